Background: an optimization exercise with open tools, aiming at small area, a short achievable clock period and few clock cycles per item. Do not read the settings as production practice. RTL that was checked went through simulation tests only; none was proved equivalent to the original. The runs stand in the order in which they began. Some may have run side by side, so a run need not build on the results above it, and the first need not be the original design. Some runs may be left out. An edit can pass the tests and still lose a function that they never use. Only the layout flow was run in runs 3, 4, 12, 13 and 24; the RTL was not checked for function there.

**flow/design.v**
```verilog
package astar_pkg;
	typedef union packed
	{
		logic [2*8-1:0] raw;
		struct packed
		{
			logic [8-1:0] x;    
			logic [8-1:0] y;    
		} coord;
	} node_word_u;
endpackage
`timescale 1ns/1ps
module octile_cost (
	input  logic                Clk,
	input  logic                Reset,
	input  logic                in,
	input  logic [8-1:0] x,
	input  logic [8-1:0] y,
	input  logic [8-1:0] start_x,
	input  logic [8-1:0] start_y,
	input  logic [8-1:0] goal_x,
	input  logic [8-1:0] goal_y,
	output logic [10-1:0]  cost,
	output logic                cost_valid
);
	logic [10-1:0] to_goal;
	logic [10-1:0] to_start;
	function automatic logic [10-1:0] octile(
		input logic [8-1:0] ax,
		input logic [8-1:0] ay,
		input logic [8-1:0] bx,
		input logic [8-1:0] by
	);
		logic [8-1:0]             dx;
		logic [8-1:0]             dy;
		logic [8-1:0]             d_hi;
		logic [8-1:0]             d_lo;
		logic [8+8-1:0] diag;
		dx   = (ax > bx) ? ax - bx : bx - ax;
		dy   = (ay > by) ? ay - by : by - ay;
		d_hi = (dx > dy) ? dx : dy;
		d_lo = (dx > dy) ? dy : dx;
		diag = d_lo * 106;    
		octile = {{(10-8){1'b0}}, d_hi} + {{(10-8){1'b0}}, diag[8+8-1:8]};
	endfunction
	assign to_goal  = octile(x, y, goal_x, goal_y);
	assign to_start = octile(x, y, start_x, start_y);
	always_ff @(posedge Clk or posedge Reset)
	begin
		if (Reset)
			cost_valid <= 1'b0;
		else
			cost_valid <= in;
	end
	always_ff @(posedge Clk)
	begin
		if (in)
			cost <= to_goal + to_start;    
	end
endmodule
`timescale 1ns/1ps
module open_list_loader (
	input  logic                Clk,
	input  logic                Reset,
	input  logic                node_valid,
	output logic                node_ready,
	input  logic [8-1:0] node_x,
	input  logic [8-1:0] node_y,
	input  logic [8-1:0] start_x,
	input  logic [8-1:0] start_y,
	input  logic [8-1:0] goal_x,
	input  logic [8-1:0] goal_y,
	input  logic                busy,
	input  logic                list_clear,
	output logic [5-1:0] count,
	output logic                wr_en,
	output logic [4-1:0]   wr_idx,
	output astar_pkg::node_word_u          wr_word,
	output logic [10-1:0]  wr_cost
);
	logic                accept;
	logic                cost_valid;
	logic [10-1:0]  cost;
	logic [5-1:0] fill;
	astar_pkg::node_word_u          pend_word;
	assign fill       = count + {{(5-1){1'b0}}, cost_valid};    
	assign node_ready = !busy && (fill < 16);
	assign accept     = node_valid && node_ready;
	octile_cost i_cost (
		.Clk        (Clk),
		.Reset      (Reset),
		.in         (accept),
		.x          (node_x),
		.y          (node_y),
		.start_x    (start_x),
		.start_y    (start_y),
		.goal_x     (goal_x),
		.goal_y     (goal_y),
		.cost       (cost),
		.cost_valid (cost_valid)
	);
	always_ff @(posedge Clk)
	begin
		if (accept)
		begin
			pend_word.coord.x <= node_x;    
			pend_word.coord.y <= node_y;
		end
	end
	assign wr_en   = cost_valid;
	assign wr_idx  = count[4-1:0];
	assign wr_word = pend_word;
	assign wr_cost = cost;
	always_ff @(posedge Clk or posedge Reset)
	begin
		if (Reset)
			count <= '0;
		else if (list_clear)
			count <= '0;
		else if (wr_en)
			count <= count + 1'b1;
	end
endmodule
`timescale 1ns/1ps
module open_list_ram (
	input  logic               Clk,
	input  logic               Reset,
	input  logic               wr_en,
	input  logic [4-1:0]  wr_idx,
	input  astar_pkg::node_word_u         wr_word,
	input  logic [10-1:0] wr_cost,
	input  logic               swap,
	input  logic [4-1:0]  swap_idx,
	input  logic [4-1:0]  rd_idx,
	output astar_pkg::node_word_u         rd_word_a,
	output logic [10-1:0] rd_cost_a,
	output astar_pkg::node_word_u         rd_word_b,
	output logic [10-1:0] rd_cost_b
);
	logic [2*8-1:0] word_mem [16];
	logic [10-1:0]    cost_mem [16];
	logic [4-1:0]     rd_idx_b;
	logic [4-1:0]     swap_idx_b;
	assign rd_idx_b   = rd_idx + 1'b1;
	assign swap_idx_b = swap_idx + 1'b1;
	assign rd_word_a.raw = word_mem[rd_idx];
	assign rd_cost_a     = cost_mem[rd_idx];
	assign rd_word_b.raw = word_mem[rd_idx_b];
	assign rd_cost_b     = cost_mem[rd_idx_b];
	always_ff @(posedge Clk)
	begin
		if (wr_en)
		begin
			word_mem[wr_idx] <= wr_word.raw;
			cost_mem[wr_idx] <= wr_cost;
		end
		else if (swap)
		begin
			word_mem[swap_idx]   <= word_mem[swap_idx_b];    
			word_mem[swap_idx_b] <= word_mem[swap_idx];
			cost_mem[swap_idx]   <= cost_mem[swap_idx_b];
			cost_mem[swap_idx_b] <= cost_mem[swap_idx];
		end
	end
endmodule
`timescale 1ns/1ps
module bubble_sorter (
	input  logic                Clk,
	input  logic                Reset,
	input  logic                sort_start,
	input  logic [5-1:0] count,
	output logic                busy,
	output logic [4-1:0]   rd_idx,
	input  astar_pkg::node_word_u          rd_word_a,
	input  logic [10-1:0]  rd_cost_a,
	input  logic [10-1:0]  rd_cost_b,
	output logic                swap,
	output logic [4-1:0]   swap_idx,
	output logic                out_valid,
	input  logic                out_ready,
	output logic [8-1:0] out_x,
	output logic [8-1:0] out_y,
	output logic [10-1:0]  out_cost,
	output logic                out_last,
	output logic                list_clear
);
	localparam logic [1:0] IDLE     = 2'd0;
	localparam logic [1:0] COMPARE  = 2'd1;
	localparam logic [1:0] PASS_END = 2'd2;
	localparam logic [1:0] EMIT     = 2'd3;
	logic [1:0]          state;
	logic [4-1:0]   idx;
	logic                swapped;     
	logic [5-1:0] idx_next;
	logic                start_go;
	logic                pair_ok;
	logic                pair_last;
	logic                out_fire;
	assign idx_next  = {1'b0, idx} + 1'b1;
	assign pair_ok   = idx_next < count;             
	assign pair_last = idx_next >= count - 1'b1;     
	assign start_go  = sort_start && (state == IDLE) && (count != '0);
	assign busy      = (state != IDLE) || start_go;  
	assign rd_idx   = idx;
	assign swap_idx = idx;
	assign swap     = (state == COMPARE) && pair_ok && (rd_cost_a > rd_cost_b);
	assign out_valid  = (state == EMIT);
	assign out_x      = rd_word_a.coord.x;
	assign out_y      = rd_word_a.coord.y;
	assign out_cost   = rd_cost_a;
	assign out_last   = out_valid && (idx_next == count);
	assign out_fire   = out_valid && out_ready;
	assign list_clear = out_fire && out_last;       
	always_ff @(posedge Clk or posedge Reset)
	begin
		if (Reset)
		begin
			state   <= IDLE;
			idx     <= '0;
			swapped <= 1'b0;
		end
		else
		begin
			case (state)
				IDLE:
				begin
					if (start_go)
					begin
						state   <= COMPARE;
						idx     <= '0;
						swapped <= 1'b0;
					end
				end
				COMPARE:
				begin
					if (swap)
						swapped <= 1'b1;
					if (pair_last)
						state <= PASS_END;
					else
						idx <= idx + 1'b1;
				end
				PASS_END:
				begin
					idx <= '0;
					if (swapped)
					begin
						swapped <= 1'b0;    
						state   <= COMPARE;
					end
					else
						state <= EMIT;      
				end
				default:
				begin
					if (out_fire)
					begin
						if (out_last)
							state <= IDLE;
						else
							idx <= idx + 1'b1;
					end
				end
			endcase
		end
	end
endmodule
`timescale 1ns/1ps
module astar_open_sort_top (
	input  logic                Clk,
	input  logic                Reset,
	input  logic                node_valid,
	output logic                node_ready,
	input  logic [8-1:0] node_x,
	input  logic [8-1:0] node_y,
	input  logic [8-1:0] start_x,
	input  logic [8-1:0] start_y,
	input  logic [8-1:0] goal_x,
	input  logic [8-1:0] goal_y,
	input  logic                sort_start,
	output logic                out_valid,
	input  logic                out_ready,
	output logic [8-1:0] out_x,
	output logic [8-1:0] out_y,
	output logic [10-1:0]  out_cost,
	output logic                out_last,
	output logic                busy
);
	logic [5-1:0] count;
	logic                list_clear;
	logic                wr_en;
	logic [4-1:0]   wr_idx;
	astar_pkg::node_word_u          wr_word;
	logic [10-1:0]  wr_cost;
	logic [4-1:0]   rd_idx;
	astar_pkg::node_word_u          rd_word_a;
	logic [10-1:0]  rd_cost_a;
	logic [10-1:0]  rd_cost_b;
	logic                swap;
	logic [4-1:0]   swap_idx;
	open_list_loader i_loader (
		.Clk        (Clk),
		.Reset      (Reset),
		.node_valid (node_valid),
		.node_ready (node_ready),
		.node_x     (node_x),
		.node_y     (node_y),
		.start_x    (start_x),
		.start_y    (start_y),
		.goal_x     (goal_x),
		.goal_y     (goal_y),
		.busy       (busy),
		.list_clear (list_clear),
		.count      (count),
		.wr_en      (wr_en),
		.wr_idx     (wr_idx),
		.wr_word    (wr_word),
		.wr_cost    (wr_cost)
	);
	open_list_ram i_ram (
		.Clk       (Clk),
		.Reset     (Reset),
		.wr_en     (wr_en),
		.wr_idx    (wr_idx),
		.wr_word   (wr_word),
		.wr_cost   (wr_cost),
		.swap      (swap),
		.swap_idx  (swap_idx),
		.rd_idx    (rd_idx),
		.rd_word_a (rd_word_a),
		.rd_cost_a (rd_cost_a),
		.rd_word_b (),              
		.rd_cost_b (rd_cost_b)
	);
	bubble_sorter i_sorter (
		.Clk        (Clk),
		.Reset      (Reset),
		.sort_start (sort_start),
		.count      (count),
		.busy       (busy),
		.rd_idx     (rd_idx),
		.rd_word_a  (rd_word_a),
		.rd_cost_a  (rd_cost_a),
		.rd_cost_b  (rd_cost_b),
		.swap       (swap),
		.swap_idx   (swap_idx),
		.out_valid  (out_valid),
		.out_ready  (out_ready),
		.out_x      (out_x),
		.out_y      (out_y),
		.out_cost   (out_cost),
		.out_last   (out_last),
		.list_clear (list_clear)
	);
endmodule
```
**flow/run.sh**
```bash
#!/bin/bash
# synth_recipe.tcl (not shown) runs the flow's synth.tcl, then flattens the netlist and writes it again
# the make line also repeats each setting of config.mk as NAME=value (left out here)
make -C /OpenROAD-flow-scripts/flow DESIGN_CONFIG=/design/flow/config.mk WORK_HOME=/design/flow/orfs CLKGATE_MAP_FILE= SYNTH_SCRIPT=/design/flow/synth_recipe.tcl finish
```
**flow/config.mk**
```make
export PLATFORM = sky130hd
export DESIGN_NAME = astar_open_sort_top
export DESIGN_NICKNAME = astar_open_sort_top
export VERILOG_FILES = /design/flow/design.v
export SDC_FILE = /design/flow/constraint.sdc
export NUM_CORES = 4
export LEC_CHECK = 0
export CAP_MARGIN = 20
export CORE_MARGIN = 2
export CORE_UTILIZATION = 40
export SLEW_MARGIN = 20
```
**flow/constraint.sdc**
```tcl
create_clock -name core_clock -period 13.0 [get_ports {Clk}]
set_input_delay 2.6000 -clock core_clock [delete_from_list [all_inputs] [get_ports {Clk}]]
set_output_delay 2.6000 -clock core_clock [all_outputs]
set_load 0.01 [all_outputs]
```
==> summary.txt, run 1 <==
The run finished with no timing, DRC or antenna violations. Clock-pin slew was measured on the worst setup and hold paths at roughly 0.060 ns. Once detailed placement completed, the half-perimeter wirelength came to 60.9 mm. The final antenna diode count is 0. TritonCTS built the clock tree. The first global-routing pass estimated between 100 and 150 mm of wire.

The number of synthesized register bits is 455. Clock tree synthesis found a total of 455 sinks. The biggest cell delay along the critical path came out at between 0.5 and 0.6 ns.

The total setup violations reported at the end of the flow is 0. The root cell of the clock tree is clkbuf_16. The fraction of the cycle the final worst path needs came out at 0.945.

After detailed routing, the average wire length per cell comes to roughly 29 µm. The post-synthesis to final-layout area growth came out at 12.5%. The clock passes through at most 3 buffers.

The number of CTS-inserted buffers is 52. The number of distinct library cells after synthesis came out at between 70 and 80. The final max-slew violation count came out at 0. The largest fanout of any net on the critical path came out at 14. In this run the critical register-to-register path is captured at i_ram.cost_mem[4][8]. The transition time at the pin with the least slew margin came out at ~1.1 ns. The worst setup path is of the input pin to register kind.

The post-route minimum period came out at 12.29 ns. The effective utilization at floorplan is 0.403. The number of top-level pins is just over 80. The clock reaches the later pin of the worst-skew pair after about 0.62 ns. The per-cell via count in the routed design came out at 6.18.

The average size of a mapped cell came out at between 10 and 15 µm². Setup repair after global routing left no endpoint under its margin. The number of hold violations in the final report came out at 0. The total track usage is 0.241. The number of maximum-capacitance constraint violations is 0. The via count of the first global-routing pass is 21880. The critical path's slowest cell is fa_1. The cell count after synthesis came out at roughly 2400. The chip height is approximately 290 µm.

The library cell appearing most often on the critical path is inv_1. The cell count of the worst reg-to-reg path is 19. The post-synthesis cell area is between 30000 and 40000 µm².

The portion of the post-synthesis area used by sequential elements is 0.421. The H-tree level count is 2. The area of the die is 83000 µm².

The worst reg-to-reg setup slack came out at between 3 and 4 ns. The post-CTS repair timing setup buffer count came out at 0. Summed over all layers, the global routing overflow is 0.

Measured along the x axis, the die boundary spans approximately 290 µm. The post-route DRC violation count is 0. The startpoint identified for the worst register-to-register timing path is i_sorter.idx[1]. The most critical setup path has its endpoint at i_loader.i_cost.cost[8]. The post-route clock skew is around 0.031 ns. The number of fill cells came out at 7204. STA classifies the critical path endpoint as a register.

Entering global routing, the biggest net connects 127 pins. Once placement completed, the tool counted placed cells totaling 3426. The yosys synthesis warning count came out at 4. Routability-driven placement finished with a final weighted congestion of approximately 0.85.

The share of cells above drive strength 1 came out at 0.356. The startpoint class of the critical path is an input pin. The beginning of the critical path is node_y[0]. The final setup TNS came out at 0 ns. Summing over every cut layer, the via total after detailed routing is 21761.

The standard cell core area is roughly 80000 µm². The data required time of the critical path is 13.34 ns. The final wirelength came out at 101 mm. The data arrival time of the worst path came out at 12.63 ns. Counting flops with a built-in enable in the synthesized netlist gives about 440.

The maximum operating frequency came out at 81.4 MHz. The first-iteration detailed-routing DRC count came out at 2281. The first detailed-routing pass took 7 iterations. The remaining antenna violation count is 0. For this run, the leading register cell type out of synthesis is edfxtp_1. The initial antenna violation count came out at 0. Once layout is done, the placed cells without fillers occupy around 36000 µm². The async set-reset flop share out of synthesis came out at 0.0286. The cell area after placement is 34600 µm². In the final design database the tool counted 2680 nets. The cell row count came out at 104.

Buffers placed on the I/O ports in this run total just over 80. The buffers plus inverters on the worst setup path came out at 11. The worst pin sits at a relative slew slack of 0.252. The non-filler instance count after layout is 3522. The critical path crosses 46 cells after its start point. The class of the most critical hold timing path is register to register. The cell family contributing the most delay on the critical path is adder cells.
synthesized netlist by cell type (17+ instances only):
cell type | instances | area (µm²)
mux2i_1 | 138 | 1380
inv_1 | 165 | 619
edfxtp_1 | 442 | 13300
buf_2 | 17 | 85.1
o21ai_0 | 78 | 390
xnor2_1 | 41 | 359
a21oi_1 | 60 | 300
buf_1 | 24 | 90.1
clkbuf_1 | 131 | 492
ha_1 | 168 | 2100
a221oi_1 | 53 | 464
a22oi_1 | 25 | 188
mux4_2 | 182 | 4100
nor2_1 | 42 | 158
nand3_1 | 19 | 95.1
nand2_1 | 100 | 375
fa_1 | 39 | 781
xor2_1 | 18 | 158
mux2_2 | 468 | 5270
timing repair:
item	4_1_cts	5_1_grt
resized for setup	0	10
endpoints found under the setup margin	0	3
hold buffers	0	0
hold endpoints to repair	0	0
flip-flops by register name (all words and copies together), names as in the netlist:
signal,cells
i_sorter.idx,4
i_loader.count,5
i_sorter.swapped,1
i_ram.cost_mem,160
i_ram.word_mem,256
i_loader.i_cost.cost,10
i_sorter.state,2
i_loader.i_cost.cost_valid,1
i_loader.pend_word,16
logic make-up (layout without fill, tap and decap cells):
family / after synthesis / count (layout) / share of synthesized area
buffers and inverters: 340 / 415 / 0.0406
XOR/XNOR: 60 / 60 / 0.0165
AND/OR/NAND/NOR: 236 / 236 / 0.0347
multiplexers: 789 / 789 / 0.334
adder cells (fa/ha/maj): 211 / 211 / 0.0907
AO/OA/AOI/OAI: 296 / 296 / 0.0626
flip-flops: 455 / 455 / 0.421
how the worst min path moves through the flow:
stage | startpoint | endpoint | slack [ns] | cells past startpoint
floorplan | i_sorter.swapped | i_sorter.swapped | 0.47 | 1
global placement | i_sorter.swapped | i_sorter.swapped | 0.50 | 1
detailed placement | i_sorter.swapped | i_sorter.swapped | 0.50 | 1
CTS | i_sorter.swapped | i_sorter.swapped | 0.51 | 1
global route | i_sorter.swapped | i_sorter.swapped | 0.53 | 1
finish | i_sorter.swapped | i_sorter.swapped | 0.51 | 1
final cells by class:
class                      instances  area (µm²)  share of cell area
timing repair buffer             154        1400              0.0385
inverter                         165         619              0.0171
clock buffer                      62        1360              0.0375
multi-input combinational       1592       17700               0.487
sequential                       455       13600               0.375
clock inverter                    34         294             0.00810
tap                             1060        1330              0.0365
stage by stage:
| stage | setup slack (ns) | utilization | hold slack, ns |
|---|---|---|---|
| final | 0.715 | 0.453 | 0.507 |
| after global routing | 0.0246 | 0.453 | 0.532 |
| after CTS | 0.555 | 0.452 | 0.511 |
| after detailed placement | -0.0408 | 0.432 | 0.498 |
| after global placement | 0.166 | 0.432 | 0.498 |
| after floorplan | 1.25 | - | 0.471 |
layer usage:
layer	GRT usage	wire [µm]
met5	0	0
met4	0.0876	4000
met3	0.0451	9370
met2	0.373	45700
met1	0.337	41500
worst register-to-register path, delay by kind of cell, from the launching register on:
family	cells	cell delay, ns
flip-flops	1	0.96
multiplexers	2	1.19
AO/OA/AOI/OAI	3	1.34
adder cells (fa/ha/maj)	2	0.98
AND/OR/NAND/NOR	6	1.58
buffers and inverters	6	2.77
cell usage in the layout, fill, tap and decap left out, drive strengths merged, types with 7 or more instances in the layout:
cell type      instances
nand3                 19
mux2                 468
xor2                  18
a22oi                 25
nor2                  42
clkbuf                62
buf                   72
inv                  169
a31oi                  9
mux2i                139
o21ai                 85
a21oi                 65
a221oi                53
a21o                   9
dfrtp                 13
fa                    39
clkdlybuf4s50         82
edfxtp               442
o211ai                10
xnor2                 42
nand4                 13
nand2                100
nand2b                10
nor3                  15
ha                   168
clkinv                22
and3                   7
mux4                 182
Testbench counts, summed over its fixed seeds: cycles 153,089, batches 1,280.
Power of run 1 is not shown: default switching activity piles up to over one toggle a cycle in this logic, so the estimate is an artifact.
==> run 2: changes to the inputs <==
==> flow/design.v (replaced) <==
package astar_pkg;
	typedef union packed
	{
		logic [2*8-1:0] raw;
		struct packed
		{
			logic [8-1:0] x;    
			logic [8-1:0] y;    
		} coord;
	} node_word_u;
endpackage
`timescale 1ns/1ps
module abs_diff (
	input  logic [8-1:0] a,
	input  logic [8-1:0] b,
	output logic [8-1:0] d
);
	assign d = (a > b) ? a - b : b - a;
endmodule
module octile_cost (
	input  logic [8-1:0] dx,
	input  logic [8-1:0] dy,
	output logic [10-2:0]  oct
);
	logic [8-1:0]             d_hi;
	logic [8-1:0]             d_lo;
	logic [8+8-1:0] diag;
	assign d_hi = (dx > dy) ? dx : dy;
	assign d_lo = (dx > dy) ? dy : dx;
	assign diag = d_lo * 106;    
	assign oct = {1'b0, d_hi} + {2'b0, diag[8+8-2:8]};
endmodule
`timescale 1ns/1ps
module astar_open_sort_top (
	input  logic                Clk,
	input  logic                Reset,
	input  logic                node_valid,
	output logic                node_ready,
	input  logic [8-1:0] node_x,
	input  logic [8-1:0] node_y,
	input  logic [8-1:0] start_x,
	input  logic [8-1:0] start_y,
	input  logic [8-1:0] goal_x,
	input  logic [8-1:0] goal_y,
	input  logic                sort_start,
	output logic                out_valid,
	input  logic                out_ready,
	output logic [8-1:0] out_x,
	output logic [8-1:0] out_y,
	output logic [10-1:0]  out_cost,
	output logic                out_last,
	output logic                busy
);
	localparam int N = 16;
	logic                a_v;
	logic [8-1:0] a_x, a_y;
	logic [8-1:0] a_gx, a_gy, a_sx, a_sy;
	logic                b_v;
	logic [8-1:0] b_x, b_y;
	logic [10-1:0]  b_c;
	logic [8-1:0] e_x [N];
	logic [8-1:0] e_y [N];
	logic [10-1:0]  e_c [N];
	logic [N-1:0]        v;           
	logic                busy_r;      
	logic                nonempty;
	logic                full;
	logic                accept;
	logic                pop;
	logic [N-1:0]        gt;          
	assign nonempty   = v[0] | a_v | b_v;
	assign full       = v[N-1] | (v[N-2] & (a_v | b_v)) | (v[N-3] & a_v & b_v);
	assign busy       = busy_r | (sort_start & nonempty);
	assign node_ready = ~busy & ~full;
	assign accept     = node_valid & node_ready;
	assign out_valid  = busy_r;
	assign out_x      = e_x[0];
	assign out_y      = e_y[0];
	assign out_cost   = e_c[0];
	assign out_last   = busy_r & ~v[1];
	assign pop        = busy_r & out_ready;
	logic [8-1:0] d_gx, d_gy, d_sx, d_sy;
	logic [10-2:0]  to_goal, to_start;
	abs_diff i_dgx (.a(node_x), .b(goal_x),  .d(d_gx));
	abs_diff i_dgy (.a(node_y), .b(goal_y),  .d(d_gy));
	abs_diff i_dsx (.a(node_x), .b(start_x), .d(d_sx));
	abs_diff i_dsy (.a(node_y), .b(start_y), .d(d_sy));
	octile_cost i_goal  (.dx(a_gx), .dy(a_gy), .oct(to_goal));
	octile_cost i_start (.dx(a_sx), .dy(a_sy), .oct(to_start));
	always_ff @(posedge Clk or posedge Reset)
	begin
		if (Reset)
		begin
			a_v <= 1'b0;
			b_v <= 1'b0;
		end
		else
		begin
			a_v <= accept;
			b_v <= a_v;
		end
	end
	always_ff @(posedge Clk)
	begin
		a_x  <= node_x;
		a_y  <= node_y;
		a_gx <= d_gx;
		a_gy <= d_gy;
		a_sx <= d_sx;
		a_sy <= d_sy;
		b_x  <= a_x;
		b_y  <= a_y;
		b_c  <= {1'b0, to_goal} + {1'b0, to_start};
	end
	always_comb
		for (int i = 0; i < N; i++)
			gt[i] = ~v[i] | (e_c[i] > b_c);
	always_ff @(posedge Clk)
	begin
		for (int i = 0; i < N; i++)
		begin
			if (pop)
			begin
				if (i < N-1)
				begin
					e_x[i] <= e_x[i+1];
					e_y[i] <= e_y[i+1];
					e_c[i] <= e_c[i+1];
				end
			end
			else if (b_v && gt[i])
			begin
				if (i > 0 && gt[i-1])
				begin
					e_x[i] <= e_x[i-1];
					e_y[i] <= e_y[i-1];
					e_c[i] <= e_c[i-1];
				end
				else
				begin
					e_x[i] <= b_x;
					e_y[i] <= b_y;
					e_c[i] <= b_c;
				end
			end
		end
	end
	always_ff @(posedge Clk or posedge Reset)
	begin
		if (Reset)
		begin
			v      <= '0;
			busy_r <= 1'b0;
		end
		else
		begin
			if (pop)
				v <= {1'b0, v[N-1:1]};
			else if (b_v)
				v <= {v[N-2:0], 1'b1};
			if (!busy_r && sort_start && nonempty)
				busy_r <= 1'b1;
			else if (pop && !v[1])
				busy_r <= 1'b0;
		end
	end
endmodule
==> run 2 against run 1 <==
  * Setup slack improved by 4.2 ns
  * Non-clock buffer count fell by 12
  * Count of clock-buffer cells in the layout rose by 17
  * Final cell count rose by 32%
  * Sequential share of layout area rose by 0.92 points
  * First-iteration DRC count fell by 13%
  * Sequential cell count rose by 54
  * Synthesized area rose by 5.0%
==> summary.txt, run 2 <==
The run finished with no timing, DRC or antenna violations. The number of enable flip-flop cells after synthesis is ~420. The number of hold violations in the final report is 0. The worst setup path is launched from a register.

At the pin with the least slew margin, the transition time is around 1.1 ns. The worst register-to-register path ends at b_c[8]. The clock sink count came out at 509. The most area-hungry cell type in the Yosys netlist is edfxtp_1.

In this run the tightest slew margin relative to its limit is 0.235. The worst setup path is captured at a register. The endpoint of the worst hold-timing path is b_x[6]. The number of input and output port buffers inserted came out at a little over 80. The share of cells above drive strength 1 came out at 0.0676. For this run, design rule violations remaining after detail routing come to 0. Timing would allow up to ~120 MHz.

The number of maximum-capacitance constraint violations is 0. For the final database, setup skew stands at 0.0449 ns. The area of the die is slightly below 90000 µm². The startpoint identified for the worst register-to-register timing path is a_gx[0]. The root buffer cell chosen for the clock tree is clkbuf_16.

The total setup violations reported at the end of the flow came out at 0. The TritonCTS clock tree is built. The library cell appearing most often on the critical path is inv_1. The standard cell core area came out at ~84000 µm². The number of nets in the layout is 3868. Each instance of the synthesized netlist takes up on average approximately 9.6 µm². The post-synthesis cell area came out at 33900 µm². The async set-reset flop share out of synthesis came out at 0.0373. The number of top-level pins came out at a little over 80. The post-synthesis to final-layout area growth came out at 11.0%. The most critical setup path has its startpoint at a_gx[0]. Data arrives at the worst endpoint at about 8.6 ns.

The data required time of the critical path is roughly 14 ns. The final route contains 25977 vias. The instance count along the most critical hold path is 0. In the synthesized netlist, the cells that appear most often are nand2_1, edfxtp_1, o21ai_0. Across every metal layer, demand over resource in global routing totals 0.214.

The worst setup path is of the register to register kind. The worst reg-to-reg setup slack came out at around 5 ns. The weighted congestion at the end of routability-driven global placement is 0.857. The post-CTS repair timing setup buffer count is 0. The biggest cell delay along the critical path came out at roughly 0.70 ns. In the post-synthesis netlist, the cell with the most instances is nand2_1. The yosys synthesis warning count came out at 5. The detail route stage leaves a number of antenna-violating nets equal to 0. The number of CTS-inserted buffers came out at 60. The number of flip-flops in the largest register came out at 160. Yosys mapped the design onto 67 distinct sky130hd cell types. The count of hold-fix buffers inserted at cts came out at 0. The number of buffers on the longest clock path is 3.

The final max-slew violation count came out at 0. The global route total overflow is 0. The sum of net half-perimeters after detailed placement came out at between 60 and 70 mm.

Entering global routing, the biggest net connects 271 pins. The floorplan has between 100 and 150 rows. The startpoint of the tightest hold check path is a_x[6]. The fraction of the cycle the final worst path needs came out at 0.622. In the layout the commonest cells are nand2_1, edfxtp_1, o21ai_0. Setup total negative slack on the finished layout was measured at 0 ns.

The first detailed-routing pass ran for 7 iterations. The global-route wire length before repair is 148 mm. The initial antenna violation count is 1.

After clock tree synthesis, the repair step resized 0 gates. Of the post-synthesis cell area, the dominant cell type holds 0.369. The clock transition time at the flip-flop clock pins of the worst setup and hold paths is approximately 0.060 ns. The library cell used most frequently in the layout, excluding fill and tap cells, is nand2_1. The per-cell via count in the routed design is about 5.6.

For this run, the leading register cell type out of synthesis is edfxtp_1. The via count of the first global-routing pass came out at 25154. The final antenna diode count came out at 0. The number of synthesized register bits is a little over 500. The cell count of the worst reg-to-reg path is 31.

The largest fanout of any net on the critical path is 21. Synthesis produced a netlist whose cell count is around 3500. By area the synthesized netlist is led by edfxtp_1, ha_1, mux2i_1.

The clock latency of the later-clocked register in the worst-skew pair is 0.64 ns. The chip height came out at ~300 µm. After detailed routing, the average wire length per cell comes to ~20 µm.

The floorplan step set the die width to between 200 and 300 µm. The initial utilization of the core area, before any placement, comes to 0.404. The class of the most critical hold timing path is register to register. The final wirelength is about 94 mm. After the first detailed-routing iteration, the DRC count stood at 1994. The share of the Yosys chip area taken by registers is 0.426. On the critical path, the stage with the largest delay is an instance of o21ai_0. The smallest clock period supported by the final layout is computed as just over 8 ns. Setup repair after global routing left no endpoint under its margin. The H-tree level count is 2.
[run 2: layout make-up]
| cell class | instances | area [µm²] |
|---|---|---|
| Fill cell | 8098 | 46200 |
| Multi-Input combinational cell | 2571 | 17900 |
| Sequential cell | 509 | 14500 |
| Clock buffer | 79 | 1640 |
| Tap cell | 1134 | 1420 |
| Timing Repair Buffer | 142 | 1290 |
| Inverter | 189 | 709 |
| Clock inverter | 32 | 214 |
[run 2: critical path, delay by kind of cell (launching register included)]
family,cells,cell delay (ns)
buf+inv,6,0.38
compound gates,9,2.58
fa+ha+maj,8,3.44
flops,1,0.34
xor+xnor,2,0.27
simple gates,6,0.98
[run 2: worst max path at each step]
stage	endpoint	slack, ns
6_report	b_c[8]	4.91
5_1_grt	b_c[8]	4.49
4_1_cts	b_c[8]	4.76
3_5_place_dp	b_c[8]	4.79
3_3_place_gp	b_c[8]	4.89
2_1_floorplan	b_c[8]	5.77
[run 2: kinds of logic after synthesis]
group                    Yosys count  synth area share
AND/OR/NAND/NOR                 1084             0.142
AO/OA/AOI/OAI                    795             0.142
flip-flops                       509             0.426
multiplexers                     309            0.0929
XOR/XNOR                          41            0.0106
adder cells (fa/ha/maj)          342             0.135
buffers and inverters            435            0.0504
[run 2: routing by layer]
metal  up-vias  track usage  wire length [µm]
li1      12695            -                 -
met5         -            0                 0
met1     12505        0.293             42900
met2       648        0.362             44900
met4         0       0.0540              2080
met3       129       0.0237              3980
[run 2: stage by stage]
step	setup slack [ns]	cells	utilization	area [µm²]	hold slack, ns
3_5_place_dp	4.79	4544	0.427	35800	0.312
3_3_place_gp	4.89	4544	0.427	35800	0.311
5_1_grt	4.49	4656	0.449	37600	0.332
2_1_floorplan	5.77	3515	-	33900	0.310
6_report	4.91	4656	0.449	37600	0.324
4_1_cts	4.76	4655	0.449	37600	0.325
Testbench counts for the RTL of run 2, summed over its fixed seeds: cycles 29,278, batches 1,280.
Power of run 2 is left out for the same reason.
==> run 3: changes to the inputs <==
==> flow/design.v (replaced) <==
package astar_pkg;
	typedef union packed
	{
		logic [2*8-1:0] raw;
		struct packed
		{
			logic [8-1:0] x;    
			logic [8-1:0] y;    
		} coord;
	} node_word_u;
endpackage
`timescale 1ns/1ps
module octile_hilo (
	input  logic [8-1:0] ax,
	input  logic [8-1:0] ay,
	input  logic [8-1:0] bx,
	input  logic [8-1:0] by,
	output logic [8-1:0] d_hi,
	output logic [8-1:0] d_lo
);
	logic [8:0]   sx, sy;
	logic [8-1:0] dx, dy;
	logic                sw;
	assign sx   = {1'b0, ax} - {1'b0, bx};
	assign sy   = {1'b0, ay} - {1'b0, by};
	assign dx   = sx[8] ? -sx[8-1:0] : sx[8-1:0];
	assign dy   = sy[8] ? -sy[8-1:0] : sy[8-1:0];
	assign sw   = dx > dy;
	assign d_hi = sw ? dx : dy;
	assign d_lo = sw ? dy : dx;
endmodule
module octile_sum (
	input  logic [8-1:0] g_hi,
	input  logic [8-1:0] g_lo,
	input  logic [8-1:0] s_hi,
	input  logic [8-1:0] s_lo,
	output logic [10-1:0]  cost
);
	logic [8+6:0] g_diag, s_diag;
	assign g_diag = {g_lo, 6'b0} + {1'b0, g_lo, 5'b0} + {3'b0, g_lo, 3'b0} + {5'b0, g_lo, 1'b0};
	assign s_diag = {s_lo, 6'b0} + {1'b0, s_lo, 5'b0} + {3'b0, s_lo, 3'b0} + {5'b0, s_lo, 1'b0};
	assign cost   = {2'b0, g_hi} + {2'b0, s_hi}
	              + {3'b0, g_diag[8+6:8]} + {3'b0, s_diag[8+6:8]};
endmodule
`timescale 1ns/1ps
module astar_open_sort_top (
	input  logic                Clk,
	input  logic                Reset,
	input  logic                node_valid,
	output logic                node_ready,
	input  logic [8-1:0] node_x,
	input  logic [8-1:0] node_y,
	input  logic [8-1:0] start_x,
	input  logic [8-1:0] start_y,
	input  logic [8-1:0] goal_x,
	input  logic [8-1:0] goal_y,
	input  logic                sort_start,
	output logic                out_valid,
	input  logic                out_ready,
	output logic [8-1:0] out_x,
	output logic [8-1:0] out_y,
	output logic [10-1:0]  out_cost,
	output logic                out_last,
	output logic                busy
);
	localparam int N  = 16;
	localparam int EW = 2*8 + 10;    
	logic                a_v;
	logic [8-1:0] a_x, a_y;
	logic [8-1:0] a_ghi, a_glo, a_shi, a_slo;
	logic                b_v;
	logic [8-1:0] b_x, b_y;
	logic [10-1:0]  b_c;
	logic [8-1:0] e_x [N];
	logic [8-1:0] e_y [N];
	logic [10-1:0]  e_c [N];
	logic [N-1:0]        v;           
	logic                busy_r;      
	logic                ne_r;        
	logic                blk_r;       
	logic                accept;
	logic                pop;
	logic                done;
	logic                start_go;
	logic [N-1:0]        v_n;
	logic                busy_n;
	logic [N-1:0]        gt;          
	assign start_go   = sort_start & ne_r;
	assign busy       = busy_r | start_go;
	assign node_ready = ~(blk_r | start_go);
	assign accept     = node_valid & node_ready;
	assign out_valid  = busy_r;
	assign out_x      = e_x[0];
	assign out_y      = e_y[0];
	assign out_cost   = e_c[0];
	assign out_last   = busy_r & ~v[1];
	assign pop        = busy_r & out_ready;
	assign done       = pop & ~v[1];
	always_comb
	begin
		if (pop)
			v_n = {1'b0, v[N-1:1]};
		else if (b_v)
			v_n = {v[N-2:0], 1'b1};
		else
			v_n = v;
		busy_n = busy_r ? ~done : start_go;
	end
	always_ff @(posedge Clk or posedge Reset)
	begin
		if (Reset)
		begin
			a_v    <= 1'b0;
			b_v    <= 1'b0;
			v      <= '0;
			busy_r <= 1'b0;
			ne_r   <= 1'b0;
			blk_r  <= 1'b0;
		end
		else
		begin
			a_v    <= accept;
			b_v    <= a_v;
			v      <= v_n;
			busy_r <= busy_n;
			ne_r   <= v_n[0] | accept | a_v;
			blk_r  <= busy_n | v_n[N-1] | (v_n[N-2] & (accept | a_v)) | (v_n[N-3] & accept & a_v);
		end
	end
	logic [8-1:0] ghi, glo, shi, slo;
	logic [10-1:0]  cost;
	octile_hilo i_goal  (.ax(node_x), .ay(node_y), .bx(goal_x),  .by(goal_y),  .d_hi(ghi), .d_lo(glo));
	octile_hilo i_start (.ax(node_x), .ay(node_y), .bx(start_x), .by(start_y), .d_hi(shi), .d_lo(slo));
	octile_sum  i_sum   (.g_hi(a_ghi), .g_lo(a_glo), .s_hi(a_shi), .s_lo(a_slo), .cost(cost));
	always_ff @(posedge Clk)
	begin
		a_x   <= node_x;
		a_y   <= node_y;
		a_ghi <= ghi;
		a_glo <= glo;
		a_shi <= shi;
		a_slo <= slo;
		b_x   <= a_x;
		b_y   <= a_y;
		b_c   <= cost;
	end
	function automatic logic cost_gt(input logic [10-1:0] a, input logic [10-1:0] b);
		logic g;
		g = 1'b0;
		for (int k = 0; k < 10; k++)
			g = (a[k] & ~b[k]) | ((a[k] | ~b[k]) & g);
		cost_gt = g;
	endfunction
	always_comb
		for (int i = 0; i < N; i++)
			gt[i] = ~v[i] | cost_gt(e_c[i], b_c);
	logic [EW-1:0] e_q [N];
	logic [EW-1:0] e_d [N];
	logic [EW-1:0] b_e;
	logic [N-1:0]  s_pop, s_sh, s_new, s_hold;
	assign b_e = {b_x, b_y, b_c};
	always_comb
		for (int i = 0; i < N; i++)
		begin
			e_q[i]    = {e_x[i], e_y[i], e_c[i]};
			s_pop[i]  = pop;
			s_sh[i]   = ~pop & b_v & gt[i] & ((i > 0) ? gt[(i > 0) ? i-1 : 0] : 1'b0);
			s_new[i]  = ~pop & b_v & gt[i] & ((i > 0) ? ~gt[(i > 0) ? i-1 : 0] : 1'b1);
			s_hold[i] = ~pop & ~(b_v & gt[i]);
		end
	always_comb
		for (int i = 0; i < N; i++)
			e_d[i] = ({EW{s_pop[i]}}  & ((i < N-1) ? e_q[(i < N-1) ? i+1 : i] : e_q[i]))
			       | ({EW{s_sh[i]}}   & ((i > 0)   ? e_q[(i > 0) ? i-1 : 0]     : b_e))
			       | ({EW{s_new[i]}}  & b_e)
			       | ({EW{s_hold[i]}} & e_q[i]);
	always_ff @(posedge Clk)
		for (int i = 0; i < N; i++)
			{e_x[i], e_y[i], e_c[i]} <= e_d[i];
endmodule
==> flow/flow/run.sh (new file) <==
#!/bin/bash
# Standard layout, with timing repair aimed 7.5 ns below the clock period.
set -euo pipefail
bash standard.sh SETUP_SLACK_MARGIN=7.5 finish > standard_flow.log 2>&1
==> flow/standard.sh (new file) <==
#!/bin/bash
# synth_recipe.tcl (not shown) runs the flow's synth.tcl, then flattens the netlist and writes it again
# the make line also repeats each setting of config.mk as NAME=value (left out here)
make -C /OpenROAD-flow-scripts/flow DESIGN_CONFIG=/design/flow/config.mk WORK_HOME=/design/flow/orfs CLKGATE_MAP_FILE= SYNTH_SCRIPT=/design/flow/synth_recipe.tcl "${@:-finish}"
removed: flow/run.sh
==> run 3 against run 2 <==
  * Core utilization is 1.4 points higher
  * Register-to-register slack gained 3.0 ns
  * Clock skew shrank 0.011 ns
  * Sequential share of layout area shrank 7.2 points
  * Maximum frequency rose by 45%
  * Die area down 14%
  * Synthesized area is 15% lower
  * Synthesized cell count down 9.3%
  * Global-route usage shrank 0.51 points
  * Hold slack lost 0.010 ns
  * Sequential cell count is 2 higher
  * Largest cell class unchanged
==> summary.txt, run 3 <==
During synthesis, Yosys emitted a total of 6 warnings. TritonCTS built the clock tree. The clock sink count is a little over 500. The average routed wire per standard cell came out at 19.2 µm. The worst setup path is captured at an output pin. The buffers plus inverters on the worst setup path came out at 2. The effective utilization at floorplan is 0.405. Setup repair after global routing could not meet its margin everywhere. The share of cells above drive strength 1 is 0.142. The remaining max-slew budget at the tightest pin came out at 0.284. The worst hold path passes through 0 cells. The net count of the finished layout is between 3000 and 4000. The worst hold path belongs to the class register to register. The commonest cells after synthesis are dfxtp_1, nand2_1, mux2i_1. The sum of net half-perimeters after detailed placement is between 50 and 60 mm. Static timing analysis puts the maximum clock frequency at 179 MHz. The most common cell in the synthesized netlist is dfxtp_1. The clock latency of the later-clocked register in the worst-skew pair came out at around 0.64 ns. The chip height is 273 µm. The flow ran to the end and the layout has no timing, DRC or antenna violations. The worst reg-to-reg setup slack is between 7 and 8 ns. The standard cell core area came out at approximately 71000 µm². The post-route clock skew is 0.0343 ns. In this run the number of H-tree levels came out at 2.

The cell row count is 98. The number of CTS-inserted buffers is between 50 and 60. The total setup violations reported at the end of the flow is 0. In this run, synthesis produced a sequential element count of 511. The number of detailed-routing iterations run before antenna repair is 9.

The initial antenna violation count came to 0. In the post-synthesis netlist, the biggest area contributors are dfxtp_1, mux2i_1, nand2_1. The terminus of the critical flop-to-flop path is b_c[8]. The final wirelength came out at around 80 mm. The post-route minimum period is between 5 and 6 ns. For this run, the leading register cell type out of synthesis is dfxtp_1. The portion of the post-synthesis area used by sequential elements is 0.357. On the critical path the largest part of the delay comes from buffers and inverters. In this design, the stage delay of the slowest critical-path cell is ~0.15 ns. Summed over all instances, the cell type with the most area after synthesis is dfxtp_1. The clock transition time at the flip-flop clock pins of the worst setup and hold paths came out at ~0.060 ns.

The cell sitting at the root of the clock tree is a clkbuf_16. The via total after detailed routing came out at around 24000. The cell count of the worst reg-to-reg path came out at 20.

The number of top-level pins came out at 83. The library cell used most frequently in the layout, excluding fill and tap cells, is dfxtp_1. The async set-reset flop share out of synthesis came out at 0.0411. The number of fill cells came out at roughly 6800. The number of stages on the worst setup path came out at 3. The startpoint of the tightest hold check path is a_y[2]. The final antenna diode count is 0.

The worst hold path terminates at b_y[2]. The post-synthesis to final-layout area growth came out at 14.3%. The via count of the first global-routing pass is roughly 23000. The weighted congestion at the end of routability-driven global placement is between 0.8 and 0.9. The per-cell via count in the routed design came out at 5.71. The synthesized design contains 0 enable-type register cells. The transition time at the pin with the least slew margin is ~1.1 ns. The number of input and output port buffers inserted came out at 82. The die width is ~270 µm. Leaving out fill and tap cells, the most frequent cells in the layout are dfxtp_1, nand2_1, mux2i_1. The final standard cell area without fillers came out at 33100 µm². The worst setup path is launched from an input pin. The cell area after placement is between 30000 and 40000 µm². The signal on the critical path passes through buf_6, a21o_1, buf_2. The post-synthesis cell area came out at slightly below 30000 µm². The total track usage is 0.209. The netlist uses 93 different library cells. The detailed router finished its first iteration with 2200 violations. The largest fanout of any net on the critical path is 2. The number of hold violations in the final report came out at 0. Dividing the synthesized area by the synthesized cell count gives 9.07 µm².

Registers take roughly 10000 µm². The cell count after synthesis is between 3000 and 4000. Of the post-synthesis cell area, the dominant cell type holds 0.339.

The type of the setup path with the least slack is input pin to output pin. The data arrival time of the worst path came out at 2.98 ns. The post-route DRC violation count came out at 0. For the final routed database, the setup TNS stands at 0 ns.

For this run the aggregate overflow at the end of global routing stands at 0. Entering global routing, the biggest net connects 82 pins. The data required time of the critical path came out at between 10 and 15 ns. The worst register-to-register path begins at a_glo[1].

The number of flip-flops in the largest register came out at 160. The number of buffers on the longest clock path came out at 3. The number of maximum-capacitance constraint violations came out at 0. The final max-slew violation count came to 0. The remaining antenna violation count came out at 0. The global-route wire length before repair came out at approximately 130 mm. The fraction of the cycle the final worst path needs is 0.429. The area of the die came out at between 70000 and 80000 µm². The slowest stage of the critical path belongs to the cell a21o_1. The combined area of the multi-input logic cells is between 15000 and 20000 µm².
==> run 3: cell types whose count changed after synthesis, sizes merged, moves of 66 or more <==
cell / delta
a221o: +68
a222oi: +74
a22oi: +66
dfxtp: +416
edfxtp: -416
ha: -200
nor2: -88
nor3: -237
o21ai: -182
==> run 3: final cells by class <==
cell class / instances / share of cell area
Clock buffer: 86 / 0.0520
Clock inverter: 18 / 0.00598
Inverter: 158 / 0.0186
Multi-Input combinational cell: 2270 / 0.527
Sequential cell: 511 / 0.313
Tap cell: 950 / 0.0359
Timing Repair Buffer: 178 / 0.0482
==> run 3: timing repair <==
action,in CTS,in global routing
hold buffers,0,0
setup buffers,29,17
hold endpoints to repair,0,0
pin swaps,31,48
cloned,0,0
resized for setup,61,92
setup endpoints to repair,60,59
==> run 3: worst max-delay path by stage <==
| stage | startpoint | endpoint | slack (ns) |
|---|---|---|---|
| floorplan | node_x[0] | a_slo[6] | 7.09 |
| global placement | node_x[0] | a_slo[5] | 5.95 |
| detailed placement | node_x[1] | a_shi[3] | 5.84 |
| CTS | sort_start | busy | 7.42 |
| global route | node_x[0] | a_glo[1] | 7.36 |
| finish | sort_start | busy | 7.42 |
==> run 3: cells by family after synthesis <==
group,after synthesis,share of synthesized area
AND/OR/NAND/NOR,835,0.131
AO/OA/AOI/OAI,813,0.209
flip-flops,511,0.357
buffers and inverters,407,0.0639
multiplexers,378,0.137
adder cells (fa/ha/maj),176,0.0810
XOR/XNOR,68,0.0206
==> run 3: worst register-to-register path: stages (launching register included) <==
cell and delay, ns:
dfxtp_1 0.42, inv_1 0.09, fa_1 0.47, fa_1 0.50, inv_1 0.04, ha_1 0.26
a41o_1 0.22, a21o_1 0.20, a21oi_1 0.31, o21ai_0 0.23, o21a_1 0.23, o21a_1 0.18
or2_2 0.32, fa_1 0.53, inv_1 0.04, ha_1 0.31, a21oi_1 0.23, nor2b_1 0.08
o21ai_0 0.15, nand2b_1 0.09, xnor2_1 0.12
==> run 3: stage by stage <==
stage	cells	hold slack [ns]	worst slack, ns	utilization
3_3_place_gp	4021	0.314	5.95	0.423
3_5_place_dp	4021	0.313	5.84	0.423
6_report	4171	0.314	7.42	0.463
5_1_grt	4171	0.320	7.36	0.463
4_1_cts	4154	0.316	7.42	0.456
2_1_floorplan	3188	0.310	7.09	-
==> run 3: per-layer routing <==
layer | global-route usage | wire, µm | vias up
li1 | - | - | 11609
met1 | 0.293 | 37600 | 11474
met2 | 0.337 | 36400 | 611
met3 | 0.0292 | 4100 | 122
met4 | 0.0538 | 1930 | 0
met5 | 0 | 0 | -
Power of run 3 is not shown: the default activity estimate is doubtful for this run.
==> run 4: changes to the inputs <==
==> flow/flow/run.sh (replaced) <==
#!/bin/bash
# Standard layout, with timing repair aimed 6.5 ns below the clock period.
set -euo pipefail
bash standard.sh SETUP_SLACK_MARGIN=6.5 finish > standard_flow.log 2>&1
==> run 4 against run 3 <==
  * Synthesized cell count is the same
  * Final cell count shrank 0.84%
  * Synthesized area stayed put
  * Critical path type unchanged
==> summary.txt, run 4 <==
The flow ran to the end and the layout has no timing, DRC or antenna violations. STA classifies the critical path startpoint as an input pin. The initial antenna violation count came to 0. Setup repair after global routing left no endpoint under its margin. The instance count along the most critical hold path is 0.

The first routing iteration left 1836 violations. Clock skew on the completed layout was measured at about 0.03 ns. The data required time of the critical path came out at ~10 ns. Clock-pin slew was measured on the worst setup and hold paths at about 0.05 ns. The register with the most flip-flops in the layout has 160 of them. The standard cell core area is ~71000 µm². Of the total synthesized cell area, the portion taken by AND, OR, NAND and NOR gates is 0.131.

The clock sink count is 511. The portion of synthesized cell area occupied by the leading cell type is 0.339. The data arrival time of the worst path came out at between 3 and 4 ns. By area, the combinational part of the netlist is dominated by compound AO/OA/AOI/OAI gates. The die width came out at 273 µm. The number of synthesized register bits came out at just over 500. Sorting the synthesized cells by area gives the leading types as dfxtp_1, mux2i_1, nand2_1. The total setup violations reported at the end of the flow is 0. The number of distinct library cells after synthesis came out at 93. The number of clock buffers added by TritonCTS is 57. For this run, the share of the core covered by cells in the final layout is 0.451. Prior to clock tree synthesis, the placed netlist has a worst setup slack of ~5.6 ns. The class of the most critical hold timing path is register to register. The final max-slew violation count came out at 0.

In the post-route analysis, the smallest setup slack over all paths is roughly 6.6 ns. For this run, the register share of the synthesized area comes to 0.357. The library cell used most frequently in the layout, excluding fill and tap cells, is dfxtp_1. The root cell of the clock tree is clkbuf_16.

The number of hold violations in the final report is 0. After synthesis the cells add up to slightly below 30000 µm². The async set-reset flop share out of synthesis is 0.0411. The chip height is between 200 and 300 µm.

The worst setup path is captured at an output pin. In the final layout, the share of cells above drive strength 1 is 0.103. The parity-gate share of the synthesized area counting xor and xnor cells came out at 0.0206. The number of top-level pins came out at between 80 and 90. The global-route wire length before repair is 128 mm. The cell row count is 98. The cell count after synthesis is between 3000 and 4000. The number of input and output port buffers inserted is slightly above 80. The final antenna diode count came out at 0. Dividing the detail-routed wire length by the instance count gives roughly 19 µm. The number of maximum-capacitance constraint violations came out at 0. The sum of net half-perimeters after detailed placement is 54.2 mm. The post-synthesis compound-gate area fraction came out at 0.209. The via count of the first global-routing pass was 23343. The commonest cells after synthesis are dfxtp_1, nand2_1, mux2i_1. The cell count of the worst reg-to-reg path came out at 20. The yosys synthesis warning count came out at 6. The number of enable flip-flop cells after synthesis is 0.

The post-synthesis to final-layout area growth is 11.5%. The number of nets in the layout came out at ~3300. The most used flip-flop cell after synthesis is dfxtp_1. The remaining max-slew budget at the tightest pin came out at 0.293. The transition time at the pin with the least slew margin came out at roughly 1.1 ns. Summed over all instances, the cell type with the most area after synthesis is dfxtp_1. The weighted congestion at the end of routability-driven global placement came out at roughly 0.83.

The post-route minimum period came out at around 6.4 ns. Once detail routing completed, the nets flagged for antenna violations numbered 0. Buffers inserted to repair hold after CTS numbered 0. The via total after detailed routing is between 20000 and 25000. For this run the aggregate overflow at the end of global routing stands at 0. The per-cell via count in the routed design came out at approximately 5.8.

The total track usage came out at 0.209. The initial utilization of the core area, before any placement, comes to 0.405. Yosys instantiated no cell more often than dfxtp_1. Measured against the total synthesized area, the mux share comes to 0.137.

The pin count of the biggest net entering global routing came out at 81. The arithmetic-cell share of the synthesized area counting full adders, half adders and majority gates came out at 0.0810. The largest fanout of any net on the critical path came out at 2.

The worst setup path is of the input pin to output pin kind. The average size of a mapped cell is ~9.1 µm². The maximum operating frequency is ~160 MHz. The area of the die is between 70000 and 80000 µm².

The final wirelength came out at 79.5 mm. Of the available clock period, the critical path in the final layout requires 0.490. The post-route DRC violation count is 0. TritonCTS built the clock tree. The clock latency of the later-clocked register in the worst-skew pair came out at 0.63 ns. The number of detailed-routing iterations run before antenna repair came out at 7.

The H-tree level count is 2. Setup total negative slack on the finished layout was measured at 0 ns. The top cell types in the final layout, fill and taps aside, are dfxtp_1, nand2_1, mux2i_1. The number of buffers on the longest clock path came out at 3.
run 4: cell type report:
cell class	instances	area (µm²)
Fill cell	6930	39200
Multi-Input combinational cell	2270	16900
Sequential cell	511	10300
Clock buffer	80	1610
Timing Repair Buffer	142	1290
Tap cell	950	1190
Inverter	158	596
Clock inverter	25	342
run 4: critical path, stage by stage:
cell             delay [ns]
clkdlybuf4s50_1        0.42
a21oi_1                0.19
clkdlybuf4s50_1        0.56
run 4: final timing paths:
kind,from,to,slack (ns)
worst max-delay path,sort_start,node_ready,6.63
worst min-delay path,a_x[3],b_x[3],0.33
worst max register to register,a_glo[3],b_c[8],7.82
worst min register to register,a_x[3],b_x[3],0.33
max in group asynchronous,Reset,b_v,9.99
min in group asynchronous,Reset,v[4],2.43
run 4: kinds of logic (layout without fill, tap and decap cells):
logic type	Yosys count	after routing
muxes	378	378
AOI/OAI and AO/OA	813	813
buffers and inverters	407	405
xor gates and xnor gates	68	68
DFF	511	511
adders and majority gates	176	176
and+or+nand+nor	835	835
run 4: timing repair:
| item | 4_1_cts | 5_1_grt |
|---|---|---|
| gates cloned | 0 | 1 |
| setup endpoints to repair | 27 | 16 |
| hold endpoints to repair | 0 | 0 |
| setup buffers | 2 | 4 |
| resized for setup | 2 | 6 |
| pin swaps | 1 | 1 |
run 4: metrics by stage:
stage	instance area, µm²	std cells	hold WS (ns)
3_3_place_gp	30200	4023	0.313
6_report	32300	4136	0.325
5_1_grt	32300	4136	0.328
4_1_cts	32200	4131	0.326
2_1_floorplan	28900	3188	0.310
3_5_place_dp	30200	4024	0.313
run 4: routing by layer:
layer  vias to the layer above  part of all wire  global-route usage
li1                      11545                 -                   -
met3                       128             0.038              0.0235
met2                       491              0.46               0.341
met5                         -                 0                   0
met4                         0             0.025              0.0597
met1                     11658              0.48               0.290
Power of run 4 is not shown: the default activity estimate is doubtful for this run.
==> run 5: changes to the inputs <==
--- a/flow/design.v
+++ b/flow/design.v
@@ -41,6 +41,36 @@
 	assign s_diag = {s_lo, 6'b0} + {1'b0, s_lo, 5'b0} + {3'b0, s_lo, 3'b0} + {5'b0, s_lo, 1'b0};
 	assign cost   = {2'b0, g_hi} + {2'b0, s_hi}
 	              + {3'b0, g_diag[8+6:8]} + {3'b0, s_diag[8+6:8]};
+endmodule
+`timescale 1ns/1ps
+module list_entry_next #(
+	parameter int W = 2*8 + 10
+) (
+	input  logic [W-1:0] q,
+	input  logic [W-1:0] q_prev,
+	input  logic [W-1:0] q_next,
+	input  logic [W-1:0] q_new,
+	input  logic         s_pop,
+	input  logic         s_sh,
+	input  logic         s_new,
+	input  logic         s_hold,
+	output logic [W-1:0] d
+);
+	assign d = ({W{s_pop}} & q_next) | ({W{s_sh}} & q_prev) | ({W{s_new}} & q_new) | ({W{s_hold}} & q);
+endmodule
+module cost_greater (
+	input  logic [10-1:0] a,
+	input  logic [10-1:0] b,
+	output logic               gt
+);
+	logic [10:0] g;
+	always_comb
+	begin
+		g[0] = 1'b0;
+		for (int k = 0; k < 10; k++)
+			g[k+1] = (a[k] & ~b[k]) | ((a[k] | ~b[k]) & g[k]);
+	end
+	assign gt = g[10];
 endmodule
 `timescale 1ns/1ps
 module astar_open_sort_top (
@@ -144,36 +174,37 @@
 		b_y   <= a_y;
 		b_c   <= cost;
 	end
-	function automatic logic cost_gt(input logic [10-1:0] a, input logic [10-1:0] b);
-		logic g;
-		g = 1'b0;
-		for (int k = 0; k < 10; k++)
-			g = (a[k] & ~b[k]) | ((a[k] | ~b[k]) & g);
-		cost_gt = g;
-	endfunction
-	always_comb
-		for (int i = 0; i < N; i++)
-			gt[i] = ~v[i] | cost_gt(e_c[i], b_c);
 	logic [EW-1:0] e_q [N];
 	logic [EW-1:0] e_d [N];
 	logic [EW-1:0] b_e;
+	logic [N-1:0]  c_gt;
 	logic [N-1:0]  s_pop, s_sh, s_new, s_hold;
 	assign b_e = {b_x, b_y, b_c};
 	always_comb
 		for (int i = 0; i < N; i++)
 		begin
 			e_q[i]    = {e_x[i], e_y[i], e_c[i]};
+			gt[i]     = ~v[i] | c_gt[i];
 			s_pop[i]  = pop;
 			s_sh[i]   = ~pop & b_v & gt[i] & ((i > 0) ? gt[(i > 0) ? i-1 : 0] : 1'b0);
 			s_new[i]  = ~pop & b_v & gt[i] & ((i > 0) ? ~gt[(i > 0) ? i-1 : 0] : 1'b1);
 			s_hold[i] = ~pop & ~(b_v & gt[i]);
 		end
-	always_comb
-		for (int i = 0; i < N; i++)
-			e_d[i] = ({EW{s_pop[i]}}  & ((i < N-1) ? e_q[(i < N-1) ? i+1 : i] : e_q[i]))
-			       | ({EW{s_sh[i]}}   & ((i > 0)   ? e_q[(i > 0) ? i-1 : 0]     : b_e))
-			       | ({EW{s_new[i]}}  & b_e)
-			       | ({EW{s_hold[i]}} & e_q[i]);
+	for (genvar i = 0; i < N; i++)
+	begin : g_entry
+		cost_greater i_gt (.a(e_c[i]), .b(b_c), .gt(c_gt[i]));
+		list_entry_next i_next (
+			.q      (e_q[i]),
+			.q_prev ((i > 0)   ? e_q[(i > 0) ? i-1 : 0]     : b_e),
+			.q_next ((i < N-1) ? e_q[(i < N-1) ? i+1 : i] : e_q[i]),
+			.q_new  (b_e),
+			.s_pop  (s_pop[i]),
+			.s_sh   (s_sh[i]),
+			.s_new  (s_new[i]),
+			.s_hold (s_hold[i]),
+			.d      (e_d[i])
+		);
+	end
 	always_ff @(posedge Clk)
 		for (int i = 0; i < N; i++)
 			{e_x[i], e_y[i], e_c[i]} <= e_d[i];
==> flow/flow/run.sh (replaced) <==
#!/bin/bash
# Standard layout, with timing repair aimed 7.5 ns below the clock period.
set -euo pipefail
bash standard.sh SETUP_SLACK_MARGIN=7.5 finish > standard_flow.log 2>&1
==> run 5 against run 4 <==
  * Maximum frequency up 14%
  * Still clean on timing, DRC and antenna
  * Critical path depth did not move
  * Hold slack better by 0.0015 ns
  * Die area decreased by 1.2%
==> summary.txt, run 5 <==
The tightest min-delay check is of the register to register type. After clock tree synthesis, the clock-pin slew on the worst setup and hold paths is approximately 0.060 ns. The cell count after synthesis came out at 3189.

The via count of the first global-routing pass is roughly 22000. For this run, design rule violations remaining after detail routing come to 0. The number of CTS-inserted buffers came out at 56. The remaining max-slew budget at the tightest pin is 0.266. On the critical path the largest part of the delay comes from buffers and inverters. The core region is approximately 70000 µm². The startpoint of the tightest hold check path is a_y[5]. After detailed routing, the average wire length per cell comes to roughly 18 µm. On the critical path, the stage with the largest delay is an instance of a21o_1. The weighted congestion at the end of routability-driven global placement is between 0.8 and 0.9. The post-synthesis to final-layout area growth came out at 15.3%. By area the synthesized netlist is led by dfxtp_1, mux2i_1, nand2_1. The flow ran to the end and the layout has no timing, DRC or antenna violations. Averaged over all synthesized cells, the footprint is between 8 and 9 µm².

The die width came out at 271 µm. The library cell used most frequently in the layout, excluding fill and tap cells, is dfxtp_1. Pin placement for this block handled 83 I/O pins.

The clock net in this run drives a total of approximately 500 sinks. After the last flow step, the layout net total stands at between 3000 and 4000. The yosys synthesis warning count is 11. Synthesis instantiated between 80 and 90 different standard cells from the library.

The portion of synthesized cell area occupied by the leading cell type is 0.343. The filler cells instantiated in the layout total 6736. The number of hold violations in the final report came out at 0. In the layout the commonest cells are dfxtp_1, nand2_1, mux2i_1. The remaining antenna violation count is 0. The final max-slew violation count is 0.

The post-route clock skew came out at ~0.048 ns. Of the cells placed in the final design, the portion with a size suffix greater than 1 is 0.131. The H-tree level count is 2. The largest fanout of any net on the critical path came out at 2. Among all cell types in the netlist, the one instantiated most often is dfxtp_1. Walking the worst path, the cells encountered are buf_8, a21o_1, buf_2. The worst reg-to-reg setup slack came out at 8.00 ns. The terminus of the critical flop-to-flop path is b_c[8]. Setup repair after global routing could not meet its margin everywhere. The smallest clock period supported by the final layout is computed as roughly 5.6 ns. Of the synthesized area, sequential elements account for 0.362. The final antenna diode count is 0. The number of enable flip-flop cells after synthesis came out at 0.

The biggest cell delay along the critical path is 0.15 ns. Counting flops with an async set or reset pin after synthesis yields a share of 0.0411. The area of the die is between 70000 and 80000 µm². Input and output buffers added on the ports amount to between 80 and 90. Entering global routing, the biggest net connects 203 pins. The first-iteration detailed-routing DRC count came out at 1735. The global-route wire length before repair is roughly 120 mm. The buffers plus inverters on the worst setup path is 2. The chip height is roughly 270 µm. The transition time at the pin with the least slew margin is 1.10 ns. Detailed placement finished with a half-perimeter wire length of 51.7 mm. In this run the deepest clock path goes through 3 buffers. In the synthesized netlist the dominant register cell turns out to be dfxtp_1. The number of synthesized register bits came out at just over 500.

The clock latency of the later-clocked register in the worst-skew pair is roughly 0.64 ns. The worst hold path terminates at b_y[5]. The first detailed-routing pass ran for 9 iterations. By count the netlist is led by dfxtp_1, nand2_1, mux2i_1.

The fraction of the cycle the final worst path needs came out at 0.430. The capturing element type of the critical path is an output pin. The number of maximum-capacitance constraint violations came out at 0. The cell row count came out at slightly below 100. Data arrives at the worst endpoint at between 2 and 3 ns.

The initial antenna violation count is 0. The per-cell via count in the routed design came out at 5.56. The total setup violations reported at the end of the flow came out at 0. For the worst setup path, the data required time is roughly 10 ns. The final wirelength is ~74 mm.

The maximum operating frequency came out at 179 MHz. The final setup TNS is 0 ns. The worst register-to-register path begins at a_glo[3]. Detailed routing inserted a total of 23157 vias. The cell sitting at the root of the clock tree is a clkbuf_16. TritonCTS built the clock tree.

The instance count along the most critical hold path is 0. The count of hold-fix buffers inserted at cts came out at 0. The global route total overflow is 0. The post-synthesis cell area is about 29000 µm². STA classifies the critical path startpoint as an input pin. The type of the setup path with the least slack is input pin to output pin. For this run, the total global-route usage over all layers was measured as 0.191.

For this configuration, the core starts out at a cell density of 0.406. Measured in cells, the most critical reg-to-reg path has a length of 21. The synthesized design spends more area on one cell type than any other, namely dfxtp_1. The number of flip-flops in the largest register came out at 160.
-- run 5: cell types whose count changed in the layout (fill, tap and decap cells not counted), moves of 28 or more --
cell / previous run / this run
o21ai_0: 119 / 196
o22ai_1: 14 / 84
nand3_1: 92 / 23
mux2i_1: 294 / 242
a21oi_1: 111 / 66
a32oi_1: 1 / 45
inv_1: 153 / 188
nor2_1: 117 / 88
a22o_1: 28 / 56
-- run 5: worst register-to-register path, cell delays in order, from the launching register on --
cell	delay, ns
dfxtp_1	0.45
inv_1	0.09
fa_1	0.45
fa_1	0.49
inv_1	0.04
ha_1	0.26
a41o_1	0.21
a21oi_1	0.23
o21bai_1	0.14
a21oi_1	0.28
o21ai_0	0.23
o21a_1	0.23
nor2_1	0.11
xor2_1	0.11
fa_1	0.53
inv_1	0.04
ha_1	0.31
a21oi_1	0.22
nor2b_1	0.07
o21ai_0	0.15
nand2b_1	0.08
xnor2_1	0.12
-- run 5: worst max-delay path by stage --
stage | start | end | depth (start not counted)
after global placement | node_x[0] | a_glo[2] | 21
after detailed placement | node_x[0] | a_ghi[1] | 21
after floorplan | node_y[0] | a_slo[4] | 22
after global routing | sort_start | busy | 3
final | sort_start | busy | 3
after CTS | sort_start | node_ready | 3
-- run 5: kinds of logic (layout without fill, tap and decap cells) --
logic type	Yosys count	after routing	synth area share
flip-flops	511	511	0.362
multiplexers	322	322	0.117
AND/OR/NAND/NOR	703	703	0.108
AO/OA/AOI/OAI	963	963	0.244
adder cells (fa/ha/maj)	177	177	0.0822
buffers and inverters	453	487	0.0685
XOR/XNOR	60	60	0.0184
-- run 5: routing by layer --
metal  track usage  part of all wire  routed length, µm
met1         0.263              0.47              34500
met4        0.0548             0.026               1930
met2         0.311              0.46              34100
met5             0                 0                  0
met3        0.0265             0.040               2950
-- run 5: through the flow --
step	util	hold WS [ns]	cell area, µm²	cells	setup WS (ns)
finish	0.468	0.327	32900	4163	7.41
global route	0.468	0.329	32900	4163	7.39
CTS	0.460	0.325	32400	4149	7.42
detailed placement	0.426	0.312	30000	4005	5.94
global placement	0.426	0.311	30000	4005	6.02
floorplan	-	0.310	28800	3189	7.23
-- run 5: timing repair --
action	CTS	global route
pin swaps	35	63
endpoints found under the setup margin	34	75
setup buffers	40	11
resized for setup	61	82
gates cloned	0	1
-- run 5: area by class of cell --
cell class	count	area, µm²	share of cell area
well taps	940	1180	0.0357
inverters	208	810	0.0246
multi-input cells	2225	17000	0.517
clock inverters	31	372	0.0113
repair buffers	175	1640	0.0497
flip-flops and latches	511	10300	0.314
clock buffers	73	1580	0.0479
Testbench counts for the RTL of run 5, summed over its fixed seeds: cycles 29,278, batches 1,280.
Power of run 5 is not shown: the default activity estimate is doubtful for this run.
==> run 6: changes to the inputs <==
--- a/flow/config.mk
+++ b/flow/config.mk
@@ -7,5 +7,5 @@
 export LEC_CHECK = 0
 export CAP_MARGIN = 20
 export CORE_MARGIN = 2
-export CORE_UTILIZATION = 40
+export CORE_UTILIZATION = 65
 export SLEW_MARGIN = 20
==> run 6 against run 5 <==
  * Still clean on timing, DRC and antenna
  * Synthesized area is the same
  * Cell area shrank 1.9%
  * First-iteration DRC count grew 59%
  * Core utilization grew 28 points
  * Hold slack is essentially flat
  * Synthesized cell count is the same
  * Non-clock buffer count grew 1
  * Global-route usage grew 13 points
  * Register-to-register slack lost 0.12 ns
  * Count of clock-buffer cells in the layout grew 7
  * Sequential share of layout area grew 0.60 points
==> summary.txt, run 6 <==
Counting buffers and inverters, the worst setup path is 3 cells deep. The async set-reset flop share out of synthesis is 0.0411. The number of hold violations in the final report is 0.

The post-route minimum period came out at approximately 5.6 ns. The number of flip-flops in the largest register is 160. By count the netlist is led by dfxtp_1, nand2_1, mux2i_1. The initial utilization of the core area, before any placement, comes to 0.660. The via total after detailed routing came out at 24393. The global-route wire length before repair came out at 121 mm. The floorplan has 76 rows.

The post-synthesis cell area came out at between 20000 and 30000 µm². The most common cell in the synthesized netlist is dfxtp_1. The startpoint of the tightest hold check path is a_y[4]. STA classifies the critical path endpoint as an output pin. The sequential cell area in the final layout is slightly above 10000 µm². For this run, the number of Yosys warnings is 11.

The standard cell core area is approximately 43000 µm². The initial antenna violation count came out at 0. Headroom to the max-slew limit came out at 0.270. The data arrival time of the worst path came out at 2.99 ns. In this run the critical register-to-register path is launched from a_glo[1].

For hold timing, the worst endpoint is b_y[4]. The post-synthesis to final-layout area growth is 13.2%. The average size of a mapped cell came out at around 9 µm². The library cells used most frequently in the layout, excluding fill and tap cells, are dfxtp_1, nand2_1, mux2i_1. The worst hold path was traced through 0 stages. The portion of the post-synthesis area used by sequential elements is 0.362. The kind of cell with the highest combined delay along the critical path is buffers and inverters. TritonCTS built the clock tree. The run finished with no timing, DRC or antenna violations. The number of fill cells is around 3200. The total setup violations reported at the end of the flow is 0.

The endpoint identified for the worst register-to-register timing path is b_c[8]. The remaining antenna violation count is 0. In the routed layout, each cell is associated on average with a via count of ~6.4. Among all stages on the critical path, the largest delay is contributed by a21o_1. Yosys attributes the largest share of cell area to dfxtp_1, mux2i_1, nand2_1. The share of cells above drive strength 1 is 0.130. The final wirelength came out at 75.9 mm. For this design the top-level I/O count stands at between 80 and 90. The buffers plus inverters on the worst setup path came out at 2. The portion of synthesized cell area occupied by the leading cell type is 0.343.

Clock tree synthesis selected as its root buffer the cell clkbuf_16. Leaving out fill and tap cells, the most frequent cell in the layout is dfxtp_1. The first-iteration detailed-routing DRC count came out at around 2800. The final standard cell area without fillers came out at ~32000 µm². The final max-slew violation count was 0. The worst setup path is of the input pin to output pin kind. The biggest cell delay along the critical path came out at 0.16 ns. The average routed wire per standard cell is 20.0 µm.

The final antenna diode count came out at 0. STA classifies the critical path startpoint as an input pin. The critical path starts at sort_start.

The number of nets in the layout came out at 3363. At the worst endpoint, the required time is around 10 ns. The class of the most critical hold timing path is register to register.

Measured along the x axis, the die boundary spans around 210 µm. The clock sink count is approximately 500. The chip height is between 200 and 250 µm.

The via count of the first global-routing pass came out at roughly 23000. The most used flip-flop cell after synthesis is dfxtp_1. The maximum operating frequency is 179 MHz. Yosys mapped a number of flops with a built-in enable equal to 0. The number of distinct library cells after synthesis came out at 83. The pre-antenna-repair detailed-routing pass consisted of 7 iterations. CTS built an H-tree with a depth of 2. After detailed routing, the number of remaining DRC violations is 0. Traced cell by cell, the critical path runs through buf_6, a21o_1, buf_2. The number of maximum-capacitance constraint violations is 0. The number of CTS-inserted buffers is 53. In the synthesized netlist, the number of instances is approximately 3200.

The worst register-to-register path has a depth of 21. The combined area of the multi-input logic cells is ~17000 µm². The cell area after placement came out at ~30000 µm². The final setup TNS is 0 ns. Setup repair after global routing could not meet its margin everywhere. The worst reg-to-reg setup slack came out at slightly below 8 ns.

The synthesized design contains approximately 510 register bits. The count of hold-fix buffers inserted at cts is 0. The global route total overflow came out at 0. In this run the worst path has a maximum fanout of 2. The weighted congestion at the end of routability-driven global placement is 0.909. At the later pin of the worst-skew pair, clock insertion delay measures 0.63 ns.

In this run the tool buffered the top-level ports with 82 buffer cells. Across every metal layer, demand over resource in global routing totals 0.324. Entering global routing, the biggest net connects between 100 and 150 pins. No sink is reached through more buffers than the 3 on the longest clock path. The fraction of the cycle the final worst path needs is 0.430. The sum of net half-perimeters after detailed placement is approximately 53 mm. The transition time at the pin with the least slew margin came out at 1.09 ns.

The biggest area contributor in the post-synthesis netlist is dfxtp_1. The area of the die is around 46000 µm². After clock tree synthesis, the clock-pin slew on the worst setup and hold paths is about 0.060 ns. The post-route clock skew came out at around 0.035 ns.
==> run 6: cell counts after synthesis <==
No cell type changed its count.
==> run 6: stage by stage <==
| stage | hold slack, ns | worst slack, ns | utilization | cells |
|---|---|---|---|---|
| 3_3_place_gp | 0.310 | 6.02 | 0.684 | 3656 |
| 2_1_floorplan | 0.310 | 7.23 | - | 3189 |
| 6_report | 0.327 | 7.41 | 0.747 | 3803 |
| 3_5_place_dp | 0.312 | 5.91 | 0.685 | 3657 |
| 5_1_grt | 0.331 | 7.40 | 0.747 | 3803 |
| 4_1_cts | 0.325 | 7.42 | 0.736 | 3786 |
==> run 6: area by class of cell <==
| type | instances | area share |
|---|---|---|
| Multi-Input combinational cell | 2226 | 0.528 |
| Sequential cell | 511 | 0.320 |
| Timing Repair Buffer | 176 | 0.0496 |
| Clock buffer | 80 | 0.0482 |
| Inverter | 208 | 0.0250 |
| Tap cell | 585 | 0.0226 |
| Clock inverter | 17 | 0.00739 |
==> run 6: cells by family after synthesis <==
kind of cell             count (synthesis)  share of synthesized area
AO/OA/AOI/OAI                          963                      0.244
AND/OR/NAND/NOR                        703                      0.108
flip-flops                             511                      0.362
buffers and inverters                  453                     0.0685
multiplexers                           322                      0.117
adder cells (fa/ha/maj)                177                     0.0822
XOR/XNOR                                60                     0.0184
==> run 6: repair_timing <==
action,in CTS,in global routing
gates resized for setup,81,79
cloned,1,0
setup buffers,31,16
pin swaps,43,46
endpoints found under the setup margin,46,92
==> run 6: worst max-delay path by stage <==
stage	to	slack, ns
2_1_floorplan	a_slo[4]	7.23
3_3_place_gp	a_slo[1]	6.02
3_5_place_dp	a_shi[1]	5.91
5_1_grt	busy	7.40
6_report	busy	7.41
4_1_cts	busy	7.42
==> run 6: routing by layer <==
metal | GRT usage | share of wire | up-vias
met4 | 0.0975 | 0.023 | 0
met3 | 0.0419 | 0.061 | 146
met1 | 0.437 | 0.44 | 11737
li1 | - | - | 11654
met2 | 0.543 | 0.47 | 856
met5 | 0 | 0 | -
Power of run 6 is not shown: the default activity estimate is doubtful for this run.
==> run 7: changes to the inputs <==
==> flow/flow/run.sh (replaced) <==
#!/bin/bash
# Standard layout with two changes:
#  - synthesis maps logic with flow/map.abc (ABC without its own buffering
#    and sizing; the placer's repair sizes and buffers instead). Registers
#    are mapped before ABC, exactly as in the standard synthesis.
#  - timing repair aims SETUP_SLACK_MARGIN below the clock period.
set -euo pipefail
W=$PWD
sed 's|^source \$::env(SCRIPTS_DIR)/synth_preamble.tcl$|&\nset abc_args [lreplace $abc_args 1 1 '"$W"'/flow/map.abc]|' \
	"$FLOW_HOME/scripts/synth.tcl" > "$W/map_synth.tcl"
grep -q "flow/map.abc" "$W/map_synth.tcl"
sed 's|^source \$::env(SCRIPTS_DIR)/synth.tcl$|source '"$W"'/map_synth.tcl|' "$W/synth_recipe.tcl" > "$W/map_synth_recipe.tcl"
grep -q "map_synth.tcl" "$W/map_synth_recipe.tcl"
bash standard.sh SYNTH_SCRIPT="$W/map_synth_recipe.tcl" SETUP_SLACK_MARGIN=7.4 finish > standard_flow.log 2>&1
==> flow/flow/map.abc (new file) <==
&get -n
&st
&dch
&nf
&put
--- a/flow/config.mk
+++ b/flow/config.mk
@@ -7,5 +7,5 @@
 export LEC_CHECK = 0
 export CAP_MARGIN = 20
 export CORE_MARGIN = 2
-export CORE_UTILIZATION = 65
+export CORE_UTILIZATION = 40
 export SLEW_MARGIN = 20
==> run 7 against run 6 <==
  * Still clean on timing, DRC and antenna
  * Critical path depth is the same
  * First-iteration DRC count decreased by 9.7%
  * Synthesized cell count decreased by 10%
  * Clock skew down 0.0078 ns
  * Setup slack improved by 0.0097 ns
  * Final cell count grew 5.4%
  * Global-route usage fell by 8.7 points
  * Core utilization fell by 25 points
  * Largest cell class unchanged
==> summary.txt, run 7 <==
The run finished with no timing, DRC or antenna violations. In the finished design, the share of the clock period the worst path needs comes to 0.429. The initial antenna violation count is 1. The remaining max-slew budget at the tightest pin is 0.245. The path class of the tightest hold or removal check is register to register. The portion of synthesized cell area occupied by the leading cell type came out at 0.375. The final setup TNS came out at 0 ns. The total track usage came out at 0.237.

Clock tree synthesis selected as its root buffer the cell clkbuf_16. Routability-driven placement finished with a final weighted congestion of roughly 0.82. The average routed wire per standard cell came out at about 21 µm. The effective utilization at floorplan is 0.405. The share of cells above drive strength 1 is 0.114. During I/O placement, the number of pins put on the boundary was 83. The first detailed-routing pass ran for 7 iterations. The remaining antenna violation count is 0. The library cell used most frequently in the layout, excluding fill and tap cells, is dfxtp_1. The number of input and output port buffers inserted came out at roughly 80.

The maximum operating frequency came out at between 150 and 200 MHz. After legalization and detailed placement, the total HPWL measured ~56 mm. The cell row count is 93. The beginning of the critical path is sort_start.

The floorplan step defined a core boundary enclosing approximately 65000 µm². On the critical path, the stage with the largest delay is an instance of a21o_1. The total setup violations reported at the end of the flow came out at 0. In this run the most critical hold path is launched from a_y[0]. Summed over all layers, the global routing overflow is 0.

Of all nets on the critical path, the largest fanout is 2. The type of the setup path with the least slack is input pin to output pin. At the worst endpoint, the arrival time is between 2 and 3 ns. The number of distinct library cells after synthesis is 51.

The number of CTS-inserted buffers came out at 57. The via total after detailed routing is between 20000 and 30000. The tree built by TritonCTS fans out to 511 sinks.

In the synthesized netlist, the cells that appear most often are dfxtp_1, nand2_1, nand3_1. In the post-synthesis netlist, the cell with the most instances is dfxtp_1. The clock passes through at most 3 buffers. The global-route wire length before repair came out at roughly 130 mm. The number of flip-flops in the largest register is 160. Walking the worst path, the cells encountered are buf_6, a21o_1, buf_2. The post-synthesis cell area is approximately 26000 µm². The number of nets in the layout came out at around 3300.

In this run the number of H-tree levels came out at 2. Counting flops with a built-in enable in the synthesized netlist gives 0. The biggest area contributor in the post-synthesis netlist is dfxtp_1. The worst register-to-register path begins at a_slo[1].

The post-route clock skew is between 0.02 and 0.03 ns. The number of maximum-capacitance constraint violations is 0. The data required time of the critical path is ~10 ns. The biggest cell delay along the critical path is about 0.15 ns.

By area the synthesized netlist is led by dfxtp_1, a32oi_1, nand3_1. The average size of a mapped cell is just over 9 µm². The worst path needs 5.58 ns of the cycle, external delays included. Together, buffers and inverters on the worst path number 2. The clock transition time at the flip-flop clock pins of the worst setup and hold paths came out at 0.06 ns. The final max-slew violation count was 0.

The number of hold violations in the final report was 0. The TritonCTS clock tree is built. On the critical path the largest part of the delay comes from buffers and inverters. Using the TritonRoute via totals, the vias-per-cell ratio works out to 6.37. Setup repair after global routing could not meet its margin everywhere. STA classifies the critical path startpoint as an input pin. The final wirelength came out at between 80 and 90 mm. After filler insertion, the fill cell instance count of the layout stands at 5995. The final core utilization is 0.494. After synthesis the netlist holds a flip-flop and latch count of 511. The most instantiated flip-flop cell in the synthesis netlist is dfxtp_1.

In the layout the commonest cells are dfxtp_1, nand2_1, nand3_1. The via count of the first global-routing pass came to around 26000. The worst setup path is captured at an output pin.

The die width is 260 µm. The clock latency of the later-clocked register in the worst-skew pair came out at about 0.63 ns. The cell count after synthesis is 2860. For this run, the number of Yosys warnings is 11.

The portion of the post-synthesis area used by sequential elements is 0.395. The first-iteration detailed-routing DRC count is approximately 2500. The chip height is approximately 260 µm.

The post-synthesis to final-layout area growth came out at 22.0%. The transition time at the pin with the least slew margin is 1.13 ns. In the synthesized netlist the async set-or-reset flop fraction comes to 0.0411.

The post-route DRC violation count came out at 0. Entering global routing, the biggest net connects between 100 and 150 pins. The area of the die came out at 67500 µm².
[run 7: changes by cell type after synthesis, sizes merged, moves of 158 or more]
cell and change:
inv -203, nand4 +199, clkinv +158, a32oi +161
nand3 +299, mux2i -209
[run 7: layout make-up]
type | count | area (µm²) | area share
Clock buffer | 85 | 1710 | 0.0536
Clock inverter | 20 | 315 | 0.00988
Multi-Input combinational cell | 2186 | 16100 | 0.505
Timing Repair Buffer | 188 | 1730 | 0.0540
Sequential cell | 511 | 10300 | 0.324
Tap cell | 855 | 1070 | 0.0335
Inverter | 163 | 656 | 0.0205
Antenna cell | 1 | 2.50 | 0.0000784
[run 7: worst reg2reg max path: cells and delay by family (launching register included)]
family | cells | cell delay [ns]
AOI/OAI and AO/OA | 10 | 1.88
DFF | 1 | 0.37
buffers and inverters | 3 | 0.31
xor gates and xnor gates | 2 | 0.46
and+or+nand+nor | 1 | 0.10
adders and majority gates | 5 | 2.06
[run 7: stage by stage]
stage,setup WS [ns],instances,instance area [µm²],hold slack [ns]
6_report,7.42,4009,31900,0.327
4_1_cts,7.40,3987,31300,0.329
2_1_floorplan,4.56,2860,26300,0.310
3_3_place_gp,6.12,3847,28700,0.313
3_5_place_dp,6.06,3848,28800,0.316
5_1_grt,7.34,4008,31900,0.332
[run 7: layer usage]
layer	share of wire	routed length [µm]	GRT usage
met3	0.044	3670	0.0243
met4	0.027	2260	0.0809
met1	0.43	35500	0.298
met2	0.50	41800	0.420
met5	0	0	0
[run 7: cells by family after synthesis]
family,after synthesis,share of synthesized area
multiplexers,33,0.0126
AO/OA/AOI/OAI,929,0.279
adder cells (fa/ha/maj),134,0.0730
XOR/XNOR,73,0.0244
flip-flops,511,0.395
AND/OR/NAND/NOR,1017,0.193
buffers and inverters,163,0.0234
[run 7: final timing paths]
kind | endpoint | slack [ns] | cells after the start
setup reg to reg | b_c[8] | 7.70 | 21
hold reg to reg | b_y[0] | 0.33 | 0
max in group asynchronous | v[5] | 10.30 | 2
hold / removal | b_y[0] | 0.33 | 0
min in group asynchronous | a_v | 2.32 | 2
setup / recovery | busy | 7.42 | 3
[run 7: what timing repair did]
action / in CTS / in global routing
endpoints found under the setup margin: 35 / 74
pin swaps: 24 / 47
setup buffers: 32 / 20
resized for setup: 66 / 101
gates cloned: 2 / 1
hold buffers: 0 / 0
Power of run 7 is not shown: the default activity estimate is doubtful for this run.
==> run 8: changes to the inputs <==
--- a/flow/flow/run.sh
+++ b/flow/flow/run.sh
@@ -11,4 +11,6 @@
 grep -q "flow/map.abc" "$W/map_synth.tcl"
 sed 's|^source \$::env(SCRIPTS_DIR)/synth.tcl$|source '"$W"'/map_synth.tcl|' "$W/synth_recipe.tcl" > "$W/map_synth_recipe.tcl"
 grep -q "map_synth.tcl" "$W/map_synth_recipe.tcl"
-bash standard.sh SYNTH_SCRIPT="$W/map_synth_recipe.tcl" SETUP_SLACK_MARGIN=7.4 finish > standard_flow.log 2>&1
+bash standard.sh SYNTH_SCRIPT="$W/map_synth_recipe.tcl" SETUP_SLACK_MARGIN=7.4 \
+	CTS_ARGS="-sink_clustering_enable -repair_clock_nets -dont_use_dummy_load -buf_list sky130_fd_sc_hd__clkbuf_16 -sink_clustering_size 20 -sink_clustering_max_diameter 80" \
+	finish > standard_flow.log 2>&1
==> run 8 against run 7 <==
  * Maximum frequency about the same
  * Setup slack about the same
  * Register-to-register slack better by 0.02 ns
  * Sequential cell count is the same
  * Final cell count fell by 1.8%
  * Critical path depth stayed put
  * Count of clock-buffer cells in the layout shrank 54
  * Sequential share of layout area is 1.3 points higher
  * Non-clock buffer count up 3
  * Core utilization shrank 1.9 points
  * Cell area shrank 3.8%
  * Synthesized cell count stayed put
==> summary.txt, run 8 <==
In this run the deepest clock path goes through 3 buffers. The post-route clock skew is between 0.04 and 0.05 ns. After synthesis, the most frequently instantiated cells are dfxtp_1, nand2_1, nand3_1. The post-synthesis cell area is approximately 26000 µm². The clock latency of the later-clocked register in the worst-skew pair is roughly 0.62 ns. The async set-reset flop share out of synthesis is 0.0411.

The final standard cell area without fillers is 30700 µm². The number of distinct library cells after synthesis is 51. The area of the die came out at a little under 70000 µm². The critical path's slowest cell is a21o_1.

The effective utilization at floorplan came out at 0.405. The number of hold violations in the final report came to 0. Hold repair after CTS inserted 0 buffers. Leaving out fill and tap cells, the most frequent cell in the layout is dfxtp_1. Traced cell by cell, the critical path runs through buf_6, a21o_1, buf_2. The number of input and output port buffers inserted is around 80.

The remaining antenna violation count came out at 0. The number of detailed-routing iterations run before antenna repair came out at 8. The portion of the post-synthesis area used by sequential elements is 0.395. The number of maximum-capacitance constraint violations is 0.

Of all nets on the critical path, the largest fanout is 2. The number of synthesized register bits is 511. The chip height came out at around 260 µm.

The number of nets in the layout came out at 3271. The data arrival time of the worst path is a little under 3 ns. TritonCTS built the clock tree.

In the global route stage, overall resource usage came out at 0.233. The number of enable flip-flop cells after synthesis came out at 0. The HPWL after detailed placement is roughly 56 mm.

The repair_antennas step left the layout with diodes totalling 0. The tightest min-delay check is of the register to register type. The cell count after synthesis is about 2900.

Of the available clock period, the critical path in the final layout requires 0.429. The initial antenna violation count is 1. The global-route wire length before repair is approximately 130 mm. The per-cell via count in the routed design is between 6 and 7.

The share of cells above drive strength 1 came out at 0.0990. The post-synthesis to final-layout area growth came out at 17.4%. The die width came out at around 260 µm. At the pin with the least slew margin, the transition time is around 1.1 ns. The cell area after placement came out at around 29000 µm². The yosys synthesis warning count came out at 11. The largest single stage delay on the critical path is about 0.15 ns.

The portion of synthesized cell area occupied by the leading cell type is 0.375. The number of fill cells is between 6000 and 7000. In the layout the commonest cells are dfxtp_1, nand2_1, nand3_1. The clock sink count came out at around 510. The number of flip-flops in the largest register came out at 160.

The weighted congestion at the end of routability-driven global placement came out at about 0.8. The root cell of the clock tree is clkbuf_16. The clock transition time at the flip-flop clock pins of the worst setup and hold paths is 0.08 ns. The combined area of the multi-input logic cells is approximately 16000 µm². The most area-hungry cell type in the Yosys netlist is dfxtp_1. The remaining max-slew budget at the tightest pin came out at 0.258.

The average size of a mapped cell is slightly above 9 µm². The sequential cell area in the final layout is 10300 µm². The via count of the first global-routing pass came to 25263. For the finished layout, the period the worst path requires is between 5 and 6 ns. The via total after detailed routing came out at ~25000. By area the synthesized netlist is led by dfxtp_1, a32oi_1, nand3_1.

CTS built an H-tree with a depth of 1. During I/O placement, the number of pins put on the boundary was just over 80. The post-route DRC violation count is 0. STA classifies the critical path endpoint as an output pin. At the end of the flow the core is filled with cells to 0.475. The run finished with no timing, DRC or antenna violations. The data required time of the critical path came out at ~10 ns. Setup violations remaining at the end of the flow were counted as 0. Adding up every negative setup slack in the final design gives 0 ns.

The critical path is of the input pin to output pin type. The floorplan has 93 rows. The final wirelength is approximately 80 mm. The first-iteration detailed-routing DRC count came out at 2451. The maximum operating frequency came out at 179 MHz. The total overflow left after global routing is 0. The pin count of the biggest net entering global routing is approximately 110. The core region is 64600 µm². The final max-slew violation count is 0. The average routed wire per standard cell came out at 20.9 µm.

dfxtp_1 is the most common cell in the netlist. In the synthesized netlist the dominant register cell turns out to be dfxtp_1. Setup repair after global routing could not meet its margin everywhere. The worst setup path is launched from an input pin. The number of CTS-inserted buffers came out at 31.
run 8: cell counts after synthesis:
Identical to the previous run, type by type.
run 8: area by class of cell:
cell class / instances / area share
multi-input cells: 2186 / 0.526
inverters: 163 / 0.0213
repair buffers: 191 / 0.0562
flip-flops and latches: 511 / 0.337
well taps: 855 / 0.0348
clock buffers: 31 / 0.0253
run 8: cells by family after synthesis:
kind of cell | share of synthesized area
simple gates | 0.193
compound gates | 0.279
flops | 0.395
buf+inv | 0.0234
fa+ha+maj | 0.0730
xor+xnor | 0.0244
mux | 0.0126
run 8: metal layers:
metal	share of wire	vias to the layer above	global-route usage
met1	0.43	12515	0.299
met2	0.50	713	0.418
met3	0.038	131	0.0157
met5	0	-	0
met4	0.025	0	0.0686
li1	-	11892	-
run 8: worst paths after layout:
check	end	slack (ns)	start	depth (start not counted)
worst max register to register	b_c[8]	7.72	a_slo[0]	21
worst min register to register	b_x[0]	0.33	a_x[0]	0
worst min-delay path	b_x[0]	0.33	a_x[0]	0
max in group asynchronous	v[8]	10.26	Reset	2
worst max-delay path	busy	7.42	sort_start	3
min in group asynchronous	v[3]	2.34	Reset	2
run 8: timing repair:
item,4_1_cts,5_1_grt
endpoints found under the setup margin,35,71
pin swaps,31,41
gates cloned,1,0
resized for setup,70,99
setup buffers,41,16
run 8: stage by stage:
step,std cells,hold WS (ns),worst slack (ns)
after global placement,3847,0.313,6.12
after CTS,3921,0.334,7.39
after detailed placement,3848,0.316,6.06
after global routing,3937,0.339,7.25
after floorplan,2860,0.310,4.56
final,3937,0.331,7.42
run 8: critical path, delay by kind of cell:
kind	cells	cell delay [ns]
AO/OA/AOI/OAI	1	0.15
buffers and inverters	2	0.22
Power of run 8 is not shown: the default activity estimate is doubtful for this run.
==> run 9: changes to the inputs <==
--- a/flow/flow/run.sh
+++ b/flow/flow/run.sh
@@ -12,5 +12,5 @@
 sed 's|^source \$::env(SCRIPTS_DIR)/synth.tcl$|source '"$W"'/map_synth.tcl|' "$W/synth_recipe.tcl" > "$W/map_synth_recipe.tcl"
 grep -q "map_synth.tcl" "$W/map_synth_recipe.tcl"
 bash standard.sh SYNTH_SCRIPT="$W/map_synth_recipe.tcl" SETUP_SLACK_MARGIN=7.4 \
-	CTS_ARGS="-sink_clustering_enable -repair_clock_nets -dont_use_dummy_load -buf_list sky130_fd_sc_hd__clkbuf_16 -sink_clustering_size 20 -sink_clustering_max_diameter 80" \
+	CTS_ARGS="-sink_clustering_enable -repair_clock_nets -dont_use_dummy_load -buf_list sky130_fd_sc_hd__clkbuf_8 -sink_clustering_size 14 -sink_clustering_max_diameter 60" \
 	finish > standard_flow.log 2>&1
==> run 9 against run 8 <==
  * Still clean on timing, DRC and antenna
  * Hold slack worse by 0.00072 ns
  * Register-to-register slack about the same
  * Via count up 0.49%
  * Count of clock-buffer cells in the layout up 17
  * First-iteration DRC count fell by 2.3%
  * Clock skew grew 0.033 ns
  * Largest cell class unchanged
==> summary.txt, run 9 <==
The cell row count came out at between 90 and 100. The total track usage is 0.235. The number of CTS-inserted buffers came out at 48. The number of maximum-capacitance constraint violations is 0.

The standard cell core area is between 60000 and 70000 µm². By area the synthesized netlist is led by dfxtp_1, a32oi_1, nand3_1. The most common library cell in the layout ignoring fill and taps is dfxtp_1. At the end of the flow, the number of nets in the layout was about 3300.

The clock sink count came out at approximately 500. Among cell families on the critical path, the largest total delay comes from buffers and inverters. Measured against its own limit, the worst slew margin works out to 0.248.

The average routed wire per standard cell came out at around 21 µm. Setup violations remaining at the end of the flow were counted as 0. The clock latency of the later-clocked register in the worst-skew pair is about 0.67 ns.

For this run, asynchronously set or reset flops after synthesis account for 0.0411. The via count of the first global-routing pass came out at about 25000. The number of hold violations in the final report is 0. The critical path's slowest cell is a21o_1. The fraction of the cycle the final worst path needs came out at 0.429. The beginning of the critical path is sort_start. The critical path in this run is classified as input pin to output pin. After the first detailed-routing iteration, the DRC count stood at between 2000 and 2500.

The worst hold path begins at a_y[0]. Summed over all instances, the cell type with the most area after synthesis is dfxtp_1. The largest fanout of any net on the critical path is 2.

The portion of synthesized cell area occupied by the leading cell type came out at 0.375. The initial utilization of the core area, before any placement, comes to 0.405. Setup repair after global routing left no endpoint under its margin.

The critical path ends at busy. Measured in cells, the most critical reg-to-reg path has a length of 21. The critical path runs through a total of 3 cells. The library cells used most frequently in the layout, excluding fill and tap cells, are dfxtp_1, nand2_1, nand3_1. The final wirelength came out at around 83 mm. The chip height is around 260 µm. The number of top-level pins came out at between 80 and 90. The root cell of the clock tree is clkbuf_8.

The global-route wire length before repair came out at ~130 mm. The worst register-to-register path begins at a_slo[1]. The pin count of the biggest net entering global routing came out at 105. The class of the most critical hold timing path is register to register. The worst register-to-register path ends at b_c[8]. The most instantiated flip-flop cell in the synthesis netlist is dfxtp_1.

The remaining antenna violation count is 0. The number of fill cells is slightly above 6000. Among all cell types in the netlist, the one instantiated most often is dfxtp_1.

The capturing element type of the critical path is an output pin. The number of distinct library cells after synthesis is 51. The average size of a mapped cell is between 9 and 10 µm². In this run the cell area of the synthesized design comes to 26200 µm².

The cell count after synthesis came out at 2860. The count of hold-fix buffers inserted at cts is 0. The yosys synthesis warning count came out at 11.

The post-route minimum period came out at 5.58 ns. The die width came out at around 260 µm. STA classifies the critical path startpoint as an input pin. The global route total overflow is 0. Traced cell by cell, the critical path runs through buf_6, a21o_1, buf_2. The portion of the post-synthesis area used by sequential elements is 0.395. The maximum operating frequency came out at ~180 MHz. The register with the most flip-flops in the layout has 160 of them. The congestion estimate from routability-driven global placement came to 0.824. The number of detailed-routing iterations run before antenna repair came out at 8. Of the cells placed in the final design, the portion with a size suffix greater than 1 is 0.105.

The sum of net half-perimeters after detailed placement came out at ~56 mm. The H-tree level count is 2. The commonest cells after synthesis are dfxtp_1, nand2_1, nand3_1. The final max-slew violation count came out at 0. Clock-pin slew was measured on the worst setup and hold paths at 0.08 ns. The worst reg-to-reg setup slack came out at 7.73 ns. The final setup TNS is 0 ns. The initial antenna violation count was 2. The via total after detailed routing came out at roughly 25000. TritonCTS built the clock tree. The transition time at the pin with the least slew margin is around 1.1 ns. The number of synthesized register bits came out at 511. The buffers plus inverters on the worst setup path came out at 2. The area of the die came out at between 60000 and 70000 µm².

For the final database, setup skew stands at roughly 0.08 ns. During placement, the flow inserted port buffers numbering 82. The sequential cell area in the final layout came out at just over 10000 µm². The flow ran to the end and the layout has no timing, DRC or antenna violations.

The post-route DRC violation count came out at 0. The data required time of the critical path came out at 10.40 ns. The biggest cell delay along the critical path came out at approximately 0.15 ns. The per-cell via count in the routed design is ~6.4. In this run the deepest clock path goes through 3 buffers. The combined area of the multi-input logic cells is between 15000 and 20000 µm². Data on the critical path arrives at its endpoint at ~3 ns.

The post-synthesis to final-layout area growth is 17.2%. The number of enable flip-flop cells after synthesis is 0.
run 9: timing repair:
action	4_1_cts	5_1_grt
resized for setup	51	123
cloned	2	0
endpoints found under the setup margin	35	37
setup buffers	36	19
pin swaps	21	46
run 9: cells by family (layout without fill, tap and decap cells):
group	count (synthesis)	in the layout	synth area share
AO/OA/AOI/OAI	929	929	0.279
adder cells (fa/ha/maj)	134	134	0.0730
other	0	1	0
multiplexers	33	33	0.0126
AND/OR/NAND/NOR	1017	1017	0.193
XOR/XNOR	73	73	0.0244
buffers and inverters	163	401	0.0234
flip-flops	511	511	0.395
run 9: how the worst min path moves through the flow:
stage / end / slack, ns / cells past startpoint
after global placement: b_y[5] / 0.31 / 0
after global routing: b_y[6] / 0.32 / 0
final: b_y[0] / 0.33 / 0
after detailed placement: b_x[0] / 0.32 / 0
after CTS: b_y[6] / 0.32 / 0
after floorplan: b_x[0] / 0.31 / 0
run 9: area by class of cell:
class	instances	area share
Clock buffer	48	0.0216
Sequential cell	511	0.337
Timing Repair Buffer	190	0.0565
Tap cell	855	0.0349
Antenna cell	1	0.0000816
Multi-Input combinational cell	2186	0.528
Inverter	163	0.0213
run 9: stage by stage:
step,std cells,utilization,hold WS [ns],setup slack [ns],area (µm²)
6_report,3954,0.475,0.330,7.42,30700
5_1_grt,3954,0.475,0.325,7.34,30700
4_1_cts,3934,0.464,0.324,7.34,29900
3_5_place_dp,3848,0.446,0.316,6.06,28800
3_3_place_gp,3847,0.445,0.313,6.12,28700
2_1_floorplan,2860,-,0.310,4.56,26300
run 9: metal layers:
metal  routed length, µm  GRT usage  vias up
met1               35400      0.298    12566
met3                3650     0.0250      143
met5                   0          0        -
met2               41900      0.416      743
met4                2030     0.0754        0
li1                    -          -    11923
run 9: worst register-to-register path: cells and delay by family (launching register included):
kind                       cells  cell delay (ns)
AOI/OAI and AO/OA             10             1.88
xor gates and xnor gates       2             0.46
adders and majority gates      5             2.05
buffers and inverters          3             0.31
DFF                            1             0.38
and+or+nand+nor                1             0.09
Power of run 9 is not shown: the default activity estimate is doubtful for this run.
==> run 10: changes to the inputs <==
--- a/flow/config.mk
+++ b/flow/config.mk
@@ -7,5 +7,5 @@
 export LEC_CHECK = 0
 export CAP_MARGIN = 20
 export CORE_MARGIN = 2
-export CORE_UTILIZATION = 40
+export CORE_UTILIZATION = 65
 export SLEW_MARGIN = 20
==> run 10 against run 9 <==
  * Synthesized cell count is the same
  * Critical path type is now input pin to register
  * Global-route usage grew 15 points
  * Synthesized area is the same
==> summary.txt, run 10 <==
Counting instances in the post-synthesis netlist gives the leading cell types as dfxtp_1, nand2_1, nand3_1. The routed design has between 80 and 90 mm of wire. The sum of net half-perimeters after detailed placement came out at between 50 and 60 mm.

The buffers plus inverters on the worst setup path is 5. The largest fanout of any net on the critical path is 4. The clock sink count came out at ~510. The async set-reset flop share out of synthesis is 0.0411. The worst hold path begins at a_x[5]. The number of hold violations in the final report came out at 0. The TritonCTS clock tree is built. The standard cell core area is between 30000 and 40000 µm². The cell row count came out at 73. The floorplan step defined a die boundary enclosing 41900 µm². The biggest cell delay along the critical path came out at roughly 0.47 ns.

The H-tree level count is 2. The data arrival time of the worst path came out at between 6 and 7 ns. The number of flip-flops in the largest register came out at 160. The chip height came out at 205 µm.

The average size of a mapped cell came out at a little over 9 µm². Counting the fill cells in the layout gives roughly 2800. STA classifies the critical path startpoint as an input pin. The via count of the first global-routing pass is 25981. The pin count of the biggest net entering global routing is ~110. The detail route stage leaves a number of antenna-violating nets equal to 0. The post-synthesis cell area came out at 26200 µm². In this run the critical register-to-register path is launched from a_slo[3]. Traced cell by cell, the critical path runs through clkdlybuf4s50_1, inv_2, ha_4, a21oi_1, o21ai_1, a21o_1, a21o_1, xor2_2, o41ai_2, xor2_1, inv_2, ha_4, nand4_1, nor2_2, o21bai_4, buf_6, buf_16, mux2i_1. The post-route clock skew came out at roughly 0.038 ns. The number of enable flip-flop cells after synthesis is 0. The average routed wire per standard cell is approximately 24 µm.

The clock latency of the later-clocked register in the worst-skew pair came out at 0.68 ns. The global route total overflow is 0. In the routed design, unresolved DRC markers number 0. The share of cells above drive strength 1 is 0.101. By area, the combinational part of the netlist is dominated by compound AO/OA/AOI/OAI gates. The share of synthesized area spent on multiplexers is 0.0126. The final max-slew violation count came out at 0. Max-cap violations in this run came to 0. The via total after detailed routing is approximately 27000. The flow ran to the end and the layout has no timing, DRC or antenna violations. In the final layout, flip-flops and latches occupy about 10000 µm². The number of input and output port buffers inserted came out at a little over 80. The first global-routing pass estimated approximately 130 mm of wire. The portion of synthesized cell area occupied by the leading cell type came out at 0.375. The number of distinct library cells after synthesis came out at 51. Summed over all instances, the cell type with the most area after synthesis is dfxtp_1. The parity-gate share of the synthesized area counting xor and xnor cells came out at 0.0244. After clock tree synthesis, the clock-pin slew on the worst setup and hold paths is 0.09 ns. In this run the count of I/O pins placed on the die edge is 83. The cell count after synthesis came out at 2860. The count of hold-fix buffers inserted at cts is 0. Dividing the final minimum period by the clock period gives 0.453. Counting the buffers created by CTS gives 43. The post-synthesis compound-gate area fraction is 0.279. Setup repair after global routing could not meet its margin everywhere.

In the post-synthesis netlist, the cell with the most instances is dfxtp_1. The critical path's slowest cell is clkdlybuf4s50_1. The area growth from synthesis to layout is 15.0%. At the pin with the least slew margin, the transition time is ~1.1 ns. For this run, the detailed router's first-pass iteration total came to 10. The effective utilization at floorplan came out at 0.659.

The final setup TNS is 0 ns. The maximum operating frequency came out at roughly 170 MHz. The total setup violations reported at the end of the flow is 0.

For this run, the leading register cell type out of synthesis is dfxtp_1. The top cell types in the final layout, fill and taps aside, are dfxtp_1, nand2_1, nand3_1. For this run, the register share of the synthesized area comes to 0.395.

The die width is between 200 and 250 µm. The critical path is of the input pin to register type. After synthesis, the cell types taking the most area are dfxtp_1, a32oi_1, nand3_1. In the routed layout, each cell is associated on average with a via count of about 7.4. The cell sitting at the root of the clock tree is a clkbuf_8. The number of buffers on the longest clock path is 3. In this run the worst setup path begins at goal_x[2].

The weighted congestion at the end of routability-driven global placement came out at a little under 0.9. The remaining max-slew budget at the tightest pin is 0.245. The initial antenna violation count is 0. The combined area of the multi-input logic cells came out at approximately 16000 µm². The kind of cell adding the most delay to the critical path is compound AO/OA/AOI/OAI gates.

After the last flow step, the layout net total stands at ~3300. The simple-gate area share of the yosys netlist is 0.193. The class of the most critical hold timing path is register to register. Of the total synthesized cell area, the portion taken by full adders, half adders and majority gates is 0.0730. The final antenna diode count came out at 0. Subtracting the final worst setup slack from the clock period gives 5.89 ns.

The most common library cell in the layout ignoring fill and taps is dfxtp_1. The total track usage is 0.381. Counting flops and latches in the post-synthesis netlist gives around 500. The detailed router finished its first iteration with 3551 violations. The data required time of the critical path came out at ~14 ns. The worst setup path is captured at a register. The Yosys step of the flow raised 11 warnings.
==> run 10: area by class of cell <==
type                            instances  share of cell area
Clock buffer                           43              0.0197
Inverter                              163              0.0217
Multi-Input combinational cell       2186               0.536
Sequential cell                       511               0.344
Tap cell                              525              0.0218
Timing Repair Buffer                  191              0.0576
==> run 10: layer usage <==
metal	share of wire	wire length [µm]	global-route usage
met1	0.39	33200	0.474
met2	0.49	42000	0.646
met3	0.076	6460	0.0579
met5	0	0	0
met4	0.043	3690	0.180
==> run 10: final timing paths <==
kind                       endpoint  slack (ns)  cells after the start
setup reg to reg             b_c[8]        7.63                     21
setup / recovery           a_glo[2]        7.11                     18
max in group asynchronous     v[13]       10.35                      2
hold / removal               b_x[5]        0.33                      0
hold reg to reg              b_x[5]        0.33                      0
min in group asynchronous      v[2]        2.28                      2
==> run 10: cells by family (layout without fill, tap and decap cells) <==
| kind of cell | after synthesis | count (layout) |
|---|---|---|
| buffers and inverters | 163 | 397 |
| AOI/OAI and AO/OA | 929 | 929 |
| DFF | 511 | 511 |
| xor gates and xnor gates | 73 | 73 |
| and+or+nand+nor | 1017 | 1017 |
| muxes | 33 | 33 |
| adders and majority gates | 134 | 134 |
==> run 10: through the flow <==
step | instances | util | area, µm² | hold WS [ns] | worst slack, ns
2_1_floorplan | 2860 | - | 26300 | 0.310 | 4.56
3_3_place_gp | 3516 | 0.713 | 28300 | 0.310 | 6.09
3_5_place_dp | 3517 | 0.713 | 28300 | 0.312 | 5.92
4_1_cts | 3591 | 0.740 | 29400 | 0.314 | 7.37
5_1_grt | 3619 | 0.757 | 30100 | 0.326 | 7.13
6_report | 3619 | 0.757 | 30100 | 0.326 | 7.11
==> run 10: what timing repair did <==
action                                  in CTS  in global routing
gates cloned                                 3                  0
resized for setup                           61                105
endpoints found under the setup margin      38                 38
pin swaps                                   25                 57
setup buffers                               28                 28
endpoints found under the hold margin        0                  0
Power of run 10 is not shown: the default activity estimate is doubtful for this run.
==> run 11: changes to the inputs <==
--- a/flow/flow/run.sh
+++ b/flow/flow/run.sh
@@ -11,6 +11,6 @@
 grep -q "flow/map.abc" "$W/map_synth.tcl"
 sed 's|^source \$::env(SCRIPTS_DIR)/synth.tcl$|source '"$W"'/map_synth.tcl|' "$W/synth_recipe.tcl" > "$W/map_synth_recipe.tcl"
 grep -q "map_synth.tcl" "$W/map_synth_recipe.tcl"
-bash standard.sh SYNTH_SCRIPT="$W/map_synth_recipe.tcl" SETUP_SLACK_MARGIN=7.4 \
+bash standard.sh SYNTH_SCRIPT="$W/map_synth_recipe.tcl" SETUP_SLACK_MARGIN=7.4 SYNTH_HIERARCHICAL=1 \
 	CTS_ARGS="-sink_clustering_enable -repair_clock_nets -dont_use_dummy_load -buf_list sky130_fd_sc_hd__clkbuf_8 -sink_clustering_size 14 -sink_clustering_max_diameter 60" \
 	finish > standard_flow.log 2>&1
--- a/flow/config.mk
+++ b/flow/config.mk
@@ -7,5 +7,5 @@
 export LEC_CHECK = 0
 export CAP_MARGIN = 20
 export CORE_MARGIN = 2
-export CORE_UTILIZATION = 65
+export CORE_UTILIZATION = 40
 export SLEW_MARGIN = 20
==> run 11 against run 10 <==
  * Cell area down 3.1%
  * Synthesized area down 4.1%
  * Critical path depth down 15
  * Maximum frequency up 5.4%
  * Global-route usage down 16 points
  * Via count down 12%
  * Core utilization down 29 points
  * Critical path type is now input pin to output pin
==> summary.txt, run 11 <==
The run finished with no timing, DRC or antenna violations. The async set-reset flop share out of synthesis is 0.0411. Along the worst path, the maximum fanout reaches 2. For the pin with the worst max-slew slack, the measured transition is around 1.2 ns.

The post-synthesis to final-layout area growth came out at 16.2%. STA puts the critical path data required time at 10.40 ns. Setup repair after global routing could not meet its margin everywhere. In this run the core area contains 91 standard-cell rows. Fill cells in the final layout number between 5000 and 6000. On the worst path, the slowest cell contributes a delay of 0.16 ns.

The H-tree level count is 2. The buffers plus inverters on the worst setup path is 2. nand2_1 is the most common cell in the netlist. The root cell of the clock tree is clkbuf_8.

The average size of a mapped cell is approximately 8.7 µm². In the global route stage, overall resource usage came out at 0.225. The commonest cells after synthesis are nand2_1, dfxtp_1, a222oi_1. The combined area of the multi-input logic cells came out at between 10000 and 15000 µm². After synthesis, the cell types taking the most area are dfxtp_1, a222oi_1, nand2_1.

The portion of the post-synthesis area used by sequential elements came out at 0.412. The clock latency of the later-clocked register in the worst-skew pair came out at 0.68 ns. The chip height is around 250 µm. The wire-length estimate of the detail-placed layout is ~53 mm. The final antenna diode count is 0.

The per-cell via count in the routed design is approximately 6. During synthesis, Yosys emitted a total of 17 warnings. Measured along the x axis, the die boundary spans roughly 250 µm.

The fraction of the cycle the final worst path needs came out at 0.430. The portion of synthesized cell area occupied by the leading cell type is 0.391. The weighted congestion at the end of routability-driven global placement is between 0.8 and 0.9. The via total after detailed routing came out at about 24000.

Clock-pin slew was measured on the worst setup and hold paths at 0.09 ns. The first global-routing pass estimated between 100 and 150 mm of wire. The type of the setup path with the least slack is input pin to output pin.

The standard cell core area came out at about 62000 µm². The TritonCTS clock tree is built. The number of hold violations in the final report is 0. The count of hold-fix buffers inserted at cts came out at 0. The data arrival time of the worst path came out at between 2 and 3 ns. The number of maximum-capacitance constraint violations came out at 0. The number of synthesized register bits is about 500.

Leaving out fill and tap cells, the most frequent cell in the layout is nand2_1. The total setup violations reported at the end of the flow came out at 0. The number of buffers on the longest clock path came out at 3. The worst setup path is captured at an output pin. The final max-slew violation count came to 0. The largest total area in the synthesized netlist belongs to dfxtp_1.

Measured against its own limit, the worst slew margin works out to 0.233. The post-route DRC violation count is 0. The via count of the first global-routing pass is 22140. The number of top-level pins came out at 83. The sequential cell area in the final layout came out at a little over 10000 µm². The share of cells above drive strength 1 is 0.0801. The post-synthesis cell area is between 20000 and 30000 µm². The final layout contains routed wiring with a total length of 74.2 mm.

The remaining antenna violation count came out at 0. The worst register-to-register path has a depth of 19. The pin count of the biggest net entering global routing came out at roughly 120. Yosys mapped the design onto between 40 and 50 distinct sky130hd cell types. The most instantiated flip-flop cell in the synthesis netlist is dfxtp_1.

The instance count along the most critical hold path is 0. Summed over all layers, the global routing overflow is 0. The library cells used most frequently in the layout, excluding fill and tap cells, are nand2_1, dfxtp_1, a222oi_1. After the first detailed-routing iteration, the DRC count stood at 3023.

Across the routed clock network, the largest skew measured is 0.0926 ns. The slowest stage of the critical path belongs to the cell a21o_1. The floorplan step defined a die boundary enclosing 64800 µm². The clock sink count is slightly above 500.

After detailed routing, the average wire length per cell comes to approximately 19 µm. Counting the buffers created by CTS gives 50. Buffers placed on the I/O ports in this run total 82. The number of nets in the layout came out at about 3300. The post-route minimum period came out at approximately 5.6 ns. The critical path goes through buf_6, a21o_1, buf_2. The class of the most critical hold timing path is register to register.

The effective utilization at floorplan came out at 0.406. The pre-antenna-repair detailed-routing pass consisted of 13 iterations. The startpoint class of the critical path is an input pin. The number of stages on the worst setup path came out at 3. The kind of cell adding the most delay to the critical path is buffers and inverters. The number of enable flip-flop cells after synthesis came out at 0.

The number of flip-flops in the largest register is 160. Timing would allow up to 179 MHz. The initial antenna violation count was 0.

The cell count after synthesis came out at 2870. The final setup TNS is 0 ns.
-- run 11: changes by cell type in the layout (fill, tap and decap cells not counted), sizes merged, moves of 28 or more --
cell,delta
nand4,-189
a22o,-79
nand2,+631
a31oi,+28
a221o,-76
a21o,-47
buf,-30
clkinv,+94
o211ai,-30
a32oi,-206
a22oi,-90
nand3,-308
o21ai,-68
a222oi,+373
-- run 11: layout make-up --
type / instances / share of cell area
repair buffers: 163 / 0.0513
clock buffers: 50 / 0.0236
multi-input cells: 2134 / 0.502
well taps: 837 / 0.0359
flip-flops and latches: 511 / 0.355
inverters: 250 / 0.0322
-- run 11: metrics by stage --
step | worst slack, ns | cells | hold slack [ns] | instance area [µm²] | utilization
floorplan | 7.00 | 2895 | 0.310 | 25200 | -
global placement | 5.99 | 3852 | 0.313 | 27400 | 0.444
detailed placement | 5.87 | 3852 | 0.315 | 27500 | 0.444
CTS | 7.40 | 3922 | 0.304 | 28500 | 0.462
global route | 7.31 | 3945 | 0.309 | 29200 | 0.472
finish | 7.41 | 3945 | 0.322 | 29200 | 0.472
-- run 11: final timing paths --
kind | from | endpoint | slack (ns)
worst max-delay path | sort_start | busy | 7.41
worst min-delay path | a_x[4] | b_x[4] | 0.32
worst max register to register | a_glo[0] | b_c[8] | 7.74
worst min register to register | a_x[4] | b_x[4] | 0.32
max in group asynchronous | Reset | b_v | 10.30
min in group asynchronous | Reset | v[15] | 2.28
-- run 11: routing by layer --
metal	GRT usage	up-vias	share of wire
li1	-	11276	-
met1	0.306	11399	0.45
met2	0.376	759	0.47
met3	0.0254	99	0.055
met4	0.0686	0	0.024
met5	0	-	0
-- run 11: logic make-up (layout without fill, tap and decap cells) --
kind of cell,after synthesis,in the layout,share of synthesized area
AO/OA/AOI/OAI,706,706,0.241
XOR/XNOR,68,68,0.0237
adder cells (fa/ha/maj),152,152,0.0853
buffers and inverters,250,463,0.0374
flip-flops,511,511,0.412
multiplexers,29,29,0.0116
other,1,26,0.000149
AND/OR/NAND/NOR,1153,1153,0.189
-- run 11: what timing repair did --
item | 4_1_cts | 5_1_grt
hold endpoints to repair | 0 | 0
pin swaps | 17 | 25
cloned | 0 | 1
setup endpoints to repair | 36 | 36
setup buffers | 20 | 22
gates resized for setup | 56 | 87
-- run 11: per-module statistics from Yosys (local to each module, per instance) --
module               cell area [µm²]  flip-flops and latches  cells
cost_greater                     140                       0     25
astar_open_sort_top            11100                     511    650
list_entry_next                  455                       0     78
octile_hilo                     1240                       0    171
octile_sum                      2030                       0    230
Power of run 11 is not shown: default switching activity piles up to over one toggle a cycle in this logic, so the estimate is an artifact.
==> run 12: changes to the inputs <==
--- a/flow/design.v
+++ b/flow/design.v
@@ -60,7 +60,7 @@
 endmodule
 module cost_greater (
 	input  logic [10-1:0] a,
-	input  logic [10-1:0] b,
+	input  logic [10-1:0] b_n,
 	output logic               gt
 );
 	logic [10:0] g;
@@ -68,7 +68,7 @@
 	begin
 		g[0] = 1'b0;
 		for (int k = 0; k < 10; k++)
-			g[k+1] = (a[k] & ~b[k]) | ((a[k] | ~b[k]) & g[k]);
+			g[k+1] = (a[k] & b_n[k]) | ((a[k] | b_n[k]) & g[k]);
 	end
 	assign gt = g[10];
 endmodule
@@ -178,8 +178,10 @@
 	logic [EW-1:0] e_d [N];
 	logic [EW-1:0] b_e;
 	logic [N-1:0]  c_gt;
+	logic [10-1:0] b_cn;
 	logic [N-1:0]  s_pop, s_sh, s_new, s_hold;
 	assign b_e = {b_x, b_y, b_c};
+	assign b_cn = ~b_c;
 	always_comb
 		for (int i = 0; i < N; i++)
 		begin
@@ -192,7 +194,7 @@
 		end
 	for (genvar i = 0; i < N; i++)
 	begin : g_entry
-		cost_greater i_gt (.a(e_c[i]), .b(b_c), .gt(c_gt[i]));
+		cost_greater i_gt (.a(e_c[i]), .b_n(b_cn), .gt(c_gt[i]));
 		list_entry_next i_next (
 			.q      (e_q[i]),
 			.q_prev ((i > 0)   ? e_q[(i > 0) ? i-1 : 0]     : b_e),
==> run 12 against run 11 <==
  * Non-clock buffer count shrank 13
  * Hold slack lost 0.023 ns
  * Via count shrank 1.4%
  * Routed wire length is essentially flat
  * Setup slack lost 0.17 ns
  * Cell area shrank 2.8%
  * Count of clock-buffer cells in the layout shrank 1
  * Synthesized area shrank 2.5%
  * Critical path type is now input pin to register
  * Critical endpoint is now a_shi[7]
  * Largest cell class unchanged
==> summary.txt, run 12 <==
The cell sitting at the root of the clock tree is a clkbuf_8. The initial antenna violation count came out at 1. The average size of a mapped cell is 8.94 µm². The worst setup path is captured at a register. For the worst setup path, the data arrival time is 6.32 ns. By instance count, the leading cell after synthesis is nand2_1. In this run the worst hold path is classified as register to register.

The first-iteration detailed-routing DRC count came out at 3276. The final wirelength came out at about 74 mm. The endpoint identified for the worst register-to-register timing path is b_c[9]. The cell count after placement is 3658.

The H-tree level count came out at 2. The remaining antenna violation count came out at 0. TritonCTS built the clock tree. The standard cell core area came out at about 60000 µm².

The final core utilization came out at 0.469. The library cell used most frequently in the layout, excluding fill and tap cells, is nand2_1. In this run the tool buffered the top-level ports with 82 buffer cells. The fraction of the cycle the final worst path needs came out at 0.443. Among all stages on the critical path, the largest delay is contributed by clkdlybuf4s50_1.

Setup repair after global routing could not meet its margin everywhere. The transition time at the pin with the least slew margin is 1.10 ns. The number of detailed-routing iterations run before antenna repair is 10.

The post-route DRC violation count came out at 0. The number of top-level pins came out at slightly above 80. The worst slack after detailed placement is between 5 and 6 ns. The flow ran to the end and the layout has no timing, DRC or antenna violations.

The main combinational cell family by area after synthesis is compound AO/OA/AOI/OAI gates. The chip height is approximately 250 µm. The cell count after synthesis is between 2000 and 3000. Ranked by total cell area, the synthesized netlist is headed by dfxtp_1, a222oi_1, nand2_1. The number of enable flip-flop cells after synthesis came out at 0. By count the netlist is led by nand2_1, dfxtp_1, a222oi_1.

The global-route wire length before repair came out at about 120 mm. The congestion estimate from routability-driven global placement came to 0.886. From synthesis to final layout, the design area changed by 15.8%. The per-cell via count in the routed design is between 6 and 7. The number of synthesized register bits is slightly above 500. dfxtp_1 takes more of the synthesized area than any other cell. The non-filler instance count after layout is about 3700. The cell count of the worst reg-to-reg path came out at 19. The total overflow left after global routing is 0.

The effective utilization at floorplan came out at 0.405. The number of fill cells is 5600. The smallest setup slack after layout came out at roughly 7.2 ns. The portion of synthesized cell area occupied by the leading cell type is 0.401.

The worst reg-to-reg setup slack is ~7.7 ns. The clock latency of the later-clocked register in the worst-skew pair is 0.66 ns. The critical path goes through clkdlybuf4s50_1, ha_2, a21oi_1, o21ai_0, a41oi_4, clkinv_1, a31oi_1, xor2_1, clkinv_1, ha_1, nand4_1, buf_4, o22ai_4, buf_4, mux2i_1. The yosys synthesis warning count is 17. The cell row count came out at 90. The clock sink count is 511. Clock tree synthesis inserted a total of 49 buffers. The clock transition time at the flip-flop clock pins of the worst setup and hold paths came out at 0.09 ns. The post-route minimum period is ~5.8 ns. Static timing analysis puts the maximum clock frequency at ~170 MHz. The area of the die is between 60000 and 70000 µm². Dividing the detail-routed wire length by the instance count gives between 15 and 20 µm. In this run the worst setup path terminates at a_shi[7]. The number of maximum-capacitance constraint violations came out at 0. The final setup TNS is 0 ns. The number of buffers on the longest clock path came out at 3.

The worst register-to-register path begins at a_glo[2]. The share of synthesized area spent on multiplexers came out at 0.0119. The number of flip-flops in the largest register is 160.

The most instantiated flip-flop cell in the synthesis netlist is dfxtp_1. The pin count of the biggest net entering global routing came out at ~240. The biggest cell delay along the critical path came out at 0.56 ns.

The final max-slew violation count is 0. The async set-reset flop share out of synthesis came out at 0.0411. The largest fanout of any net on the critical path came out at 5. The post-synthesis cell area is around 24000 µm². The parity-gate share of the synthesized area counting xor and xnor cells came out at 0.0243.

The worst pin sits at a relative slew slack of 0.269. Leaving out fill and tap cells, the most frequent cells in the layout are nand2_1, dfxtp_1, a222oi_1. The total setup violations reported at the end of the flow is 0. STA classifies the critical path startpoint as an input pin. The post-synthesis compound-gate area fraction is 0.265.

For the worst setup path, the data required time is 13.56 ns. In the final design database the tool counted 3151 nets. The post-route clock skew is 0.0554 ns.

The sum of net half-perimeters after detailed placement came out at 52.0 mm. Summing over every cut layer, the via total after detailed routing is around 23000. The via count of the first global-routing pass was about 22000. Counting distinct cell types in the post-synthesis netlist gives 39. The worst setup path is of the input pin to register kind. In this run the horizontal extent of the chip is 251 µm. The number of hold violations in the final report is 0.

The arithmetic-cell share of the synthesized area counting full adders, half adders and majority gates came out at 0.0809. The share of cells above drive strength 1 is 0.0767. The simple-gate area share of the yosys netlist is 0.175. The share of the Yosys chip area taken by registers is 0.422.

The total track usage is 0.227. Tracing the worst setup path back leads to its startpoint at node_x[7].
## run 12: area by class of cell
type	instances	area, µm²	area share
Tap cell	782	978	0.0345
Antenna cell	2	5.00	0.000177
Timing Repair Buffer	150	1430	0.0504
Sequential cell	511	10300	0.365
Multi-Input combinational cell	2118	14400	0.509
Inverter	132	497	0.0175
Clock buffer	49	674	0.0238
## run 12: worst min-delay path by stage
| stage | startpoint | end | cells after the start |
|---|---|---|---|
| 3_5_place_dp | a_x[5] | b_x[5] | 0 |
| 3_3_place_gp | a_x[4] | b_x[4] | 0 |
| 6_report | a_y[7] | b_y[7] | 0 |
| 4_1_cts | a_x[6] | b_x[6] | 0 |
| 2_1_floorplan | a_x[0] | b_x[0] | 0 |
| 5_1_grt | a_x[6] | b_x[6] | 0 |
## run 12: Yosys stat by module, one instance, submodules excluded
module / cell area [µm²] / times used / flip-flops and latches
cost_greater: 98.8 / 16 / 0
list_entry_next: 455 / 16 / 0
astar_open_sort_top: 11100 / 1 / 511
octile_hilo: 1240 / 2 / 0
octile_sum: 2030 / 1 / 0
## run 12: repair_timing
action,4_1_cts,5_1_grt
pin swaps,17,29
setup buffers,19,13
resized for setup,52,81
endpoints found under the setup margin,36,37
hold buffers,0,0
## run 12: critical path: cells and delay by family
family,cells,cell delay (ns)
AO/OA/AOI/OAI,5,1.12
XOR/XNOR,1,0.35
adder cells (fa/ha/maj),2,0.67
buffers and inverters,5,1.21
multiplexers,1,0.21
AND/OR/NAND/NOR,1,0.16
## run 12: logic make-up after synthesis
logic type                 count (synthesis)
AOI/OAI and AO/OA                        770
xor gates and xnor gates                  68
adders and majority gates                136
buffers and inverters                    132
DFF                                      511
muxes                                     29
other                                      1
and+or+nand+nor                         1089
## run 12: per-layer routing
metal / share of wire / vias to the layer above / GRT usage
met3: 0.059 / 118 / 0.0275
met1: 0.44 / 11282 / 0.303
met4: 0.026 / 0 / 0.0718
met5: 0 / - / 0
met2: 0.47 / 820 / 0.381
li1: - / 10987 / -
## run 12: through the flow
step	hold slack, ns	instance area [µm²]
after floorplan	0.310	24600
after global placement	0.313	26700
after detailed placement	0.312	26700
after CTS	0.301	27700
after global routing	0.297	28300
final	0.299	28300
Power of run 12 is left out for the same reason.
==> run 13: changes to the inputs <==
--- a/flow/design.v
+++ b/flow/design.v
@@ -104,7 +104,7 @@
 	logic [8-1:0] e_x [N];
 	logic [8-1:0] e_y [N];
 	logic [10-1:0]  e_c [N];
-	logic [N-1:0]        v;           
+	logic [5-1:0] cnt;         
 	logic                busy_r;      
 	logic                ne_r;        
 	logic                blk_r;       
@@ -112,7 +112,8 @@
 	logic                pop;
 	logic                done;
 	logic                start_go;
-	logic [N-1:0]        v_n;
+	logic [5-1:0] cnt_n;
+	logic [N-1:0]        v;           
 	logic                busy_n;
 	logic [N-1:0]        gt;          
 	assign start_go   = sort_start & ne_r;
@@ -123,17 +124,19 @@
 	assign out_x      = e_x[0];
 	assign out_y      = e_y[0];
 	assign out_cost   = e_c[0];
-	assign out_last   = busy_r & ~v[1];
+	assign out_last   = busy_r & (cnt[5-1:1] == '0);
 	assign pop        = busy_r & out_ready;
-	assign done       = pop & ~v[1];
+	assign done       = pop & (cnt[5-1:1] == '0);
 	always_comb
 	begin
 		if (pop)
-			v_n = {1'b0, v[N-1:1]};
+			cnt_n = cnt - 1'b1;
 		else if (b_v)
-			v_n = {v[N-2:0], 1'b1};
+			cnt_n = cnt + 1'b1;
 		else
-			v_n = v;
+			cnt_n = cnt;
+		for (int i = 0; i < N; i++)
+			v[i] = cnt > i;
 		busy_n = busy_r ? ~done : start_go;
 	end
 	always_ff @(posedge Clk or posedge Reset)
@@ -142,7 +145,7 @@
 		begin
 			a_v    <= 1'b0;
 			b_v    <= 1'b0;
-			v      <= '0;
+			cnt    <= '0;
 			busy_r <= 1'b0;
 			ne_r   <= 1'b0;
 			blk_r  <= 1'b0;
@@ -151,10 +154,10 @@
 		begin
 			a_v    <= accept;
 			b_v    <= a_v;
-			v      <= v_n;
+			cnt    <= cnt_n;
 			busy_r <= busy_n;
-			ne_r   <= v_n[0] | accept | a_v;
-			blk_r  <= busy_n | v_n[N-1] | (v_n[N-2] & (accept | a_v)) | (v_n[N-3] & accept & a_v);
+			ne_r   <= (cnt_n != '0) | accept | a_v;
+			blk_r  <= busy_n | (({1'b0, cnt_n} + accept + a_v) >= N);
 		end
 	end
 	logic [8-1:0] ghi, glo, shi, slo;
==> run 13 against run 12 <==
  * Critical path type unchanged
  * Still clean
  * Non-clock buffer count grew 31
  * Maximum frequency increased by 2.6%
  * Sequential share of layout area decreased by 1.7 points
  * Setup slack better by 0.14 ns
  * Clock skew is 0.0022 ns higher
  * First-iteration DRC count up 7.0%
  * Critical path depth did not move
  * Synthesized area down 0.44%
  * Register-to-register slack about the same
  * Die area is 0.44% lower
  * Routed wire length is 2.3% higher
==> summary.txt, run 13 <==
The run finished with no timing, DRC or antenna violations. The transition time at the pin with the least slew margin is about 1 ns. The final wirelength came out at roughly 76 mm. The yosys synthesis warning count is 17. The clock transition time at the flip-flop clock pins of the worst setup and hold paths came out at roughly 0.090 ns. Entering global routing, the biggest net connects ~210 pins. The register with the most flip-flops in the layout has 160 of them. The fraction of the cycle the final worst path needs is 0.432. The later pin in the worst-skew pair is clocked with a latency of about 0.66 ns. Yosys instantiated no cell more often than nand2_1.

Ranked by instance count, the synthesized netlist is headed by nand2_1, dfxtp_1, a222oi_1. The maximum operating frequency is approximately 180 MHz. The total setup violations reported at the end of the flow is 0. The number of detailed-routing iterations run before antenna repair came out at 15. Counting flops with a built-in enable in the synthesized netlist gives 0.

After layout, the minimum clock period comes to 5.62 ns. Dividing the detail-routed wire length by the instance count gives 20.1 µm. The number of hold violations in the final report came out at 0.

In this run the tool buffered the top-level ports with 82 buffer cells. In the final design database the tool counted approximately 3200 nets. The top cell types in the final layout, fill and taps aside, are nand2_1, dfxtp_1, a222oi_1. In the routed design, unresolved DRC markers number 0. The die covers 62900 µm². The root buffer cell chosen for the clock tree is clkbuf_8. The sum of net half-perimeters after detailed placement is 51.8 mm. In the global route stage, overall resource usage came out at 0.231. The number of CTS-inserted buffers came out at 47.

For the final routed database, the setup TNS stands at 0 ns. Clock skew on the completed layout was measured at between 0.05 and 0.06 ns. The portion of the post-synthesis area used by sequential elements came out at 0.413. The average size of a mapped cell came out at 8.91 µm².

The largest fanout of any net on the critical path is 8. The global route total overflow is 0. The global-route wire length before repair came out at between 100 and 150 mm. The die width came out at ~250 µm. The final max-slew violation count was 0. The H-tree was split into 2 levels. The share of synthesized area in the top cell type comes to 0.403. The first-iteration detailed-routing DRC count came out at 3504. The standard cell core area is 60200 µm². Of the cells placed in the final design, the portion with a size suffix greater than 1 is 0.108. After synthesis, the cell types taking the most area are dfxtp_1, a222oi_1, nand2_1. The cell count after placement is about 3700.

Traced cell by cell, the critical path runs through clkdlybuf4s50_1, ha_1, a21oi_1, o21ai_4, a41oi_4, buf_4, o31ai_2, xnor2_1, ha_1, nand4_1, a21oi_1, a2111o_1, o21ai_4, buf_6, mux2i_2. The number of buffers on the longest clock path came out at 3. The post-synthesis cell area is 24400 µm².

Once layout is done, the placed cells without fillers occupy 28900 µm². The chip height came out at approximately 250 µm. The path class of the tightest hold or removal check is register to register.

The most instantiated flip-flop cell in the synthesis netlist is dfxtp_1. Counting every instance in the synthesized netlist gives about 2700. The count of hold-fix buffers inserted at cts is 0. Data arrives at the worst endpoint at around 6.2 ns. The cell row count came out at 90. The number of top-level pins is slightly above 80.

Clock tree synthesis found a total of 500 sinks. Setup repair after global routing could not meet its margin everywhere. The effective utilization at floorplan came out at 0.404.

The number of distinct library cells after synthesis is between 50 and 60. TritonCTS built the clock tree. The number of synthesized register bits is 500. The critical path's slowest cell is clkdlybuf4s50_1. The buffers plus inverters on the worst setup path is 3. Grouping stages by cell kind, the critical path spends the most delay in compound AO/OA/AOI/OAI gates. For the worst setup path, the data required time is ~14 ns. The remaining max-slew budget at the tightest pin came out at 0.340. By startpoint and endpoint, the worst setup path is classified as input pin to register. The cell area after placement is 26900 µm².

The capturing element type of the critical path is a register. STA classifies the critical path startpoint as an input pin. The non-filler instance count after layout came out at around 3800. The weighted congestion at the end of routability-driven global placement came out at 0.880.

The via total after detailed routing is 23566. The via count of the first global-routing pass is roughly 22000. The per-cell via count in the routed design is around 6.3. The async set-reset flop share out of synthesis is 0.0200. The biggest cell delay along the critical path came out at around 0.49 ns.

In this run the remaining antenna-violating nets after routing total 0. The final core utilization is 0.480. The number of maximum-capacitance constraint violations came out at 0. The initial antenna violation count is 1.

The biggest area contributor in the post-synthesis netlist is dfxtp_1. The post-synthesis to final-layout area growth is 18.7%. Leaving out fill and tap cells, the most frequent cell in the layout is nand2_1.
-- run 13: cells by family (layout without fill, tap and decap cells) --
kind of cell | Yosys count | after routing | share of synthesized area
compound gates | 765 | 765 | 0.266
xor+xnor | 72 | 72 | 0.0259
fa+ha+maj | 143 | 143 | 0.0848
buf+inv | 139 | 367 | 0.0214
flops | 500 | 500 | 0.413
mux | 30 | 30 | 0.0123
other cells | 1 | 27 | 0.000154
simple gates | 1083 | 1083 | 0.177
-- run 13: repair_timing --
action                     4_1_cts  5_1_grt
setup endpoints to repair      150      148
setup buffers                   25       27
gates cloned                     0        1
pin swaps                       20       54
gates resized for setup         69      137
-- run 13: area by class of cell --
type / count / area [µm²]
Fill cell: 5568 / 31300
Multi-Input combinational cell: 2119 / 15000
Sequential cell: 500 / 10100
Timing Repair Buffer: 181 / 1670
Tap cell: 782 / 978
Clock buffer: 47 / 647
Inverter: 139 / 554
Antenna cell: 1 / 2.50
-- run 13: path summary, 6_finish.rpt --
| check | start | end | slack, ns | depth (start not counted) |
|---|---|---|---|---|
| worst max-delay path | node_y[3] | a_glo[7] | 7.38 | 15 |
| worst min-delay path | a_x[4] | b_x[4] | 0.31 | 0 |
| worst max register to register | a_glo[0] | b_c[8] | 7.66 | 19 |
| worst min register to register | a_x[4] | b_x[4] | 0.31 | 0 |
| max in group asynchronous | Reset | cnt[3] | 10.57 | 2 |
| min in group asynchronous | Reset | a_v | 2.17 | 2 |
-- run 13: per-layer routing --
| metal | vias up | wire [µm] | GRT usage |
|---|---|---|---|
| li1 | 11081 | - | - |
| met4 | 0 | 2090 | 0.0831 |
| met3 | 122 | 4560 | 0.0287 |
| met2 | 916 | 36400 | 0.390 |
| met5 | - | 0 | 0 |
| met1 | 11447 | 32900 | 0.303 |
-- run 13: through the flow --
step / hold slack, ns / setup WS, ns
floorplan: 0.310 / 7.42
global placement: 0.312 / 6.32
detailed placement: 0.312 / 6.25
CTS: 0.314 / 7.39
global route: 0.323 / 7.20
finish: 0.314 / 7.38
-- run 13: modules after synthesis, one instance, submodules excluded --
module | times used | flip-flops and latches | cells inside
astar_open_sort_top | 1 | 500 | 660
cost_greater | 16 | 0 | 16
octile_hilo | 2 | 0 | 170
octile_sum | 1 | 0 | 229
list_entry_next | 16 | 0 | 78
Power of run 13 is not shown: the default activity estimate is doubtful for this run.
==> run 14: changes to the inputs <==
--- a/flow/design.v
+++ b/flow/design.v
@@ -29,6 +29,14 @@
 	assign d_hi = sw ? dx : dy;
 	assign d_lo = sw ? dy : dx;
 endmodule
+module octile_diag_carry (
+	input  logic [8-1:0] lo,
+	output logic [1:0]          k
+);
+	logic [8:0] t;
+	assign t = {2'b0, lo[1:0], 5'b0} + {2'b0, lo[2:0], 4'b0} + {2'b0, lo[4:0], 2'b0} + {2'b0, lo[6:0]};
+	assign k = t[8:7];
+endmodule
 module octile_sum (
 	input  logic [8-1:0] g_hi,
 	input  logic [8-1:0] g_lo,
@@ -36,11 +44,88 @@
 	input  logic [8-1:0] s_lo,
 	output logic [10-1:0]  cost
 );
-	logic [8+6:0] g_diag, s_diag;
-	assign g_diag = {g_lo, 6'b0} + {1'b0, g_lo, 5'b0} + {3'b0, g_lo, 3'b0} + {5'b0, g_lo, 1'b0};
-	assign s_diag = {s_lo, 6'b0} + {1'b0, s_lo, 5'b0} + {3'b0, s_lo, 3'b0} + {5'b0, s_lo, 1'b0};
-	assign cost   = {2'b0, g_hi} + {2'b0, s_hi}
-	              + {3'b0, g_diag[8+6:8]} + {3'b0, s_diag[8+6:8]};
+	logic [1:0] g_k, s_k;
+	logic [36:0] t_s, t_c;
+	logic [10-1:0] row_a, row_b;
+	octile_diag_carry i_gk (.lo(g_lo), .k(g_k));
+	octile_diag_carry i_sk (.lo(s_lo), .k(s_k));
+	assign t_s[0] = g_hi[0] ^ g_lo[2] ^ g_lo[3];
+	assign t_c[0] = (g_hi[0] & g_lo[2]) | (g_hi[0] & g_lo[3]) | (g_lo[2] & g_lo[3]);
+	assign t_s[1] = g_lo[5] ^ g_lo[7] ^ s_hi[0];
+	assign t_c[1] = (g_lo[5] & g_lo[7]) | (g_lo[5] & s_hi[0]) | (g_lo[7] & s_hi[0]);
+	assign t_s[2] = s_lo[2] ^ s_lo[3] ^ s_lo[5];
+	assign t_c[2] = (s_lo[2] & s_lo[3]) | (s_lo[2] & s_lo[5]) | (s_lo[3] & s_lo[5]);
+	assign t_s[3] = s_lo[7] ^ t_s[0] ^ t_s[1];
+	assign t_c[3] = (s_lo[7] & t_s[0]) | (s_lo[7] & t_s[1]) | (t_s[0] & t_s[1]);
+	assign t_s[4] = t_s[2] ^ t_s[3] ^ g_k[0];
+	assign t_c[4] = (t_s[2] & t_s[3]) | (t_s[2] & g_k[0]) | (t_s[3] & g_k[0]);
+	assign t_s[5] = g_hi[1] ^ g_lo[3] ^ g_lo[4];
+	assign t_c[5] = (g_hi[1] & g_lo[3]) | (g_hi[1] & g_lo[4]) | (g_lo[3] & g_lo[4]);
+	assign t_s[6] = g_lo[6] ^ s_hi[1] ^ s_lo[3];
+	assign t_c[6] = (g_lo[6] & s_hi[1]) | (g_lo[6] & s_lo[3]) | (s_hi[1] & s_lo[3]);
+	assign t_s[7] = s_lo[4] ^ s_lo[6] ^ t_c[0];
+	assign t_c[7] = (s_lo[4] & s_lo[6]) | (s_lo[4] & t_c[0]) | (s_lo[6] & t_c[0]);
+	assign t_s[8] = t_c[1] ^ t_c[2] ^ t_s[5];
+	assign t_c[8] = (t_c[1] & t_c[2]) | (t_c[1] & t_s[5]) | (t_c[2] & t_s[5]);
+	assign t_s[9] = t_s[6] ^ t_c[3] ^ t_s[7];
+	assign t_c[9] = (t_s[6] & t_c[3]) | (t_s[6] & t_s[7]) | (t_c[3] & t_s[7]);
+	assign t_s[10] = t_s[8] ^ t_s[9] ^ g_k[1];
+	assign t_c[10] = (t_s[8] & t_s[9]) | (t_s[8] & g_k[1]) | (t_s[9] & g_k[1]);
+	assign t_s[11] = s_k[1] ^ t_c[4] ^ t_s[10];
+	assign t_c[11] = (s_k[1] & t_c[4]) | (s_k[1] & t_s[10]) | (t_c[4] & t_s[10]);
+	assign t_s[12] = g_hi[2] ^ g_lo[4] ^ g_lo[5];
+	assign t_c[12] = (g_hi[2] & g_lo[4]) | (g_hi[2] & g_lo[5]) | (g_lo[4] & g_lo[5]);
+	assign t_s[13] = g_lo[7] ^ s_hi[2] ^ s_lo[4];
+	assign t_c[13] = (g_lo[7] & s_hi[2]) | (g_lo[7] & s_lo[4]) | (s_hi[2] & s_lo[4]);
+	assign t_s[14] = s_lo[5] ^ s_lo[7] ^ t_c[5];
+	assign t_c[14] = (s_lo[5] & s_lo[7]) | (s_lo[5] & t_c[5]) | (s_lo[7] & t_c[5]);
+	assign t_s[15] = t_c[6] ^ t_s[12] ^ t_s[13];
+	assign t_c[15] = (t_c[6] & t_s[12]) | (t_c[6] & t_s[13]) | (t_s[12] & t_s[13]);
+	assign t_s[16] = t_c[7] ^ t_c[8] ^ t_s[14];
+	assign t_c[16] = (t_c[7] & t_c[8]) | (t_c[7] & t_s[14]) | (t_c[8] & t_s[14]);
+	assign t_s[17] = t_s[15] ^ t_c[9] ^ t_s[16];
+	assign t_c[17] = (t_s[15] & t_c[9]) | (t_s[15] & t_s[16]) | (t_c[9] & t_s[16]);
+	assign t_s[18] = t_s[17] ^ t_c[10] ^ t_c[11];
+	assign t_c[18] = (t_s[17] & t_c[10]) | (t_s[17] & t_c[11]) | (t_c[10] & t_c[11]);
+	assign t_s[19] = g_hi[3] ^ g_lo[5] ^ g_lo[6];
+	assign t_c[19] = (g_hi[3] & g_lo[5]) | (g_hi[3] & g_lo[6]) | (g_lo[5] & g_lo[6]);
+	assign t_s[20] = s_hi[3] ^ s_lo[5] ^ s_lo[6];
+	assign t_c[20] = (s_hi[3] & s_lo[5]) | (s_hi[3] & s_lo[6]) | (s_lo[5] & s_lo[6]);
+	assign t_s[21] = t_c[12] ^ t_c[13] ^ t_s[19];
+	assign t_c[21] = (t_c[12] & t_c[13]) | (t_c[12] & t_s[19]) | (t_c[13] & t_s[19]);
+	assign t_s[22] = t_s[20] ^ t_c[14] ^ t_c[15];
+	assign t_c[22] = (t_s[20] & t_c[14]) | (t_s[20] & t_c[15]) | (t_c[14] & t_c[15]);
+	assign t_s[23] = t_s[21] ^ t_c[16] ^ t_s[22];
+	assign t_c[23] = (t_s[21] & t_c[16]) | (t_s[21] & t_s[22]) | (t_c[16] & t_s[22]);
+	assign t_s[24] = t_c[17] ^ t_s[23] ^ t_c[18];
+	assign t_c[24] = (t_c[17] & t_s[23]) | (t_c[17] & t_c[18]) | (t_s[23] & t_c[18]);
+	assign t_s[25] = g_hi[4] ^ g_lo[6] ^ g_lo[7];
+	assign t_c[25] = (g_hi[4] & g_lo[6]) | (g_hi[4] & g_lo[7]) | (g_lo[6] & g_lo[7]);
+	assign t_s[26] = s_hi[4] ^ s_lo[6] ^ s_lo[7];
+	assign t_c[26] = (s_hi[4] & s_lo[6]) | (s_hi[4] & s_lo[7]) | (s_lo[6] & s_lo[7]);
+	assign t_s[27] = t_c[19] ^ t_c[20] ^ t_s[25];
+	assign t_c[27] = (t_c[19] & t_c[20]) | (t_c[19] & t_s[25]) | (t_c[20] & t_s[25]);
+	assign t_s[28] = t_s[26] ^ t_c[21] ^ t_s[27];
+	assign t_c[28] = (t_s[26] & t_c[21]) | (t_s[26] & t_s[27]) | (t_c[21] & t_s[27]);
+	assign t_s[29] = t_c[22] ^ t_s[28] ^ t_c[23];
+	assign t_c[29] = (t_c[22] & t_s[28]) | (t_c[22] & t_c[23]) | (t_s[28] & t_c[23]);
+	assign t_s[30] = g_hi[5] ^ g_lo[7] ^ s_hi[5];
+	assign t_c[30] = (g_hi[5] & g_lo[7]) | (g_hi[5] & s_hi[5]) | (g_lo[7] & s_hi[5]);
+	assign t_s[31] = s_lo[7] ^ t_c[25] ^ t_c[26];
+	assign t_c[31] = (s_lo[7] & t_c[25]) | (s_lo[7] & t_c[26]) | (t_c[25] & t_c[26]);
+	assign t_s[32] = t_s[30] ^ t_c[27] ^ t_s[31];
+	assign t_c[32] = (t_s[30] & t_c[27]) | (t_s[30] & t_s[31]) | (t_c[27] & t_s[31]);
+	assign t_s[33] = t_c[28] ^ t_s[32] ^ t_c[29];
+	assign t_c[33] = (t_c[28] & t_s[32]) | (t_c[28] & t_c[29]) | (t_s[32] & t_c[29]);
+	assign t_s[34] = g_hi[6] ^ s_hi[6] ^ t_c[30];
+	assign t_c[34] = (g_hi[6] & s_hi[6]) | (g_hi[6] & t_c[30]) | (s_hi[6] & t_c[30]);
+	assign t_s[35] = t_c[31] ^ t_s[34] ^ t_c[32];
+	assign t_c[35] = (t_c[31] & t_s[34]) | (t_c[31] & t_c[32]) | (t_s[34] & t_c[32]);
+	assign t_s[36] = g_hi[7] ^ s_hi[7] ^ t_c[34];
+	assign t_c[36] = (g_hi[7] & s_hi[7]) | (g_hi[7] & t_c[34]) | (s_hi[7] & t_c[34]);
+	assign row_a = {1'b0, t_c[36], t_c[35], t_c[33], t_s[33], t_c[24], t_s[24], t_s[18], t_s[11], s_k[0]};
+	assign row_b = {1'b0, 1'b0, t_s[36], t_s[35], 1'b0, t_s[29], 1'b0, 1'b0, 1'b0, t_s[4]};
+	assign cost  = row_a + row_b;
 endmodule
 `timescale 1ns/1ps
 module list_entry_next #(
==> run 14 against run 13 <==
  * Highest routed layer unchanged
  * Hold slack got worse by 0.0012 ns
  * Final cell count fell by 1.4%
  * Core utilization rose by 0.56 points
  * Cell area fell by 0.51%
  * Critical path depth rose by 2
  * Register-to-register slack improved by 0.10 ns
  * Via count fell by 0.76%
  * Synthesized area fell by 1.4%
  * Die area fell by 1.4%
  * Still clean on timing, DRC and antenna
  * Synthesized cell count fell by 2.0%
  * Routed wire length rose by 2.7%
  * Setup slack got worse by 0.0029 ns
==> summary.txt, run 14 <==
nand2_1 is the most common cell in the netlist. In the post-synthesis netlist, the biggest area contributors are dfxtp_1, a222oi_1, nand2_1. The final max-slew violation count came out at 0.

In the global route stage, overall resource usage came out at 0.237. Buffers inserted during clock tree synthesis total between 40 and 50. The flow ran to the end and the layout has no timing, DRC or antenna violations. The root buffer cell chosen for the clock tree is clkbuf_8.

After global routing the overflow that remains totals 0. The area of the die is 62000 µm². The final setup TNS is 0 ns. Dividing the detail-routed wire length by the instance count gives ~21 µm. The number of hold violations in the final report came out at 0. The total setup violations reported at the end of the flow came out at 0.

The clock transition time at the flip-flop clock pins of the worst setup and hold paths is around 0.090 ns. The final wirelength is 78.0 mm. The number of nets in the layout came out at about 3100. The library cell used most frequently in the layout, excluding fill and tap cells, is nand2_1. At the pin with the least slew margin, the transition time is between 1 and 1.5 ns. The number of input and output port buffers inserted is 82.

The remaining max-slew budget at the tightest pin came out at 0.238. Of the synthesized area, sequential elements account for 0.419. The number of flip-flops in the largest register is 160. The TritonCTS clock tree is built. The yosys synthesis warning count came out at 17. In the layout the commonest cells are nand2_1, dfxtp_1, a222oi_1. The post-route DRC violation count is 0. The post-synthesis to final-layout area growth is 19.8%.

The number of enable flip-flop cells after synthesis is 0. Summed over all instances, the cell type with the most area after synthesis is dfxtp_1. After synthesis, the netlist uses 52 different library cells. The number of buffers on the longest clock path came out at 3. The clock latency of the later-clocked register in the worst-skew pair came out at around 0.67 ns.

The clock sink count came out at 500. The capturing element type of the critical path is a register. In the finished design, the share of the clock period the worst path needs comes to 0.432. The startpoint class of the critical path is an input pin.

The async set-reset flop share out of synthesis is 0.0200. The global-route wire length before repair is about 120 mm. In the routed layout, each cell is associated on average with a via count of 6.29. The pin count of the biggest net entering global routing came out at about 240.

The biggest cell delay along the critical path is 0.47 ns. The min-delay analysis places its worst path in the category register to register. The HPWL after detailed placement is 52.5 mm. In this run, synthesis produced a sequential element count of 500. Summing all flip-flop and latch instances after layout gives around 10000 µm². The data required time of the critical path came out at 13.57 ns. The via count of the first global-routing pass came out at approximately 22000. In this run the worst path has a maximum fanout of 7.

In the synthesized netlist the dominant register cell turns out to be dfxtp_1. The post-route minimum period came out at approximately 5.6 ns. The die width came out at about 250 µm. The detailed router placed between 20000 and 25000 vias in this run. In this run the vertical extent of the chip is about 250 µm. The average size of a mapped cell is 8.96 µm².

The weighted congestion at the end of routability-driven global placement came out at about 0.88. The effective utilization at floorplan is 0.405. The cell count after synthesis is around 2700. The initial antenna violation count came out at 1.

The cell row count came out at between 80 and 90. The maximum operating frequency came out at roughly 180 MHz. At the worst endpoint, the arrival time is around 6.2 ns.

In the synthesized netlist, the cells that appear most often are nand2_1, dfxtp_1, a222oi_1. The number of detailed-routing iterations run before antenna repair is 14. Among all stages on the critical path, the largest delay is contributed by clkdlybuf4s50_1. The H-tree level count came out at 2.

In this run the cell area of the synthesized design comes to 24000 µm². In this run the count of I/O pins placed on the die edge is slightly above 80. The first-iteration detailed-routing DRC count is between 3000 and 4000. The remaining antenna violation count is 0.

The tool flagged a number of max-cap violations equal to 0. Setup repair after global routing could not meet its margin everywhere. The portion of synthesized cell area occupied by the leading cell type is 0.408. The combined area of the multi-input logic cells came out at between 10000 and 15000 µm². The core region is about 59000 µm².

For the final database, setup skew stands at roughly 0.058 ns. In the final layout, the share of cells above drive strength 1 is 0.111. The number of fill cells came out at 5513. The critical path goes through clkdlybuf4s50_1, inv_2, ha_4, a21oi_4, o21ai_4, a41oi_4, inv_2, nor2_2, xor2_2, clkinv_1, ha_1, o211ai_1, a21oi_1, a2111o_1, o21ai_4, clkbuf_16, mux2i_1.

The type of the setup path with the least slack is input pin to register.
==> run 14: changes by cell type after synthesis, moves of 3 or more <==
cell	delta
xnor2_1	-5
a31oi_1	-3
a21oi_1	-7
fa_1	+14
ha_1	-30
xor2_1	-6
a21o_1	-6
nor2_1	-3
o21ai_0	-3
nand2_1	-7
clkinv_1	+6
==> run 14: modules after synthesis, one instance, submodules excluded <==
module               cells inside  flops+latches  area, µm²  copies in the design
list_entry_next                78              0        455                    16
astar_open_sort_top           660            500      11000                     1
cost_greater                   16              0       98.8                    16
octile_hilo                   170              0       1240                     2
octile_diag_carry              32              0        270                     2
octile_sum                    111              0       1140                     1
==> run 14: path summary, 6_finish.rpt <==
path | startpoint | endpoint | slack, ns | depth (start not counted)
min in group asynchronous | Reset | a_v | 2.21 | 2
max in group asynchronous | Reset | cnt[1] | 10.57 | 2
hold / removal | a_x[1] | b_x[1] | 0.31 | 0
setup / recovery | goal_x[3] | a_ghi[6] | 7.38 | 17
hold reg to reg | a_x[1] | b_x[1] | 0.31 | 0
setup reg to reg | a_glo[1] | b_c[8] | 7.76 | 16
==> run 14: worst max-delay path, delay by kind of cell <==
kind | cells | cell delay [ns]
compound gates | 7 | 1.47
buf+inv | 5 | 0.94
fa+ha+maj | 2 | 0.60
xor+xnor | 1 | 0.22
mux | 1 | 0.19
simple gates | 1 | 0.16
==> run 14: repair_timing <==
action / in CTS / in global routing
gates resized for setup: 40 / 168
setup buffers: 14 / 43
hold buffers: 0 / 0
setup endpoints to repair: 34 / 87
gates cloned: 0 / 2
pin swaps: 14 / 63
==> run 14: area by class of cell <==
class,instances,share of cell area
inverters,145,0.0198
well taps,773,0.0336
flip-flops and latches,500,0.350
repair buffers,193,0.0621
diodes,1,0.0000870
multi-input cells,2059,0.512
clock buffers,47,0.0225
==> run 14: logic make-up after synthesis <==
logic type	Yosys count	synth area share
AOI/OAI and AO/OA	743	0.264
muxes	30	0.0125
adders and majority gates	127	0.0821
other	1	0.000156
and+or+nand+nor	1072	0.178
DFF	500	0.419
buffers and inverters	145	0.0227
xor gates and xnor gates	61	0.0222
==> run 14: stage by stage <==
step,std cells,util,setup slack (ns),hold WS [ns],area [µm²]
4_1_cts,3672,0.465,7.40,0.310,27500
6_report,3718,0.486,7.38,0.312,28800
2_1_floorplan,2704,-,7.42,0.310,24300
3_5_place_dp,3611,0.449,6.43,0.313,26600
5_1_grt,3718,0.486,7.24,0.294,28800
3_3_place_gp,3611,0.449,6.57,0.310,26600
==> run 14: per-layer routing <==
layer / vias to the layer above / global-route usage / routed length (µm)
li1: 10864 / - / -
met1: 11399 / 0.323 / 33500
met2: 999 / 0.391 / 36800
met3: 124 / 0.0302 / 5610
met4: 0 / 0.0773 / 2070
met5: - / 0 / 0
Testbench counts for the RTL of run 14, summed over its fixed seeds: cycles 29,278, batches 1,280.
Power of run 14 is not shown: the default activity estimate is doubtful for this run.
==> run 15: changes to the inputs <==
==> flow/flow/run.sh (replaced) <==
#!/bin/bash
# Layout flow: the standard flow (standard.sh) with these changes:
#  - synthesis: each module is mapped on its own (SYNTH_HIERARCHICAL=1; all
#    registers sit in the top module, so their names are the standard ones) and
#    ABC maps with flow/map.abc (the standard speed script without ABC's own
#    buffering and sizing; placement's repair buffers and sizes instead).
#    Registers are mapped before ABC, exactly as in the standard synthesis.
#  - timing repair aims SETUP_SLACK_MARGIN below the clock period.
#  - clock tree: smaller buffers, no dummy loads.
# Each tool's full output stays in orfs/logs/; make's output in standard_flow.log.
set -euo pipefail
W=$PWD
MARGIN=7.4
CTS="-sink_clustering_enable -repair_clock_nets -dont_use_dummy_load -buf_list sky130_fd_sc_hd__clkbuf_8 -sink_clustering_size 14 -sink_clustering_max_diameter 60"
EXTRA=(BUFFER_PORTS_ARGS="-buffer_cell sky130_fd_sc_hd__buf_1")
sed 's|^source \$::env(SCRIPTS_DIR)/synth_preamble.tcl$|&\nset abc_args [lreplace $abc_args 1 1 '"$W"'/flow/map.abc]|' \
	"$FLOW_HOME/scripts/synth.tcl" > "$W/map_synth.tcl"
grep -q "flow/map.abc" "$W/map_synth.tcl"
sed 's|^source \$::env(SCRIPTS_DIR)/synth.tcl$|source '"$W"'/map_synth.tcl|' "$W/synth_recipe.tcl" > "$W/map_synth_recipe.tcl"
grep -q "map_synth.tcl" "$W/map_synth_recipe.tcl"
bash standard.sh SYNTH_SCRIPT="$W/map_synth_recipe.tcl" SYNTH_HIERARCHICAL=1 \
	SETUP_SLACK_MARGIN="$MARGIN" CTS_ARGS="$CTS" "${EXTRA[@]}" \
	finish > standard_flow.log 2>&1
==> run 15 against run 14 <==
  * Sequential cell count is the same
  * Routed wire length fell by 3.3%
  * Clock skew is 0.039 ns higher
  * Maximum frequency increased by 0.33%
  * Core utilization fell by 2.8 points
  * Count of clock-buffer cells in the layout up 2
  * Critical path type is now input pin to output pin
  * Largest cell class unchanged
==> summary.txt, run 15 <==
The run finished with no timing, DRC or antenna violations. In the layout the commonest cells are nand2_1, dfxtp_1, a222oi_1. Among all stages on the critical path, the largest delay is contributed by a21o_1.

The transition time at the pin with the least slew margin is ~1.2 ns. The cell count after synthesis is about 2700. The tool flagged a number of max-cap violations equal to 0. The beginning of the critical path is sort_start. In the finished design, the share of the clock period the worst path needs comes to 0.431. The H-tree was split into 2 levels. The number of nets in the layout is between 3000 and 4000. The clock passes through at most 3 buffers. In this run the tightest slew margin relative to its limit is 0.223.

The via count of the first global-routing pass is ~22000. The min-delay analysis places its worst path in the category register to register. STA classifies the critical path startpoint as an input pin. The share of cells above drive strength 1 came out at 0.0638. The final max-slew violation count is 0. The non-filler instance count after layout came out at about 3700.

The count of hold-fix buffers inserted at cts is 0. The yosys synthesis warning count is 17. The total track usage came out at 0.235. Of all flip-flops after synthesis, the portion carrying an async set or reset was 0.0200.

The sequential cell area in the final layout came out at between 10000 and 15000 µm². The number of top-level pins is 83. Setup violations remaining at the end of the flow were counted as 0. The library cell used most frequently in the layout, excluding fill and tap cells, is nand2_1. In the final layout, the multi-input gates occupy 14000 µm².

Clock-pin slew was measured on the worst setup and hold paths at approximately 0.09 ns. The most area-hungry cell type in the Yosys netlist is dfxtp_1. Global routing finished with a remaining overflow of 0. The share of synthesized area in the top cell type comes to 0.408.

TritonCTS built the clock tree. The data required time of the critical path came out at 10.40 ns. After the first detailed-routing iteration, the DRC count stood at 3373. The startpoint of the tightest hold check path is a_x[3]. The final wirelength is 75.4 mm. Summed over all nets, the half-perimeter wirelength after detailed placement is about 52 mm. The number of input and output port buffers inserted came out at ~80. Traced cell by cell, the critical path runs through buf_6, a21o_1, buf_2.

The capturing element type of the critical path is an output pin. The remaining antenna violation count is 0. The root cell of the clock tree is clkbuf_8.

The global-route wire length before repair is about 120 mm. The largest single stage delay on the critical path is ~0.16 ns. Counting the fill cells in the layout gives a little under 6000.

The number of placed instances, taps included, is between 3000 and 4000. The number of hold violations in the final report is 0. The number of flip-flops in the largest register is 160.

The average instance in the mapped netlist occupies around 9.0 µm². After detailed routing, the number of remaining DRC violations is 0. The met1 wire length came out at between 30 and 40 mm.

The number of detailed-routing iterations run before antenna repair came out at 12. The data arrival time of the worst path came out at approximately 3.0 ns. The standard cell core area is approximately 60000 µm². Based on the critical path, the design can be clocked at up to approximately 180 MHz.

0 antenna diodes ended up in the layout. The cell area that synthesis handed to floorplanning was approximately 24000 µm². The routed layout has about 23000 vias. Ranked by instance count, the synthesized netlist is headed by nand2_1, dfxtp_1, a222oi_1. The average routed wire per standard cell came out at 20.5 µm. Relative to the synthesized area, the layout overhead comes to 12.9%. The chip height is between 200 and 250 µm. The amount of wire on met3 after detailed routing came out at about 5.2 mm. The die covers just over 60000 µm². The die width is 249 µm. The post-route clock skew came out at ~0.097 ns. The cell row count is just under 90.

The clock sink count is 500. The initial antenna violation count is 1. The instance count along the most critical hold path is 0.

The post-route minimum period is 5.60 ns. For this run, the leading register cell type out of synthesis is dfxtp_1. After detailed routing, no signal wire sits above met4. Setup repair after global routing left no endpoint under its margin.

Ranked by total cell area, the synthesized netlist is headed by dfxtp_1, a222oi_1, nand2_1. The number of enable flip-flop cells after synthesis is 0. The most common cell in the synthesized netlist is nand2_1. The detailed route wirelength on metal2 came out at between 30 and 40 mm. The number of synthesized register bits is 500. The final setup TNS is 0 ns. The worst setup path is of the input pin to output pin kind. In this run the worst path has a maximum fanout of 2.

The weighted congestion at the end of routability-driven global placement is between 0.9 and 1. The pin count of the biggest net entering global routing is 231. The startpoint identified for the worst register-to-register timing path is a_glo[1].

The clock latency of the later-clocked register in the worst-skew pair is 0.68 ns. For this configuration, the core starts out at a cell density of 0.405. After detailed routing, the number of vias per cell comes to approximately 6.2.

The share of the Yosys chip area taken by registers is 0.419. In this run, CTS created clock tree buffers numbering 49. Counting cells, the worst reg-to-reg path comes to 16. The number of distinct library cells after synthesis came out at 52.
[run 15: worst paths after layout]
check | slack [ns] | endpoint
setup / recovery | 7.40 | busy
setup reg to reg | 7.84 | b_c[7]
hold / removal | 0.31 | b_x[3]
max in group asynchronous | 10.95 | busy_r
min in group asynchronous | 1.83 | ne_r
hold reg to reg | 0.31 | b_x[3]
[run 15: per-stage QoR]
stage	utilization	hold slack (ns)	setup slack (ns)	instance area [µm²]
2_1_floorplan	-	0.310	7.42	24300
5_1_grt	0.458	0.309	7.37	27100
3_3_place_gp	0.440	0.312	6.91	26100
6_report	0.458	0.313	7.40	27100
3_5_place_dp	0.441	0.312	6.77	26100
4_1_cts	0.452	0.308	7.39	26800
[run 15: repair_timing]
| item | 4_1_cts | 5_1_grt |
|---|---|---|
| setup buffers | 1 | 14 |
| resized for setup | 2 | 28 |
| setup endpoints to repair | 1 | 34 |
| cloned | 0 | 0 |
| pin swaps | 1 | 9 |
[run 15: cells by family (layout without fill, tap and decap cells)]
family | after synthesis | in the layout | synth area share
other | 1 | 26 | 0.000156
multiplexers | 30 | 30 | 0.0125
adder cells (fa/ha/maj) | 127 | 127 | 0.0821
buffers and inverters | 145 | 341 | 0.0227
AO/OA/AOI/OAI | 743 | 743 | 0.264
XOR/XNOR | 61 | 61 | 0.0222
flip-flops | 500 | 500 | 0.419
AND/OR/NAND/NOR | 1072 | 1072 | 0.178
[run 15: final cells by class]
cell class	count	share of cell area
Sequential cell	500	0.371
Inverter	145	0.0205
Timing Repair Buffer	147	0.0311
Multi-Input combinational cell	2059	0.517
Clock buffer	49	0.0249
Tap cell	773	0.0357
[run 15: critical path: cells and delay by family]
family | cells | cell delay [ns]
buffers and inverters | 2 | 0.24
AOI/OAI and AO/OA | 1 | 0.16
[run 15: metal layers]
layer	up-vias	track usage
met2	868	0.388
met5	-	0
li1	10797	-
met1	11117	0.320
met3	106	0.0315
met4	0	0.0731
[run 15: modules after synthesis, one instance, submodules excluded]
module / times used / flip-flops and latches / cells inside
astar_open_sort_top: 1 / 500 / 660
cost_greater: 16 / 0 / 16
list_entry_next: 16 / 0 / 78
octile_diag_carry: 2 / 0 / 32
octile_hilo: 2 / 0 / 170
octile_sum: 1 / 0 / 111
Power of run 15 is not shown: the default activity estimate is doubtful for this run.
==> run 16: changes to the inputs <==
--- a/flow/flow/run.sh
+++ b/flow/flow/run.sh
@@ -10,7 +10,7 @@
 # Each tool's full output stays in orfs/logs/; make's output in standard_flow.log.
 set -euo pipefail
 W=$PWD
-MARGIN=7.4
+MARGIN=7.6
 CTS="-sink_clustering_enable -repair_clock_nets -dont_use_dummy_load -buf_list sky130_fd_sc_hd__clkbuf_8 -sink_clustering_size 14 -sink_clustering_max_diameter 60"
 EXTRA=(BUFFER_PORTS_ARGS="-buffer_cell sky130_fd_sc_hd__buf_1")
 sed 's|^source \$::env(SCRIPTS_DIR)/synth_preamble.tcl$|&\nset abc_args [lreplace $abc_args 1 1 '"$W"'/flow/map.abc]|' \
==> run 16 against run 15 <==
  * Clock skew is 0.042 ns lower
  * Synthesized area unchanged
  * Non-clock buffer count grew 12
  * Critical path depth is the same
  * Critical path type unchanged
  * Largest cell class unchanged
==> summary.txt, run 16 <==
The global route total overflow came out at 0. The first-iteration detailed-routing DRC count is roughly 3500. The number of flip-flops in the largest register is 160. Leaving out fill and tap cells, the most frequent cells in the layout are nand2_1, dfxtp_1, a222oi_1. The most common cell in the synthesized netlist is nand2_1.

Sorting the synthesized cells by how often they occur yields nand2_1, dfxtp_1, a222oi_1. In this run, post-CTS hold repair placed 0 buffers. Clock latency on the worst-skew pair, taken at its later pin, is about 0.66 ns. The per-cell via count in the routed design came out at 6.26. The average size of a mapped cell is about 9 µm².

In this run, CTS created clock tree buffers numbering 47. The pin count of the biggest net entering global routing is ~230. Counting I/O delays and the setup requirement, the final critical path takes about 5.6 ns. The path with the worst hold slack has its endpoint at b_x[2]. The post-route clock skew came out at 0.0548 ns. The number of maximum-capacitance constraint violations came out at 0. The number of buffers on the longest clock path is 3. Setup slack on the worst reg-to-reg path comes out at just under 8 ns. The multi-input combinational cells in the finished layout cover a total of 14200 µm². The clock sink count is 500. Leaving out fill and tap cells, the most frequent cell in the layout is nand2_1. The final setup TNS is 0 ns.

The average routed wire per standard cell is 20.4 µm. STA classifies the critical path endpoint as an output pin. The portion of the post-synthesis area used by sequential elements is 0.419.

For this run, design rule violations remaining after detail routing come to 0. The sum of net half-perimeters after detailed placement came out at between 50 and 60 mm. The async set-reset flop share out of synthesis came out at 0.0200. The data required time of the critical path came out at between 10 and 15 ns. The largest fanout of any net on the critical path came out at 2. For this run, the post-layout net count is ~3000. The standard cell core area came out at 59200 µm². The cell row count came out at between 80 and 90. After synthesis the cells add up to 24000 µm². The total track usage is 0.235. Counting distinct cell types in the post-synthesis netlist gives 52. TritonCTS built the clock tree. The number of hold violations in the final report came out at 0. The maximum operating frequency is ~180 MHz. Counting flops with a built-in enable in the synthesized netlist gives 0. The root cell of the clock tree is clkbuf_8. The portion of synthesized cell area occupied by the leading cell type is 0.408.

The yosys synthesis warning count came out at 17. The number of top-level pins is 83. The effective utilization at floorplan came out at 0.405. The sequential cell area in the final layout came out at around 10000 µm². The global-route wire length before repair is 122 mm. By area the synthesized netlist is led by dfxtp_1, a222oi_1, nand2_1. After detailed routing, the total wire length is about 75 mm.

The run finished with no timing, DRC or antenna violations. CTS built an H-tree with a depth of 2. The number of input and output port buffers inserted came out at 82. The fraction of the cycle the final worst path needs is 0.431.

Setup violations remaining at the end of the flow were counted as 0. The startpoint class of the critical path is an input pin. The remaining max-slew budget at the tightest pin is 0.210. The instance count along the most critical hold path is 0.

The number of fill cells came out at approximately 5800. The first TritonRoute pass finished after 11 iterations. The via total after detailed routing came out at around 23000. The beginning of the worst register-to-register path is a_glo[3]. The die width is roughly 250 µm.

Counting every instance in the synthesized netlist gives roughly 2700. The class of the most critical hold timing path is register to register. The remaining antenna violation count came out at 0. The clock transition time at the flip-flop clock pins of the worst setup and hold paths is around 0.09 ns. The worst hold path begins at a_x[2]. The transition time at the pin with the least slew margin is around 1.2 ns. The post-synthesis to final-layout area growth came out at 14.4%. The worst register-to-register path ends at b_c[7]. The cell count of the worst reg-to-reg path came out at 16.

Measured along the y axis, the die boundary spans 249 µm. The final max-slew violation count is 0. Counting flops and latches in the post-synthesis netlist gives 500.

The via count of the first global-routing pass came out at 21672. Summed over all instances, the cell type with the most area after synthesis is dfxtp_1. The initial antenna violation count was 1. Setup repair after global routing could not meet its margin everywhere.

In the synthesized netlist the dominant register cell turns out to be dfxtp_1. The congestion estimate from routability-driven global placement came to between 0.8 and 0.9. The share of cells above drive strength 1 is 0.0845. Data arrives at the worst endpoint at 3.00 ns. The critical path is of the input pin to output pin type. The area of the die is 62000 µm².
-- run 16: worst max-delay path, stage by stage --
cell    delay, ns
buf_6        0.10
a21o_1       0.16
buf_2        0.14
-- run 16: per-layer routing --
layer / GRT usage / vias up / routed length (µm) / part of all wire
met4: 0.0821 / 0 / 2340 / 0.031
met1: 0.318 / 11235 / 33000 / 0.44
met5: 0 / - / 0 / 0
met2: 0.388 / 895 / 34900 / 0.46
li1: - / 10821 / - / -
met3: 0.0305 / 120 / 5080 / 0.068
-- run 16: timing repair --
item,4_1_cts,5_1_grt
pin swaps,2,18
endpoints found under the setup margin,138,140
gates resized for setup,11,59
setup buffers,7,19
gates cloned,0,1
-- run 16: stage by stage --
stage | cells | worst slack (ns) | utilization | hold slack, ns | cell area [µm²]
2_1_floorplan | 2704 | 7.55 | - | 0.310 | 24400
3_3_place_gp | 3609 | 6.75 | 0.443 | 0.311 | 26200
3_5_place_dp | 3609 | 6.64 | 0.443 | 0.312 | 26300
4_1_cts | 3663 | 7.41 | 0.456 | 0.288 | 27000
5_1_grt | 3684 | 7.39 | 0.464 | 0.288 | 27500
6_report | 3684 | 7.40 | 0.464 | 0.283 | 27500
-- run 16: cell type report --
| class | count | area share |
|---|---|---|
| diodes | 1 | 0.0000911 |
| inverters | 145 | 0.0212 |
| multi-input cells | 2059 | 0.519 |
| repair buffers | 159 | 0.0352 |
| well taps | 773 | 0.0352 |
| flip-flops and latches | 500 | 0.366 |
| clock buffers | 47 | 0.0235 |
-- run 16: kinds of logic after synthesis --
family | synth area share
AOI/OAI and AO/OA | 0.264
xor gates and xnor gates | 0.0222
adders and majority gates | 0.0821
buffers and inverters | 0.0227
DFF | 0.419
muxes | 0.0125
other | 0.000156
and+or+nand+nor | 0.178
-- run 16: how the worst max path moves through the flow --
stage               slack (ns)        to        from  depth (start not counted)
global placement          6.75  a_slo[6]   node_x[0]                         14
finish                    7.40      busy  sort_start                          3
global route              7.39      busy  sort_start                          3
CTS                       7.41      busy  sort_start                          3
detailed placement        6.64  a_ghi[0]   node_x[0]                         14
floorplan                 7.55  a_ghi[0]   node_x[0]                         15
-- run 16: modules after synthesis, one instance, submodules excluded --
| module | flip-flops and latches | times used | cells inside | area [µm²] |
|---|---|---|---|---|
| cost_greater | 0 | 16 | 16 | 98.8 |
| octile_sum | 0 | 1 | 111 | 1140 |
| astar_open_sort_top | 500 | 1 | 660 | 11000 |
| list_entry_next | 0 | 16 | 78 | 455 |
| octile_diag_carry | 0 | 2 | 32 | 270 |
| octile_hilo | 0 | 2 | 170 | 1240 |
Power of run 16 is not shown: the default activity estimate is doubtful for this run.
==> run 17: changes to the inputs <==
==> flow/flow/run.sh (replaced) <==
#!/bin/bash
# Layout flow: the standard flow (standard.sh) with these changes:
#  - synthesis: Yosys's synth runs without its generic ABC pass (-noabc), so
#    the adder extraction sees the full adders as written; each module is mapped on its own (SYNTH_HIERARCHICAL=1; all
#    registers sit in the top module, so their names are the standard ones) and
#    ABC maps with flow/map.abc (the standard speed script without ABC's own
#    buffering and sizing; placement's repair buffers and sizes instead).
#    Registers are mapped before ABC, exactly as in the standard synthesis.
#  - timing repair aims SETUP_SLACK_MARGIN below the clock period.
#  - clock tree: smaller buffers, no dummy loads.
# Each tool's full output stays in orfs/logs/; make's output in standard_flow.log.
set -euo pipefail
W=$PWD
MARGIN=7.4
CTS="-sink_clustering_enable -repair_clock_nets -dont_use_dummy_load -buf_list sky130_fd_sc_hd__clkbuf_8 -sink_clustering_size 14 -sink_clustering_max_diameter 60"
EXTRA=(BUFFER_PORTS_ARGS="-buffer_cell sky130_fd_sc_hd__buf_1")
sed 's|^source \$::env(SCRIPTS_DIR)/synth_preamble.tcl$|&\nset abc_args [lreplace $abc_args 1 1 '"$W"'/flow/map.abc]|' \
	"$FLOW_HOME/scripts/synth.tcl" > "$W/map_synth.tcl"
grep -q "flow/map.abc" "$W/map_synth.tcl"
sed -e 's|^source \$::env(SCRIPTS_DIR)/synth.tcl$|source '"$W"'/map_synth.tcl|' \
	-e 's|^proc synth {args} { yosys synth -nofsm -noshare {\*}\$args }$|proc synth {args} { yosys synth -nofsm -noshare -noabc {*}$args }|' \
	"$W/synth_recipe.tcl" > "$W/map_synth_recipe.tcl"
grep -q "map_synth.tcl" "$W/map_synth_recipe.tcl"
grep -q -- "-noabc" "$W/map_synth_recipe.tcl"
bash standard.sh SYNTH_SCRIPT="$W/map_synth_recipe.tcl" SYNTH_HIERARCHICAL=1 \
	SETUP_SLACK_MARGIN="$MARGIN" CTS_ARGS="$CTS" "${EXTRA[@]}" \
	finish > standard_flow.log 2>&1
--- a/flow/config.mk
+++ b/flow/config.mk
@@ -7,5 +7,5 @@
 export LEC_CHECK = 0
 export CAP_MARGIN = 20
 export CORE_MARGIN = 2
-export CORE_UTILIZATION = 40
+export CORE_UTILIZATION = 50
 export SLEW_MARGIN = 20
==> run 17 against run 16 <==
  * Synthesized area down 0.99%
  * Non-clock buffer count down 15
  * Clock skew up 0.018 ns
  * Hold slack better by 0.026 ns
  * First-iteration DRC count down 7.1%
  * Final cell count down 6.7%
  * Cell area down 3.6%
  * Sequential cell count unchanged
  * Critical path type unchanged
  * Critical endpoint unchanged
  * Highest routed layer unchanged
==> summary.txt, run 17 <==
Counting flops and latches in the post-synthesis netlist gives 500. The number of maximum-capacitance constraint violations is 0. The worst setup path is launched from an input pin. The most area-hungry cell type in the Yosys netlist is dfxtp_1. The most common cell in the synthesized netlist is nand2_1. Hold repair after CTS inserted 0 buffers.

Data arrives at the worst endpoint at roughly 3.0 ns. The area of the die came out at 49300 µm². By startpoint and endpoint, the worst setup path is classified as input pin to output pin. The via count of the first global-routing pass came out at around 22000. The yosys synthesis warning count is 17. The chip height came out at ~220 µm.

For this run, the register share of the synthesized area comes to 0.423. The most instantiated flip-flop cell in the synthesis netlist is dfxtp_1. The final wirelength came out at just over 70 mm. The worst pin sits at a relative slew slack of 0.202. The first global-routing pass estimated roughly 120 mm of wire. The pin count of the biggest net entering global routing is approximately 230.

CTS placed an instance of clkbuf_8 at the clock tree root. The final setup TNS is 0 ns. The repair_antennas step left the layout with diodes totalling 0. Input and output buffers added on the ports amount to 82. The clock latency of the later-clocked register in the worst-skew pair is between 0.6 and 0.7 ns.

Leaving out fill and tap cells, the most frequent cell in the layout is nand2_1. During I/O placement, the number of pins put on the boundary was 83. The standard cell core area is 46800 µm². The average instance in the mapped netlist occupies 9.08 µm². The effective utilization at floorplan came out at 0.509. After technology mapping, the gate count stands at between 2000 and 3000. The first-iteration detailed-routing DRC count came out at around 3300. The number of CTS-inserted buffers came out at 45. The number of hold violations in the final report came out at 0.

The total setup violations reported at the end of the flow is 0. The weighted congestion at the end of routability-driven global placement came out at 0.917. The H-tree level count is 2. The fraction of met2 tracks used by global routing is 0.495. At the pin with the least slew margin, the transition time is approximately 1.2 ns. The data required time of the critical path is about 10 ns.

The largest fanout of any net on the critical path is 2. In the global route stage, met1 resource usage came out at 0.359. The clock net in this run drives a total of 500 sinks. The cell row count came out at 79. STA classifies the critical path endpoint as an output pin. The floorplan step set the die width to 222 µm. Dividing the final minimum period by the clock period gives 0.431. TritonCTS built the clock tree. Setup repair after global routing could not meet its margin everywhere. The layer flagged by global routing as most heavily used is met2. The number of flip-flops in the largest register came out at 160. The via total after detailed routing came out at 22341. The number of distinct library cells after synthesis came out at between 40 and 50. The portion of synthesized cell area occupied by the leading cell type came out at 0.413. The maximum operating frequency is 178 MHz. Dividing the detail-routed wire length by the instance count gives approximately 21 µm. The share of cells above drive strength 1 came out at 0.0601. In the layout the commonest cells are nand2_1, dfxtp_1, a222oi_1. Using the TritonRoute via totals, the vias-per-cell ratio works out to about 6.5. Counting flops with a built-in enable in the synthesized netlist gives 0. The sum of net half-perimeters after detailed placement came out at 51.4 mm. The tightest min-delay check is of the register to register type. For this run, asynchronously set or reset flops after synthesis account for 0.0200. The first detailed-routing pass took 15 iterations.

By count the netlist is led by nand2_1, dfxtp_1, a222oi_1. The clock transition time at the flip-flop clock pins of the worst setup and hold paths came out at 0.09 ns. The global-route track usage on met3 came out at 0.0330. The remaining antenna violation count came out at 0. The run finished with no timing, DRC or antenna violations.

The initial antenna violation count is 1. The post-route minimum period is ~5.6 ns. The post-synthesis to final-layout area growth is 11.4%.

The cell area that synthesis handed to floorplanning was around 24000 µm². The number of nets in the layout is between 3000 and 4000. By area the synthesized netlist is led by dfxtp_1, a222oi_1, nand2_1.

The number of buffers on the longest clock path came out at 3. The total track usage came out at 0.283. Across the routed clock network, the largest skew measured is 0.0729 ns. Summed over all layers, the global routing overflow is 0. The final max-slew violation count is 0. In the routed design, unresolved DRC markers number 0.
-- run 17: changes by cell type after synthesis, moves of 4 or more --
cell	previous run	this run
clkinv_1	145	72
nand4_1	11	15
nand2_1	888	893
nor2_1	80	93
nor3_1	22	15
xnor2_1	35	29
a21oi_1	92	98
xor2_1	26	32
buf_4	0	4
-- run 17: critical path, cell delays in order --
cell and delay, ns:
buf_6 0.09, a21o_1 0.18, buf_2 0.14
-- run 17: timing repair --
action	CTS	global route
gates cloned	0	0
pin swaps	0	14
setup endpoints to repair	2	34
setup buffers	0	13
gates resized for setup	2	32
-- run 17: per-layer routing --
layer	up-vias	routed length, µm
li1	10617	-
met1	10874	30900
met2	723	36000
met3	127	3340
met4	0	1800
met5	-	0
-- run 17: cells by family after synthesis --
family          count (synthesis)  share of synthesized area
compound gates                743                      0.266
mux                            28                     0.0118
simple gates                 1080                      0.179
flops                         500                      0.423
other cells                     1                   0.000158
fa+ha+maj                     130                     0.0848
buf+inv                        76                     0.0126
xor+xnor                       61                     0.0225
-- run 17: cell type report --
type	instances	area (µm²)
multi-input combinational	2068	13900
sequential	500	10100
clock buffer	45	619
fill	4301	20300
tap	607	759
timing repair buffer	144	828
inverter	72	283
-- run 17: worst paths after layout --
check                      startpoint  endpoint  slack (ns)  cells after the start
hold / removal                 a_x[6]    b_x[6]        0.31                      0
hold reg to reg                a_x[6]    b_x[6]        0.31                      0
setup / recovery           sort_start      busy        7.40                      3
min in group asynchronous       Reset       b_v        1.84                      2
setup reg to reg             a_glo[4]    b_c[8]        8.00                     14
max in group asynchronous       Reset    cnt[2]       10.94                      2
-- run 17: per-stage QoR --
| step | cell area [µm²] | std cells | worst slack [ns] | hold WS, ns | utilization |
|---|---|---|---|---|---|
| 2_1_floorplan | 24000 | 2644 | 7.41 | 0.310 | - |
| 3_3_place_gp | 25500 | 3377 | 6.80 | 0.314 | 0.546 |
| 3_5_place_dp | 25600 | 3378 | 6.71 | 0.312 | 0.547 |
| 4_1_cts | 26200 | 3423 | 7.41 | 0.316 | 0.561 |
| 5_1_grt | 26500 | 3436 | 7.37 | 0.316 | 0.567 |
| 6_report | 26500 | 3436 | 7.40 | 0.309 | 0.567 |
-- run 17: Yosys stat by module (local to each module, per instance) --
module / times used / flops+latches
octile_diag_carry: 2 / 0
octile_sum: 1 / 0
octile_hilo: 2 / 0
astar_open_sort_top: 1 / 500
list_entry_next: 16 / 0
cost_greater: 16 / 0
Power of run 17 is not shown: the default activity estimate is doubtful for this run.
==> run 18: changes to the inputs <==
--- a/flow/config.mk
+++ b/flow/config.mk
@@ -7,5 +7,5 @@
 export LEC_CHECK = 0
 export CAP_MARGIN = 20
 export CORE_MARGIN = 2
-export CORE_UTILIZATION = 50
+export CORE_UTILIZATION = 40
 export SLEW_MARGIN = 20
==> run 18 against run 17 <==
  * Final cell count is 4.7% higher
  * Still clean
  * Critical path type unchanged
  * Count of clock-buffer cells in the layout rose by 2
  * First-iteration DRC count down 3.7%
  * Highest routed layer unchanged
==> summary.txt, run 18 <==
The flow ran to the end and the layout has no timing, DRC or antenna violations. Among cell families on the critical path, the largest total delay comes from buffers and inverters. The clock transition time at the flip-flop clock pins of the worst setup and hold paths is around 0.080 ns. The number of top-level pins is 83.

Counting along the longest clock path gives a buffer depth of 3. The post-route clock skew came out at 0.0879 ns. The data arrival time of the worst path came out at 2.98 ns. For this run, the slowest stage of the critical path takes 0.16 ns.

The via total after detailed routing is between 20000 and 25000. The class of the most critical hold timing path is register to register. The data required time of the critical path is roughly 10 ns.

The standard cell core area came out at between 50000 and 60000 µm². The share of synthesized area in the top cell type comes to 0.413. The post-route DRC violation count came out at 0.

The most common library cell in the layout ignoring fill and taps is nand2_1. The pin count of the biggest net entering global routing came out at ~240. Synthesis inferred 500 register bits. The signal on the critical path passes through buf_6, a21o_1, clkbuf_2. The total track usage is 0.235. The first detailed-routing pass took 17 iterations. The largest total area in the synthesized netlist belongs to dfxtp_1. The routed design has around 74 mm of wire. The register with the most flip-flops in the layout has 160 of them.

The number of CTS-inserted buffers is 47. The number of hold violations in the final report came out at 0. The worst setup path is launched from an input pin. The cell area after placement came out at 25700 µm².

The transition time at the pin with the least slew margin came out at 1.24 ns. The first-iteration detailed-routing DRC count came out at about 3200. Static timing analysis puts the maximum clock frequency at between 150 and 200 MHz. The area of the die came out at 61400 µm². The worst setup path is captured at an output pin. Of the available clock period, the critical path in the final layout requires 0.429. The buffers plus inverters on the worst setup path is 2. TritonCTS built the clock tree. The clock tree synthesis step divided the H-tree into 2 levels.

The per-cell via count in the routed design is about 6.2. Yosys printed 17 warnings. Clock latency on the worst-skew pair, taken at its later pin, is ~0.7 ns.

The number of distinct library cells after synthesis is 48. The cell count after synthesis is around 2600. The number of maximum-capacitance constraint violations came out at 0. The final setup TNS is 0 ns.

In the synthesized netlist the async set-or-reset flop fraction comes to 0.0200. The number of enable flip-flop cells after synthesis is 0. For this design, the slowest cell found on the critical path is a21o_1. The worst slack after detailed placement came out at roughly 6.6 ns. The effective utilization at floorplan came out at 0.404. The most instantiated flip-flop cell in the synthesis netlist is dfxtp_1. The number of input and output port buffers inserted is 82.

The first global-routing pass estimated approximately 120 mm of wire. Leaving out fill and tap cells, the most frequent cells in the layout are nand2_1, dfxtp_1, a222oi_1. The smallest clock period supported by the final layout is computed as roughly 5.6 ns.

The final max-slew violation count came to 0. The initial antenna violation count is 1. The clock sink count is 500. Ranked by instance count, the synthesized netlist is headed by nand2_1, dfxtp_1, a222oi_1. The die is between 200 and 250 µm wide. The global route total overflow came out at 0.

The number of nets in the layout came out at roughly 3000. Setup repair after global routing left no endpoint under its margin. The critical path is of the input pin to output pin type. The post-synthesis to final-layout area growth came out at 12.3%. The portion of the post-synthesis area used by sequential elements is 0.423.

The cell row count came out at 89. The sum of net half-perimeters after detailed placement is slightly above 50 mm. The average size of a mapped cell came out at ~9.1 µm². The remaining antenna violation count is 0. The largest fanout of any net on the critical path came out at 2. Setup slack closes at 7.42 ns. The final core utilization is 0.453. The post-synthesis cell area came out at roughly 24000 µm².

After synthesis, the cell types taking the most area are dfxtp_1, a222oi_1, nand2_1. The average routed wire per standard cell is around 21 µm. The share of cells above drive strength 1 is 0.0595. The weighted congestion at the end of routability-driven global placement is about 0.90. Among all cell types in the netlist, the one instantiated most often is nand2_1. The cell sitting at the root of the clock tree is a clkbuf_8. The chip height came out at ~250 µm.

The via count of the first global-routing pass came to ~22000. The final standard cell area without fillers is between 20000 and 30000 µm². The remaining max-slew budget at the tightest pin came out at 0.173.

The total setup violations reported at the end of the flow came out at 0.
run 18: final cells by class:
cell class                      count  area [µm²]
Antenna cell                        1        2.50
Clock buffer                       47         647
Fill cell                        5633       32200
Inverter                           72         283
Multi-Input combinational cell   2068       14000
Sequential cell                   500       10100
Tap cell                          773         967
Timing Repair Buffer              135         757
run 18: cells by family (layout without fill, tap and decap cells):
logic type,count (synthesis),count (layout),synth area share
DFF,500,500,0.423
adders and majority gates,130,130,0.0848
xor gates and xnor gates,61,61,0.0225
AOI/OAI and AO/OA,743,743,0.266
muxes,28,28,0.0118
other,1,27,0.000158
and+or+nand+nor,1080,1080,0.179
buffers and inverters,76,254,0.0126
run 18: path summary, 6_finish.rpt:
path / startpoint / to / slack (ns) / cells past startpoint
worst min-delay path: a_x[7] / b_x[7] / 0.31 / 0
worst max-delay path: sort_start / busy / 7.42 / 3
worst max register to register: a_glo[4] / b_c[8] / 7.81 / 14
min in group asynchronous: Reset / cnt[2] / 1.82 / 2
worst min register to register: a_x[7] / b_x[7] / 0.31 / 0
max in group asynchronous: Reset / b_v / 10.94 / 2
run 18: Yosys stat by module, one instance, submodules excluded:
module               flops+latches  cells inside  cell area [µm²]  times used
astar_open_sort_top            500           657            11000           1
octile_hilo                      0           174             1260           2
octile_sum                       0            66              957           1
list_entry_next                  0            78              455          16
octile_diag_carry                0            22              240           2
cost_greater                     0            16             98.8          16
run 18: timing repair:
action | CTS | global route
resized for setup | 3 | 40
setup endpoints to repair | 22 | 34
pin swaps | 2 | 7
setup buffers | 0 | 5
hold buffers | 0 | 0
run 18: per-stage QoR:
step,std cells,hold slack [ns]
after detailed placement,3543,0.313
after global routing,3596,0.324
after floorplan,2644,0.310
after global placement,3543,0.313
after CTS,3590,0.312
final,3596,0.311
run 18: metal layers:
metal,part of all wire,global-route usage,up-vias
met3,0.049,0.0304,143
li1,-,-,10588
met5,0,0,-
met4,0.027,0.0845,0
met1,0.40,0.279,10861
met2,0.52,0.431,743
Power of run 18 is not shown: the default activity estimate is doubtful for this run.
==> run 19: changes to the inputs <==
--- a/flow/config.mk
+++ b/flow/config.mk
@@ -8,4 +8,5 @@
 export CAP_MARGIN = 20
 export CORE_MARGIN = 2
 export CORE_UTILIZATION = 40
+export PLACE_DENSITY = 0.75
 export SLEW_MARGIN = 20
==> run 19 against run 18 <==
  * Maximum frequency down 0.29%
  * Final cell count up 0.44%
  * Synthesized cell count unchanged
  * Global-route usage down 2.0 points
  * Non-clock buffer count up 17
  * Sequential cell count unchanged
  * Count of clock-buffer cells in the layout down 4
  * Cell area up 0.40%
  * Via count up 0.90%
==> summary.txt, run 19 <==
The cell count of the worst reg-to-reg path came out at 13. The transition time at the pin with the least slew margin is roughly 1.2 ns. The weighted congestion at the end of routability-driven global placement is between 0.8 and 0.9.

The remaining max-slew budget at the tightest pin came out at 0.213. The H-tree was split into 2 levels. The number of synthesized register bits came out at 500.

The number of enable flip-flop cells after synthesis came out at 0. Synthesis produced 2619 cells. After detailed routing, the number of remaining DRC violations is 0. The cell row count is 89.

The sum of net half-perimeters after detailed placement is 46.6 mm. Traced cell by cell, the critical path runs through buf_6, a21o_1, buf_2. For this run, the register share of the synthesized area comes to 0.423.

The worst register-to-register path ends at b_c[8]. The worst hold path begins at a_y[4]. The number of nets in the layout is just over 3000. The instance count along the most critical hold path came out at 0.

In this run the worst hold path is classified as register to register. The initial antenna violation count is 1. The number of hold violations in the final report came out at 0. The async set-reset flop share out of synthesis is 0.0200. The top cell types in the final layout, fill and taps aside, are nand2_1, dfxtp_1, a222oi_1. The post-route minimum period came out at roughly 5.6 ns. The die width came out at 248 µm. The capturing element type of the critical path is an output pin.

The area of the die came out at between 60000 and 70000 µm². Setup repair after global routing could not meet its margin everywhere. The total overflow left after global routing is 0.

In this design, the stage delay of the slowest critical-path cell is 0.16 ns. The share of cells above drive strength 1 is 0.0698. The total setup violations reported at the end of the flow is 0. The number of maximum-capacitance constraint violations is 0. The worst hold path terminates at b_y[4]. The commonest cells after synthesis are nand2_1, dfxtp_1, a222oi_1. The number of top-level pins came out at 83.

The fraction of the cycle the final worst path needs is 0.431. The Yosys step of the flow raised 17 warnings. The worst reg-to-reg setup slack came out at ~7.9 ns. The post-synthesis cell area came out at between 20000 and 25000 µm². After detailed placement, the total cell area comes to 25700 µm². The number of detailed-routing iterations run before antenna repair came out at 13. The maximum operating frequency is around 180 MHz.

Dividing the detail-routed wire length by the instance count gives between 15 and 20 µm. The number of different library cells used by synthesis comes to 48. The global-route wire length before repair is between 100 and 150 mm. In this run the critical register-to-register path is launched from a_glo[3].

The critical path's slowest cell is a21o_1. Summed over all layers, the routed wires come to 68.3 mm. The data required time of the critical path is between 10 and 15 ns. The most common library cell in the layout ignoring fill and taps is nand2_1. The clock transition time at the flip-flop clock pins of the worst setup and hold paths is 0.08 ns.

In this run the remaining antenna-violating nets after routing total 0. The final setup TNS is 0 ns. By instance count, the leading cell after synthesis is nand2_1. The via total after detailed routing came out at between 20000 and 25000. In this run the clock root is driven by a clkbuf_8.

For this run, the total global-route usage over all layers was measured as 0.215. For this design, the sink count on the clock tree is 500. The first-iteration detailed-routing DRC count came out at ~3600. The run finished with no timing, DRC or antenna violations.

After routing the design area is around 27000 µm². The number of buffers on the longest clock path came out at 3. The most area-hungry cell type in the Yosys netlist is dfxtp_1. The most used flip-flop cell after synthesis is dfxtp_1. The standard cell core area came out at around 60000 µm². The pin count of the biggest net entering global routing came out at approximately 240. The worst setup path is of the input pin to output pin kind. The number of input and output port buffers inserted is 82. The number of flip-flops in the largest register came out at 160. For this configuration, the core starts out at a cell density of 0.404. The number of CTS-inserted buffers came out at 43. The largest fanout of any net on the critical path came out at 2. The average instance in the mapped netlist occupies just over 9 µm². The worst setup path is launched from an input pin. The chip height is ~250 µm. The clock latency of the later-clocked register in the worst-skew pair came out at 0.66 ns. TritonCTS built the clock tree.

The portion of synthesized cell area occupied by the leading cell type came out at 0.413. After detailed routing, the number of vias per cell comes to around 6.2. For this design, the CTS-stage hold fixing added 0 buffers. The post-synthesis to final-layout area growth is 12.7%.

The post-route clock skew is just under 0.08 ns. In the post-synthesis netlist, the biggest area contributors are dfxtp_1, a222oi_1, nand2_1. The via count of the first global-routing pass is around 21000. The final max-slew violation count is 0. For the worst setup path, the data arrival time is 3.00 ns. Hold timing on the final database bottoms out at a slack of 0.290 ns.
-- run 19: critical path: cells and delay by family --
family,cells,cell delay (ns)
buf+inv,2,0.24
compound gates,1,0.16
-- run 19: layout make-up --
class	instances	area (µm²)
repair buffers	152	880
inverters	72	283
fillers	5547	32100
diodes	1	2.50
well taps	773	967
flip-flops and latches	500	10100
clock buffers	43	592
multi-input cells	2071	14000
-- run 19: worst max path at each step --
stage               cells past startpoint        to  slack, ns        from
finish                                  3      busy       7.40  sort_start
CTS                                     3      busy       7.40  sort_start
global route                           15  a_ghi[7]       7.33   node_y[0]
floorplan                              15  a_ghi[1]       7.41   node_x[0]
detailed placement                     14  a_slo[1]       6.68   node_y[1]
global placement                       15  a_slo[1]       6.79   node_x[0]
-- run 19: kinds of logic (layout without fill, tap and decap cells) --
logic type | count (synthesis) | in the layout | synth area share
simple gates | 1080 | 1080 | 0.179
compound gates | 743 | 746 | 0.266
flops | 500 | 500 | 0.423
fa+ha+maj | 130 | 130 | 0.0848
buf+inv | 76 | 267 | 0.0126
xor+xnor | 61 | 61 | 0.0225
mux | 28 | 28 | 0.0118
other cells | 1 | 27 | 0.000158
-- run 19: layer usage --
metal  GRT usage  routed length [µm]  vias up  share of wire
met5           0                   0        -              0
met4      0.0525                1170        0          0.017
met3      0.0249                4850       88          0.071
met2       0.344               31000      902           0.45
met1       0.309               31300    10904           0.46
li1            -                   -    10641              -
-- run 19: what timing repair did --
item,CTS,global route
pin swaps,2,24
setup endpoints to repair,16,34
setup buffers,1,21
endpoints found under the hold margin,0,0
cloned,0,3
resized for setup,4,56
-- run 19: Yosys stat by module (local to each module, per instance) --
module               cells inside  flops+latches  copies in the design  area, µm²
astar_open_sort_top           657            500                     1      11000
cost_greater                   16              0                    16       98.8
list_entry_next                78              0                    16        455
octile_diag_carry              22              0                     2        240
octile_sum                     66              0                     1        957
octile_hilo                   174              0                     2       1260
-- run 19: per-stage QoR --
stage	util	setup slack, ns	cells
final	0.455	7.40	3612
after detailed placement	0.436	6.68	3542
after global placement	0.436	6.79	3542
after floorplan	-	7.41	2644
after CTS	0.447	7.40	3586
after global routing	0.455	7.33	3612
Power of run 19 is not shown: the default activity estimate is doubtful for this run.
==> run 20: changes to the inputs <==
--- a/flow/design.v
+++ b/flow/design.v
@@ -10,24 +10,21 @@
 	} node_word_u;
 endpackage
 `timescale 1ns/1ps
-module octile_hilo (
+module octile_diff (
 	input  logic [8-1:0] ax,
 	input  logic [8-1:0] ay,
 	input  logic [8-1:0] bx,
 	input  logic [8-1:0] by,
-	output logic [8-1:0] d_hi,
-	output logic [8-1:0] d_lo
+	output logic [8-1:0] dx,
+	output logic [8-1:0] dy,
+	output logic                sw
 );
 	logic [8:0]   sx, sy;
-	logic [8-1:0] dx, dy;
-	logic                sw;
-	assign sx   = {1'b0, ax} - {1'b0, bx};
-	assign sy   = {1'b0, ay} - {1'b0, by};
-	assign dx   = sx[8] ? -sx[8-1:0] : sx[8-1:0];
-	assign dy   = sy[8] ? -sy[8-1:0] : sy[8-1:0];
-	assign sw   = dx > dy;
-	assign d_hi = sw ? dx : dy;
-	assign d_lo = sw ? dy : dx;
+	assign sx = {1'b0, ax} - {1'b0, bx};
+	assign sy = {1'b0, ay} - {1'b0, by};
+	assign dx = sx[8] ? -sx[8-1:0] : sx[8-1:0];
+	assign dy = sy[8] ? -sy[8-1:0] : sy[8-1:0];
+	assign sw = dx > dy;
 endmodule
 module octile_diag_carry (
 	input  logic [8-1:0] lo,
@@ -38,12 +35,19 @@
 	assign k = t[8:7];
 endmodule
 module octile_sum (
-	input  logic [8-1:0] g_hi,
-	input  logic [8-1:0] g_lo,
-	input  logic [8-1:0] s_hi,
-	input  logic [8-1:0] s_lo,
+	input  logic [8-1:0] g_dx,
+	input  logic [8-1:0] g_dy,
+	input  logic                g_sw,
+	input  logic [8-1:0] s_dx,
+	input  logic [8-1:0] s_dy,
+	input  logic                s_sw,
 	output logic [10-1:0]  cost
 );
+	logic [8-1:0] g_hi, g_lo, s_hi, s_lo;
+	assign g_hi = g_sw ? g_dx : g_dy;
+	assign g_lo = g_sw ? g_dy : g_dx;
+	assign s_hi = s_sw ? s_dx : s_dy;
+	assign s_lo = s_sw ? s_dy : s_dx;
 	logic [1:0] g_k, s_k;
 	logic [36:0] t_s, t_c;
 	logic [10-1:0] row_a, row_b;
@@ -182,7 +186,8 @@
 	localparam int EW = 2*8 + 10;    
 	logic                a_v;
 	logic [8-1:0] a_x, a_y;
-	logic [8-1:0] a_ghi, a_glo, a_shi, a_slo;
+	logic [8-1:0] a_gdx, a_gdy, a_sdx, a_sdy;
+	logic                a_gsw, a_ssw;
 	logic                b_v;
 	logic [8-1:0] b_x, b_y;
 	logic [10-1:0]  b_c;
@@ -245,19 +250,22 @@
 			blk_r  <= busy_n | (({1'b0, cnt_n} + accept + a_v) >= N);
 		end
 	end
-	logic [8-1:0] ghi, glo, shi, slo;
+	logic [8-1:0] gdx, gdy, sdx, sdy;
+	logic                gsw, ssw;
 	logic [10-1:0]  cost;
-	octile_hilo i_goal  (.ax(node_x), .ay(node_y), .bx(goal_x),  .by(goal_y),  .d_hi(ghi), .d_lo(glo));
-	octile_hilo i_start (.ax(node_x), .ay(node_y), .bx(start_x), .by(start_y), .d_hi(shi), .d_lo(slo));
-	octile_sum  i_sum   (.g_hi(a_ghi), .g_lo(a_glo), .s_hi(a_shi), .s_lo(a_slo), .cost(cost));
+	octile_diff i_goal  (.ax(node_x), .ay(node_y), .bx(goal_x),  .by(goal_y),  .dx(gdx), .dy(gdy), .sw(gsw));
+	octile_diff i_start (.ax(node_x), .ay(node_y), .bx(start_x), .by(start_y), .dx(sdx), .dy(sdy), .sw(ssw));
+	octile_sum  i_sum   (.g_dx(a_gdx), .g_dy(a_gdy), .g_sw(a_gsw), .s_dx(a_sdx), .s_dy(a_sdy), .s_sw(a_ssw), .cost(cost));
 	always_ff @(posedge Clk)
 	begin
 		a_x   <= node_x;
 		a_y   <= node_y;
-		a_ghi <= ghi;
-		a_glo <= glo;
-		a_shi <= shi;
-		a_slo <= slo;
+		a_gdx <= gdx;
+		a_gdy <= gdy;
+		a_gsw <= gsw;
+		a_sdx <= sdx;
+		a_sdy <= sdy;
+		a_ssw <= ssw;
 		b_x   <= a_x;
 		b_y   <= a_y;
 		b_c   <= cost;
--- a/flow/config.mk
+++ b/flow/config.mk
@@ -8,5 +8,4 @@
 export CAP_MARGIN = 20
 export CORE_MARGIN = 2
 export CORE_UTILIZATION = 40
-export PLACE_DENSITY = 0.75
 export SLEW_MARGIN = 20
==> run 20 against run 19 <==
  * Routed wire length up 7.8%
  * Register-to-register slack worse by 0.21 ns
  * Final cell count fell by 0.47%
  * Clock skew shrank 0.0073 ns
  * Hold slack better by 0.021 ns
  * First-iteration DRC count fell by 12%
  * Critical path type unchanged
  * Highest routed layer unchanged
==> summary.txt, run 20 <==
The flow ran to the end and the layout has no timing, DRC or antenna violations. The number of enable flip-flop cells after synthesis came out at 0. TritonCTS built the clock tree. Data on the critical path is required at its endpoint by roughly 10 ns. Clock tree synthesis selected as its root buffer the cell clkbuf_8. Yosys printed 17 warnings. The die width is 249 µm. The capturing element type of the critical path is an output pin.

The post-synthesis cell area is roughly 24000 µm². By area the synthesized netlist is led by dfxtp_1, a222oi_1, nand2_1. The weighted congestion at the end of routability-driven global placement is 0.891.

The average size of a mapped cell came out at 9.15 µm². The number of detailed-routing iterations run before antenna repair is 14. Ranked by instance count, the synthesized netlist is headed by nand2_1, dfxtp_1, a222oi_1.

The type of the setup path with the least slack is input pin to output pin. The cell row count came out at between 80 and 90. The transition time at the pin with the least slew margin came out at ~1.2 ns.

The first-iteration detailed-routing DRC count came out at between 3000 and 4000. The pin count of the biggest net entering global routing is 228. The global route total overflow is 0. The portion of synthesized cell area occupied by the leading cell type is 0.410.

The min-delay analysis places its worst path in the category register to register. The portion of the post-synthesis area used by sequential elements came out at 0.421. Buffers placed on the I/O ports in this run total between 80 and 90. The worst setup path is launched from an input pin. The share of cells above drive strength 1 came out at 0.0457.

Setup violations remaining at the end of the flow were counted as 0. The number of maximum-capacitance constraint violations came out at 0. The number of top-level pins is between 80 and 90. The H-tree was split into 2 levels. Dividing the detail-routed via count by the number of cells gives about 6.2. The number of buffers on the longest clock path came out at 3. The area of the die is 62000 µm². The remaining max-slew budget at the tightest pin is 0.198. nand2_1 is the most common cell in the netlist. The number of synthesized register bits is 502. The post-synthesis to final-layout area growth is 10.6%.

At the later pin of the worst-skew pair, clock insertion delay measures approximately 0.65 ns. In the global route stage, overall resource usage came out at 0.228. The post-route DRC violation count came out at 0. The number of buffers and inverters on the critical path is 2. The signal on the critical path passes through buf_6, a21o_1, buf_1. The maximum operating frequency is ~180 MHz. The chip height came out at between 200 and 250 µm. The number of hold violations in the final report is 0. The routed design has approximately 74 mm of wire. The most common library cell in the layout ignoring fill and taps is nand2_1. The clock sink count is 502.

The via count of the first global-routing pass is 22421. In this run the worst path has a maximum fanout of 2. In the layout the commonest cells are nand2_1, dfxtp_1, a222oi_1. The final antenna diode count came out at 0. After legalization and detailed placement, the total HPWL measured just over 50 mm. The global-route wire length before repair came out at 118 mm. The fraction of the cycle the final worst path needs is 0.428. The largest single stage delay on the critical path is 0.15 ns.

On the critical path the largest part of the delay comes from buffers and inverters. Setup total negative slack on the finished layout was measured at 0 ns. The async set-reset flop share out of synthesis came out at 0.0199.

The largest total area in the synthesized netlist belongs to dfxtp_1. The number of CTS-inserted buffers came out at between 40 and 50. In this run the remaining antenna-violating nets after routing total 0.

After synthesis, the netlist uses 49 different library cells. The initial antenna violation count came to 2. For this run, the leading register cell type out of synthesis is dfxtp_1. The cell count after synthesis is 2623. The clock transition time at the flip-flop clock pins of the worst setup and hold paths is ~0.090 ns. The data arrival time of the worst path came out at between 2 and 3 ns. The register with the most flip-flops in the layout has 160 of them.

The via total after detailed routing is approximately 22000. Setup repair after global routing left no endpoint under its margin. Dividing the detail-routed wire length by the instance count gives roughly 20 µm. Among all stages on the critical path, the largest delay is contributed by a21o_1.

The standard cell core area is between 50000 and 60000 µm². OpenSTA, run right after detailed placement, puts the worst setup slack at between 7 and 8 ns. The effective utilization at floorplan is 0.406. Subtracting the final worst setup slack from the clock period gives 5.57 ns. The smallest setup slack after layout came out at roughly 7.4 ns.

The final max-slew violation count is 0. The number of nets in the layout is around 3000. The post-route clock skew is slightly above 0.07 ns. The worst slack on hold paths came out at around 0.31 ns.
run 20: worst reg2reg max path, cell delays in order (launching register included):
cell and delay [ns]:
dfxtp_4 0.48, mux2_1 0.46, fa_1 0.57, fa_1 0.43, ha_1 0.34, a21oi_1 0.15
o21ai_0 0.11, xor2_1 0.18, fa_1 0.45, fa_1 0.39, fa_1 0.40, fa_1 0.38
ha_1 0.36, nand2_1 0.09, o311ai_1 0.31, xnor2_1 0.15
run 20: final timing paths:
check	to	start	slack [ns]	cells past startpoint
max in group asynchronous	b_v	Reset	10.93	2
setup reg to reg	b_c[8]	a_gsw	7.69	15
hold / removal	b_y[7]	a_y[7]	0.31	0
hold reg to reg	b_y[7]	a_y[7]	0.31	0
setup / recovery	busy	sort_start	7.43	3
min in group asynchronous	blk_r	Reset	1.83	2
run 20: layout make-up:
cell class,count,area (µm²)
clock buffers,47,647
fillers,5700,32600
inverters,58,230
multi-input cells,2080,13900
flip-flops and latches,502,10100
well taps,773,967
repair buffers,135,718
run 20: what timing repair did:
item	CTS	global route
endpoints found under the hold margin	0	0
setup buffers	0	0
pin swaps	0	1
endpoints found under the setup margin	2	5
gates cloned	0	0
hold buffers	0	0
resized for setup	1	8
run 20: routing by layer:
| layer | global-route usage | vias up | share of wire |
|---|---|---|---|
| met4 | 0.0835 | 0 | 0.027 |
| met2 | 0.417 | 724 | 0.51 |
| li1 | - | 10615 | - |
| met5 | 0 | - | 0 |
| met1 | 0.272 | 10921 | 0.41 |
| met3 | 0.0269 | 133 | 0.048 |
run 20: modules after synthesis (local to each module, per instance):
module	flip-flops and latches	cells inside
astar_open_sort_top	502	659
cost_greater	0	16
list_entry_next	0	78
octile_diag_carry	0	22
octile_diff	0	159
octile_sum	0	98
run 20: through the flow:
step           cells   util  cell area, µm²
6_report        3595  0.449           26500
4_1_cts         3595  0.448           26500
3_3_place_gp    3548  0.437           25800
5_1_grt         3595  0.449           26500
2_1_floorplan   2648      -           24100
3_5_place_dp    3548  0.437           25800
run 20: cells by family (layout without fill, tap and decap cells):
family,Yosys count,in the layout,synth area share
buf+inv,66,240,0.0116
flops,502,502,0.421
compound gates,747,747,0.265
fa+ha+maj,130,130,0.0840
other cells,1,26,0.000156
simple gates,1068,1068,0.176
mux,32,32,0.0150
xor+xnor,77,77,0.0281
Testbench counts for the RTL of run 20, summed over its fixed seeds: cycles 29,278, batches 1,280.
Power of run 20 is not shown: the default activity estimate is doubtful for this run.
==> run 21: changes to the inputs <==
--- a/flow/flow/run.sh
+++ b/flow/flow/run.sh
@@ -12,7 +12,7 @@
 set -euo pipefail
 W=$PWD
 MARGIN=7.4
-CTS="-sink_clustering_enable -repair_clock_nets -dont_use_dummy_load -buf_list sky130_fd_sc_hd__clkbuf_8 -sink_clustering_size 14 -sink_clustering_max_diameter 60"
+CTS="-sink_clustering_enable -repair_clock_nets -dont_use_dummy_load -buf_list sky130_fd_sc_hd__clkbuf_4 -sink_clustering_size 8 -sink_clustering_max_diameter 40"
 EXTRA=(BUFFER_PORTS_ARGS="-buffer_cell sky130_fd_sc_hd__buf_1")
 sed 's|^source \$::env(SCRIPTS_DIR)/synth_preamble.tcl$|&\nset abc_args [lreplace $abc_args 1 1 '"$W"'/flow/map.abc]|' \
 	"$FLOW_HOME/scripts/synth.tcl" > "$W/map_synth.tcl"
==> run 21 against run 20 <==
  * Still clean
  * Routed wire length rose by 0.40%
  * Final cell count rose by 1.2%
  * Critical path depth did not move
  * Global-route usage rose by 0.22 points
  * Die area did not move
  * Via count rose by 0.86%
  * Synthesized cell count did not move
  * Sequential cell count did not move
  * Non-clock buffer count did not move
  * Critical endpoint unchanged
==> summary.txt, run 21 <==
The flow ran to the end and the layout has no timing, DRC or antenna violations. Yosys mapped the design onto 49 distinct sky130hd cell types. The number of top-level pins came out at a little over 80. The TritonCTS clock tree is built. The yosys synthesis warning count is 17.

The die width is 249 µm. In this run the most critical hold path is launched from a_x[4]. In this run the critical register-to-register path is captured at b_c[8]. The final setup TNS came out at 0 ns. The capturing element type of the critical path is an output pin. The initial antenna violation count came to 4. Among all cell types in the netlist, the one instantiated most often is nand2_1. The global route total overflow came out at 0. The largest individual stage delay along the critical path comes from the cell a21o_1. The cell row count is ~90. The largest fanout of any net on the critical path came out at 2. Clock tree synthesis inserted a total of 85 buffers. The most area-hungry cell type in the Yosys netlist is dfxtp_1.

The net count of the finished layout is approximately 3000. The per-cell via count in the routed design is roughly 6.2. The area of the die is 62000 µm².

The number of enable flip-flop cells after synthesis came out at 0. The async set-reset flop share out of synthesis came out at 0.0199. The most instantiated flip-flop cell in the synthesis netlist is dfxtp_1. By area the synthesized netlist is led by dfxtp_1, a222oi_1, nand2_1. The register with the most flip-flops in the layout has 160 of them. The final max-slew violation count was 0. The post-route minimum period came out at 5.57 ns. The weighted congestion at the end of routability-driven global placement is about 0.9. The global-route wire length before repair is roughly 120 mm. The largest single stage delay on the critical path is approximately 0.15 ns. The average routed wire per standard cell is 20.3 µm. Once layout is done, the placed cells without fillers occupy approximately 27000 µm². By startpoint and endpoint, the worst setup path is classified as input pin to output pin. The data arrival time of the worst path came out at just under 3 ns.

The beginning of the worst register-to-register path is a_gsw. The tightest min-delay check is of the register to register type. The cell count after synthesis came out at around 2600. The first-iteration detailed-routing DRC count is 3107. Clock-pin slew was measured on the worst setup and hold paths at roughly 0.07 ns.

Across the run, the number of max-cap violations was 0. The worst reg-to-reg setup slack is about 7.7 ns. The portion of the post-synthesis area used by sequential elements came out at 0.421. The worst hold path terminates at b_x[4]. Leaving out fill and tap cells, the most frequent cells in the layout are nand2_1, dfxtp_1, a222oi_1. The number of buffers on the longest clock path is 3. The clock sink count came out at 502. The post-route DRC violation count came out at 0. The fraction of the cycle the final worst path needs came out at 0.428. The HPWL after detailed placement is 51.7 mm. For this run, the total global-route usage over all layers was measured as 0.230. Final hold analysis gives a worst-case slack of ~0.33 ns.

The synthesized design contains between 500 and 600 register bits. The routed layout has ~23000 vias. The remaining antenna violation count came out at 0. Measured against its own limit, the worst slew margin works out to 0.243.

The average instance in the mapped netlist occupies roughly 9 µm². The post-route clock skew is between 0.06 and 0.07 ns. In the synthesized netlist, the cells that appear most often are nand2_1, dfxtp_1, a222oi_1.

The transition time at the pin with the least slew margin is between 1 and 1.5 ns. Setup repair after global routing left no endpoint under its margin. The share of cells above drive strength 1 came out at 0.0584. The tree is rooted in a clkbuf_4. The post-synthesis cell area is ~24000 µm². The signal on the critical path passes through buf_6, a21o_1, buf_1. The library cell used most frequently in the layout, excluding fill and tap cells, is nand2_1. The standard cell core area is roughly 60000 µm².

The data required time of the critical path is 10.40 ns. The number of hold violations in the final report is 0. The portion of synthesized cell area occupied by the leading cell type came out at 0.410. The number of detailed-routing iterations run before antenna repair is 15. The H-tree level count is 3.

The effective utilization at floorplan came out at 0.406. For the worst flop-to-flop path, the logic depth is 15. The via count of the first global-routing pass is 22757.

The number of fill cells came out at roughly 5700. The final wirelength came out at ~74 mm. The post-synthesis to final-layout area growth came out at 10.6%. The pin count of the biggest net entering global routing is about 230. The die is 249 µm tall.

Clock latency on the worst-skew pair, taken at its later pin, is about 0.86 ns. The total setup violations reported at the end of the flow is 0. Summing all placed instances gives a cell area of between 20000 and 30000 µm². Timing would allow up to approximately 180 MHz. The number of input and output port buffers inserted came out at slightly above 80. The startpoint class of the critical path is an input pin. The instance count along the most critical hold path came out at 0.
[run 21: cell counts after synthesis]
Identical to the previous run, type by type.
[run 21: area by class of cell]
cell class,instances,area [µm²],share of cell area
Tap cell,773,967,0.0364
Multi-Input combinational cell,2080,13900,0.523
Antenna cell,6,15.0,0.000565
Sequential cell,502,10100,0.381
Timing Repair Buffer,135,718,0.0270
Clock buffer,85,638,0.0240
Inverter,58,230,0.00867
[run 21: critical path: cells and delay by family]
| kind | cells | cell delay, ns |
|---|---|---|
| buffers and inverters | 2 | 0.21 |
| AO/OA/AOI/OAI | 1 | 0.15 |
[run 21: cells by family after synthesis]
kind of cell | Yosys count | synth area share
flops | 502 | 0.421
simple gates | 1068 | 0.176
other cells | 1 | 0.000156
xor+xnor | 77 | 0.0281
mux | 32 | 0.0150
buf+inv | 66 | 0.0116
compound gates | 747 | 0.265
fa+ha+maj | 130 | 0.0840
[run 21: per-module statistics from Yosys, one instance, submodules excluded]
module               flip-flops and latches  times used  cell area [µm²]
astar_open_sort_top                     502           1            11000
cost_greater                              0          16             98.8
list_entry_next                           0          16              455
octile_diag_carry                         0           2              240
octile_diff                               0           2             1170
octile_sum                                0           1             1320
[run 21: worst max-delay path by stage]
stage / from / to / slack (ns) / depth (start not counted)
finish: sort_start / busy / 7.43 / 3
global route: sort_start / node_ready / 7.41 / 3
CTS: sort_start / node_ready / 7.40 / 3
detailed placement: node_y[0] / a_ssw / 7.20 / 13
global placement: node_y[0] / a_ssw / 7.29 / 13
floorplan: sort_start / node_ready / 7.58 / 1
[run 21: what timing repair did]
item,in CTS,in global routing
cloned,0,0
endpoints found under the setup margin,2,4
pin swaps,0,1
setup buffers,0,0
resized for setup,1,8
hold buffers,0,0
[run 21: through the flow]
step	worst slack [ns]	utilization	instances
3_3_place_gp	7.29	0.437	3548
2_1_floorplan	7.58	-	2648
3_5_place_dp	7.20	0.437	3548
5_1_grt	7.41	0.449	3639
4_1_cts	7.40	0.448	3633
6_report	7.43	0.449	3639
[run 21: per-layer routing]
metal / GRT usage / up-vias / wire [µm]
met4: 0.0952 / 0 / 2350
met5: 0 / - / 0
met3: 0.0362 / 169 / 3800
li1: - / 10729 / -
met2: 0.415 / 758 / 37600
met1: 0.270 / 10930 / 30000
Power of run 21 is not shown: the default activity estimate is doubtful for this run.
==> run 22: changes to the inputs <==
--- a/flow/flow/run.sh
+++ b/flow/flow/run.sh
@@ -11,8 +11,8 @@
 # Each tool's full output stays in orfs/logs/; make's output in standard_flow.log.
 set -euo pipefail
 W=$PWD
-MARGIN=7.4
-CTS="-sink_clustering_enable -repair_clock_nets -dont_use_dummy_load -buf_list sky130_fd_sc_hd__clkbuf_4 -sink_clustering_size 8 -sink_clustering_max_diameter 40"
+MARGIN=7.5
+CTS="-sink_clustering_enable -repair_clock_nets -dont_use_dummy_load -buf_list sky130_fd_sc_hd__clkbuf_8 -sink_clustering_size 14 -sink_clustering_max_diameter 60"
 EXTRA=(BUFFER_PORTS_ARGS="-buffer_cell sky130_fd_sc_hd__buf_1")
 sed 's|^source \$::env(SCRIPTS_DIR)/synth_preamble.tcl$|&\nset abc_args [lreplace $abc_args 1 1 '"$W"'/flow/map.abc]|' \
 	"$FLOW_HOME/scripts/synth.tcl" > "$W/map_synth.tcl"
==> run 22 against run 21 <==
  * Setup slack got worse by 0.0060 ns
  * Sequential cell count did not move
  * Die area did not move
  * Critical endpoint unchanged
  * Routed wire length fell by 0.64%
  * Synthesized area did not move
  * Highest routed layer unchanged
  * Still clean
==> summary.txt, run 22 <==
The average instance in the mapped netlist occupies 9.15 µm². Setup repair after global routing could not meet its margin everywhere. The via count of the first global-routing pass came out at roughly 22000.

The cell row count is 89. The largest fanout of any net on the critical path came out at 2. The area of the die came out at 62000 µm².

The final antenna diode count is 0. At the worst endpoint, the arrival time is 2.98 ns. The synthesized design contains between 500 and 600 register bits. The initial antenna violation count came out at 2.

The worst hold path begins at a_y[7]. The run finished with no timing, DRC or antenna violations. The clock net in this run drives a total of 502 sinks.

STA classifies the critical path startpoint as an input pin. Routability-driven placement finished with a final weighted congestion of 0.891. The cell sitting at the root of the clock tree is a clkbuf_8. The data required time of the critical path came out at between 10 and 15 ns. The number of CTS-inserted buffers is 47.

The number of top-level pins came out at 83. The post-synthesis to final-layout area growth is 10.6%. The number of input and output port buffers inserted came out at 82. The pin count of the biggest net entering global routing is between 200 and 250. The library cell used most frequently in the layout, excluding fill and tap cells, is nand2_1.

The fraction of met2 tracks used by global routing came out at 0.417. The number of flip-flops in the largest register came out at between 150 and 200. The global-route track usage on met3 came out at 0.0268.

The portion of the post-synthesis area used by sequential elements came out at 0.421. The number of enable flip-flop cells after synthesis came out at 0. Yosys instantiated no cell more often than nand2_1. Once detail routing completed, the nets flagged for antenna violations numbered 0. The met1 routing resource usage after global routing came out at 0.272. The most area-hungry cell type in the Yosys netlist is dfxtp_1.

The worst slack on hold paths came out at ~0.31 ns. The average routed wire per standard cell came out at just over 20 µm. After synthesis, the most frequently instantiated cells are nand2_1, dfxtp_1, a222oi_1. The post-CTS repair timing setup buffer count is 0. Across the run, the number of max-cap violations was 0.

The final wirelength came out at between 70 and 80 mm. The worst pin sits at a relative slew slack of 0.257. The final max-slew violation count is 0. The total setup violations reported at the end of the flow is 0. The worst setup path is captured at an output pin.

The cell count of the worst reg-to-reg path is 14. The count of hold-fix buffers inserted at cts came out at 0. The critical path is of the input pin to output pin type. The transition time at the pin with the least slew margin came out at 1.11 ns. Yosys attributes the largest share of cell area to dfxtp_1, a222oi_1, nand2_1.

The maximum operating frequency is 179 MHz. The fraction of the cycle the final worst path needs is 0.429. The instance count along the most critical hold path is 0. In the routed design, unresolved DRC markers number 0. The beginning of the worst register-to-register path is a_gsw. The cell count after synthesis is around 2600. The clock transition time at the flip-flop clock pins of the worst setup and hold paths is ~0.09 ns. CTS built an H-tree with a depth of 2. The post-route clock skew came out at 0.0703 ns.

The portion of synthesized cell area occupied by the leading cell type came out at 0.410. In this run the worst setup path begins at sort_start. The final route contains roughly 22000 vias. The class of the most critical hold timing path is register to register.

The share of cells above drive strength 1 is 0.0464. The standard cell core area came out at 59100 µm². The global routing stage identified its most utilized layer as met2. The number of detailed-routing iterations run before antenna repair came out at 15. The clock latency of the later-clocked register in the worst-skew pair came out at around 0.65 ns. Leaving out fill and tap cells, the most frequent cells in the layout are nand2_1, dfxtp_1, a222oi_1.

The global-route wire length before repair came out at about 120 mm. The number of hold violations in the final report came out at 0. The post-synthesis cell area is 24000 µm². After detailed routing, the number of vias per cell comes to 6.23. The final setup TNS is 0 ns.

The post-route minimum period came out at between 5 and 6 ns. TritonCTS built the clock tree. Among all flip-flop cells after synthesis, the most frequent one is dfxtp_1. The number of buffers on the longest clock path came out at 3. The first-iteration detailed-routing DRC count is roughly 3200.

For this run, the total global-route usage over all layers was measured as 0.228. The global route total overflow is 0. The async set-reset flop share out of synthesis came out at 0.0199. The effective utilization at floorplan is 0.406.

The number of distinct library cells after synthesis came out at 49. The die is approximately 250 µm tall. The number of nets in the layout came out at between 3000 and 4000. During synthesis, Yosys emitted a total of 17 warnings. The wire-length estimate of the detail-placed layout is 51.7 mm.

The die width came out at approximately 250 µm.
[run 22: area by class of cell]
| class | count | area, µm² |
|---|---|---|
| inverter | 58 | 230 |
| tap | 773 | 967 |
| multi-input combinational | 2080 | 13900 |
| fill | 5699 | 32600 |
| clock buffer | 47 | 647 |
| sequential | 502 | 10100 |
| timing repair buffer | 135 | 719 |
[run 22: timing repair]
action | 4_1_cts | 5_1_grt
setup endpoints to repair | 7 | 7
resized for setup | 5 | 5
pin swaps | 1 | 1
endpoints found under the hold margin | 0 | 0
[run 22: through the flow]
stage               instances  setup WS (ns)   util  area (µm²)
floorplan                2648           7.58      -       24100
global placement         3548           7.29  0.437       25800
detailed placement       3548           7.20  0.437       25800
CTS                      3595           7.43  0.448       26500
global route             3595           7.41  0.449       26600
finish                   3595           7.42  0.449       26600
[run 22: critical path: stages]
cell      delay, ns
buf_6          0.10
a21o_1         0.16
clkbuf_2       0.12
[run 22: cell families (layout without fill, tap and decap cells)]
kind of cell | after synthesis | after routing | share of synthesized area
AOI/OAI and AO/OA | 747 | 747 | 0.265
xor gates and xnor gates | 77 | 77 | 0.0281
adders and majority gates | 130 | 130 | 0.0840
buffers and inverters | 66 | 240 | 0.0116
DFF | 502 | 502 | 0.421
muxes | 32 | 32 | 0.0150
other | 1 | 26 | 0.000156
and+or+nand+nor | 1068 | 1068 | 0.176
[run 22: worst paths after layout]
path | to | slack (ns)
max in group asynchronous | b_v | 10.92
worst max register to register | b_c[8] | 7.72
worst min-delay path | b_y[7] | 0.31
worst min register to register | b_y[7] | 0.31
worst max-delay path | busy | 7.42
min in group asynchronous | blk_r | 1.83
[run 22: per-module statistics from Yosys (local to each module, per instance)]
module               cell area, µm²  cells inside  copies in the design  flip-flops and latches
octile_diag_carry               240            22                     2                       0
octile_sum                     1320            98                     1                       0
list_entry_next                 455            78                    16                       0
cost_greater                   98.8            16                    16                       0
octile_diff                    1170           159                     2                       0
astar_open_sort_top           11000           659                     1                     502
[run 22: metal layers]
metal	wire length, µm	vias to the layer above
met1	29900	10876
met5	0	-
met2	37700	771
met4	2010	0
met3	3810	139
li1	-	10614
Power of run 22 is not shown: the default activity estimate is doubtful for this run.
==> run 23: changes to the inputs <==
--- a/flow/flow/run.sh
+++ b/flow/flow/run.sh
@@ -11,8 +11,8 @@
 # Each tool's full output stays in orfs/logs/; make's output in standard_flow.log.
 set -euo pipefail
 W=$PWD
-MARGIN=7.5
-CTS="-sink_clustering_enable -repair_clock_nets -dont_use_dummy_load -buf_list sky130_fd_sc_hd__clkbuf_8 -sink_clustering_size 14 -sink_clustering_max_diameter 60"
+MARGIN=7.4
+CTS="-sink_clustering_enable -repair_clock_nets -dont_use_dummy_load -buf_list sky130_fd_sc_hd__clkbuf_4 -sink_clustering_size 10 -sink_clustering_max_diameter 45"
 EXTRA=(BUFFER_PORTS_ARGS="-buffer_cell sky130_fd_sc_hd__buf_1")
 sed 's|^source \$::env(SCRIPTS_DIR)/synth_preamble.tcl$|&\nset abc_args [lreplace $abc_args 1 1 '"$W"'/flow/map.abc]|' \
 	"$FLOW_HOME/scripts/synth.tcl" > "$W/map_synth.tcl"
==> run 23 against run 22 <==
  * Maximum frequency up 0.11%
  * First-iteration DRC count up 2.0%
  * Routed wire length up 0.38%
  * Hold slack better by 0.0021 ns
  * Via count up 0.80%
  * Critical path depth unchanged
  * Synthesized cell count unchanged
  * Core utilization down 0.17 points
  * Setup slack better by 0.0061 ns
  * Synthesized area unchanged
  * Final cell count up 0.89%
  * Non-clock buffer count unchanged
  * Critical path type unchanged
  * Highest routed layer unchanged
==> summary.txt, run 23 <==
The cell count of the worst reg-to-reg path came out at 15. After synthesis, the cell types taking the most area are dfxtp_1, a222oi_1, nand2_1. The H-tree level count came out at 3. The cell row count is 89. Across the run, the number of max-cap violations was 0. The via count of the first global-routing pass came out at ~23000.

The post-synthesis to final-layout area growth is 10.2%. The number of distinct library cells after synthesis came out at 49. Based on the critical path, the design can be clocked at up to 180 MHz. The clock transition time at the flip-flop clock pins of the worst setup and hold paths is 0.10 ns. The synthesized design contains 0 enable-type register cells. Summed over all failing endpoints, the final setup total negative slack is 0 ns. For this run the aggregate overflow at the end of global routing stands at 0. The final max-slew violation count was 0. The number of top-level pins came out at just over 80. The type of the setup path with the least slack is input pin to output pin.

The clock latency of the later-clocked register in the worst-skew pair is 0.85 ns. The number of CTS-inserted buffers is 72. The initial antenna violation count came to 5. Counting instances, the worst hold path has a depth of 0.

After synthesis, the most frequently instantiated cells are nand2_1, dfxtp_1, a222oi_1. The global-route wire length before repair came out at ~120 mm. The cell count after synthesis is about 2600. The floorplan step defined a die boundary enclosing 62000 µm². The terminus of the critical flop-to-flop path is b_c[7]. The standard cell core area came out at 59100 µm². The async set-reset flop share out of synthesis came out at 0.0199.

The worst slack on hold paths is around 0.32 ns. Counting the fill cells in the layout gives about 5700. The fraction of the cycle the final worst path needs came out at 0.428. The flow ran to the end and the layout has no timing, DRC or antenna violations. The number of synthesized register bits came out at ~500. Tracing the worst setup path back leads to its startpoint at sort_start. The post-route DRC violation count came out at 0. The per-cell via count in the routed design is 6.23. STA classifies the critical path endpoint as an output pin. The post-CTS repair timing setup buffer count is 0. A synthesized cell averages about 9.2 µm². The weighted congestion at the end of routability-driven global placement came out at just under 0.9. The largest fanout of any net on the critical path came out at 2. The most instantiated flip-flop cell in the synthesis netlist is dfxtp_1. The worst reg-to-reg setup slack came out at roughly 7.7 ns.

The number of hold violations in the final report was 0. Entering global routing, the biggest net connects 228 pins. The startpoint of the tightest hold check path is a_x[2]. Of the total synthesized cell area, the portion taken by full adders, half adders and majority gates is 0.0840. Setup repair after global routing left no endpoint under its margin.

Of the total synthesized cell area, the portion taken by AND, OR, NAND and NOR gates is 0.176. The total setup violations reported at the end of the flow came out at 0. In the layout the commonest cells are nand2_1, dfxtp_1, a222oi_1.

The class of the most critical hold timing path is register to register. In this run the vertical extent of the chip is 249 µm. The number of input and output port buffers inserted is 82. The number of flip-flops in the largest register came out at 160. Of the post-synthesis cell area, the part taken by muxes is 0.0150. The pre-antenna-repair detailed-routing pass consisted of 14 iterations.

The clock net in this run drives a total of 502 sinks. The average routed wire per standard cell is 20.3 µm. The remaining max-slew budget at the tightest pin is 0.279. The post-synthesis compound-gate area fraction was 0.265.

The root cell of the clock tree is clkbuf_4. The total track usage is 0.229. The transition time at the pin with the least slew margin came out at ~1.1 ns. The post-route clock skew came out at slightly below 0.09 ns. The worst setup path is launched from an input pin. The die width is about 250 µm.

Traced cell by cell, the critical path runs through buf_6, a21o_1, buf_1. The biggest cell delay along the critical path came out at approximately 0.15 ns. Among all cell types in the netlist, the one instantiated most often is nand2_1. The TritonCTS clock tree is built. The post-route minimum period came out at between 5 and 6 ns. The number of hold buffers added after CTS was 0. By area, the combinational part of the netlist is dominated by compound AO/OA/AOI/OAI gates. For the worst setup path, the data arrival time is between 2 and 3 ns. Leaving out fill and tap cells, the most frequent cell in the layout is nand2_1.

Of the synthesized area, sequential elements account for 0.421. The biggest area contributor in the post-synthesis netlist is dfxtp_1. The routed layout has between 20000 and 25000 vias.

Of the total synthesized cell area, the portion taken by XOR and XNOR cells is 0.0281. The worst hold path terminates at b_x[2]. For the worst setup path, the data required time is 10.40 ns. After the first detailed-routing iteration, the DRC count stood at roughly 3200. The share of cells above drive strength 1 is 0.0541.

The number of buffers on the longest clock path came out at 3. The post-synthesis cell area is 24000 µm². The worst register-to-register path begins at a_gsw.

The sum of net half-perimeters after detailed placement came out at 51.7 mm. For this configuration, the core starts out at a cell density of 0.406. For this design, the slowest cell found on the critical path is a21o_1. The yosys synthesis warning count came out at 17. The final wirelength is ~74 mm.

The portion of synthesized cell area occupied by the leading cell type is 0.410. The number of nets in the layout came out at 3032. The count of nets left with antenna violations once routing finished came out at 0.
[run 23: kinds of logic after synthesis]
family	Yosys count
buf+inv	66
mux	32
simple gates	1068
compound gates	747
other cells	1
xor+xnor	77
fa+ha+maj	130
flops	502
[run 23: critical path, delay by kind of cell]
kind | cells | cell delay, ns
buf+inv | 2 | 0.21
compound gates | 1 | 0.15
[run 23: routing by layer]
layer / vias up / share of wire / global-route usage
li1: 10710 / - / -
met1: 10932 / 0.41 / 0.270
met2: 783 / 0.51 / 0.416
met3: 155 / 0.051 / 0.0322
met4: 0 / 0.030 / 0.0952
met5: - / 0 / 0
[run 23: final cells by class]
class	instances	area (µm²)	area share
Antenna cell	7	17.5	0.000662
Clock buffer	72	541	0.0204
Inverter	58	230	0.00870
Multi-Input combinational cell	2080	13900	0.525
Sequential cell	502	10100	0.382
Tap cell	773	967	0.0366
Timing Repair Buffer	135	718	0.0271
[run 23: Yosys stat by module, one instance, submodules excluded]
| module | flip-flops and latches | cells |
|---|---|---|
| astar_open_sort_top | 502 | 659 |
| cost_greater | 0 | 16 |
| list_entry_next | 0 | 78 |
| octile_diag_carry | 0 | 22 |
| octile_diff | 0 | 159 |
| octile_sum | 0 | 98 |
[run 23: timing repair]
| item | CTS | global route |
|---|---|---|
| pin swaps | 0 | 1 |
| hold endpoints to repair | 0 | 0 |
| endpoints found under the setup margin | 2 | 4 |
| gates resized for setup | 1 | 8 |
[run 23: through the flow]
step	util	instance area, µm²	setup slack, ns	cells
5_1_grt	0.447	26500	7.41	3627
6_report	0.447	26500	7.43	3627
4_1_cts	0.446	26400	7.40	3620
3_3_place_gp	0.437	25800	7.29	3548
2_1_floorplan	-	24100	7.58	2648
3_5_place_dp	0.437	25800	7.20	3548
[run 23: how the worst max path moves through the flow]
stage,slack (ns),end,depth (start not counted)
after global placement,7.29,a_ssw,13
after CTS,7.40,node_ready,3
after floorplan,7.58,node_ready,1
after global routing,7.41,node_ready,3
final,7.43,busy,3
after detailed placement,7.20,a_ssw,13
Power of run 23 is not shown: the default activity estimate is doubtful for this run.
==> run 24: changes to the inputs <==
--- a/flow/design.v
+++ b/flow/design.v
@@ -132,6 +132,18 @@
 	assign cost  = row_a + row_b;
 endmodule
 `timescale 1ns/1ps
+module handshake_out (
+	input  logic sort_start,
+	input  logic ne_r,
+	input  logic busy_r,
+	input  logic blk_r,
+	output logic busy,
+	output logic node_ready
+);
+	assign busy       = busy_r | (sort_start & ne_r);
+	assign node_ready = ~(blk_r | (sort_start & ne_r));
+endmodule
+`timescale 1ns/1ps
 module list_entry_next #(
 	parameter int W = 2*8 + 10
 ) (
@@ -206,10 +218,16 @@
 	logic [N-1:0]        v;           
 	logic                busy_n;
 	logic [N-1:0]        gt;          
+	handshake_out i_hs (
+		.sort_start (sort_start),
+		.ne_r       (ne_r),
+		.busy_r     (busy_r),
+		.blk_r      (blk_r),
+		.busy       (busy),
+		.node_ready (node_ready)
+	);
 	assign start_go   = sort_start & ne_r;
-	assign busy       = busy_r | start_go;
-	assign node_ready = ~(blk_r | start_go);
-	assign accept     = node_valid & node_ready;
+	assign accept     = node_valid & ~(blk_r | start_go);    
 	assign out_valid  = busy_r;
 	assign out_x      = e_x[0];
 	assign out_y      = e_y[0];
==> run 24 against run 23 <==
  * Global-route usage hardly changed
  * Via count is 0.28% higher
  * Critical endpoint unchanged
  * Register-to-register slack worse by 0.07 ns
  * Non-clock buffer count is 1 higher
==> summary.txt, run 24 <==
The flow ran to the end and the layout has no timing, DRC or antenna violations. The pin count of the biggest net entering global routing is about 240. The worst setup path is launched from an input pin. The number of enable flip-flop cells after synthesis came out at 0. Dividing the detail-routed wire length by the instance count gives ~20 µm. The die width came out at roughly 250 µm.

The startpoint of the tightest hold check path is a_y[6]. The global-route wire length before repair is around 120 mm. The number of distinct library cells after synthesis is a little under 50.

The via count of the first global-routing pass is between 20000 and 25000. The commonest cells after synthesis are nand2_1, dfxtp_1, a222oi_1. The root cell of the clock tree is clkbuf_4. The worst reg-to-reg setup slack is about 7.6 ns.

The via total after detailed routing is 22643. The effective utilization at floorplan came out at 0.406. The first-iteration detailed-routing DRC count came out at about 3200.

The number of detailed-routing iterations run before antenna repair came out at 17. The number of input and output port buffers inserted came out at 82. TritonCTS built the clock tree.

The chip height came out at 249 µm. The data arrival time of the worst path is about 3 ns. The clock transition time at the flip-flop clock pins of the worst setup and hold paths came out at approximately 0.10 ns. The number of hold violations in the final report is 0.

Across all hold checks on the routed design, the worst slack comes to 0.305 ns. Clock latency on the worst-skew pair, taken at its later pin, is between 0.8 and 0.9 ns. The startpoint identified for the worst register-to-register timing path is a_gsw. The global route total overflow came out at 0. The sum of net half-perimeters after detailed placement is 51.5 mm.

The standard cell core area came out at a little under 60000 µm². For this run, the leading register cell type out of synthesis is dfxtp_1. The instance count along the most critical hold path is 0. The path with the worst hold slack has its endpoint at b_y[6].

The data required time of the critical path came out at between 10 and 15 ns. The critical path is of the input pin to output pin type. The largest fanout of any net on the critical path is 4. The count of nets left with antenna violations once routing finished came out at 0.

The final wirelength came out at approximately 74 mm. The yosys synthesis warning count came out at 17. The area of the die came out at about 62000 µm². For the pin with the worst max-slew slack, the measured transition is around 1.3 ns. For the finished layout, the period the worst path requires is roughly 5.6 ns. The number of flip-flops in the largest register came out at 160. The total setup violations reported at the end of the flow is 0. The post-synthesis cell area came out at roughly 24000 µm². No sink is reached through more buffers than the 3 on the longest clock path. The share of cells above drive strength 1 came out at 0.0534. The critical path goes through buf_8, a21o_1, buf_2. The post-synthesis to final-layout area growth came out at 10.2%. The remaining max-slew budget at the tightest pin is 0.165.

The cell count after synthesis came out at 2626. The number of synthesized register bits came out at about 500. For this design, the sink count on the clock tree is 502. The maximum operating frequency is between 150 and 200 MHz. The worst setup path is captured at an output pin. The most common cell in the synthesized netlist is nand2_1.

The number of stages on the worst setup path is 3. For this run, asynchronously set or reset flops after synthesis account for 0.0199. The worst slack after detailed placement is between 6 and 7 ns. After detailed routing, the number of vias per cell comes to 6.25. Leaving out fill and tap cells, the most frequent cells in the layout are nand2_1, dfxtp_1, a222oi_1.

Yosys attributes the largest share of cell area to dfxtp_1, a222oi_1, nand2_1. The number of CTS-inserted buffers is just under 70. The number of buffers and inverters on the critical path is 2. The number of maximum-capacitance constraint violations is 0. The post-CTS repair timing setup buffer count came out at 0. The kind of cell adding the most delay to the critical path is buffers and inverters. The final setup TNS is 0 ns. The biggest cell delay along the critical path came out at between 0.15 and 0.2 ns.

The number of nets in the layout came out at 3033. The H-tree level count is 3. Setup repair after global routing could not meet its margin everywhere.

The class of the most critical hold timing path is register to register. The fraction of the cycle the final worst path needs came out at 0.430. The initialized floorplan defines about 90 standard-cell rows. The count of hold-fix buffers inserted at cts is 0.

At the end of routability-driven placement, the weighted congestion stood at approximately 0.86. The number of top-level pins came out at a little over 80. The final max-slew violation count came out at 0. Of all cell types, the one taking the most synthesized area is dfxtp_1. In the routed design, unresolved DRC markers number 0.

The total track usage is 0.229. The initial antenna violation count came out at 2. The portion of the post-synthesis area used by sequential elements is 0.421. The largest individual stage delay along the critical path comes from the cell a21o_1. In this run the mean area of a mapped cell was just over 9 µm².

The portion of synthesized cell area occupied by the leading cell type is 0.410. The smallest setup slack after layout is ~7.4 ns. The endpoint identified for the worst register-to-register timing path is b_c[7]. The final core utilization is 0.447. The library cell used most frequently in the layout, excluding fill and tap cells, is nand2_1. The cell count of the worst reg-to-reg path came out at 15. Between clock sinks in the finished design, the worst skew comes to roughly 0.086 ns.
-- run 24: cell families (layout without fill, tap and decap cells) --
group	Yosys count	after routing	share of synthesized area
simple gates	1070	1070	0.176
compound gates	748	748	0.265
flops	502	502	0.421
fa+ha+maj	130	130	0.0840
xor+xnor	77	77	0.0281
buf+inv	66	263	0.0116
mux	32	32	0.0150
other cells	1	30	0.000156
-- run 24: metrics by stage --
step / instances / area, µm²
after floorplan: 2651 / 24100
after global placement: 3551 / 25800
after detailed placement: 3551 / 25800
after CTS: 3620 / 26400
after global routing: 3624 / 26500
final: 3625 / 26500
-- run 24: layout make-up --
type / count / area [µm²]
Inverter: 58 / 230
Sequential cell: 502 / 10100
Fill cell: 5705 / 32700
Tap cell: 773 / 967
Multi-Input combinational cell: 2083 / 13900
Clock buffer: 69 / 518
Antenna cell: 4 / 10.0
Timing Repair Buffer: 136 / 739
-- run 24: how the worst max path moves through the flow --
stage | endpoint | startpoint
2_1_floorplan | b_c[8] | a_gsw
3_3_place_gp | e_x[2][7] | out_ready
3_5_place_dp | e_x[0][7] | out_ready
4_1_cts | node_ready | sort_start
5_1_grt | b_c[7] | a_gsw
6_report | busy | sort_start
-- run 24: Yosys stat by module, one instance, submodules excluded --
module	flops+latches	times used	cell area, µm²	cells inside
astar_open_sort_top	502	1	11000	660
handshake_out	0	1	12.5	2
octile_diag_carry	0	2	240	22
cost_greater	0	16	98.8	16
octile_diff	0	2	1170	159
octile_sum	0	1	1320	98
list_entry_next	0	16	455	78
-- run 24: timing repair --
action                                  4_1_cts  5_1_grt
gates resized for setup                       2       10
pin swaps                                     0        2
endpoints found under the setup margin        8        7
-- run 24: metal layers --
layer | routed length (µm) | part of all wire | vias to the layer above | track usage
li1 | - | - | 10732 | -
met1 | 30000 | 0.41 | 11011 | 0.269
met2 | 38100 | 0.52 | 759 | 0.420
met3 | 3650 | 0.050 | 141 | 0.0296
met4 | 1910 | 0.026 | 0 | 0.0866
met5 | 0 | 0 | - | 0
-- run 24: worst reg2reg max path, stage by stage, from the launching register on --
cell     delay [ns]
dfxtp_4        0.48
mux2_1         0.46
fa_1           0.56
fa_1           0.42
ha_1           0.34
a21oi_1        0.15
o21ai_0        0.11
xor2_1         0.18
fa_1           0.45
fa_1           0.39
fa_1           0.39
fa_1           0.38
ha_1           0.36
nand4_1        0.10
o21ai_0        0.20
xor2_1         0.26
Power of run 24 is not shown: the default activity estimate is doubtful for this run.
==> run 25: changes to the inputs <==
--- a/flow/design.v
+++ b/flow/design.v
@@ -132,18 +132,6 @@
 	assign cost  = row_a + row_b;
 endmodule
 `timescale 1ns/1ps
-module handshake_out (
-	input  logic sort_start,
-	input  logic ne_r,
-	input  logic busy_r,
-	input  logic blk_r,
-	output logic busy,
-	output logic node_ready
-);
-	assign busy       = busy_r | (sort_start & ne_r);
-	assign node_ready = ~(blk_r | (sort_start & ne_r));
-endmodule
-`timescale 1ns/1ps
 module list_entry_next #(
 	parameter int W = 2*8 + 10
 ) (
@@ -218,16 +206,10 @@
 	logic [N-1:0]        v;           
 	logic                busy_n;
 	logic [N-1:0]        gt;          
-	handshake_out i_hs (
-		.sort_start (sort_start),
-		.ne_r       (ne_r),
-		.busy_r     (busy_r),
-		.blk_r      (blk_r),
-		.busy       (busy),
-		.node_ready (node_ready)
-	);
 	assign start_go   = sort_start & ne_r;
-	assign accept     = node_valid & ~(blk_r | start_go);    
+	assign busy       = busy_r | start_go;
+	assign node_ready = ~(blk_r | start_go);
+	assign accept     = node_valid & node_ready;
 	assign out_valid  = busy_r;
 	assign out_x      = e_x[0];
 	assign out_y      = e_y[0];
--- a/flow/flow/run.sh
+++ b/flow/flow/run.sh
@@ -3,7 +3,7 @@
 #  - synthesis: Yosys's synth runs without its generic ABC pass (-noabc), so
 #    the adder extraction sees the full adders as written; each module is mapped on its own (SYNTH_HIERARCHICAL=1; all
 #    registers sit in the top module, so their names are the standard ones) and
-#    ABC maps with flow/map.abc (the standard speed script without ABC's own
+#    ABC maps with flow/map.abc (choice-based mapping with extra area recovery;
 #    buffering and sizing; placement's repair buffers and sizes instead).
 #    Registers are mapped before ABC, exactly as in the standard synthesis.
 #  - timing repair aims SETUP_SLACK_MARGIN below the clock period.
==> flow/flow/map.abc (replaced) <==
&get -n
&st
&dch
&nf -R 1000
&put
==> run 25 against run 24 <==
  * Still clean on timing, DRC and antenna
  * Synthesized area is 1.5% lower
  * Sequential share of layout area is 0.54 points higher
  * Final cell count down 0.94%
  * Count of clock-buffer cells in the layout rose by 1
  * Synthesized cell count decreased by 1.3%
  * Sequential cell count stayed put
==> summary.txt, run 25 <==
The share of cells above drive strength 1 is 0.0544. The post-CTS repair timing setup buffer count is 0. The most common cell in the synthesized netlist is nand2_1. The synthesized design contains ~500 register bits. The clock transition time at the flip-flop clock pins of the worst setup and hold paths came out at approximately 0.10 ns. Measured against its own limit, the worst slew margin works out to 0.140. The chip height is approximately 250 µm. The commonest cells after synthesis are nand2_1, dfxtp_1, a222oi_1. In this run the clock root is driven by a clkbuf_4. The most common library cell in the layout ignoring fill and taps is nand2_1. The cell count of the worst reg-to-reg path is 15. The async set-reset flop share out of synthesis came out at 0.0199.

The worst reg-to-reg setup slack is between 7 and 8 ns. Of the available clock period, the critical path in the final layout requires 0.431. The beginning of the worst register-to-register path is a_gsw. Entering global routing, the biggest net connects roughly 240 pins. The worst setup path is of the input pin to output pin kind. After global routing the overflow that remains totals 0. The portion of the post-synthesis area used by sequential elements came out at 0.427.

The number of detailed-routing iterations run before antenna repair came out at 14. The average size of a mapped cell came out at around 9 µm². The post-route DRC violation count came out at 0. The data arrival time of the worst path came out at roughly 3 ns. The die width came out at around 250 µm.

The number of buffers on the longest clock path came out at 3. The largest fanout of any net on the critical path came out at 2. The top cell types in the final layout, fill and taps aside, are nand2_1, dfxtp_1, a222oi_1.

The weighted congestion at the end of routability-driven global placement is approximately 0.87. The transition time at the pin with the least slew margin came out at around 1.3 ns. For the worst setup path, the data required time is approximately 10 ns.

Yosys printed 17 warnings. The instance count along the most critical hold path came out at 0. The number of CTS-inserted buffers is 70.

The final setup TNS came out at 0 ns. The portion of synthesized cell area occupied by the leading cell type came out at 0.417. The first-iteration detailed-routing DRC count is about 3500. The via count of the first global-routing pass came out at ~23000. The min-delay analysis places its worst path in the category register to register. The count of hold-fix buffers inserted at cts is 0. The post-route minimum period came out at 5.60 ns.

The number of flip-flops in the largest register came out at 160. For this design the top-level I/O count stands at between 80 and 90. Summed over all layers, the routed wires come to approximately 70 mm. Of all cell types, the one taking the most synthesized area is dfxtp_1. Counting flops with a built-in enable in the synthesized netlist gives 0. The H-tree was split into 3 levels. The flow ran to the end and the layout has no timing, DRC or antenna violations. The maximum operating frequency came out at 178 MHz. The initial utilization of the core area, before any placement, comes to 0.403. Dividing the detail-routed wire length by the instance count gives between 15 and 20 µm. The worst hold path terminates at b_x[1]. Setup repair after global routing could not meet its margin everywhere. The clock sink count is 502.

In this run the most critical hold path is launched from a_x[1]. The area of the die came out at 61100 µm². The worst setup path is captured at an output pin.

The number of fill cells is roughly 5700. The worst register-to-register path ends at b_c[8]. The post-synthesis to final-layout area growth is 10.3%. The number of hold violations in the final report came out at 0.

For this run, the leading register cell type out of synthesis is dfxtp_1. The number of nets in the layout came out at 3000. In the global route stage, overall resource usage came out at 0.231. Once detailed placement completed, the half-perimeter wirelength came to between 50 and 60 mm. The worst setup path is launched from an input pin. Setup violations remaining at the end of the flow were counted as 0.

The clock latency of the later-clocked register in the worst-skew pair is ~0.85 ns. The global-route wire length before repair came out at approximately 120 mm. The cell row count is slightly below 90. The post-synthesis cell area came out at 23600 µm².

The floorplan step defined a core boundary enclosing between 50000 and 60000 µm². The cell count after synthesis is around 2600. The remaining antenna violation count came out at 0. TritonCTS built the clock tree. Across the routed clock network, the largest skew measured is between 0.08 and 0.09 ns. The number of input and output port buffers inserted came out at 82. The number of maximum-capacitance constraint violations is 0.

The initial antenna violation count is 2. The final max-slew violation count came out at 0. The per-cell via count in the routed design is between 6 and 7. The via total after detailed routing is around 23000. Yosys mapped the design onto 42 distinct sky130hd cell types. After synthesis, the cell types taking the most area are dfxtp_1, a222oi_1, nand2_1.
==> run 25: critical path, cell delays in order <==
cell and delay (ns):
buf_6 0.09, a21o_1 0.19, buf_6 0.12
==> run 25: cells by family after synthesis <==
| logic type | count (synthesis) | share of synthesized area |
|---|---|---|
| adder cells (fa/ha/maj) | 130 | 0.0853 |
| flip-flops | 502 | 0.427 |
| buffers and inverters | 85 | 0.0148 |
| multiplexers | 32 | 0.0152 |
| XOR/XNOR | 61 | 0.0226 |
| AO/OA/AOI/OAI | 737 | 0.262 |
| AND/OR/NAND/NOR | 1045 | 0.172 |
| other | 1 | 0.000159 |
==> run 25: area by class of cell <==
| cell class | instances | area [µm²] | share of cell area |
|---|---|---|---|
| multi-input cells | 2031 | 13500 | 0.516 |
| flip-flops and latches | 502 | 10100 | 0.387 |
| well taps | 773 | 967 | 0.0371 |
| repair buffers | 135 | 726 | 0.0278 |
| clock buffers | 70 | 526 | 0.0201 |
| inverters | 77 | 302 | 0.0116 |
| diodes | 3 | 7.51 | 0.000288 |
==> run 25: stage by stage <==
step                hold slack [ns]  setup WS [ns]  instance area, µm²  utilization  std cells
floorplan                     0.310           7.58               23700            -       2618
global placement              0.311           7.08               25500        0.434       3518
detailed placement            0.312           6.99               25500        0.434       3518
CTS                           0.295           7.41               26000        0.443       3588
global route                  0.306           7.38               26100        0.444       3591
finish                        0.294           7.40               26100        0.444       3591
==> run 25: per-module statistics from Yosys, one instance, submodules excluded <==
module | cells | flops+latches
cost_greater | 15 | 0
list_entry_next | 78 | 0
octile_diag_carry | 22 | 0
astar_open_sort_top | 660 | 502
octile_sum | 99 | 0
octile_diff | 151 | 0
==> run 25: how the worst max path moves through the flow <==
stage	startpoint	cells past startpoint	to
after floorplan	sort_start	1	node_ready
after global placement	node_x[0]	14	a_gsw
after detailed placement	node_x[0]	14	a_gsw
after CTS	sort_start	3	node_ready
after global routing	sort_start	3	busy
final	sort_start	3	busy
==> run 25: timing repair <==
item | 4_1_cts | 5_1_grt
pin swaps | 0 | 1
gates resized for setup | 2 | 9
setup endpoints to repair | 4 | 6
==> run 25: layer usage <==
metal	track usage	vias to the layer above	share of wire
li1	-	10581	-
met1	0.288	11010	0.43
met2	0.403	863	0.49
met3	0.0331	135	0.054
met4	0.0833	0	0.027
met5	0	-	0
Testbench counts for the RTL of run 25, summed over its fixed seeds: cycles 29,278, batches 1,280.
Power of run 25 is not shown: the default activity estimate is doubtful for this run.

## afterwards: timing with drivers on the ports
How much do the figures lean on ideal ports? The routed layouts below were timed once more, with nothing changed but the port constraints.
Step 1 assumes that a clkbuf_16 drives the clock port and a buf_2 every other input.
Step 2 moves the port delays by t, midway between the first and last clock arrival at a register: inputs arrive t later, outputs are due t later. That takes back most of the time a late clock gives input paths.
a / b / c = no drivers / after step 1 / after step 2; a / b = the first two.
run	shift t [ns]	setup slack, ns	latest minus earliest clock arrival (ns)	worst data-port slew with drivers (ns)	pins driven straight from the clock port
run 1	0.662	0.715 / 0.755 / 0.093	0.030 / 0.030	0.07	1
run 2	0.684	4.909 / 4.909 / 4.909	0.048 / 0.048	0.08	1
run 3	0.690	7.417 / 7.384 / 6.814	0.034 / 0.034	0.06	1
run 4	0.686	6.630 / 6.606 / 6.166	0.030 / 0.029	0.04	1
run 5	0.674	7.414 / 7.377 / 6.896	0.049 / 0.049	0.05	1
run 6	0.667	7.409 / 7.375 / 6.812	0.035 / 0.035	0.06	1
run 7	0.675	7.418 / 7.385 / 6.824	0.029 / 0.028	0.05	1
run 8	0.658	7.418 / 7.385 / 6.807	0.048 / 0.048	0.05	1
run 9	0.692	7.418 / 7.385 / 6.806	0.082 / 0.081	0.05	1
run 10	0.710	7.112 / 7.130 / 6.420	0.038 / 0.038	0.05	1
run 11	0.698	7.412 / 7.375 / 6.798	0.096 / 0.096	0.05	1
run 12	0.685	7.239 / 7.267 / 6.581	0.065 / 0.065	0.05	1
run 13	0.690	7.384 / 7.372 / 6.728	0.058 / 0.058	0.06	1
run 14	0.686	7.381 / 7.380 / 6.718	0.065 / 0.065	0.04	1
run 15	0.694	7.399 / 7.364 / 6.866	0.107 / 0.107	0.04	1
run 16	0.689	7.401 / 7.369 / 7.018	0.070 / 0.070	0.05	1
run 17	0.696	7.395 / 7.364 / 6.911	0.074 / 0.074	0.06	1
run 18	0.698	7.418 / 7.386 / 6.855	0.088 / 0.088	0.04	1
run 19	0.674	7.402 / 7.371 / 6.805	0.079 / 0.078	0.05	1
run 20	0.677	7.430 / 7.393 / 7.121	0.083 / 0.082	0.05	1
run 21	0.879	7.430 / 7.393 / 7.161	0.072 / 0.071	0.05	1
run 22	0.678	7.424 / 7.388 / 7.119	0.081 / 0.081	0.04	1
run 23	0.861	7.430 / 7.393 / 7.154	0.100 / 0.100	0.05	1
run 24	0.841	7.407 / 7.360 / 6.950	0.086 / 0.086	0.06	1
run 25	0.848	7.396 / 7.364 / 7.042	0.118 / 0.118	0.04	1
After both steps setup and hold are still met in every run listed. For run 10, which loses most, drivers alone change the setup slack by +0.018 ns; drivers and shift together by -0.692 ns.
